From an optimization exercise on the open Yosys and OpenROAD flow, aimed at small area; shortcuts taken in it are not production practice.
At most, simulation tests tie the RTL to the original design; equivalence was not proved.
The runs stand in the order in which they began. Some may have run side by side, so a run need not build on the results above it, and the first need not be the original design.
Not every run is shown, and edits may drop behaviour that the tests do not exercise.
No functional check of the RTL was part of runs 6 and 10 to 12.
The flow treats the clock pin as an ideal source, which a real chip does not have.
Power figures rest on the tool's default switching activity, not on a simulated workload.

## flow/design.v

```verilog
module i281_trace_buffer #(
   parameter int DEPTH     = 64,
   parameter int NUM_REGS  = 4,
   parameter int REG_W     = 8,
   parameter int INSTR_W   = 5,
   parameter int STATE_W   = 5,
   parameter int FLAG_W    = 4,
   parameter int CYC_W     = 16,
   parameter int POST_TRIG = 8
) (
   input  logic                      clock,
   input  logic                      reset_n,
   input  logic                      capture_en,
   input  logic [INSTR_W-1:0]        instr,
   input  logic [STATE_W-1:0]        state,
   input  logic [NUM_REGS*REG_W-1:0] regs,
   input  logic [FLAG_W-1:0]         flags,
   input  logic                      arm,
   input  logic                      trig_en,
   input  logic [INSTR_W-1:0]        trig_instr,
   input  logic [STATE_W-1:0]        trig_state,
   output logic                      busy,
   output logic                      done,
   output logic                      wrapped,
   input  logic                      rd_start,
   input  logic                      rd_ready,
   output logic                      rd_valid,
   output logic [CYC_W+INSTR_W+STATE_W+NUM_REGS*REG_W+FLAG_W-1:0] rd_data,
   output logic                      rd_last
);
   localparam int AW      = $clog2(DEPTH);
   localparam int FW      = AW + 1;
   localparam int PW      = (POST_TRIG > 1) ? $clog2(POST_TRIG) : 1;
   localparam int SNAP_W  = INSTR_W + STATE_W + NUM_REGS*REG_W + FLAG_W;
   localparam int ENTRY_W = CYC_W + SNAP_W;
   typedef enum logic [2:0] {
      ST_IDLE,
      ST_ARMED,
      ST_POST,
      ST_DONE,
      ST_READOUT
   } state_e;
   state_e             state_q, state_d;
   logic [FW-1:0]      fill_q, fill_d;      
   logic [PW-1:0]      post_cnt_q, post_cnt_d;
   logic               wrapped_q, wrapped_d;
   logic [CYC_W-1:0]   cyc_q, cyc_d;        
   logic [ENTRY_W-1:0] mem_q [DEPTH];
   logic               capturing, reading, full, wr_en, shift, trig_hit;
   assign capturing = (state_q == ST_ARMED) || (state_q == ST_POST);
   assign reading   = (state_q == ST_READOUT);
   assign full      = fill_q[FW-1];
   assign wr_en     = capturing && capture_en;
   assign shift     = wr_en || (reading && (!full || rd_ready));
   assign trig_hit  = (state_q == ST_ARMED) && capture_en && trig_en &&
                      (instr == trig_instr) && (state == trig_state);
   always_comb begin
      state_d    = state_q;
      fill_d     = fill_q;
      post_cnt_d = post_cnt_q;
      wrapped_d  = wrapped_q;
      cyc_d      = cyc_q;
      if (arm) begin
         state_d    = ST_ARMED;
         fill_d     = '0;
         post_cnt_d = '0;
         wrapped_d  = 1'b0;
         cyc_d      = '0;
      end else begin
         unique case (state_q)
            ST_IDLE: begin
            end
            ST_ARMED, ST_POST: begin
               cyc_d = cyc_q + CYC_W'(1);
               if (capture_en) begin
                  if (full) wrapped_d = 1'b1;
                  else      fill_d    = fill_q + FW'(1);
               end
               if (trig_hit) begin
                  post_cnt_d = '0;
                  state_d    = ST_POST;
               end else if ((state_q == ST_POST) && capture_en) begin
                  post_cnt_d = post_cnt_q + PW'(1);
                  if (post_cnt_q == PW'(POST_TRIG - 1)) state_d = ST_DONE;
               end
            end
            ST_DONE: begin
               if (rd_start) begin
                  state_d = ST_READOUT;
                  cyc_d   = '0;
               end
            end
            ST_READOUT: begin
               if (shift) cyc_d = cyc_q + CYC_W'(1);
               if (!full) begin
                  fill_d = fill_q + FW'(1);
               end else if (rd_ready && (cyc_q[AW-1:0] == AW'(DEPTH - 1))) begin
                  state_d = ST_IDLE;
               end
            end
            default: begin
               state_d = ST_IDLE;
            end
         endcase
      end
   end
   always_ff @(posedge clock or negedge reset_n) begin
      if (!reset_n) begin
         state_q    <= ST_IDLE;
         fill_q     <= '0;
         post_cnt_q <= '0;
         wrapped_q  <= 1'b0;
         cyc_q      <= '0;
      end else begin
         state_q    <= state_d;
         fill_q     <= fill_d;
         post_cnt_q <= post_cnt_d;
         wrapped_q  <= wrapped_d;
         cyc_q      <= cyc_d;
      end
   end
   always_ff @(posedge clock) begin
      if (shift) begin
         mem_q[0] <= {cyc_q, instr, state, regs, flags};
         for (int i = 1; i < DEPTH; i++) begin
            mem_q[i] <= mem_q[i-1];
         end
      end
   end
   assign busy     = capturing;
   assign done     = (state_q == ST_DONE);
   assign wrapped  = wrapped_q;
   assign rd_valid = reading && full;
   assign rd_data  = mem_q[DEPTH-1];
   assign rd_last  = reading && full && (cyc_q[AW-1:0] == AW'(DEPTH - 1));
endmodule
```

## flow/run.sh

```bash
#!/bin/bash
# synth_recipe.tcl (not shown) runs the flow's synth.tcl, then flattens the netlist and writes it again
# the make line also repeats each setting of config.mk as NAME=value (left out here)
make -C /OpenROAD-flow-scripts/flow DESIGN_CONFIG=/design/flow/config.mk WORK_HOME=/design/flow/orfs CLKGATE_MAP_FILE= SYNTH_SCRIPT=/design/flow/synth_recipe.tcl finish
```

## flow/config.mk

```make
export PLATFORM = sky130hd
export DESIGN_NAME = i281_trace_buffer
export DESIGN_NICKNAME = i281_trace_buffer
export VERILOG_FILES = /design/flow/design.v
export SDC_FILE = /design/flow/constraint.sdc
export NUM_CORES = 4
export LEC_CHECK = 0
export CAP_MARGIN = 20
export CORE_MARGIN = 2
export CORE_UTILIZATION = 55
export PLACE_DENSITY = 0.65
export SLEW_MARGIN = 20
```

## flow/constraint.sdc

```tcl
create_clock -name core_clock -period 6.0 [get_ports {clock}]
set_input_delay 1.2000 -clock core_clock [delete_from_list [all_inputs] [get_ports {clock}]]
set_output_delay 1.2000 -clock core_clock [all_outputs]
set_load 0.01 [all_outputs]
```

==> results.json, run 1 <==
{
  "outcome": "finished clean",
  "r2r_cells": 5,
  "rows": 172,
  "antenna_found_initial": 5,
  "p_switching_mw": 10.8,
  "route.antenna.remaining_nets": 0,
  "yosys_warnings": 2,
  "routed_wl_um": 122000,
  "hold_violations": 0,
  "yosysUniqueCellTypes": 46,
  "via_per_inst": 4.88,
  "p_leak_nw": 43.9,
  "synthCells": 4150,
  "cts_root_buffer": "clkbuf_16",
  "startpoint_type": "flop",
  "pwr-share-clk": 0.400,
  "worst_slew_pin_slew_ns": 0.801,
  "synth_area_leaders": "edfxtp_1, dfrtp_1, xor2_1, xnor2_1, nor2_1",
  "synth-edff-count": 3968,
  "syn_area_um2": 121000,
  "use_met2": 0.147,
  "n_fill_cell": 14159,
  "swShare": 0.186,
  "worst_clock_skew_ns": 0.0347,
  "cts_max_path_buffers": 4,
  "die_w_um": 473,
  "regToRegSetupSlack_ns": 3.06,
  "pwr-share-comb": 0.020,
  "synth-seq-cells": 3998,
  "placed_cell_area_um2": 127000,
  "yosysTopAreaCellShare": 0.985,
  "seqPwrFrac": 0.580,
  "first_pass_iters": 5,
  "ctsResizeCount": 0,
  "cts_buffers": 392,
  "hold_end": "mem_q[44][39]$_DFFE_PN_",
  "yosys.area.top_type": "edfxtp_1",
  "cp.required_ns": 4.80,
  "hold_depth": 0,
  "synthFlopType": "edfxtp_1",
  "synth.net_count": 4217,
  "clkSinkCount": 3998,
  "worst-setup-path-type": "flop to primary output",
  "reg2reg_from": "state_q[0]$_DFFE_PN0P_",
  "start_util": 0.552,
  "cp_max_fo": 9,
  "top_usage_layer": "met1",
  "gp_congestion": 0.668,
  "clkSlewWorstSetupHoldPaths_ns": 0.06,
  "grt_max_degree": 136,
  "areaGrowthSynthToFinish_pct": 15.3,
  "fp.dieH_um": 473,
  "setup_tns_ns": 0,
  "grtUsageTotal": 0.109,
  "ir_drop_v": 0.000253,
  "crit_path_end_kind": "primary output",
  "io_pins": 130,
  "dieArea_um2": 224000,
  "r2r_end": "mem_q[56][12]$_DFFE_PN_",
  "finalCritPeriodShare": 0.649,
  "tritoncts": "done",
  "path_delay_family": "buffers and inverters",
  "htreeDepth": 5,
  "synth_seq_area_share": 0.991,
  "async_reset_ff_frac": 0.00750,
  "via_count": 38695,
  "coreArea_um2": 219000,
  "critPathArrivalTime_ns": 2.69,
  "maxSlewHeadroom": 0.462,
  "drc": 0,
  "min-delay-start": "mem_q[43][39]$_DFFE_PN_",
  "power.density_nw_per_um2": 417,
  "p_int_mw": 47.3,
  "met3_usage": 0.0343,
  "grt_pass1_vias": 38486,
  "max_freq_ghz": 0.257,
  "critPathBufInv": 1,
  "drt_iter0_drc": 3606,
  "grt_pass1_wl_um": 199000,
  "drt-wirelength-per-cell_um": 15.5,
  "clk_latency_ns": 0.94,
  "final_max_slew_viol_count": 0,
  "drive_above_1_share": 0.128,
  "fin_nets": 4831,
  "max_stage_delay_ns": 0.60,
  "portBuffers": 129,
  "dp_hpwl_um": 54500,
  "period_needed_ns": 3.89,
  "cap_violations": 0,
  "finalInstanceArea_um2": 139000,
  "min-delay-path-class": "flop to flop",
  "overflow": 0,
  "grt_use_met1": 0.167,
  "post_cts_buffers": 0,
  "setup_violations": 0,
  "postSynthAreaPerCell_um2": 29.1,
  "rsz0062_at_grt": "no",
  "crit_path_top_delay_cell": "clkdlybuf4s50_1",
  "worstPathCellList": "xor2_1 -> nor2b_1 -> clkdlybuf4s50_1",
  "hold_buffers": 0
}
[power groups by stage]
stage | Sequential [mW] | Combinational (mW) | Clock [mW]
floorplan | 36.5 | 0.704 | 0
global placement | 34.2 | 1.12 | 0
detailed placement | 34.3 | 1.19 | 0
CTS | 33.8 | 1.18 | 24.1
global route | 33.9 | 1.28 | 25.2
finish | 33.7 | 1.14 | 23.3
[synth_stat cells, types with 2 or more instances]
library cell     n
nand3b_1         3
nand2b_1         2
and2_1           2
and4_4           2
buf_2            2
nor2_1          22
nor3_1           7
dfrtp_1         30
and3b_1          2
nand3_1          9
nor2b_1          2
mux2i_1          2
nand2_1          7
xor2_1          14
edfxtp_1      3968
and3_1           3
nor4_1           3
a21oi_1          6
o31ai_1          2
ha_1             4
o21ai_0          9
nand4b_1         2
xnor2_1         10
a31oi_1          3
nor3b_1          2
and2b_1          3
clkbuf_1         4
o31ai_2          4
buf_6            4
[final cells by class]
type,instances,area [um^2],share of cell area
inverters,1,3.75,0.0000269
diodes,2,5.00,0.0000359
multi-input cells,141,991,0.00711
clock buffers,463,10200,0.0729
flip-flops and latches,3998,120000,0.860
repair buffers,230,2610,0.0187
clock inverters,219,2130,0.0153
well taps,2871,3590,0.0258
[per-stage QoR]
step / cells / setup WS [ns] / hold slack, ns / total power [mW] / utilization
6_report: 7925 / 2.11 / 0.385 / 58.1 / 0.636
5_1_grt: 7924 / 1.93 / 0.396 / 60.4 / 0.636
4_1_cts: 7922 / 2.00 / 0.382 / 59.1 / 0.636
3_5_place_dp: 7240 / 2.04 / 0.405 / 35.5 / 0.580
3_3_place_gp: 7239 / 1.93 / 0.400 / 35.3 / 0.580
2_1_floorplan: 4150 / -22.35 / 0.400 / 37.3 / -
[per-layer routing]
metal	wire [um]	vias to the layer above	share of wire
li1	-	18202	-
met5	31	-	0.00025
met2	52300	649	0.43
met4	3410	4	0.028
met1	60200	19538	0.49
met3	6560	302	0.054
[placed cells by master (no fill, tap or decap), types with 7 or more instances in the layout]
cell             instances
xnor2_1                 10
xor2_1                  14
clkbuf_1                65
buf_4                   57
clkinv_1                87
dfrtp_1                 30
buf_12                  43
nand2_1                  7
nand3_1                  9
o21ai_0                  9
nor3_1                   7
clkbuf_16              394
clkinvlp_4              11
edfxtp_1              3968
nor2_1                  22
bufinv_16               43
inv_6                    7
clkdlybuf4s50_1        129
clkinv_2                69
[kinds of logic (layout without fill, tap and decap cells)]
logic type                 Yosys count  in the layout  share of synthesized area
AOI/OAI and AO/OA                   33             33                    0.00204
xor gates and xnor gates            24             24                    0.00174
adders and majority gates            4              4                   0.000414
buffers and inverters               11            913                   0.000610
DFF                               3998           3998                      0.991
muxes                                2              2                   0.000166
other                                0              2                          0
and+or+nand+nor                     78             78                    0.00365
[worst max-delay path by stage]
stage / from / endpoint / slack [ns] / cells past startpoint
floorplan: capture_en / mem_q[0][0]$_DFFE_PN_ / -22.35 / 2
global placement: capture_en / mem_q[63][35]$_DFFE_PN_ / 1.93 / 4
detailed placement: capture_en / mem_q[61][37]$_DFFE_PN_ / 2.04 / 6
CTS: state_q[0]$_DFFE_PN0P_ / busy / 2.00 / 3
global route: state_q[0]$_DFFE_PN0P_ / busy / 1.93 / 3
finish: state_q[0]$_DFFE_PN0P_ / busy / 2.11 / 3
[state kept, by name, indices dropped and copies added (netlist names)]
register    count
cyc_q          16
fill_q          7
mem_q        3968
post_cnt_q      3
state_q         3
wrapped_q       1
==> run 2, diff against run 1 <==
--- a/flow/config.mk
+++ b/flow/config.mk
@@ -9,4 +9,7 @@
 export CORE_MARGIN = 2
-export CORE_UTILIZATION = 55
-export PLACE_DENSITY = 0.65
+export CORE_UTILIZATION = 60
+export CTS_BUF_LIST = sky130_fd_sc_hd__clkbuf_8
+export CTS_CLUSTER_DIAMETER = 50
+export CTS_CLUSTER_SIZE = 16
+export PLACE_DENSITY = 0.7
 export SLEW_MARGIN = 20
==> run 2 against run 1 <==
Still clean on timing, DRC and antenna. Count of clock-buffer cells in the layout decreased by 128. Die area fell by 8.3%. Sequential share of layout area rose by 4.9 points. Non-clock buffer count down 40. Sequential power hardly changed. Global-route usage up 0.073 points. Clock power decreased by 42%. Largest cell class unchanged. Largest power group unchanged.
==> results.json, run 2 <==
{
  "outcome": "finished clean",
  "p_switching_mw": 9.25,
  "hold_violations": 0,
  "rsz0062_at_grt": "no",
  "min-delay-path-class": "flop to flop",
  "setup_violations": 0,
  "setup_tns_ns": 0,
  "drt-wirelength-per-cell_um": 15.2,
  "hold_buffers": 0,
  "dieArea_um2": 205000,
  "cp.required_ns": 4.80,
  "grt_pass1_wl_um": 185000,
  "ctsResizeCount": 0,
  "start_util": 0.605,
  "seqPwrFrac": 0.697,
  "synth-seq-cells": 3998,
  "largest-register": "mem_q",
  "synthCells": 4150,
  "final_max_slew_viol_count": 0,
  "via_count": 37582,
  "dp_hpwl_um": 50000,
  "synth_commonest_cells": "edfxtp_1, dfrtp_1, nor2_1, xor2_1, xnor2_1",
  "p_leak_nw": 40.5,
  "coreArea_um2": 200000,
  "cp_max_fo": 9,
  "yosysUniqueCellTypes": 46,
  "die_w_um": 453,
  "max_stage_delay_ns": 0.61,
  "synth-edff-count": 3968,
  "tritoncts": "done",
  "layout_common_cells": "edfxtp_1, clkbuf_8, clkdlybuf4s50_1",
  "seq_area_um2": 120000,
  "max_freq_ghz": 0.254,
  "route.antenna.remaining_nets": 0,
  "async_reset_ff_frac": 0.00750,
  "postSynthAreaPerCell_um2": 29.1,
  "clkSlewWorstSetupHoldPaths_ns": 0.09,
  "clkSinkCount": 3998,
  "clk_latency_ns": 1.04,
  "synth_seq_area_share": 0.991,
  "cts_root_buffer": "clkbuf_8",
  "areaGrowthSynthToFinish_pct": 9.05,
  "io_pins": 130,
  "maxSlewHeadroom": 0.233,
  "worstPathCellList": "xor2_1 -> nor2b_1 -> clkdlybuf4s50_1",
  "pwr-share-comb": 0.022,
  "worst_clock_skew_ns": 0.0447,
  "gp_congestion": 0.688,
  "synthFlopType": "edfxtp_1",
  "holdWs_ns": 0.393,
  "overflow": 0,
  "swShare": 0.192,
  "cts_max_path_buffers": 4,
  "fp.dieH_um": 453,
  "grtUsageTotal": 0.110,
  "finalCritPeriodShare": 0.657,
  "reg2reg_from": "state_q[0]$_DFFE_PN0P_",
  "multiInputGateArea_um2": 991,
  "post_cts_buffers": 0,
  "synth_area_leaders": "edfxtp_1, dfrtp_1, xor2_1, xnor2_1, nor2_1",
  "grt_pass1_vias": 36713,
  "syn_area_um2": 121000,
  "min-delay-start": "mem_q[9][50]$_DFFE_PN_",
  "n_fill_cell": 12316,
  "grt_max_degree": 219,
  "yosys_warnings": 2,
  "largest_reg_flops": 3968,
  "yosys.area.top_type": "edfxtp_1",
  "drc": 0,
  "yosysTopAreaCellShare": 0.985,
  "finalInstanceArea_um2": 132000,
  "worst_slew_pin_slew_ns": 1.15,
  "worst-setup-path-type": "flop to primary output",
  "cap_violations": 0,
  "cts_buffers": 326,
  "final_util": 0.659,
  "period_needed_ns": 3.94,
  "synth.most_common_cell": "edfxtp_1",
  "final_common_cell": "edfxtp_1",
  "synth.net_count": 4217,
  "startpoint_type": "flop",
  "drive_above_1_share": 0.101,
  "critPathArrivalTime_ns": 2.74,
  "fin_nets": 4725,
  "htreeDepth": 5,
  "p_int_mw": 39.0,
  "crit_start": "state_q[0]$_DFFE_PN0P_",
  "power.density_nw_per_um2": 366,
  "reg.largest.list": "mem_q x3968, cyc_q x16, fill_q x7",
  "first_pass_iters": 5,
  "placed_cell_area_um2": 126000,
  "crit_path_top_delay_cell": "clkdlybuf4s50_1",
  "via_per_inst": 5.06,
  "pwr-share-clk": 0.281,
  "routed_wl_um": 113000,
  "crit_path_end_kind": "primary output",
  "rows": 164,
  "ir_drop_v": 0.000265,
  "drt_iter0_drc": 3407,
  "antenna_found_initial": 1,
  "portBuffers": 129
}
-- run 2: cell type report --
class,instances,area share
diodes,1,0.0000190
clock buffers,335,0.0350
clock inverters,107,0.00716
inverters,1,0.0000285
multi-input cells,141,0.00751
flip-flops and latches,3998,0.909
well taps,2656,0.0252
repair buffers,190,0.0160
-- run 2: layer usage --
metal  up-vias  wire length (um)  track usage
met1     18994             54600        0.168
met3       251              5430       0.0305
met2       605             49900        0.153
met4         0              2980       0.0440
li1      17732                 -            -
met5         -                 0            0
-- run 2: final timing paths --
path | endpoint | slack (ns) | depth (start not counted)
worst max-delay path | busy | 2.06 | 3
worst min-delay path | mem_q[10][50]$_DFFE_PN_ | 0.39 | 0
worst max register to register | mem_q[19][0]$_DFFE_PN_ | 2.98 | 5
worst min register to register | mem_q[10][50]$_DFFE_PN_ | 0.39 | 0
max in group asynchronous | fill_q[3]$_DFFE_PN0P_ | 5.13 | 2
min in group asynchronous | cyc_q[5]$_DFFE_PN0P_ | 0.58 | 2
-- run 2: stage by stage --
stage | worst slack (ns) | instances | power, mW
6_report | 2.06 | 7429 | 48.3
3_3_place_gp | 2.05 | 6984 | 35.3
4_1_cts | 1.91 | 7426 | 49.1
5_1_grt | 1.87 | 7429 | 50.4
2_1_floorplan | -22.35 | 4150 | 37.3
3_5_place_dp | 2.00 | 6984 | 35.4
-- run 2: power by group through the flow --
| stage | Sequential (mW) | Clock (mW) | Combinational (mW) |
|---|---|---|---|
| floorplan | 36.5 | 0 | 0.704 |
| global placement | 34.2 | 0 | 1.04 |
| detailed placement | 34.3 | 0 | 1.09 |
| CTS | 33.7 | 14.3 | 1.08 |
| global route | 33.9 | 15.4 | 1.19 |
| finish | 33.7 | 13.5 | 1.05 |
-- run 2: cells by family (layout without fill, tap and decap cells) --
logic type | after synthesis | after routing | share of synthesized area
buffers and inverters | 11 | 633 | 0.000610
other | 0 | 1 | 0
xor gates and xnor gates | 24 | 24 | 0.00174
muxes | 2 | 2 | 0.000166
DFF | 3998 | 3998 | 0.991
AOI/OAI and AO/OA | 33 | 33 | 0.00204
adders and majority gates | 4 | 4 | 0.000414
and+or+nand+nor | 78 | 78 | 0.00365
-- run 2: worst max-delay path, delay by kind of cell (launching register included) --
kind / cells / cell delay (ns)
flops: 1 / 0.51
simple gates: 1 / 0.32
buf+inv: 1 / 0.61
xor+xnor: 1 / 0.31
==> run 3, diff against run 2 <==
--- a/flow/config.mk
+++ b/flow/config.mk
@@ -10,5 +10,5 @@
 export CORE_UTILIZATION = 60
-export CTS_BUF_LIST = sky130_fd_sc_hd__clkbuf_8
+export CTS_BUF_LIST = sky130_fd_sc_hd__clkbuf_16
 export CTS_CLUSTER_DIAMETER = 50
-export CTS_CLUSTER_SIZE = 16
+export CTS_CLUSTER_SIZE = 30
 export PLACE_DENSITY = 0.7
==> run 3 against run 2 <==
Non-clock buffer count increased by 1. Worst hold slack worse by 0.0031 ns. Largest power group unchanged. Clock power rose by 42%. Maximum frequency is 2.7% higher. Combinational power barely moved. Critical endpoint unchanged.
==> results.json, run 3 <==
{
  "outcome": "finished clean",
  "overflow": 0,
  "n_fill_cell": 11938,
  "rsz0062_at_grt": "no",
  "cp_max_fo": 9,
  "power.density_nw_per_um2": 397,
  "ir_drop_v": 0.000311,
  "antenna_found_initial": 1,
  "synthAdderAreaFrac": 0.000414,
  "r2r_cells": 5,
  "async_reset_ff_frac": 0.00750,
  "synth_area_leaders": "edfxtp_1, dfrtp_1, xor2_1, xnor2_1, nor2_1",
  "largest-register": "mem_q",
  "drt_iter0_drc": 3491,
  "min-delay-path-class": "flop to flop",
  "rows": 164,
  "crit_path_end_kind": "primary output",
  "dieArea_um2": 205000,
  "clkSinkCount": 3998,
  "reg2reg_from": "state_q[0]$_DFFE_PN0P_",
  "cap_violations": 0,
  "synth_commonest_cells": "edfxtp_1, dfrtp_1, nor2_1, xor2_1, xnor2_1",
  "first_pass_iters": 4,
  "cts_buffers": 282,
  "hold_buffers": 0,
  "post_cts_buffers": 0,
  "grt_pass1_wl_um": 185000,
  "grt_max_degree": 219,
  "clkSlewWorstSetupHoldPaths_ns": 0.08,
  "ctsResizeCount": 0,
  "drc": 0,
  "die_w_um": 453,
  "via_per_inst": 5.04,
  "drive_above_1_share": 0.111,
  "max_freq_ghz": 0.261,
  "fin_nets": 4682,
  "yosys.area.top_type": "edfxtp_1",
  "synth_comb_area_leader": "simple AND/OR/NAND/NOR gates",
  "cts_root_buffer": "clkbuf_16",
  "min-delay-start": "mem_q[27][24]$_DFFE_PN_",
  "clk_latency_ns": 0.92,
  "syn_area_um2": 121000,
  "htreeDepth": 5,
  "cts_max_path_buffers": 4,
  "hold_violations": 0,
  "synthCells": 4150,
  "hold_depth": 0,
  "r2r_end": "mem_q[20][26]$_DFFE_PN_",
  "critPathArrivalTime_ns": 2.64,
  "setup_violations": 0,
  "postSynthAreaPerCell_um2": 29.1,
  "io_pins": 130,
  "grt_pass1_vias": 36397,
  "worst-setup-path-type": "flop to primary output",
  "maxSlewHeadroom": 0.301,
  "synth-seq-cells": 3998,
  "yosysTopAreaCellShare": 0.985,
  "gp_congestion": 0.688,
  "hold_end": "mem_q[28][24]$_DFFE_PN_",
  "tritoncts": "done",
  "synthXorXnorAreaFrac": 0.00174,
  "synthSimpleGateAreaFrac": 0.00365,
  "startpoint_type": "flop",
  "yosys_warnings": 2,
  "setup_tns_ns": 0,
  "cp.required_ns": 4.80,
  "period_needed_ns": 3.84,
  "drt-wirelength-per-cell_um": 15.2,
  "yosysUniqueCellTypes": 46,
  "route.antenna.remaining_nets": 0,
  "reg.largest.list": "mem_q x3968, cyc_q x16, fill_q x7",
  "areaGrowthSynthToFinish_pct": 12.3,
  "largest_reg_flops": 3968,
  "final_common_cell": "edfxtp_1",
  "dp.cells": 6984,
  "p_leak_nw": 42.3,
  "via_count": 37668,
  "routed_wl_um": 114000,
  "fp.dieH_um": 453,
  "synth.area.mux_share": 0.000166,
  "final_max_slew_viol_count": 0,
  "coreArea_um2": 200000,
  "finalNonFillerCells": 7477,
  "portBuffers": 129,
  "worst_slew_pin_slew_ns": 1.05,
  "synth_seq_area_share": 0.991,
  "layout_common_cells": "edfxtp_1, clkbuf_16, clkdlybuf4s50_1",
  "dp_hpwl_um": 50000,
  "synth.net_count": 4217,
  "synth-compound-area-share": 0.00204,
  "regToRegSetupSlack_ns": 3.00,
  "synth.most_common_cell": "edfxtp_1",
  "grtUsageTotal": 0.110,
  "start_util": 0.605,
  "worst_clock_skew_ns": 0.0342,
  "finalCritPeriodShare": 0.640,
  "synthFlopType": "edfxtp_1",
  "synth-edff-count": 3968
}
run 3: routing by layer:
layer  routed length, um  global-route usage
met5                   0                   0
met4                2980              0.0437
met3                5400              0.0307
met2               50000               0.154
met1               55100               0.168
run 3: final cells by class:
class                           count  area (um^2)  share of cell area
Timing Repair Buffer              191         2130              0.0157
Antenna cell                        2         5.00           0.0000368
Tap cell                         2656         3320              0.0245
Sequential cell                  3998       120000               0.883
Inverter                            1         3.75           0.0000276
Multi-Input combinational cell    141          991             0.00729
Clock inverter                    199         2270              0.0167
Clock buffer                      289         7230              0.0532
run 3: where the power goes:
group          total, mW  leakage (nW)  internal (mW)  switching (mW)
registers           33.7          36.3           33.2           0.458
clock network       19.2          4.65           9.87            9.36
logic               1.06          1.31          0.147           0.912
run 3: worst max-delay path by stage:
stage,from,endpoint
floorplan,capture_en,mem_q[0][0]$_DFFE_PN_
global placement,capture_en,mem_q[0][6]$_DFFE_PN_
detailed placement,capture_en,mem_q[0][18]$_DFFE_PN_
CTS,state_q[0]$_DFFE_PN0P_,busy
global route,state_q[0]$_DFFE_PN0P_,rd_last
finish,state_q[1]$_DFFE_PN0P_,busy
run 3: cell families after synthesis:
family | after synthesis
compound gates | 33
xor+xnor | 24
fa+ha+maj | 4
buf+inv | 11
flops | 3998
mux | 2
simple gates | 78
run 3: critical path, stage by stage, from the launching register on:
cell	delay [ns]
dfrtp_1	0.51
xor2_1	0.30
nor2b_1	0.32
clkdlybuf4s50_1	0.61
run 3: metrics by stage:
stage	util	hold WS (ns)	cell area (um^2)	setup slack, ns	power (mW)
global placement	0.631	0.400	126000	2.05	35.3
detailed placement	0.631	0.405	126000	2.00	35.4
floorplan	-	0.400	121000	-22.35	37.3
CTS	0.679	0.383	136000	2.05	54.8
finish	0.679	0.390	136000	2.16	54.0
global route	0.679	0.390	136000	2.01	56.1
==> run 4, diff against run 3 <==
==> flow/flow/run.sh (new file) <==
#!/bin/bash
set -euo pipefail
CTS_ARGS="-sink_clustering_enable -repair_clock_nets -dont_use_dummy_load -sink_clustering_size 20 -sink_clustering_max_diameter 70 -buf_list sky130_fd_sc_hd__clkbuf_8"
bash standard.sh finish \
  "CTS_ARGS=${CTS_ARGS}" \
  "BUFFER_PORTS_ARGS=-buffer_cell sky130_fd_sc_hd__buf_1" \
  > flow_make.log 2>&1
test -f out/final.def
==> flow/standard.sh (new file) <==
#!/bin/bash
# synth_recipe.tcl (not shown) runs the flow's synth.tcl, then flattens the netlist and writes it again
# the make line also repeats each setting of config.mk as NAME=value (left out here)
make -C /OpenROAD-flow-scripts/flow DESIGN_CONFIG=/design/flow/config.mk WORK_HOME=/design/flow/orfs CLKGATE_MAP_FILE= SYNTH_SCRIPT=/design/flow/synth_recipe.tcl "${@:-finish}"
--- a/flow/config.mk
+++ b/flow/config.mk
@@ -10,5 +10,2 @@
 export CORE_UTILIZATION = 60
-export CTS_BUF_LIST = sky130_fd_sc_hd__clkbuf_16
-export CTS_CLUSTER_DIAMETER = 50
-export CTS_CLUSTER_SIZE = 30
 export PLACE_DENSITY = 0.7
removed: flow/run.sh
==> run 4 against run 3 <==
Via count shrank 2.3%. Cell area decreased by 5.2%. Count of clock-buffer cells in the layout shrank 69. Sequential share of layout area up 4.9 points. Worst hold slack lost 0.15 ns.
==> results.json, run 4 <==
{
  "worst_slack_ns": 2.47,
  "synth-seq-cells": 3998,
  "r2r_cells": 5,
  "startpoint_type": "flop",
  "areaGrowthSynthToFinish_pct": 6.44,
  "finalCritPeriodShare": 0.589,
  "setup_tns_ns": 0,
  "layout_common_cells": "edfxtp_1, clkbuf_8, buf_1",
  "yosysTopAreaCellShare": 0.985,
  "fin_nets": 4640,
  "syn_area_um2": 121000,
  "worst_slew_pin_slew_ns": 0.945,
  "r2r_end": "mem_q[63][23]$_DFFE_PN_",
  "hold_violations": 0,
  "critPathArrivalTime_ns": 2.33,
  "tritoncts": "done",
  "postSynthAreaPerCell_um2": 29.1,
  "drive_above_1_share": 0.0694,
  "via_per_inst": 5.09,
  "reg.largest.list": "mem_q x3968, cyc_q x16, fill_q x7",
  "max_freq_ghz": 0.283,
  "io_pins": 130,
  "synth_seq_area_share": 0.991,
  "portBuffers": 129,
  "cts_root_buffer": "clkbuf_8",
  "outcome": "finished clean",
  "synth-edff-count": 3968,
  "worst_clock_skew_ns": 0.0481,
  "post_cts_buffers": 0,
  "largest-register": "mem_q",
  "hold_buffers": 0,
  "clkSinkCount": 3998,
  "reg2reg_from": "state_q[0]$_DFFE_PN0P_",
  "synthCells": 4150,
  "drt_iter0_drc": 3535,
  "regToRegSetupSlack_ns": 2.95,
  "synth_commonest_cells": "edfxtp_1, dfrtp_1, nor2_1, xor2_1, xnor2_1",
  "ctsResizeCount": 0,
  "dp_hpwl_um": 50600,
  "cap_violations": 0,
  "synthFlopType": "edfxtp_1",
  "synth.most_common_cell": "edfxtp_1",
  "drc": 0,
  "ir_drop_v": 0.000239,
  "crit_path_end_kind": "primary output",
  "cts_max_path_buffers": 3,
  "clkSlewWorstSetupHoldPaths_ns": 0.12,
  "antenna_found_initial": 3,
  "maxSlewHeadroom": 0.370,
  "async_reset_ff_frac": 0.00750,
  "yosys_warnings": 2,
  "power.total_mw": 45.0,
  "clk_latency_ns": 0.97,
  "grtUsageTotal": 0.107,
  "synth_area_leaders": "edfxtp_1, dfrtp_1, xor2_1, xnor2_1, nor2_1",
  "period_needed_ns": 3.53,
  "min-delay-path-class": "input port to asynchronous set/reset pin",
  "grt_pass1_vias": 35738,
  "fp.dieH_um": 453,
  "dieArea_um2": 205000,
  "worst-setup-path-type": "flop to primary output",
  "gp_congestion": 0.684,
  "rows": 164,
  "via_count": 36813,
  "place_ws_ns": 2.16,
  "cts_buffers": 220,
  "yosys.area.top_type": "edfxtp_1",
  "rsz0062_at_grt": "no",
  "synth.net_count": 4217,
  "power.density_nw_per_um2": 350,
  "largest_reg_flops": 3968,
  "final_common_cell": "edfxtp_1",
  "routed_wl_um": 111000,
  "coreArea_um2": 200000,
  "htreeDepth": 4,
  "first_pass_iters": 4,
  "overflow": 0,
  "cp.required_ns": 4.80,
  "cp_max_fo": 9,
  "die_w_um": 453,
  "grt_max_degree": 168,
  "start_util": 0.605,
  "drt-wirelength-per-cell_um": 15.4,
  "setup_violations": 0,
  "yosysUniqueCellTypes": 46,
  "final_max_slew_viol_count": 0,
  "p_leak_nw": 38.9,
  "grt_pass1_wl_um": 180000,
  "route.antenna.remaining_nets": 0
}
run 4: cell counts after synthesis:
No cell type changed its count.
run 4: final cells by class:
cell class                      instances  area, um^2
Sequential cell                      3998      120000
Fill cell                           12668       71300
Clock buffer                          220        3030
Inverter                                1        3.75
Multi-Input combinational cell        141         991
Tap cell                             2656        3320
Timing Repair Buffer                  211        1470
Antenna cell                            6        15.0
run 4: power breakdown:
part	switching, mW	internal [mW]	total [mW]
combinational	0.919	0.134	1.05
clock	7.01	3.30	10.3
sequential	0.453	33.2	33.6
run 4: logic make-up (layout without fill, tap and decap cells):
group / Yosys count / in the layout / share of synthesized area
fa+ha+maj: 4 / 4 / 0.000414
compound gates: 33 / 33 / 0.00204
other cells: 0 / 6 / 0
xor+xnor: 24 / 24 / 0.00174
flops: 3998 / 3998 / 0.991
buf+inv: 11 / 432 / 0.000610
simple gates: 78 / 78 / 0.00365
mux: 2 / 2 / 0.000166
run 4: how the worst max path moves through the flow:
stage / cells after the start / end / slack [ns] / start
after floorplan: 2 / mem_q[0][0]$_DFFE_PN_ / -22.35 / capture_en
after global placement: 5 / mem_q[63][40]$_DFFE_PN_ / 2.22 / capture_en
after detailed placement: 5 / mem_q[63][35]$_DFFE_PN_ / 2.16 / capture_en
after CTS: 4 / rd_last / 2.31 / state_q[0]$_DFFE_PN0P_
after global routing: 4 / rd_last / 2.23 / state_q[0]$_DFFE_PN0P_
final: 4 / rd_last / 2.47 / state_q[0]$_DFFE_PN0P_
run 4: routing by layer:
layer / track usage / share of wire
met5: 0 / 0
met4: 0.0404 / 0.029
met3: 0.0252 / 0.040
met2: 0.154 / 0.44
met1: 0.164 / 0.49
run 4: per-stage QoR:
stage | std cells | cell area [um^2] | hold slack, ns | util
3_3_place_gp | 7005 | 126000 | 0.400 | 0.628
6_report | 7233 | 129000 | 0.240 | 0.643
5_1_grt | 7231 | 129000 | 0.184 | 0.643
2_1_floorplan | 4150 | 121000 | 0.400 | -
3_5_place_dp | 7005 | 126000 | 0.405 | 0.628
4_1_cts | 7225 | 129000 | 0.0849 | 0.643
run 4: worst max-delay path, stage by stage (launching register included):
cell	delay (ns)
dfrtp_1	0.51
nor3b_2	0.42
and2_1	0.20
and2_1	0.12
buf_1	0.15
==> run 5, diff against run 4 <==
--- a/flow/design.v
+++ b/flow/design.v
@@ -108,14 +108,13 @@
       if (!reset_n) begin
-         state_q    <= ST_IDLE;
-         fill_q     <= '0;
-         post_cnt_q <= '0;
-         wrapped_q  <= 1'b0;
-         cyc_q      <= '0;
+         state_q   <= ST_IDLE;
+         wrapped_q <= 1'b0;
       end else begin
-         state_q    <= state_d;
-         fill_q     <= fill_d;
-         post_cnt_q <= post_cnt_d;
-         wrapped_q  <= wrapped_d;
-         cyc_q      <= cyc_d;
+         state_q   <= state_d;
+         wrapped_q <= wrapped_d;
       end
+   end
+   always_ff @(posedge clock) begin
+      fill_q     <= fill_d;
+      post_cnt_q <= post_cnt_d;
+      cyc_q      <= cyc_d;
    end
==> flow/flow/run.sh (replaced) <==
#!/bin/bash
set -euo pipefail
CTS_ARGS="-sink_clustering_enable -repair_clock_nets -dont_use_dummy_load -sink_clustering_size 18 -sink_clustering_max_diameter 70 -buf_list sky130_fd_sc_hd__clkbuf_8"
bash standard.sh finish \
  "CTS_ARGS=${CTS_ARGS}" \
  "BUFFER_PORTS_ARGS=-buffer_cell sky130_fd_sc_hd__buf_1" \
  > flow_make.log 2>&1
test -f out/final.def
==> run 5 against run 4 <==
Maximum frequency shrank 0.54%. Die area shrank 0.13%. Clock power grew 11%. Global-route usage grew 0.34 points. Largest cell class unchanged. Flip-flop and latch count is the same. Utilization grew 0.54 points. First-iteration DRC count shrank 8.1%. Final cell count grew 1.1%. Still clean. Register-to-register slack lost 0.35 ns. Highest routed layer is now met5. Wire length grew 3.5%.
==> results.json, run 5 <==
{
  "clkSinkCount": 3998,
  "drc": 0,
  "rsz0062_at_grt": "no",
  "worst_clock_skew_ns": 0.0562,
  "grt_pass1_wl_um": 184000,
  "setup_violations": 0,
  "ir_drop_v": 0.000244,
  "finalCritPeriodShare": 0.592,
  "pwr-share-clk": 0.257,
  "layout_common_cells": "edfxtp_1, clkbuf_8, buf_1",
  "multiInputGateArea_um2": 966,
  "gp_congestion": 0.687,
  "synth.most_common_cell": "edfxtp_1",
  "power.density_nw_per_um2": 342,
  "post_cts_buffers": 0,
  "grt_pass1_vias": 36333,
  "synthCells": 4155,
  "htreeDepth": 5,
  "swShare": 0.182,
  "synth-edff-count": 3968,
  "via_per_inst": 5.10,
  "setup_tns_ns": 0,
  "critPathArrivalTime_ns": 2.35,
  "first_pass_iters": 5,
  "p_int_mw": 36.2,
  "yosys.area.top_type": "edfxtp_1",
  "route.antenna.remaining_nets": 0,
  "yosysUniqueCellTypes": 41,
  "p_switching_mw": 8.09,
  "hold_violations": 0,
  "areaGrowthSynthToFinish_pct": 7.35,
  "largest_reg_flops": 3968,
  "synth_commonest_cells": "edfxtp_1, dfxtp_1, nor2_1, xor2_1",
  "final_max_slew_viol_count": 0,
  "worstPathCellList": "xor2_1 -> nor2b_1 -> buf_1",
  "ctsResizeCount": 0,
  "crit_path_end_kind": "primary output",
  "startpoint_type": "flop",
  "drive_above_1_share": 0.0829,
  "reg.largest.list": "mem_q x3968, cyc_q x16, fill_q x7",
  "fin_nets": 4723,
  "io_pins": 130,
  "coreArea_um2": 200000,
  "postSynthAreaPerCell_um2": 29.1,
  "cp_max_fo": 11,
  "async_reset_ff_frac": 0.00100,
  "maxSlewHeadroom": 0.469,
  "cts_root_buffer": "clkbuf_8",
  "grtUsageTotal": 0.111,
  "synth-seq-cells": 3998,
  "drt-wirelength-per-cell_um": 15.7,
  "seqPwrFrac": 0.728,
  "largest-register": "mem_q",
  "dp_hpwl_um": 54300,
  "fp.dieH_um": 453,
  "outcome": "finished clean",
  "max_stage_delay_ns": 0.59,
  "antenna_found_initial": 5,
  "hold_buffers": 1,
  "min-delay-path-class": "flop to flop",
  "synthFlopType": "edfxtp_1",
  "synth.net_count": 4222,
  "synth_seq_area_share": 0.992,
  "tritoncts": "done",
  "crit_path_top_delay_cell": "dfrtp_1",
  "n_fill_cell": 12459,
  "yosysTopAreaCellShare": 0.986,
  "worst_slew_pin_slew_ns": 0.793,
  "final_common_cell": "edfxtp_1",
  "portBuffers": 129,
  "drt_iter0_drc": 3248,
  "yosys_warnings": 2,
  "synth_area_leaders": "edfxtp_1, dfxtp_1, xor2_1, dfrtp_1, nor2_1",
  "overflow": 0,
  "worst-setup-path-type": "flop to primary output",
  "clk_latency_ns": 1.00,
  "grt_max_degree": 157,
  "clkSlewWorstSetupHoldPaths_ns": 0.10,
  "rows": 164,
  "dp.cells": 7035,
  "finalNonFillerCells": 7315,
  "cp.required_ns": 4.80,
  "seq_area_um2": 120000,
  "pwr-share-comb": 0.014,
  "routed_wl_um": 115000,
  "max_freq_ghz": 0.282,
  "syn_area_um2": 121000,
  "cap_violations": 0,
  "dieArea_um2": 205000,
  "p_leak_nw": 39.6,
  "cts_max_path_buffers": 4,
  "via_count": 37341,
  "start_util": 0.604,
  "period_needed_ns": 3.55,
  "cts_buffers": 274,
  "die_w_um": 453,
  "regToRegSetupSlack_ns": 2.60
}
run 5: area by class of cell:
type | instances | share of cell area
multi-input cells | 145 | 0.00745
diodes | 5 | 0.0000965
clock buffers | 274 | 0.0291
inverters | 1 | 0.0000868
flip-flops and latches | 3998 | 0.924
repair buffers | 236 | 0.0140
well taps | 2656 | 0.0256
run 5: path summary, 6_finish.rpt:
| path | startpoint | endpoint | depth (start not counted) |
|---|---|---|---|
| worst max-delay path | state_q[1]$_DFFE_PN0P_ | busy | 3 |
| worst min-delay path | mem_q[0][13]$_DFFE_PP_ | mem_q[1][13]$_DFFE_PP_ | 0 |
| worst max register to register | state_q[2]$_DFFE_PN0P_ | mem_q[37][1]$_DFFE_PP_ | 5 |
| worst min register to register | mem_q[0][13]$_DFFE_PP_ | mem_q[1][13]$_DFFE_PP_ | 0 |
| max in group asynchronous | reset_n | state_q[1]$_DFFE_PN0P_ | 2 |
| min in group asynchronous | reset_n | wrapped_q$_DFFE_PN0P_ | 2 |
run 5: critical path, delay by kind of cell, from the launching register on:
| kind | cells | cell delay, ns |
|---|---|---|
| XOR/XNOR | 1 | 0.27 |
| AND/OR/NAND/NOR | 1 | 0.29 |
| buffers and inverters | 1 | 0.19 |
| flip-flops | 1 | 0.59 |
run 5: power by group through the flow:
stage	registers [mW]	logic (mW)	clock network, mW
after floorplan	34.2	0.385	0
after global placement	32.9	0.620	0
after detailed placement	32.9	0.659	0
after CTS	32.3	0.654	12.2
after global routing	32.4	0.713	13.0
final	32.3	0.636	11.4
run 5: cell families after synthesis:
| logic type | after synthesis | synth area share |
|---|---|---|
| and+or+nand+nor | 79 | 0.00357 |
| xor gates and xnor gates | 28 | 0.00203 |
| buffers and inverters | 12 | 0.000487 |
| adders and majority gates | 4 | 0.000414 |
| AOI/OAI and AO/OA | 34 | 0.00192 |
| DFF | 3998 | 0.992 |
run 5: stage by stage:
stage | util | hold slack [ns] | instance area, um^2 | worst slack [ns] | power, mW
final | 0.649 | 0.346 | 130000 | 2.45 | 44.3
after global routing | 0.649 | 0.222 | 130000 | 2.21 | 46.1
after CTS | 0.649 | 0.189 | 130000 | 2.29 | 45.1
after detailed placement | 0.630 | 0.405 | 126000 | 2.01 | 33.6
after global placement | 0.630 | 0.400 | 126000 | 2.03 | 33.5
after floorplan | - | 0.400 | 121000 | -21.85 | 34.6
run 5: layer usage:
metal  share of wire  track usage
met5        0.000096            0
met4           0.036       0.0501
met3           0.043       0.0262
met2            0.43        0.153
met1            0.49        0.171
==> run 6, diff against run 5 <==
--- a/flow/design.v
+++ b/flow/design.v
@@ -30,7 +30,11 @@
 );
-   localparam int AW      = $clog2(DEPTH);
-   localparam int FW      = AW + 1;
-   localparam int PW      = (POST_TRIG > 1) ? $clog2(POST_TRIG) : 1;
-   localparam int SNAP_W  = INSTR_W + STATE_W + NUM_REGS*REG_W + FLAG_W;
-   localparam int ENTRY_W = CYC_W + SNAP_W;
+   localparam int AW       = $clog2(DEPTH);
+   localparam int FW       = AW + 1;
+   localparam int PW       = (POST_TRIG > 1) ? $clog2(POST_TRIG) : 1;
+   localparam int SNAP_W   = INSTR_W + STATE_W + NUM_REGS*REG_W + FLAG_W;
+   localparam int ENTRY_W  = CYC_W + SNAP_W;
+   localparam int INS_STEP = 4;                       
+   localparam int SW       = $clog2(INS_STEP);
+   localparam int NINS     = DEPTH / INS_STEP;        
+   localparam int RD_POS   = 1;                       
    typedef enum logic [2:0] {
@@ -40,2 +44,3 @@
       ST_DONE,
+      ST_RSETUP,
       ST_READOUT
@@ -43,8 +48,19 @@
    state_e             state_q, state_d;
-   logic [FW-1:0]      fill_q, fill_d;      
+   logic [FW-1:0]      fill_q, fill_d;        
    logic [PW-1:0]      post_cnt_q, post_cnt_d;
    logic               wrapped_q, wrapped_d;
-   logic [CYC_W-1:0]   cyc_q, cyc_d;        
-   logic [ENTRY_W-1:0] mem_q [DEPTH];
-   logic               capturing, reading, full, wr_en, shift, trig_hit;
+   logic [CYC_W-1:0]   cyc_q, cyc_d;
+   logic [AW-1:0]      ph_q;                  
+   logic [AW-1:0]      ptr_q, ptr_d;          
+   logic [INS_STEP-1:1] pend_q, pend_d;       
+   logic               rd_valid_q, rd_valid_d;
+   logic               rd_last_q, rd_last_d;
+   logic [ENTRY_W-1:0] rd_data_q;
+   logic [ENTRY_W-1:0] ring_q [DEPTH];
+   logic [ENTRY_W-1:0] dly_q  [1:INS_STEP-1];    
+   logic               capturing, reading, full, wr_en, trig_hit;
+   logic [ENTRY_W-1:0] entry, ins_data;
+   logic [SW-1:0]      src;
+   logic               have, due, fetch;
+   logic [AW-1:0]      ins_off;
    assign capturing = (state_q == ST_ARMED) || (state_q == ST_POST);
@@ -52,6 +68,21 @@
    assign full      = fill_q[FW-1];
-   assign wr_en     = capturing && capture_en;
-   assign shift     = wr_en || (reading && (!full || rd_ready));
+   assign wr_en     = capturing && capture_en && !arm;
    assign trig_hit  = (state_q == ST_ARMED) && capture_en && trig_en &&
                       (instr == trig_instr) && (state == trig_state);
+   assign entry     = {cyc_q, instr, state, regs, flags};
+   always_comb begin
+      src  = '0;
+      have = wr_en;
+      for (int k = 1; k < INS_STEP; k++) begin
+         if (pend_q[k]) begin
+            src  = SW'(k);
+            have = 1'b1;
+         end
+      end
+   end
+   assign ins_off  = ph_q + AW'(1) - ptr_q;            
+   assign due      = have && (ins_off[SW-1:0] == '0);
+   assign ins_data = (src == '0) ? entry : dly_q[src];
+   assign fetch = reading && (ph_q - ptr_q == AW'(RD_POS)) &&
+                  (!rd_valid_q || (rd_ready && !rd_last_q));
    always_comb begin
@@ -62,2 +93,8 @@
       cyc_d      = cyc_q;
+      ptr_d      = ptr_q;
+      rd_valid_d = rd_valid_q;
+      rd_last_d  = rd_last_q;
+      for (int k = 1; k < INS_STEP; k++) begin
+         pend_d[k] = ((k == 1) ? wr_en : pend_q[k-1]) && !(due && (src == SW'(k - 1)));
+      end
       if (arm) begin
@@ -68,3 +105,8 @@
          cyc_d      = '0;
+         ptr_d      = '0;
+         pend_d     = '0;
+         rd_valid_d = 1'b0;
+         rd_last_d  = 1'b0;
       end else begin
+         if (due) ptr_d = ptr_q + AW'(1);
          unique case (state_q)
@@ -87,5 +129,8 @@
             ST_DONE: begin
-               if (rd_start) begin
+               if (rd_start) state_d = ST_RSETUP;
+            end
+            ST_RSETUP: begin
+               if (pend_q == '0) begin
                   state_d = ST_READOUT;
-                  cyc_d   = '0;
+                  if (!wrapped_q) ptr_d = '0;
                end
@@ -93,7 +138,13 @@
             ST_READOUT: begin
-               if (shift) cyc_d = cyc_q + CYC_W'(1);
-               if (!full) begin
-                  fill_d = fill_q + FW'(1);
-               end else if (rd_ready && (cyc_q[AW-1:0] == AW'(DEPTH - 1))) begin
-                  state_d = ST_IDLE;
+               if (fetch) begin
+                  rd_valid_d = 1'b1;
+                  rd_last_d  = (fill_q == FW'(1));
+                  fill_d     = fill_q - FW'(1);
+                  ptr_d      = ptr_q + AW'(1);
+               end else if (rd_valid_q && rd_ready) begin
+                  rd_valid_d = 1'b0;
+                  if (rd_last_q) begin
+                     rd_last_d = 1'b0;
+                     state_d   = ST_IDLE;
+                  end
                end
@@ -108,7 +159,17 @@
       if (!reset_n) begin
-         state_q   <= ST_IDLE;
-         wrapped_q <= 1'b0;
+         state_q    <= ST_IDLE;
+         wrapped_q  <= 1'b0;
+         ph_q       <= '0;
+         ptr_q      <= '0;
+         pend_q     <= '0;
+         rd_valid_q <= 1'b0;
+         rd_last_q  <= 1'b0;
       end else begin
-         state_q   <= state_d;
-         wrapped_q <= wrapped_d;
+         state_q    <= state_d;
+         wrapped_q  <= wrapped_d;
+         ph_q       <= ph_q + AW'(1);
+         ptr_q      <= ptr_d;
+         pend_q     <= pend_d;
+         rd_valid_q <= rd_valid_d;
+         rd_last_q  <= rd_last_d;
       end
@@ -121,8 +182,15 @@
    always_ff @(posedge clock) begin
-      if (shift) begin
-         mem_q[0] <= {cyc_q, instr, state, regs, flags};
-         for (int i = 1; i < DEPTH; i++) begin
-            mem_q[i] <= mem_q[i-1];
+      for (int p = 0; p < DEPTH; p++) begin
+         if (p % INS_STEP != 0) begin
+            ring_q[p] <= ring_q[p-1];
+         end else if (due && (ins_off == AW'(p))) begin
+            ring_q[p] <= ((p / INS_STEP) % 2 == 1) ? ~ins_data : ins_data;
+         end else begin
+            ring_q[p] <= ~ring_q[(p + DEPTH - 1) % DEPTH];
          end
       end
+      for (int k = 1; k < INS_STEP; k++) begin
+         dly_q[k] <= (k == 1) ? entry : dly_q[k-1];
+      end
+      if (fetch) rd_data_q <= ring_q[RD_POS];
    end
@@ -131,5 +199,5 @@
    assign wrapped  = wrapped_q;
-   assign rd_valid = reading && full;
-   assign rd_data  = mem_q[DEPTH-1];
-   assign rd_last  = reading && full && (cyc_q[AW-1:0] == AW'(DEPTH - 1));
+   assign rd_valid = rd_valid_q;
+   assign rd_data  = rd_data_q;
+   assign rd_last  = rd_last_q;
 endmodule
==> run 6 against run 5 <==
Via count is 18% higher. Synthesized cell count is 54% higher. Combinational power grew to 2.8 times the previous value. Critical path depth is 8 higher. Setup slack worse by 0.66 ns. Non-clock buffer count is 14 higher. Maximum frequency is 16% lower. Power is 0.85% lower. Wire length is 50% higher. Count of clock-buffer cells in the layout is 13 higher. Critical path type is now flop to flop.
==> results.json, run 6 <==
{
  "route.antenna.remaining_nets": 0,
  "grtUsageTotal": 0.204,
  "drt_iter0_drc": 2773,
  "critPathArrivalTime_ns": 5.07,
  "cap_violations": 0,
  "fp.dieH_um": 412,
  "seqPwrFrac": 0.684,
  "outcome": "finished clean",
  "fin_nets": 6749,
  "synthCells": 6406,
  "start_util": 0.604,
  "synth.most_common_cell": "dfxtp_1",
  "ir_drop_v": 0.000269,
  "regToRegSetupSlack_ns": 1.79,
  "worst_slack_ns": 1.79,
  "layout_common_cells": "dfxtp_1, mux2i_1, nand2_1",
  "yosysUniqueCellTypes": 57,
  "cts_buffers": 287,
  "r2r_end": "ring_q[12][30]$_DFF_P_",
  "dieArea_um2": 170000,
  "path_delay_family": "simple AND/OR/NAND/NOR gates",
  "max_stage_delay_ns": 0.76,
  "maxSlewHeadroom": 0.318,
  "r2r_cells": 11,
  "min-delay-path-class": "input port to asynchronous set/reset pin",
  "reg2reg_from": "ph_q[0]$_DFF_PN0_",
  "yosys_warnings": 65,
  "syn_area_um2": 99800,
  "p_leak_nw": 42.6,
  "cts_max_path_buffers": 4,
  "worst-setup-path-type": "flop to flop",
  "rows": 149,
  "swShare": 0.215,
  "grt_pass1_wl_um": 262000,
  "coreArea_um2": 165000,
  "final_common_cell": "dfxtp_1",
  "first_pass_iters": 5,
  "rsz0062_at_grt": "no",
  "p_switching_mw": 9.43,
  "post_cts_buffers": 0,
  "crit_start": "ph_q[0]$_DFF_PN0_",
  "grt_pass1_vias": 43796,
  "worst_clock_skew_ns": 0.0896,
  "place_ws_ns": 1.61,
  "worstPathCellList": "ha_1 -> nand3_1 -> xnor2_1 -> ha_1 -> xor3_1 -> nor3_1 -> nor2_4 -> buf_4 -> nor2_4 -> buf_12 -> o22ai_1",
  "synth_commonest_cells": "dfxtp_1, mux2i_1, nand2_1, o22ai_1, clkbuf_1",
  "crit_path_end_kind": "flop",
  "cp_max_fo": 44,
  "finalInstanceArea_um2": 107000,
  "gp_congestion": 0.774,
  "cts_root_buffer": "clkbuf_8",
  "postSynthAreaPerCell_um2": 15.6,
  "drive_above_1_share": 0.0668,
  "largest_reg_flops": 3968,
  "hold_violations": 0,
  "period_needed_ns": 4.21,
  "synth_area_leaders": "dfxtp_1, mux2i_1, edfxtp_1, o22ai_1, nand2_1",
  "routed_wl_um": 173000,
  "crit_path_top_delay_cell": "nor3_1",
  "largest-register": "ring_q",
  "max_freq_ghz": 0.237,
  "clk_latency_ns": 1.05,
  "cp.depth": 11,
  "async_reset_ff_frac": 0.00493,
  "critPathBufInv": 2,
  "synth.net_count": 6488,
  "placed_cell_area_um2": 103000,
  "portBuffers": 129,
  "yosys.area.top_type": "dfxtp_1",
  "clkSinkCount": 4263,
  "io_pins": 130,
  "synth_seq_area_share": 0.862,
  "clkSlewWorstSetupHoldPaths_ns": 0.11,
  "p_int_mw": 34.5,
  "overflow": 0,
  "worst_slew_pin_slew_ns": 1.02,
  "dp_hpwl_um": 96000,
  "finalCritPeriodShare": 0.702,
  "grt_max_degree": 67,
  "drc": 0,
  "cp.required_ns": 6.86,
  "crit_end": "ring_q[12][30]$_DFF_P_",
  "tritoncts": "done",
  "synth-edff-count": 62,
  "antenna_found_initial": 15,
  "synth-seq-cells": 4263,
  "setup_tns_ns": 0,
  "drt-wirelength-per-cell_um": 19.5,
  "via_per_inst": 4.96,
  "htreeDepth": 5,
  "synthFlopType": "dfxtp_1",
  "reg.largest.list": "ring_q x3968, dly_q x186, rd_data_q x62",
  "power.density_nw_per_um2": 410,
  "final_max_slew_viol_count": 0,
  "yosysTopAreaCellShare": 0.838,
  "setup_violations": 0,
  "die_w_um": 412,
  "pwr-share-comb": 0.040,
  "areaGrowthSynthToFinish_pct": 7.28,
  "ctsResizeCount": 0,
  "via_count": 43972,
  "n_fill_cell": 11641,
  "hold_buffers": 0,
  "startpoint_type": "flop",
  "pwr-share-clk": 0.276
}
-- run 6: how the worst min path moves through the flow --
stage                           startpoint                      to  cells past startpoint
floorplan             ring_q[9][0]$_DFF_P_   ring_q[10][0]$_DFF_P_                      0
global placement    ring_q[50][53]$_DFF_P_  ring_q[51][53]$_DFF_P_                      0
detailed placement  ring_q[10][61]$_DFF_P_  ring_q[11][61]$_DFF_P_                      0
CTS                                reset_n       ph_q[0]$_DFF_PN0_                      2
global route                       reset_n       ph_q[0]$_DFF_PN0_                      2
finish                             reset_n       ph_q[0]$_DFF_PN0_                      2
-- run 6: logic make-up after synthesis --
group,Yosys count,synth area share
mux,503,0.0504
buf+inv,295,0.0138
compound gates,692,0.0426
fa+ha+maj,19,0.00246
simple gates,592,0.0246
xor+xnor,42,0.00384
flops,4263,0.862
-- run 6: layout make-up --
| cell class | instances | area (um^2) | share of cell area |
|---|---|---|---|
| Clock buffer | 287 | 3950 | 0.0369 |
| Multi-Input combinational cell | 1848 | 12600 | 0.117 |
| Antenna cell | 5 | 12.5 | 0.000117 |
| Timing Repair Buffer | 250 | 1660 | 0.0155 |
| Inverter | 17 | 66.3 | 0.000619 |
| Sequential cell | 4263 | 86100 | 0.804 |
| Tap cell | 2189 | 2740 | 0.0256 |
-- run 6: layer usage --
layer	track usage	part of all wire	wire, um
met1	0.301	0.50	85900
met2	0.309	0.44	75500
met3	0.0386	0.043	7500
met4	0.0584	0.022	3840
met5	0	0	0
-- run 6: power groups by stage --
stage / Clock [mW] / Sequential, mW / Combinational [mW]
after floorplan: 0 / 30.5 / 1.03
after global placement: 0 / 30.7 / 1.72
after detailed placement: 0 / 30.7 / 1.76
after CTS: 12.5 / 30.1 / 1.76
after global routing: 13.5 / 30.2 / 1.90
final: 12.1 / 30.1 / 1.76
-- run 6: through the flow --
step / cells / utilization / total power [mW] / hold WS (ns)
CTS: 8853 / 0.648 / 44.3 / 0.102
global route: 8857 / 0.648 / 45.6 / 0.140
global placement: 8565 / 0.624 / 32.4 / 0.309
finish: 8859 / 0.648 / 44.0 / 0.206
detailed placement: 8566 / 0.624 / 32.5 / 0.312
floorplan: 6406 / - / 31.6 / 0.310
==> run 7, diff against run 6 <==
--- a/flow/design.v
+++ b/flow/design.v
@@ -181,2 +181,17 @@
    end
+   logic [NINS-1:0]    pm_q, pmb_q, pm_d;
+   logic [AW-1:0]      ins_off_d;
+   logic [NINS-1:0]    ins_sel, ins_selb;
+   assign ins_off_d = ph_q + AW'(2) - ptr_d;
+   always_comb begin
+      for (int j = 0; j < NINS; j++) begin
+         pm_d[j]     = (ins_off_d == AW'(j * INS_STEP));
+         ins_sel[j]  = have && pm_q[j];
+         ins_selb[j] = !have || pmb_q[j];
+      end
+   end
+   always_ff @(posedge clock) begin
+      pm_q  <= pm_d;
+      pmb_q <= ~pm_d;
+   end
    always_ff @(posedge clock) begin
@@ -185,6 +200,6 @@
             ring_q[p] <= ring_q[p-1];
-         end else if (due && (ins_off == AW'(p))) begin
-            ring_q[p] <= ((p / INS_STEP) % 2 == 1) ? ~ins_data : ins_data;
          end else begin
-            ring_q[p] <= ~ring_q[(p + DEPTH - 1) % DEPTH];
+            ring_q[p] <= ~((ring_q[(p + DEPTH - 1) % DEPTH] | {ENTRY_W{ins_sel[p / INS_STEP]}}) &
+                           ({ENTRY_W{ins_selb[p / INS_STEP]}} |
+                            (((p / INS_STEP) % 2 == 1) ? ins_data : ~ins_data)));
          end
==> flow/flow/run.sh (replaced) <==
#!/bin/bash
set -euo pipefail
CTS_ARGS="-sink_clustering_enable -repair_clock_nets -dont_use_dummy_load -sink_clustering_size 30 -sink_clustering_max_diameter 80 -buf_list sky130_fd_sc_hd__clkbuf_16"
bash standard.sh finish \
  "CTS_ARGS=${CTS_ARGS}" \
  "BUFFER_PORTS_ARGS=-buffer_cell sky130_fd_sc_hd__buf_1" \
  > flow_make.log 2>&1
test -f out/final.def
==> run 7 against run 6 <==
Still clean. Clock skew decreased by 0.0064 ns. Synthesized cell count decreased by 2.6%. Critical path type unchanged. Utilization increased by 0.33 points.
==> results.json, run 7 <==
{
  "outcome": "finished clean",
  "yosys_warnings": 65,
  "synth.most_common_cell": "dfxtp_1",
  "grtUsageTotal": 0.243,
  "largest_reg_flops": 3968,
  "cap_violations": 0,
  "pwr-share-comb": 0.044,
  "p_int_mw": 35.2,
  "synth_area_leaders": "dfxtp_1, o22ai_1, edfxtp_1, clkbuf_1, a221o_1",
  "final_max_slew_viol_count": 0,
  "holdWs_ns": 0.286,
  "first_pass_iters": 6,
  "synth.net_count": 6325,
  "synthAdderAreaFrac": 0.00320,
  "start_util": 0.605,
  "drc": 0,
  "grt_pass1_vias": 46207,
  "tritoncts": "done",
  "worst_clock_skew_ns": 0.0832,
  "final_common_cell": "dfxtp_1",
  "layout_common_cells": "dfxtp_1, o22ai_1, clkbuf_16",
  "dieArea_um2": 168000,
  "setup_violations": 0,
  "cpMostUsedCell": "ha_1",
  "syn_area_um2": 98700,
  "clk_latency_ns": 0.84,
  "synth.area.mux_share": 0.000723,
  "max_freq_ghz": 0.182,
  "cts_buffers": 163,
  "synthFlopType": "dfxtp_1",
  "min-delay-path-class": "flop to flop",
  "cp_max_fo": 6,
  "reg.largest.list": "ring_q x3968, dly_q x186, rd_data_q x62",
  "synth-compound-area-share": 0.0873,
  "route.antenna.remaining_nets": 0,
  "yosysTopAreaCellShare": 0.855,
  "dp.cells": 8372,
  "yosysUniqueCellTypes": 66,
  "setup_tns_ns": 0,
  "cts_max_path_buffers": 3,
  "hold_violations": 0,
  "synth_comb_area_leader": "compound AO/OA/AOI/OAI gates",
  "portBuffers": 129,
  "areaGrowthSynthToFinish_pct": 7.64,
  "routed_wl_um": 207000,
  "worstPathCellList": "inv_1 -> ha_1 -> fa_1 -> nand2b_1 -> a2111oi_0 -> nand2_1 -> o31ai_2 -> mux2i_1 -> nor2_1 -> ha_1 -> inv_1 -> ha_1 -> fa_1 -> a21o_1 -> a21oi_1 -> xnor2_1 -> or2_1 -> or4_4 -> a31oi_1",
  "p_switching_mw": 9.65,
  "p_leak_nw": 41.1,
  "htreeDepth": 4,
  "dp_hpwl_um": 112000,
  "synth-edff-count": 62,
  "cts_root_buffer": "clkbuf_16",
  "period_needed_ns": 5.49,
  "fp.dieH_um": 409,
  "crit_path_top_delay_cell": "a2111oi_0",
  "overflow": 0,
  "clkSlewWorstSetupHoldPaths_ns": 0.11,
  "synth-seq-cells": 4295,
  "grt_max_degree": 126,
  "cp.required_ns": 6.74,
  "coreArea_um2": 163000,
  "swShare": 0.215,
  "ir_drop_v": 0.000337,
  "finalNonFillerCells": 8542,
  "critPathArrivalTime_ns": 6.23,
  "postSynthAreaPerCell_um2": 15.8,
  "rsz0062_at_grt": "no",
  "n_antenna_cell": 0,
  "max_stage_delay_ns": 0.61,
  "worst-setup-path-type": "flop to flop",
  "final_util": 0.652,
  "drt_iter0_drc": 3958,
  "rows": 148,
  "async_reset_ff_frac": 0.00489,
  "synthXorXnorAreaFrac": 0.00391,
  "via_count": 47100,
  "worst_slew_pin_slew_ns": 1.16,
  "grt_pass1_wl_um": 303000,
  "startpoint_type": "flop",
  "largest-register": "ring_q",
  "pwr-share-clk": 0.284,
  "synthCells": 6238,
  "fin_nets": 6456,
  "synthSimpleGateAreaFrac": 0.0140,
  "drt-wirelength-per-cell_um": 24.2,
  "power.density_nw_per_um2": 422,
  "synth_seq_area_share": 0.879,
  "io_pins": 130,
  "drive_above_1_share": 0.0569,
  "synth_commonest_cells": "dfxtp_1, o22ai_1, clkbuf_1, nor2_1, a22oi_1",
  "antenna_found_initial": 6,
  "seqPwrFrac": 0.672,
  "die_w_um": 409,
  "post_cts_buffers": 0,
  "maxSlewHeadroom": 0.227,
  "gp_congestion": 0.808,
  "yosys.area.top_type": "dfxtp_1",
  "via_per_inst": 5.51,
  "crit_path_end_kind": "flop",
  "clkSinkCount": 4295,
  "finalCritPeriodShare": 0.915
}
-- run 7: changes by cell type after synthesis, sizes merged, moves of 13 or more --
cell    before   now
nand2      398    37
buf        114    44
nor2b        2    21
mux2i      503     6
a221o        0    62
clkbuf     164   250
o31ai        2    18
or2          1    22
dfxtp     4180  4212
xnor2       14    27
a31oi        5    21
o22ai      253   998
o21ai      264     8
-- run 7: final cells by class --
cell class | count | area, um^2
Inverter | 17 | 66.3
Sequential cell | 4295 | 86700
Timing Repair Buffer | 260 | 1590
Tap cell | 2175 | 2720
Clock buffer | 163 | 4080
Multi-Input combinational cell | 1632 | 11000
Fill cell | 11345 | 56800
-- run 7: power by group through the flow --
| stage | combinational (mW) | clock [mW] | sequential [mW] |
|---|---|---|---|
| after global routing | 2.10 | 13.8 | 30.3 |
| final | 1.96 | 12.7 | 30.1 |
| after global placement | 1.90 | 0 | 30.7 |
| after floorplan | 1.07 | 0 | 30.6 |
| after CTS | 1.95 | 12.8 | 30.1 |
| after detailed placement | 1.94 | 0 | 30.8 |
-- run 7: layer usage --
| layer | wire length (um) | share of wire | global-route usage | up-vias |
|---|---|---|---|---|
| met5 | 13 | 0.000063 | 0 | - |
| met4 | 4430 | 0.021 | 0.0576 | 2 |
| met3 | 11000 | 0.053 | 0.0380 | 293 |
| met2 | 91100 | 0.44 | 0.369 | 1211 |
| met1 | 101000 | 0.49 | 0.369 | 23862 |
| li1 | - | - | - | 21732 |
-- run 7: what timing repair did --
item                       CTS  global route
hold endpoints to repair     0             0
resized for setup            0             2
setup endpoints to repair    0            13
hold buffers                 0             0
-- run 7: cell families (layout without fill, tap and decap cells) --
logic type | count (synthesis) | after routing
buffers and inverters | 311 | 440
AO/OA/AOI/OAI | 1293 | 1293
flip-flops | 4295 | 4295
AND/OR/NAND/NOR | 264 | 264
multiplexers | 7 | 7
adder cells (fa/ha/maj) | 24 | 24
XOR/XNOR | 44 | 44
-- run 7: critical path, delay by kind of cell, from the launching register on --
family                   cells  cell delay (ns)
AND/OR/NAND/NOR              5             1.21
buffers and inverters        2             0.15
multiplexers                 1             0.23
adder cells (fa/ha/maj)      5             1.73
XOR/XNOR                     1             0.17
AO/OA/AOI/OAI                5             1.55
flip-flops                   1             0.41
-- run 7: final timing paths --
kind | cells after the start | start | end | slack (ns)
min in group asynchronous | 2 | reset_n | ph_q[2]$_DFF_PN0_ | 0.40
hold / removal | 0 | ring_q[6][35]$_DFF_P_ | ring_q[7][35]$_DFF_P_ | 0.29
setup / recovery | 19 | ph_q[0]$_DFF_PN0_ | pm_q[15]$_DFF_P_ | 0.51
max in group asynchronous | 2 | reset_n | pend_q[3]$_DFF_PN0_ | 5.25
setup reg to reg | 19 | ph_q[0]$_DFF_PN0_ | pm_q[15]$_DFF_P_ | 0.51
hold reg to reg | 0 | ring_q[6][35]$_DFF_P_ | ring_q[7][35]$_DFF_P_ | 0.29
-- run 7: stage by stage --
stage                     cell area, um^2  setup slack [ns]  total power, mW
after detailed placement           102000             0.135             32.7
after global routing               106000            0.0624             46.2
after global placement             102000             0.164             32.6
after floorplan                     98700             0.874             31.6
after CTS                          106000             0.472             44.9
final                              106000             0.511             44.8
==> run 8, diff against run 7 <==
==> flow/flow/run.sh (replaced) <==
#!/bin/bash
set -euo pipefail
CTS_ARGS="-sink_clustering_enable -repair_clock_nets -dont_use_dummy_load -sink_clustering_size 9 -sink_clustering_max_diameter 40 -buf_list sky130_fd_sc_hd__clkbuf_4"
bash standard.sh finish \
  "CTS_ARGS=${CTS_ARGS}" \
  "BUFFER_PORTS_ARGS=-buffer_cell sky130_fd_sc_hd__buf_1" \
  > flow_make.log 2>&1
test -f out/final.def
==> run 8 against run 7 <==
Clock skew is 0.0055 ns lower. Worst hold slack worse by 0.14 ns. Sequential power hardly changed.
==> results.json, run 8 <==
{
  "synth_seq_area_share": 0.879,
  "worst_slew_pin_slew_ns": 1.15,
  "startpoint_type": "flop",
  "crit_start": "ph_q[0]$_DFF_PN0_",
  "via_per_inst": 5.50,
  "fp.dieH_um": 409,
  "layout_common_cells": "dfxtp_1, o22ai_1, clkbuf_4",
  "clk_latency_ns": 1.39,
  "multiInputGateArea_um2": 11000,
  "routed_wl_um": 211000,
  "rows": 148,
  "cap_violations": 0,
  "synth_commonest_cells": "dfxtp_1, o22ai_1, clkbuf_1, nor2_1, a22oi_1",
  "placed_cell_area_um2": 102000,
  "period_needed_ns": 5.51,
  "seq_area_um2": 86700,
  "hold_violations": 0,
  "grt_pass1_vias": 50290,
  "tritoncts": "done",
  "route.antenna.remaining_nets": 0,
  "first_pass_iters": 5,
  "clkSlewWorstSetupHoldPaths_ns": 0.09,
  "setup_tns_ns": 0,
  "reg2reg_from": "ph_q[0]$_DFF_PN0_",
  "clkSinkCount": 4295,
  "htreeDepth": 6,
  "synthCells": 6238,
  "holdWs_ns": 0.143,
  "yosys.area.top_type": "dfxtp_1",
  "cts_root_buffer": "clkbuf_4",
  "antenna_found_initial": 7,
  "r2r_end": "pm_q[15]$_DFF_P_",
  "crit_end": "pm_q[15]$_DFF_P_",
  "crit_path_end_kind": "flop",
  "setup_violations": 0,
  "synth.most_common_cell": "dfxtp_1",
  "ir_drop_v": 0.000290,
  "start_util": 0.605,
  "synth-edff-count": 62,
  "synth_area_leaders": "dfxtp_1, o22ai_1, edfxtp_1, clkbuf_1, a221o_1",
  "yosysUniqueCellTypes": 66,
  "largest-register": "ring_q",
  "n_fill_cell": 11456,
  "drt_iter0_drc": 3639,
  "regToRegSetupSlack_ns": 0.49,
  "syn_area_um2": 98700,
  "min-delay-path-class": "input port to flop",
  "critPathArrivalTime_ns": 6.74,
  "fin_nets": 6902,
  "io_pins": 130,
  "hold_depth": 1,
  "synth.net_count": 6325,
  "power.density_nw_per_um2": 420,
  "maxSlewHeadroom": 0.231,
  "r2r_cells": 19,
  "synthFlopType": "dfxtp_1",
  "cp.required_ns": 7.23,
  "finalCritPeriodShare": 0.919,
  "dp_hpwl_um": 112000,
  "rsz0062_at_grt": "no",
  "reg.largest.list": "ring_q x3968, dly_q x186, rd_data_q x62",
  "overflow": 0,
  "grt_pass1_wl_um": 314000,
  "grt_max_degree": 126,
  "post_cts_buffers": 0,
  "postSynthAreaPerCell_um2": 15.8,
  "largest_reg_flops": 3968,
  "drt-wirelength-per-cell_um": 23.5,
  "areaGrowthSynthToFinish_pct": 8.28,
  "final_common_cell": "dfxtp_1",
  "die_w_um": 409,
  "async_reset_ff_frac": 0.00489,
  "p_leak_nw": 41.9,
  "outcome": "finished clean",
  "grtUsageTotal": 0.251,
  "yosys_warnings": 65,
  "drc": 0,
  "worst-setup-path-type": "flop to flop",
  "finalInstanceArea_um2": 107000,
  "synth-seq-cells": 4295,
  "final_max_slew_viol_count": 0,
  "via_count": 49434,
  "worst_clock_skew_ns": 0.0777,
  "coreArea_um2": 163000,
  "max_freq_ghz": 0.181,
  "cts_buffers": 566,
  "dieArea_um2": 168000,
  "yosysTopAreaCellShare": 0.855,
  "cp_max_fo": 6,
  "power.total_mw": 44.8,
  "drive_above_1_share": 0.112,
  "gp_congestion": 0.808,
  "portBuffers": 129,
  "cts_max_path_buffers": 4
}
-- run 8: worst min path at each step --
stage	start	endpoint	slack, ns
global route	regs[25]	dly_q[1][29]$_DFF_P_	0.03
global placement	ring_q[53][47]$_DFF_P_	ring_q[54][47]$_DFF_P_	0.31
floorplan	ring_q[9][0]$_DFF_P_	ring_q[10][0]$_DFF_P_	0.31
finish	regs[25]	dly_q[1][29]$_DFF_P_	0.14
CTS	state[0]	dly_q[1][36]$_DFF_P_	0.01
detailed placement	ring_q[10][11]$_DFF_P_	ring_q[11][11]$_DFF_P_	0.31
-- run 8: what timing repair did --
action,in CTS,in global routing
hold endpoints to repair,64,0
resized for setup,0,2
endpoints found under the setup margin,0,18
hold buffers,44,0
-- run 8: through the flow --
step | instances | util | setup slack [ns]
after detailed placement | 8372 | 0.626 | 0.135
after CTS | 8982 | 0.655 | 0.420
final | 8996 | 0.655 | 0.486
after global routing | 8996 | 0.655 | 0.0619
after global placement | 8365 | 0.626 | 0.164
after floorplan | 6238 | - | 0.874
-- run 8: critical path, stage by stage, from the launching register on --
cell       delay [ns]
dfrtp_1          0.41
inv_1            0.10
ha_1             0.23
fa_1             0.49
nand2b_1         0.05
a2111oi_0        0.59
nand2_1          0.27
o31ai_2          0.40
mux2i_1          0.23
nor2_1           0.07
ha_1             0.30
inv_1            0.04
ha_1             0.21
fa_1             0.49
a21o_1           0.18
a21oi_1          0.16
xnor2_1          0.18
or2_1            0.34
or4_4            0.47
a31oi_1          0.21
-- run 8: cell type report --
cell class              count  area share
flip-flops and latches   4295       0.812
repair buffers            303      0.0189
inverters                  17    0.000621
well taps                2175      0.0255
diodes                      8    0.000187
multi-input cells        1632       0.103
clock buffers             566      0.0398
-- run 8: where the power goes --
group          switching (mW)  total, mW  internal (mW)
sequential              0.396       30.1           29.7
combinational            1.45       1.99          0.544
clock                    8.36       12.7           4.37
-- run 8: logic make-up (layout without fill, tap and decap cells) --
kind of cell / after synthesis / count (layout) / share of synthesized area
multiplexers: 7 / 7 / 0.000723
flip-flops: 4295 / 4295 / 0.879
adder cells (fa/ha/maj): 24 / 24 / 0.00320
AO/OA/AOI/OAI: 1293 / 1293 / 0.0873
AND/OR/NAND/NOR: 264 / 264 / 0.0140
XOR/XNOR: 44 / 44 / 0.00391
buffers and inverters: 311 / 886 / 0.0119
other: 0 / 8 / 0
-- run 8: layer usage --
layer,vias up,global-route usage,share of wire
met5,-,0,0.00013
met4,4,0.0900,0.027
met3,408,0.0535,0.059
met2,1531,0.371,0.44
met1,24668,0.366,0.48
li1,22823,-,-
==> run 9, diff against run 8 <==
==> flow/flow/run.sh (replaced) <==
#!/bin/bash
set -euo pipefail
CTS_ARGS="-sink_clustering_enable -repair_clock_nets -dont_use_dummy_load -sink_clustering_size 18 -sink_clustering_max_diameter 70 -buf_list sky130_fd_sc_hd__clkbuf_8"
bash standard.sh finish \
  "CTS_ARGS=${CTS_ARGS}" \
  "BUFFER_PORTS_ARGS=-buffer_cell sky130_fd_sc_hd__buf_1" \
  > flow_make.log 2>&1
test -f out/final.def
==> run 9 against run 8 <==
Clock power barely moved. Clock skew rose by 0.040 ns. Count of clock-buffer cells in the layout fell by 276. Critical path type unchanged. Largest power group unchanged.
==> results.json, run 9 <==
{
  "yosysUniqueCellTypes": 66,
  "via_per_inst": 5.50,
  "rows": 148,
  "reg.largest.list": "ring_q x3968, dly_q x186, rd_data_q x62",
  "gp_congestion": 0.808,
  "highest_layer": "met5",
  "multiInputGateArea_um2": 11000,
  "largest_reg_flops": 3968,
  "die_w_um": 409,
  "seqPwrFrac": 0.678,
  "met1_length_um": 99800,
  "worst_clock_skew_ns": 0.118,
  "p_leak_nw": 41.2,
  "finalCritPeriodShare": 0.916,
  "cpMostUsedCell": "ha_1",
  "setup_tns_ns": 0,
  "fp.dieH_um": 409,
  "critPathArrivalTime_ns": 6.45,
  "worstPathCellList": "inv_1 -> ha_1 -> fa_1 -> nand2b_1 -> a2111oi_0 -> nand2_1 -> o31ai_2 -> mux2i_1 -> nor2_1 -> ha_1 -> inv_1 -> ha_1 -> fa_1 -> a21o_1 -> a21oi_1 -> xnor2_1 -> or2_1 -> or4_4 -> a31oi_1",
  "finalInstanceArea_um2": 106000,
  "n_fill_cell": 11430,
  "crit_path_end_kind": "flop",
  "p_int_mw": 34.6,
  "cp_max_fo": 6,
  "io_pins": 130,
  "dieArea_um2": 168000,
  "yosys.area.top_type": "dfxtp_1",
  "clk_latency_ns": 1.06,
  "pwr-share-comb": 0.044,
  "cts_max_path_buffers": 4,
  "maxSlewHeadroom": 0.236,
  "syn_area_um2": 98700,
  "start_util": 0.605,
  "yosysTopAreaCellShare": 0.855,
  "synthCells": 6238,
  "critPathBufInv": 2,
  "wl_met3_um": 12000,
  "worst_slew_pin_slew_ns": 1.15,
  "antenna_found_initial": 8,
  "power.density_nw_per_um2": 419,
  "rsz0062_at_grt": "no",
  "synth_seq_area_share": 0.879,
  "portBuffers": 129,
  "fin_nets": 6582,
  "dp.cells": 8372,
  "synth-seq-cells": 4295,
  "drt-wirelength-per-cell_um": 24.0,
  "power.total_mw": 44.5,
  "ir_drop_v": 0.000283,
  "postSynthAreaPerCell_um2": 15.8,
  "areaGrowthSynthToFinish_pct": 7.55,
  "grt_pass1_vias": 47236,
  "overflow": 0,
  "setup_violations": 0,
  "hold_buffers": 0,
  "cts_buffers": 290,
  "clkSinkCount": 4295,
  "route.antenna.remaining_nets": 0,
  "post_cts_buffers": 0,
  "place_ws_ns": 0.135,
  "drc": 0,
  "clkSlewWorstSetupHoldPaths_ns": 0.11,
  "crit_path_top_delay_cell": "a2111oi_0",
  "synth_commonest_cells": "dfxtp_1, o22ai_1, clkbuf_1, nor2_1, a22oi_1",
  "final_common_cell": "dfxtp_1",
  "cap_violations": 0,
  "yosys_warnings": 65,
  "coreArea_um2": 163000,
  "startpoint_type": "flop",
  "worst-setup-path-type": "flop to flop",
  "routed-wl-met2_um": 91200,
  "min-delay-path-class": "input port to asynchronous set/reset pin",
  "grt_max_degree": 126,
  "synth.most_common_cell": "dfxtp_1",
  "htreeDepth": 5,
  "drive_above_1_share": 0.0753,
  "p_switching_mw": 9.82,
  "final_max_slew_viol_count": 0,
  "first_pass_iters": 5,
  "largest-register": "ring_q",
  "holdWs_ns": 0.195,
  "drt_iter0_drc": 3885,
  "pwr-share-clk": 0.278,
  "routed_wl_um": 208000,
  "grt_pass1_wl_um": 306000,
  "max_freq_ghz": 0.182,
  "placed_cell_area_um2": 102000,
  "tritoncts": "done",
  "seq_area_um2": 86700,
  "cts_root_buffer": "clkbuf_8",
  "layout_common_cells": "dfxtp_1, o22ai_1, clkbuf_8",
  "ctsResizeCount": 0,
  "final_util": 0.651,
  "path_delay_family": "adder cells",
  "max_stage_delay_ns": 0.61,
  "period_needed_ns": 5.49,
  "outcome": "finished clean",
  "swShare": 0.221,
  "grtUsageTotal": 0.245,
  "worst_slack_ns": 0.505,
  "via_count": 47685,
  "synth.net_count": 6325,
  "async_reset_ff_frac": 0.00489,
  "synthFlopType": "dfxtp_1",
  "cp.required_ns": 6.95,
  "synth_area_leaders": "dfxtp_1, o22ai_1, edfxtp_1, clkbuf_1, a221o_1",
  "synth-edff-count": 62,
  "dp_hpwl_um": 112000,
  "hold_violations": 0,
  "finalNonFillerCells": 8670
}
==> run 9: cell counts after synthesis <==
No cell type changed its count.
==> run 9: metal layers <==
layer  GRT usage  up-vias
met5           0        -
met4      0.0711        4
met3      0.0425      371
met2       0.367     1347
met1       0.367    24008
li1            -    21955
==> run 9: power by group through the flow <==
stage,clock [mW],combinational (mW),sequential [mW]
4_1_cts,12.6,1.95,30.1
2_1_floorplan,0,1.07,30.6
6_report,12.4,1.96,30.1
5_1_grt,13.6,2.10,30.2
3_5_place_dp,0,1.94,30.8
3_3_place_gp,0,1.90,30.7
==> run 9: worst paths after layout <==
kind,end,cells after the start,startpoint,slack [ns]
setup / recovery,pm_q[15]$_DFF_P_,19,ph_q[0]$_DFF_PN0_,0.51
hold / removal,ptr_q[4]$_DFF_PN0_,2,reset_n,0.19
setup reg to reg,pm_q[15]$_DFF_P_,19,ph_q[0]$_DFF_PN0_,0.51
hold reg to reg,ring_q[7][39]$_DFF_P_,0,ring_q[6][39]$_DFF_P_,0.21
max in group asynchronous,pend_q[3]$_DFF_PN0_,2,reset_n,5.45
min in group core_clock,ring_q[7][39]$_DFF_P_,0,ring_q[6][39]$_DFF_P_,0.21
==> run 9: kinds of logic (layout without fill, tap and decap cells) <==
group,Yosys count,after routing,share of synthesized area
xor gates and xnor gates,44,44,0.00391
and+or+nand+nor,264,264,0.0140
DFF,4295,4295,0.879
other,0,2,0
adders and majority gates,24,24,0.00320
buffers and inverters,311,566,0.0119
muxes,7,7,0.000723
AOI/OAI and AO/OA,1293,1293,0.0873
==> run 9: final cells by class <==
| type | instances | area share |
|---|---|---|
| well taps | 2175 | 0.0256 |
| multi-input cells | 1632 | 0.104 |
| repair buffers | 259 | 0.0149 |
| diodes | 2 | 0.0000472 |
| flip-flops and latches | 4295 | 0.817 |
| inverters | 17 | 0.000625 |
| clock buffers | 290 | 0.0376 |
==> run 10, diff against run 9 <==
--- a/flow/design.v
+++ b/flow/design.v
@@ -52,4 +52,3 @@
    logic [CYC_W-1:0]   cyc_q, cyc_d;
-   logic [AW-1:0]      ph_q;                  
-   logic [AW-1:0]      ptr_q, ptr_d;          
+   logic [AW-1:0]      off_q, off_d;          
    logic [INS_STEP-1:1] pend_q, pend_d;       
@@ -64,3 +63,2 @@
    logic               have, due, fetch;
-   logic [AW-1:0]      ins_off;
    assign capturing = (state_q == ST_ARMED) || (state_q == ST_POST);
@@ -82,6 +80,5 @@
    end
-   assign ins_off  = ph_q + AW'(1) - ptr_q;            
-   assign due      = have && (ins_off[SW-1:0] == '0);
+   assign due      = have && (off_q[SW-1:0] == '0);
    assign ins_data = (src == '0) ? entry : dly_q[src];
-   assign fetch = reading && (ph_q - ptr_q == AW'(RD_POS)) &&
+   assign fetch = reading && (off_q == AW'(RD_POS + 1)) &&
                   (!rd_valid_q || (rd_ready && !rd_last_q));
@@ -93,3 +90,3 @@
       cyc_d      = cyc_q;
-      ptr_d      = ptr_q;
+      off_d      = (due || fetch) ? off_q : off_q + AW'(1);
       rd_valid_d = rd_valid_q;
@@ -105,3 +102,2 @@
          cyc_d      = '0;
-         ptr_d      = '0;
          pend_d     = '0;
@@ -110,3 +106,2 @@
       end else begin
-         if (due) ptr_d = ptr_q + AW'(1);
          unique case (state_q)
@@ -134,3 +129,3 @@
                   state_d = ST_READOUT;
-                  if (!wrapped_q) ptr_d = '0;
+                  off_d   = off_q + AW'(1) + fill_q[AW-1:0];
                end
@@ -142,3 +137,2 @@
                   fill_d     = fill_q - FW'(1);
-                  ptr_d      = ptr_q + AW'(1);
                end else if (rd_valid_q && rd_ready) begin
@@ -161,4 +155,3 @@
          wrapped_q  <= 1'b0;
-         ph_q       <= '0;
-         ptr_q      <= '0;
+         off_q      <= '0;
          pend_q     <= '0;
@@ -169,4 +162,3 @@
          wrapped_q  <= wrapped_d;
-         ph_q       <= ph_q + AW'(1);
-         ptr_q      <= ptr_d;
+         off_q      <= off_d;
          pend_q     <= pend_d;
@@ -181,11 +173,9 @@
    end
-   logic [NINS-1:0]    pm_q, pmb_q, pm_d;
-   logic [AW-1:0]      ins_off_d;
+   logic [NINS-1:0]    pm_q, pm_d;
    logic [NINS-1:0]    ins_sel, ins_selb;
-   assign ins_off_d = ph_q + AW'(2) - ptr_d;
    always_comb begin
       for (int j = 0; j < NINS; j++) begin
-         pm_d[j]     = (ins_off_d == AW'(j * INS_STEP));
+         pm_d[j]     = (off_d == AW'(j * INS_STEP));
          ins_sel[j]  = have && pm_q[j];
-         ins_selb[j] = !have || pmb_q[j];
+         ins_selb[j] = !have || (off_q != AW'(j * INS_STEP));
       end
@@ -193,4 +183,3 @@
    always_ff @(posedge clock) begin
-      pm_q  <= pm_d;
-      pmb_q <= ~pm_d;
+      pm_q <= pm_d;
    end
==> flow/flow/run.sh (replaced) <==
#!/bin/bash
set -euo pipefail
CTS_ARGS="-sink_clustering_enable -repair_clock_nets -dont_use_dummy_load -sink_clustering_size 34 -sink_clustering_max_diameter 60 -buf_list sky130_fd_sc_hd__clkbuf_16"
bash standard.sh finish \
  "CTS_ARGS=${CTS_ARGS}" \
  "BUFFER_PORTS_ARGS=-buffer_cell sky130_fd_sc_hd__buf_1" \
  > flow_make.log 2>&1
test -f out/final.def
==> run 10 against run 9 <==
Non-clock buffer count fell by 28. Synthesized area fell by 1.1%. Still clean. Highest routed layer unchanged. Count of clock-buffer cells in the layout fell by 127. Critical path type unchanged.
==> results.json, run 10 <==
{
  "crit_path_end_kind": "flop",
  "final_max_slew_viol_count": 0,
  "pwr-share-comb": 0.078,
  "placed_cell_area_um2": 101000,
  "fp.dieH_um": 407,
  "yosysTopAreaCellShare": 0.861,
  "seq_area_um2": 86200,
  "postSynthAreaPerCell_um2": 15.9,
  "drt_iter0_drc": 3644,
  "portBuffers": 129,
  "first_pass_iters": 5,
  "synthFlopType": "dfxtp_1",
  "min-delay-path-class": "flop to flop",
  "areaGrowthSynthToFinish_pct": 7.52,
  "setup_violations": 0,
  "max_stage_delay_ns": 0.75,
  "crit_path_top_delay_cell": "o2111a_4",
  "yosys.area.top_type": "dfxtp_1",
  "worstPathCellList": "nor4_1 -> o2111a_4 -> or2_0 -> and3_1 -> nand3_4 -> buf_4 -> o22ai_1",
  "power.total_mw": 55.8,
  "clkSlewWorstSetupHoldPaths_ns": 0.11,
  "place_ws_ns": 1.34,
  "yosysUniqueCellTypes": 62,
  "worst_slew_pin_slew_ns": 1.19,
  "period_needed_ns": 4.53,
  "n_antenna_cell": 0,
  "clk_latency_ns": 0.82,
  "rsz0062_at_grt": "no",
  "cts_root_buffer": "clkbuf_16",
  "multiInputGateArea_um2": 10500,
  "synth-seq-cells": 4273,
  "via_count": 45719,
  "finalCritPeriodShare": 0.754,
  "routed_wl_um": 190000,
  "yosys_warnings": 65,
  "n_fill_cell": 11291,
  "tritoncts": "done",
  "via_per_inst": 5.44,
  "cp.required_ns": 6.70,
  "dieArea_um2": 166000,
  "worst_slack_ns": 1.47,
  "post_cts_buffers": 0,
  "synth_area_leaders": "dfxtp_1, o22ai_1, edfxtp_1, clkbuf_1, a221o_1",
  "startpoint_type": "flop",
  "grtUsageTotal": 0.226,
  "swShare": 0.233,
  "regToRegSetupSlack_ns": 1.47,
  "synth.net_count": 6212,
  "overflow": 0,
  "cp_max_fo": 39,
  "start_util": 0.606,
  "p_int_mw": 42.8,
  "largest_reg_flops": 3968,
  "power.density_nw_per_um2": 532,
  "seqPwrFrac": 0.696,
  "io_pins": 130,
  "setup_tns_ns": 0,
  "coreArea_um2": 161000,
  "final_common_cell": "dfxtp_1",
  "grt_max_degree": 133,
  "rows": 147,
  "fin_nets": 6325,
  "synth.most_common_cell": "dfxtp_1",
  "synth_seq_area_share": 0.884,
  "outcome": "finished clean",
  "cts_max_path_buffers": 3,
  "synth_commonest_cells": "dfxtp_1, o22ai_1, clkbuf_1, nor2_1, a22oi_1",
  "reg.largest.list": "ring_q x3968, dly_q x186, rd_data_q x62",
  "antenna_found_initial": 6,
  "ir_drop_v": 0.000342,
  "drt-wirelength-per-cell_um": 22.6,
  "htreeDepth": 4,
  "finalNonFillerCells": 8405,
  "hold_violations": 0,
  "die_w_um": 407,
  "cap_violations": 0,
  "p_switching_mw": 13.0,
  "synth-edff-count": 62,
  "dp.cells": 8238,
  "grt_pass1_vias": 45187,
  "drive_above_1_share": 0.0530,
  "finalInstanceArea_um2": 105000,
  "layout_common_cells": "dfxtp_1, o22ai_1, clkbuf_16",
  "async_reset_ff_frac": 0.00351,
  "worst_clock_skew_ns": 0.0967,
  "ctsResizeCount": 0,
  "max_freq_ghz": 0.221,
  "drc": 0,
  "synthCells": 6134,
  "hold_buffers": 0,
  "route.antenna.remaining_nets": 0,
  "gp_congestion": 0.769,
  "clkSinkCount": 4273,
  "syn_area_um2": 97600,
  "worst-setup-path-type": "flop to flop",
  "grt_pass1_wl_um": 284000,
  "p_leak_nw": 40.8,
  "maxSlewHeadroom": 0.206,
  "dp_hpwl_um": 106000,
  "critPathArrivalTime_ns": 5.23,
  "pwr-share-clk": 0.226,
  "cts_buffers": 163,
  "largest-register": "ring_q"
}
run 10: cell count changes after synthesis, moves of 14 or more:
cell      before   now
dfxtp_1     4212  4196
and2_1         2    18
buf_2          3    53
or2_2         20     2
buf_1         40     5
xnor2_1       27    10
a31oi_1       20     2
clkbuf_1     250   224
o31ai_1       18     1
nor3_1         5    25
nor2b_1       21     7
run 10: cell type report:
class,count,share of cell area
sequential,4273,0.822
multi-input combinational,1566,0.0996
clock buffer,163,0.0389
tap,2160,0.0258
timing repair buffer,231,0.0132
inverter,12,0.000453
run 10: kinds of logic (layout without fill, tap and decap cells):
| family | count (synthesis) | in the layout | synth area share |
|---|---|---|---|
| buf+inv | 295 | 406 | 0.0121 |
| fa+ha+maj | 15 | 15 | 0.00200 |
| compound gates | 1262 | 1262 | 0.0861 |
| flops | 4273 | 4273 | 0.884 |
| simple gates | 255 | 255 | 0.0127 |
| xor+xnor | 31 | 31 | 0.00286 |
| mux | 3 | 3 | 0.000308 |
run 10: critical path: cells and delay by family (launching register included):
family	cells	cell delay, ns
AOI/OAI and AO/OA	2	0.92
buffers and inverters	1	0.55
DFF	1	0.62
and+or+nand+nor	4	2.29
run 10: power by group through the flow:
stage                     registers (mW)  logic [mW]  clock network [mW]
final                               38.9        4.36                12.6
after global routing                39.6        4.71                13.8
after CTS                           38.9        4.33                12.8
after detailed placement            39.4        4.28                   0
after global placement              39.2        4.11                   0
after floorplan                     38.3        2.61                   0
run 10: routing by layer:
| layer | vias up | track usage | share of wire |
|---|---|---|---|
| met2 | 1036 | 0.345 | 0.45 |
| li1 | 21352 | - | - |
| met1 | 23075 | 0.341 | 0.48 |
| met4 | 2 | 0.0559 | 0.022 |
| met5 | - | 0 | 0.000058 |
| met3 | 254 | 0.0320 | 0.049 |
run 10: final timing paths:
| check | cells after the start | startpoint | end |
|---|---|---|---|
| worst max-delay path | 7 | off_q[4]$_DFF_PN0_ | ring_q[60][4]$_DFF_P_ |
| worst min-delay path | 0 | ring_q[1][19]$_DFF_P_ | ring_q[2][19]$_DFF_P_ |
| worst max register to register | 7 | off_q[4]$_DFF_PN0_ | ring_q[60][4]$_DFF_P_ |
| worst min register to register | 0 | ring_q[1][19]$_DFF_P_ | ring_q[2][19]$_DFF_P_ |
| max in group asynchronous | 1 | reset_n | pend_q[3]$_DFF_PN0_ |
| min in group asynchronous | 1 | reset_n | off_q[0]$_DFF_PN0_ |
run 10: metrics by stage:
| step | utilization | hold slack, ns |
|---|---|---|
| final | 0.651 | 0.269 |
| after detailed placement | 0.625 | 0.312 |
| after global placement | 0.625 | 0.310 |
| after global routing | 0.651 | 0.270 |
| after CTS | 0.651 | 0.267 |
| after floorplan | - | 0.310 |
==> run 11, diff against run 10 <==
==> flow/flow/run.sh (replaced) <==
#!/bin/bash
set -euo pipefail
CTS_ARGS="-sink_clustering_enable -repair_clock_nets -dont_use_dummy_load -sink_clustering_size 18 -sink_clustering_max_diameter 70 -buf_list sky130_fd_sc_hd__clkbuf_8"
bash standard.sh finish \
  "CTS_ARGS=${CTS_ARGS}" \
  "BUFFER_PORTS_ARGS=-buffer_cell sky130_fd_sc_hd__buf_1" \
  > flow_make.log 2>&1
test -f out/final.def
--- a/flow/config.mk
+++ b/flow/config.mk
@@ -9,4 +9,4 @@
 export CORE_MARGIN = 2
-export CORE_UTILIZATION = 60
-export PLACE_DENSITY = 0.7
+export CORE_UTILIZATION = 72
+export PLACE_DENSITY = 0.8
 export SLEW_MARGIN = 20
==> run 11 against run 10 <==
Cell area fell by 0.64%. Maximum frequency rose by 0.63%. Non-clock buffer count is 4 lower. Die area down 17%. Worst hold slack better by 0.025 ns. Critical endpoint is now ring_q[4][24]$_DFF_P_. Largest cell class unchanged.
==> results.json, run 11 <==
{
  "overflow": 0,
  "drive_above_1_share": 0.0712,
  "placed_cell_area_um2": 100000,
  "final_util": 0.772,
  "largest-register": "ring_q",
  "grtUsageTotal": 0.296,
  "async_reset_ff_frac": 0.00351,
  "yosys.area.top_type": "dfxtp_1",
  "dp_hpwl_um": 110000,
  "power.total_mw": 55.9,
  "cp.required_ns": 6.94,
  "setup_violations": 0,
  "dieArea_um2": 138000,
  "syn_area_um2": 97600,
  "start_util": 0.723,
  "seq_area_um2": 86200,
  "routed_wl_um": 208000,
  "r2r_end": "ring_q[4][24]$_DFF_P_",
  "fin_nets": 6445,
  "antenna_found_initial": 6,
  "layout_common_cells": "dfxtp_1, o22ai_1, clkbuf_8",
  "synthSimpleGateAreaFrac": 0.0127,
  "setup_tns_ns": 0,
  "largest_reg_flops": 3968,
  "pwr-share-clk": 0.220,
  "first_pass_iters": 6,
  "synth_seq_area_share": 0.884,
  "synthFlopType": "dfxtp_1",
  "synth.area.mux_share": 0.000308,
  "reg2reg_from": "off_q[5]$_DFF_PN0_",
  "outcome": "finished clean",
  "cts_max_path_buffers": 4,
  "worstPathCellList": "nor4_1 -> o2111a_4 -> or2_0 -> and3b_1 -> nand2_4 -> buf_4 -> o22ai_1",
  "via_per_inst": 5.90,
  "pwr-share-comb": 0.080,
  "cp_max_fo": 38,
  "areaGrowthSynthToFinish_pct": 6.84,
  "synth-compound-area-share": 0.0861,
  "synth_area_leaders": "dfxtp_1, o22ai_1, edfxtp_1, clkbuf_1, a221o_1",
  "io_pins": 130,
  "tritoncts": "done",
  "synthXorXnorAreaFrac": 0.00286,
  "rsz0062_at_grt": "no",
  "rows": 135,
  "drt_iter0_drc": 4046,
  "p_leak_nw": 40.8,
  "clkSinkCount": 4273,
  "route.antenna.remaining_nets": 0,
  "r2r_cells": 7,
  "synth.net_count": 6212,
  "drc": 0,
  "fp.dieH_um": 372,
  "synthAdderAreaFrac": 0.00200,
  "period_needed_ns": 4.50,
  "via_count": 48112,
  "power.density_nw_per_um2": 537,
  "grt_pass1_vias": 48541,
  "crit_path_end_kind": "flop",
  "die_w_um": 372,
  "regToRegSetupSlack_ns": 1.50,
  "reg.largest.list": "ring_q x3968, dly_q x186, rd_data_q x62",
  "max_stage_delay_ns": 0.74,
  "cts_buffers": 287,
  "cts_root_buffer": "clkbuf_8",
  "n_fill_cell": 7012,
  "synth_commonest_cells": "dfxtp_1, o22ai_1, clkbuf_1, nor2_1, a22oi_1",
  "swShare": 0.244,
  "hold_buffers": 0,
  "portBuffers": 129,
  "crit_path_top_delay_cell": "nor4_1",
  "synth.most_common_cell": "dfxtp_1",
  "multiInputGateArea_um2": 10500,
  "cap_violations": 0,
  "gp_congestion": 0.800,
  "htreeDepth": 5,
  "synth_comb_area_leader": "compound AO/OA/AOI/OAI gates",
  "yosysTopAreaCellShare": 0.861,
  "ir_drop_v": 0.000390,
  "grt_pass1_wl_um": 302000,
  "worst_slew_pin_slew_ns": 1.22,
  "post_cts_buffers": 0,
  "holdWs_ns": 0.294,
  "finalInstanceArea_um2": 104000,
  "grt_max_degree": 127,
  "clkSlewWorstSetupHoldPaths_ns": 0.10,
  "finalCritPeriodShare": 0.750,
  "final_max_slew_viol_count": 0,
  "seqPwrFrac": 0.699,
  "worst-setup-path-type": "flop to flop",
  "worst_clock_skew_ns": 0.0547,
  "critPathArrivalTime_ns": 5.44,
  "synth-edff-count": 62,
  "max_freq_ghz": 0.222,
  "drt-wirelength-per-cell_um": 25.5,
  "synthCells": 6134,
  "yosysUniqueCellTypes": 62,
  "final_common_cell": "dfxtp_1",
  "clk_latency_ns": 1.05,
  "p_int_mw": 42.3,
  "hold_violations": 0,
  "yosys_warnings": 65,
  "synth-seq-cells": 4273,
  "startpoint_type": "flop",
  "maxSlewHeadroom": 0.190,
  "p_switching_mw": 13.6,
  "min-delay-path-class": "input port to asynchronous set/reset pin",
  "postSynthAreaPerCell_um2": 15.9,
  "ctsResizeCount": 0,
  "coreArea_um2": 135000
}
## run 11: cell counts after synthesis
No cell type changed its count.
## run 11: per-layer routing
layer,up-vias,part of all wire,GRT usage
met5,-,0.000063,0
li1,21542,-,-
met4,2,0.027,0.0981
met3,410,0.062,0.0517
met2,1662,0.47,0.463
met1,24496,0.45,0.425
## run 11: logic make-up after synthesis
family                   after synthesis
AO/OA/AOI/OAI                       1262
adder cells (fa/ha/maj)               15
XOR/XNOR                              31
flip-flops                          4273
AND/OR/NAND/NOR                      255
buffers and inverters                295
multiplexers                           3
## run 11: layout make-up
class                      count  area share
sequential                  4273       0.827
multi-input combinational   1566       0.100
clock buffer                 287      0.0379
tap                         1781      0.0214
timing repair buffer         227      0.0123
inverter                      12    0.000456
antenna                        8    0.000192
## run 11: worst max path at each step
stage | startpoint | to | slack [ns] | cells after the start
finish | off_q[5]$_DFF_PN0_ | ring_q[4][24]$_DFF_P_ | 1.50 | 7
global route | off_q[5]$_DFF_PN0_ | ring_q[4][24]$_DFF_P_ | 1.48 | 7
CTS | off_q[5]$_DFF_PN0_ | ring_q[4][24]$_DFF_P_ | 1.65 | 7
detailed placement | rd_ready | ring_q[4][12]$_DFF_P_ | 1.46 | 8
global placement | rd_ready | ring_q[60][60]$_DFF_P_ | 1.67 | 8
floorplan | rd_ready | fill_q[3]$_SDFFE_PP0P_ | 2.54 | 8
## run 11: stage by stage
stage | std cells | setup slack, ns
floorplan | 6134 | 2.54
global placement | 7845 | 1.67
detailed placement | 7850 | 1.46
CTS | 8137 | 1.65
global route | 8150 | 1.48
finish | 8154 | 1.50
## run 11: power groups by stage
stage	combinational (mW)	clock [mW]	sequential [mW]
after floorplan	2.61	0	38.3
after global placement	4.05	0	39.2
after detailed placement	4.31	0	39.5
after CTS	4.41	12.4	39.0
after global routing	4.77	13.3	39.7
final	4.50	12.3	39.1
## run 11: critical path: cells and delay by family (launching register included)
kind            cells  cell delay [ns]
flops               1             0.63
simple gates        4             2.25
buf+inv             1             0.54
compound gates      2             1.00
==> run 12, diff against run 11 <==
==> flow/flow/run.sh (replaced) <==
#!/bin/bash
set -euo pipefail
CTS_ARGS="-sink_clustering_enable -repair_clock_nets -dont_use_dummy_load -sink_clustering_size 34 -sink_clustering_max_diameter 60 -buf_list sky130_fd_sc_hd__clkbuf_16 -sink_clustering_buffer sky130_fd_sc_hd__clkbuf_16 -tree_buf sky130_fd_sc_hd__clkbuf_4 -root_buf sky130_fd_sc_hd__clkbuf_8"
bash standard.sh finish \
  "CTS_ARGS=${CTS_ARGS}" \
  "BUFFER_PORTS_ARGS=-buffer_cell sky130_fd_sc_hd__buf_1" \
  > flow_make.log 2>&1
test -f out/final.def
--- a/flow/config.mk
+++ b/flow/config.mk
@@ -9,4 +9,4 @@
 export CORE_MARGIN = 2
-export CORE_UTILIZATION = 72
-export PLACE_DENSITY = 0.8
+export CORE_UTILIZATION = 60
+export PLACE_DENSITY = 0.7
 export SLEW_MARGIN = 20
==> run 12 against run 11 <==
Sequential power about the same. Utilization down 12 points. Final cell count up 3.2%. Cell area up 0.38%. Clock skew up 0.16 ns. Still clean.
==> results.json, run 12 <==
{
  "synth_comb_area_leader": "compound AO/OA/AOI/OAI gates",
  "hold_depth": 0,
  "max_freq_ghz": 0.217,
  "drt_iter0_drc": 3654,
  "fin_nets": 6325,
  "hold_violations": 0,
  "ctsResizeCount": 0,
  "cap_violations": 0,
  "worst-setup-path-type": "flop to flop",
  "startpoint_type": "flop",
  "critPathBufInv": 1,
  "async_reset_ff_frac": 0.00351,
  "met1_length_um": 92400,
  "synth_commonest_cells": "dfxtp_1, o22ai_1, clkbuf_1, nor2_1, a22oi_1",
  "ir_drop_v": 0.000288,
  "route.antenna.remaining_nets": 0,
  "synthCells": 6134,
  "clk_latency_ns": 1.12,
  "grtUsageTotal": 0.226,
  "areaGrowthSynthToFinish_pct": 7.25,
  "n_fill_cell": 11345,
  "layout_common_cells": "dfxtp_1, o22ai_1, clkbuf_16",
  "overflow": 0,
  "placed_cell_area_um2": 101000,
  "outcome": "finished clean",
  "worst_slew_pin_slew_ns": 1.18,
  "min-delay-path-class": "flop to flop",
  "crit_path_end_kind": "flop",
  "cp.depth": 7,
  "drc": 0,
  "synth.net_count": 6212,
  "holdWs_ns": 0.166,
  "yosysUniqueCellTypes": 62,
  "wl_met3_um": 9000,
  "path_delay_family": "simple AND/OR/NAND/NOR gates",
  "highest_layer": "met5",
  "cts_root_buffer": "clkbuf_8",
  "setup_tns_ns": 0,
  "final_common_cell": "dfxtp_1",
  "antenna_found_initial": 8,
  "coreArea_um2": 161000,
  "grt_max_degree": 133,
  "synth.area.mux_share": 0.000308,
  "first_pass_iters": 6,
  "yosys_warnings": 65,
  "synthAdderAreaFrac": 0.00200,
  "synthXorXnorAreaFrac": 0.00286,
  "period_needed_ns": 4.61,
  "cp.required_ns": 6.94,
  "p_switching_mw": 12.9,
  "hold_buffers": 0,
  "dp_hpwl_um": 106000,
  "synth_area_leaders": "dfxtp_1, o22ai_1, edfxtp_1, clkbuf_1, a221o_1",
  "rows": 147,
  "synthFlopType": "dfxtp_1",
  "power.density_nw_per_um2": 529,
  "cts_max_path_buffers": 3,
  "final_max_slew_viol_count": 0,
  "maxSlewHeadroom": 0.213,
  "dieArea_um2": 166000,
  "finalInstanceArea_um2": 105000,
  "worst_clock_skew_ns": 0.210,
  "drt-wirelength-per-cell_um": 22.6,
  "clkSlewWorstSetupHoldPaths_ns": 0.11,
  "postSynthAreaPerCell_um2": 15.9,
  "drive_above_1_share": 0.0530,
  "cts_buffers": 163,
  "max_stage_delay_ns": 0.76,
  "largest-register": "ring_q",
  "gp_congestion": 0.769,
  "swShare": 0.234,
  "seqPwrFrac": 0.703,
  "syn_area_um2": 97600,
  "crit_path_top_delay_cell": "o2111a_4",
  "io_pins": 130,
  "r2r_cells": 7,
  "routed_wl_um": 190000,
  "grt_pass1_wl_um": 284000,
  "worstPathCellList": "nor4_1 -> o2111a_4 -> or2_0 -> and3_1 -> nand3_4 -> buf_4 -> o22ai_1",
  "reg.largest.list": "ring_q x3968, dly_q x186, rd_data_q x62",
  "yosys.area.top_type": "dfxtp_1",
  "via_count": 45655,
  "cp_max_fo": 39,
  "critPathArrivalTime_ns": 5.55,
  "tritoncts": "done",
  "die_w_um": 407,
  "synthSimpleGateAreaFrac": 0.0127,
  "post_cts_buffers": 0,
  "synth-seq-cells": 4273,
  "synth-edff-count": 62,
  "via_per_inst": 5.43,
  "synth_seq_area_share": 0.884,
  "yosysTopAreaCellShare": 0.861,
  "p_leak_nw": 40.7,
  "clkSinkCount": 4273,
  "synth-compound-area-share": 0.0861,
  "fp.dieH_um": 407,
  "synth.most_common_cell": "dfxtp_1",
  "largest_reg_flops": 3968,
  "setup_violations": 0,
  "p_int_mw": 42.4,
  "htreeDepth": 4,
  "regToRegSetupSlack_ns": 1.39,
  "start_util": 0.606,
  "pwr-share-comb": 0.079,
  "portBuffers": 129,
  "pwr-share-clk": 0.219,
  "grt_pass1_vias": 45185,
  "routed-wl-met2_um": 84400,
  "rsz0062_at_grt": "no",
  "finalCritPeriodShare": 0.768
}
-- run 12: cell counts after synthesis --
No cell type changed its count.
-- run 12: per-stage QoR --
step           utilization  cells  power (mW)  worst slack [ns]
2_1_floorplan            -   6134        40.9              2.54
3_5_place_dp         0.625   8238        43.7              1.34
3_3_place_gp         0.625   8232        43.3              1.45
4_1_cts              0.649   8401        55.5              1.51
6_report             0.649   8415        55.3              1.39
5_1_grt              0.649   8413        57.5              1.36
-- run 12: cell type report --
type,instances,area [um^2],area share
repair buffers,231,1390,0.0132
diodes,10,25.0,0.000239
multi-input cells,1566,10500,0.0999
flip-flops and latches,4273,86200,0.824
well taps,2160,2700,0.0258
inverters,12,47.5,0.000454
clock buffers,163,3790,0.0362
-- run 12: path summary, 6_finish.rpt --
kind / endpoint / startpoint
worst min register to register: ring_q[2][19]$_DFF_P_ / ring_q[1][19]$_DFF_P_
worst min-delay path: ring_q[2][19]$_DFF_P_ / ring_q[1][19]$_DFF_P_
worst max register to register: ring_q[60][4]$_DFF_P_ / off_q[4]$_DFF_PN0_
min in group asynchronous: off_q[0]$_DFF_PN0_ / reset_n
worst max-delay path: ring_q[60][4]$_DFF_P_ / off_q[4]$_DFF_PN0_
max in group asynchronous: pend_q[3]$_DFF_PN0_ / reset_n
-- run 12: routing by layer --
layer | GRT usage | up-vias
li1 | - | 21359
met1 | 0.341 | 23026
met5 | 0 | -
met2 | 0.344 | 1014
met3 | 0.0313 | 254
met4 | 0.0584 | 2
-- run 12: power by group through the flow --
stage	logic, mW	registers, mW	clock network, mW
after CTS	4.32	38.9	12.3
after global placement	4.11	39.2	0
after global routing	4.71	39.6	13.2
after detailed placement	4.28	39.4	0
final	4.36	38.9	12.1
after floorplan	2.61	38.3	0
-- run 12: logic make-up after synthesis --
| family | count (synthesis) |
|---|---|
| buffers and inverters | 295 |
| DFF | 4273 |
| xor gates and xnor gates | 31 |
| adders and majority gates | 15 |
| muxes | 3 |
| and+or+nand+nor | 255 |
| AOI/OAI and AO/OA | 1262 |
==> run 13, diff against run 12 <==
--- a/flow/design.v
+++ b/flow/design.v
@@ -58,3 +58,4 @@
    logic [ENTRY_W-1:0] ring_q [DEPTH];
-   logic [ENTRY_W-1:0] dly_q  [1:INS_STEP-1];    
+   logic [ENTRY_W-1:0] dly_q  [2:INS_STEP-1];    
+   logic [ENTRY_W-1:0] dly1;                     
    logic               capturing, reading, full, wr_en, trig_hit;
@@ -81,3 +82,4 @@
    assign due      = have && (off_q[SW-1:0] == '0);
-   assign ins_data = (src == '0) ? entry : dly_q[src];
+   assign dly1     = rd_data_q;
+   assign ins_data = (src == '0) ? entry : (src == SW'(1)) ? dly1 : dly_q[src];
    assign fetch = reading && (off_q == AW'(RD_POS + 1)) &&
@@ -195,6 +197,7 @@
       end
-      for (int k = 1; k < INS_STEP; k++) begin
-         dly_q[k] <= (k == 1) ? entry : dly_q[k-1];
-      end
-      if (fetch) rd_data_q <= ring_q[RD_POS];
+      for (int k = 2; k < INS_STEP; k++) begin
+         dly_q[k] <= (k == 2) ? dly1 : dly_q[k-1];
+      end
+      if (!reading)  rd_data_q <= entry;
+      else if (fetch) rd_data_q <= ring_q[RD_POS];
    end
==> flow/flow/run.sh (replaced) <==
#!/bin/bash
set -euo pipefail
CTS_ARGS="-sink_clustering_enable -repair_clock_nets -dont_use_dummy_load -sink_clustering_size 18 -sink_clustering_max_diameter 70 -buf_list sky130_fd_sc_hd__clkbuf_8 -sink_clustering_buffer sky130_fd_sc_hd__clkbuf_8 -tree_buf sky130_fd_sc_hd__clkbuf_4 -root_buf sky130_fd_sc_hd__clkbuf_8"
bash standard.sh finish \
  "CTS_ARGS=${CTS_ARGS}" \
  "BUFFER_PORTS_ARGS=-buffer_cell sky130_fd_sc_hd__buf_1" \
  > flow_make.log 2>&1
test -f out/final.def
--- a/flow/config.mk
+++ b/flow/config.mk
@@ -9,4 +9,4 @@
 export CORE_MARGIN = 2
-export CORE_UTILIZATION = 60
-export PLACE_DENSITY = 0.7
+export CORE_UTILIZATION = 72
+export PLACE_DENSITY = 0.8
 export SLEW_MARGIN = 20
==> run 13 against run 12 <==
Still clean. Clock power hardly changed. Sequential power grew 1%. Flip-flop and latch count decreased by 62. First-iteration DRC count grew 25%. Cell area down 0.85%. Final cell count down 1.8%. Utilization rose by 13 points. Non-clock buffer count fell by 10. Critical path type unchanged.
==> results.json, run 13 <==
{
  "ir_drop_v": 0.000325,
  "clk_latency_ns": 1.02,
  "cts_root_buffer": "clkbuf_8",
  "min-delay-path-class": "input port to asynchronous set/reset pin",
  "grtUsageTotal": 0.305,
  "dp_hpwl_um": 112000,
  "drive_above_1_share": 0.0707,
  "setup_tns_ns": 0,
  "clkSlewWorstSetupHoldPaths_ns": 0.11,
  "async_reset_ff_frac": 0.00356,
  "final_max_slew_viol_count": 0,
  "synthXorXnorAreaFrac": 0.00287,
  "synth.most_common_cell": "dfxtp_1",
  "synthAdderAreaFrac": 0.00201,
  "portBuffers": 129,
  "routed_wl_um": 212000,
  "synth-compound-area-share": 0.0864,
  "cp_max_fo": 49,
  "via_count": 48792,
  "startpoint_type": "flop",
  "synthFlopType": "dfxtp_1",
  "clkSinkCount": 4211,
  "worstPathCellList": "nor3_2 -> o32ai_1 -> buf_4 -> or2_1 -> and3b_1 -> nand2_4 -> buf_4 -> o22ai_1",
  "cpMostUsedCell": "buf_4",
  "syn_area_um2": 97100,
  "period_needed_ns": 4.15,
  "critPathBufInv": 2,
  "synth-seq-cells": 4211,
  "hold_buffers": 0,
  "p_leak_nw": 41.1,
  "maxSlewHeadroom": 0.173,
  "yosysUniqueCellTypes": 65,
  "gp_congestion": 0.792,
  "postSynthAreaPerCell_um2": 15.5,
  "route.antenna.remaining_nets": 0,
  "fin_nets": 6568,
  "cp.required_ns": 6.83,
  "grt_pass1_vias": 49649,
  "yosysTopAreaCellShare": 0.853,
  "n_fill_cell": 6948,
  "path_delay_family": "simple AND/OR/NAND/NOR gates",
  "fp.dieH_um": 371,
  "ctsResizeCount": 0,
  "r2r_cells": 8,
  "layout_common_cells": "dfxtp_1, o22ai_1, clkbuf_8",
  "worst_clock_skew_ns": 0.115,
  "overflow": 0,
  "synth.net_count": 6360,
  "synth_comb_area_leader": "compound AO/OA/AOI/OAI gates",
  "final_common_cell": "dfxtp_1",
  "largest-register": "ring_q",
  "drc": 0,
  "yosys.area.top_type": "dfxtp_1",
  "crit_path_top_delay_cell": "nand2_4",
  "synth_seq_area_share": 0.876,
  "cts_buffers": 284,
  "dieArea_um2": 138000,
  "max_freq_ghz": 0.241,
  "synth_commonest_cells": "dfxtp_1, o22ai_1, clkbuf_1, nand2_1, nor2_1",
  "synth-edff-count": 62,
  "hold_violations": 0,
  "grt_pass1_wl_um": 310000,
  "regToRegSetupSlack_ns": 1.85,
  "synthSimpleGateAreaFrac": 0.0207,
  "rsz0062_at_grt": "no",
  "cts_max_path_buffers": 4,
  "finalNonFillerCells": 8263,
  "dp.cells": 7961,
  "largest_reg_flops": 3968,
  "worst_slew_pin_slew_ns": 1.24,
  "synthCells": 6282,
  "cap_violations": 0,
  "reg.largest.list": "ring_q x3968, dly_q x124, rd_data_q x62",
  "tritoncts": "done",
  "synth_area_leaders": "dfxtp_1, o22ai_1, edfxtp_1, clkbuf_1, nand2_1",
  "max_stage_delay_ns": 0.84,
  "drt-wirelength-per-cell_um": 25.6,
  "outcome": "finished clean",
  "drt_iter0_drc": 4577,
  "coreArea_um2": 134000,
  "setup_violations": 0,
  "rows": 134,
  "areaGrowthSynthToFinish_pct": 6.88,
  "crit_path_end_kind": "flop",
  "antenna_found_initial": 5,
  "reg2reg_from": "pend_q[2]$_DFF_PN0_",
  "htreeDepth": 5,
  "worst-setup-path-type": "flop to flop",
  "grt_max_degree": 79,
  "yosys_warnings": 127,
  "post_cts_buffers": 0,
  "critPathArrivalTime_ns": 4.99,
  "die_w_um": 371,
  "r2r_end": "ring_q[20][9]$_DFF_P_",
  "power.density_nw_per_um2": 532,
  "first_pass_iters": 6,
  "synth.area.mux_share": 0.000206,
  "via_per_inst": 5.90,
  "start_util": 0.726,
  "finalCritPeriodShare": 0.692,
  "io_pins": 130
}
==> run 13: cell types whose count changed after synthesis, sizes merged, moves of 2 or more <==
cell / previous run / this run
a22oi: 65 / 51
nor3: 26 / 23
nand2: 41 / 219
dfxtp: 4196 / 4134
buf: 59 / 22
a21oi: 22 / 34
a22o: 3 / 1
nor3b: 2 / 16
nor2b: 7 / 5
clkbuf: 224 / 277
o21bai: 2 / 0
==> run 13: metal layers <==
metal | track usage | up-vias | routed length (um)
met4 | 0.0912 | 0 | 4840
met5 | 0 | - | 0
li1 | - | 21922 | -
met3 | 0.0658 | 340 | 16900
met1 | 0.435 | 24590 | 92500
met2 | 0.475 | 1940 | 97300
==> run 13: worst max path at each step <==
stage	from	to	slack (ns)	cells past startpoint
3_3_place_gp	arm	ring_q[52][16]$_DFF_P_	1.39	8
5_1_grt	pend_q[2]$_DFF_PN0_	ring_q[4][16]$_DFF_P_	1.72	8
2_1_floorplan	rd_ready	rd_data_q[0]$_DFFE_PP_	1.92	4
4_1_cts	pend_q[2]$_DFF_PN0_	ring_q[12][46]$_DFF_P_	1.91	8
6_report	pend_q[2]$_DFF_PN0_	ring_q[20][9]$_DFF_P_	1.85	8
3_5_place_dp	arm	ring_q[52][57]$_DFF_P_	1.29	8
==> run 13: worst register-to-register path, cell delays in order, from the launching register on <==
cell	delay, ns
dfrtp_4	0.79
nor3_2	0.71
o32ai_1	0.23
buf_4	0.22
or2_1	0.29
and3b_1	0.36
nand2_4	0.84
buf_4	0.46
o22ai_1	0.11
==> run 13: logic make-up after synthesis <==
family | Yosys count
AOI/OAI and AO/OA | 1263
DFF | 4211
buffers and inverters | 312
adders and majority gates | 15
muxes | 2
and+or+nand+nor | 448
xor gates and xnor gates | 31
==> run 13: report_power, final <==
group	total, mW	internal (mW)	switching [mW]
registers	39.4	36.7	2.71
clock network	12.0	4.18	7.86
logic	3.78	1.25	2.53
total	55.2	42.1	13.1
==> run 13: metrics by stage <==
step / hold slack, ns / area [um^2] / setup WS, ns / utilization / power [mW]
global placement: 0.310 / 99600 / 1.39 / 0.746 / 42.8
detailed placement: 0.312 / 99800 / 1.29 / 0.747 / 43.4
CTS: 0.190 / 104000 / 1.91 / 0.775 / 55.2
finish: 0.271 / 104000 / 1.85 / 0.776 / 55.2
floorplan: 0.310 / 97100 / 1.92 / - / 40.7
global route: 0.262 / 104000 / 1.72 / 0.776 / 57.2
==> run 13: layout make-up <==
type	count	area [um^2]	area share
Timing Repair Buffer	221	1330	0.0128
Multi-Input combinational cell	1759	11300	0.109
Clock buffer	284	3810	0.0367
Tap cell	1768	2210	0.0213
Inverter	13	48.8	0.000470
Antenna cell	7	17.5	0.000169
Sequential cell	4211	85000	0.819
==> run 14, diff against run 13 <==
--- a/flow/config.mk
+++ b/flow/config.mk
@@ -7,6 +7,7 @@
 export LEC_CHECK = 0
-export CAP_MARGIN = 20
+export CAP_MARGIN = 0
 export CORE_MARGIN = 2
 export CORE_UTILIZATION = 72
+export GPL_TIMING_DRIVEN = 0
 export PLACE_DENSITY = 0.8
-export SLEW_MARGIN = 20
+export SLEW_MARGIN = 0
==> run 14 against run 13 <==
Now fails the layout checks on capacitance limit, slew limit. Critical path depth shrank 2. Clock power is essentially flat. Final cell count grew 3.2%. Wire length grew 3.3%. Die area is the same. Global-route usage grew 0.97 points. Power shrank 0.25%. Register-to-register slack lost 0.97 ns. Largest cell class unchanged.
==> results.json, run 14 <==
{
  "outcome": "complete, but fails checks",
  "failed_checks": "capacitance limit, slew limit",
  "synth-seq-cells": 4211,
  "syn_area_um2": 97100,
  "post_cts_buffers": 0,
  "hold_violations": 0,
  "cap_violations": 2,
  "max_freq_ghz": 0.195,
  "fp.dieH_um": 371,
  "regToRegSetupSlack_ns": 0.88,
  "placed_cell_area_um2": 100000,
  "rows": 134,
  "crit_path_end_kind": "flop",
  "start_util": 0.726,
  "power.density_nw_per_um2": 529,
  "fin_nets": 6823,
  "largest-register": "ring_q",
  "synth.most_common_cell": "dfxtp_1",
  "grt_max_degree": 49,
  "finalInstanceArea_um2": 104000,
  "grt_pass1_wl_um": 317000,
  "period_needed_ns": 5.12,
  "postSynthAreaPerCell_um2": 15.5,
  "reg.largest.list": "ring_q x3968, dly_q x124, rd_data_q x62",
  "synthFlopType": "dfxtp_1",
  "p_leak_nw": 41.1,
  "final_max_slew_viol_count": 18,
  "drc": 0,
  "hold_depth": 0,
  "worst_slack_ns": 0.876,
  "synth_area_leaders": "dfxtp_1, o22ai_1, edfxtp_1, clkbuf_1, nand2_1",
  "grt_pass1_vias": 50113,
  "gp_congestion": 0.875,
  "grtUsageTotal": 0.315,
  "worst_clock_skew_ns": 0.0657,
  "synth_commonest_cells": "dfxtp_1, o22ai_1, clkbuf_1, nand2_1, nor2_1",
  "dieArea_um2": 138000,
  "route.antenna.remaining_nets": 0,
  "cp.required_ns": 6.82,
  "place_ws_ns": 0.620,
  "n_fill_cell": 7206,
  "worst-setup-path-type": "flop to flop",
  "io_pins": 130,
  "synth_seq_area_share": 0.876,
  "startpoint_type": "flop",
  "areaGrowthSynthToFinish_pct": 7.34,
  "yosys.area.top_type": "dfxtp_1",
  "critPathArrivalTime_ns": 5.95,
  "r2r_cells": 6,
  "cts_buffers": 284,
  "hold_buffers": 0,
  "worst_slew_pin_slew_ns": 1.63,
  "routed_wl_um": 218000,
  "min-delay-path-class": "flop to flop",
  "yosys_warnings": 127,
  "final_common_cell": "dfxtp_1",
  "r2r_end": "ring_q[20][42]$_DFF_P_",
  "portBuffers": 128,
  "seq_area_um2": 85000,
  "cts_max_path_buffers": 4,
  "multiInputGateArea_um2": 11100,
  "cp_max_fo": 10,
  "overflow": 0,
  "antenna_found_initial": 15,
  "maxSlewHeadroom": -0.0853,
  "reg2reg_from": "pend_q[3]$_DFF_PN0_",
  "synth-edff-count": 62,
  "layout_common_cells": "dfxtp_1, o22ai_1, clkbuf_1",
  "setup_violations": 0,
  "synth.net_count": 6360,
  "synthCells": 6282,
  "yosysUniqueCellTypes": 65,
  "coreArea_um2": 134000,
  "async_reset_ff_frac": 0.00356,
  "tritoncts": "done",
  "hold_end": "ring_q[30][42]$_DFF_P_",
  "largest_reg_flops": 3968,
  "ctsResizeCount": 0,
  "clk_latency_ns": 1.03,
  "htreeDepth": 5,
  "first_pass_iters": 14,
  "finalCritPeriodShare": 0.854,
  "power.total_mw": 55.1,
  "via_per_inst": 5.86,
  "clkSlewWorstSetupHoldPaths_ns": 0.11,
  "rsz0062_at_grt": "no",
  "yosysTopAreaCellShare": 0.853,
  "die_w_um": 371,
  "drive_above_1_share": 0.0564,
  "drt_iter0_drc": 4646,
  "dp_hpwl_um": 139000,
  "clkSinkCount": 4211,
  "via_count": 49967,
  "setup_tns_ns": 0,
  "cts_root_buffer": "clkbuf_8",
  "ir_drop_v": 0.000408,
  "drt-wirelength-per-cell_um": 25.6,
  "min-delay-start": "ring_q[29][42]$_DFF_P_"
}
-- run 14: cell types whose count changed in the layout (fill, tap and decap cells not counted), moves of 6 or more --
cell | previous run | this run
clkbuf_1 | 0 | 273
buf_4 | 80 | 19
buf_1 | 128 | 146
and2_1 | 2 | 18
and2_4 | 16 | 0
buf_2 | 1 | 16
buf_6 | 0 | 15
nand2_1 | 207 | 219
nand2_4 | 9 | 0
buf_12 | 6 | 0
diode_2 | 7 | 13
-- run 14: through the flow --
step | cells | hold slack [ns] | util
finish | 8524 | 0.276 | 0.780
global route | 8518 | 0.281 | 0.780
CTS | 8506 | 0.244 | 0.779
detailed placement | 8222 | 0.312 | 0.751
global placement | 8178 | 0.309 | 0.747
floorplan | 6282 | 0.310 | -
-- run 14: power by group --
group | internal (mW) | total (mW) | switching [mW]
Clock | 4.18 | 12.0 | 7.79
Combinational | 1.25 | 3.95 | 2.70
Sequential | 36.7 | 39.2 | 2.48
Total | 42.1 | 55.1 | 13.0
-- run 14: layer usage --
layer  vias to the layer above  share of wire  track usage
li1                      22437              -            -
met1                     24709           0.42        0.435
met2                      2253           0.45        0.487
met3                       558          0.079       0.0658
met4                        10          0.043        0.136
met5                         -        0.00032            0
-- run 14: cell families (layout without fill, tap and decap cells) --
group | count (synthesis) | after routing | synth area share
AO/OA/AOI/OAI | 1263 | 1263 | 0.0864
XOR/XNOR | 31 | 31 | 0.00287
adder cells (fa/ha/maj) | 15 | 15 | 0.00201
buffers and inverters | 312 | 773 | 0.0122
flip-flops | 4211 | 4211 | 0.876
multiplexers | 2 | 2 | 0.000206
other | 0 | 13 | 0
AND/OR/NAND/NOR | 448 | 448 | 0.0207
-- run 14: how the worst max path moves through the flow --
stage,slack [ns],startpoint,endpoint
global route,1.12,pend_q[3]$_DFF_PN0_,ring_q[4][36]$_DFF_P_
floorplan,1.92,rd_ready,rd_data_q[0]$_DFFE_PP_
detailed placement,0.62,capture_en,ring_q[20][46]$_DFF_P_
global placement,-0.38,rd_ready,rd_data_q[12]$_DFFE_PP_
CTS,1.12,pend_q[3]$_DFF_PN0_,ring_q[20][46]$_DFF_P_
finish,0.88,pend_q[3]$_DFF_PN0_,ring_q[20][42]$_DFF_P_
-- run 14: cell type report --
class | instances | share of cell area
antenna | 13 | 0.000312
buffer | 299 | 0.0109
clock buffer | 284 | 0.0366
inverter | 13 | 0.000468
multi-input combinational | 1759 | 0.106
sequential | 4211 | 0.816
tap | 1768 | 0.0212
timing repair buffer | 177 | 0.00850
-- run 14: worst max-delay path, stage by stage (launching register included) --
cell and delay (ns):
dfrtp_1 0.39, clkbuf_1 0.56, nor3b_1 1.10, clkbuf_1 0.97
clkbuf_1 0.90, a221o_1 0.72, o22ai_1 0.28
==> run 15, diff against run 14 <==
==> flow/flow/run.sh (replaced) <==
#!/bin/bash
set -euo pipefail
CTS_ARGS="-sink_clustering_enable -repair_clock_nets -dont_use_dummy_load -sink_clustering_size 30 -sink_clustering_max_diameter 55 -buf_list sky130_fd_sc_hd__clkbuf_16 -sink_clustering_buffer sky130_fd_sc_hd__clkbuf_16 -tree_buf sky130_fd_sc_hd__clkbuf_4 -root_buf sky130_fd_sc_hd__clkbuf_8"
bash standard.sh finish \
  "CTS_ARGS=${CTS_ARGS}" \
  "BUFFER_PORTS_ARGS=-buffer_cell sky130_fd_sc_hd__buf_1" \
  > flow_make.log 2>&1
test -f out/final.def
--- a/flow/config.mk
+++ b/flow/config.mk
@@ -7,7 +7,6 @@
 export LEC_CHECK = 0
-export CAP_MARGIN = 0
+export CAP_MARGIN = 20
 export CORE_MARGIN = 2
 export CORE_UTILIZATION = 72
-export GPL_TIMING_DRIVEN = 0
 export PLACE_DENSITY = 0.8
-export SLEW_MARGIN = 0
+export SLEW_MARGIN = 20
==> run 15 against run 14 <==
Now clean on timing, DRC and antenna. Via count is 2.3% lower. Combinational power fell by 3%. Sequential power grew 1%. Die area is the same. Utilization decreased by 0.12 points. Non-clock buffer count is 255 lower. Cell area down 0.15%. Synthesized cell count unchanged. Count of clock-buffer cells in the layout is 109 lower. First-iteration DRC count is 1.8% lower. Final cell count down 4.4%. Critical path type unchanged. Highest routed layer unchanged.
==> results.json, run 15 <==
{
  "outcome": "finished clean",
  "yosysUniqueCellTypes": 65,
  "reg2reg_from": "pend_q[2]$_DFF_PN0_",
  "cpMostUsedCell": "buf_4",
  "crit_path_end_kind": "flop",
  "worstPathCellList": "nor3_2 -> o32ai_1 -> buf_4 -> or2_1 -> and3_1 -> nand2_4 -> buf_4 -> o22ai_1",
  "grtUsageTotal": 0.312,
  "cap_violations": 0,
  "worst_slew_pin_slew_ns": 1.26,
  "postSynthAreaPerCell_um2": 15.5,
  "cts_root_buffer": "clkbuf_8",
  "worst_clock_skew_ns": 0.194,
  "r2r_cells": 8,
  "setup_tns_ns": 0,
  "async_reset_ff_frac": 0.00356,
  "hold_buffers": 0,
  "finalCritPeriodShare": 0.694,
  "synth.most_common_cell": "dfxtp_1",
  "synthCells": 6282,
  "fp.dieH_um": 371,
  "dieArea_um2": 138000,
  "synth_comb_area_leader": "compound AO/OA/AOI/OAI gates",
  "clkSinkCount": 4211,
  "grt_pass1_wl_um": 315000,
  "rsz0062_at_grt": "no",
  "grt_max_degree": 79,
  "synth-compound-area-share": 0.0864,
  "die_w_um": 371,
  "period_needed_ns": 4.16,
  "clk_latency_ns": 1.19,
  "placed_cell_area_um2": 99800,
  "synth-edff-count": 62,
  "via_per_inst": 5.99,
  "cp.required_ns": 6.83,
  "layout_common_cells": "dfxtp_1, o22ai_1, nand2_1",
  "portBuffers": 129,
  "power.density_nw_per_um2": 538,
  "synth_area_leaders": "dfxtp_1, o22ai_1, edfxtp_1, clkbuf_1, nand2_1",
  "clkSlewWorstSetupHoldPaths_ns": 0.10,
  "dp_hpwl_um": 112000,
  "overflow": 0,
  "ir_drop_v": 0.000343,
  "syn_area_um2": 97100,
  "finalInstanceArea_um2": 104000,
  "pwr-share-comb": 0.069,
  "worst-setup-path-type": "flop to flop",
  "synth.area.mux_share": 0.000206,
  "final_util": 0.779,
  "grt_pass1_vias": 49493,
  "hold_violations": 0,
  "reg.largest.list": "ring_q x3968, dly_q x124, rd_data_q x62",
  "synth_seq_area_share": 0.876,
  "cp_max_fo": 47,
  "yosys_warnings": 127,
  "crit_start": "pend_q[2]$_DFF_PN0_",
  "swShare": 0.236,
  "min-delay-path-class": "input port to asynchronous set/reset pin",
  "fin_nets": 6459,
  "max_freq_ghz": 0.240,
  "yosys.area.top_type": "dfxtp_1",
  "first_pass_iters": 8,
  "yosysTopAreaCellShare": 0.853,
  "largest_reg_flops": 3968,
  "cts_buffers": 175,
  "max_stage_delay_ns": 0.77,
  "synthSimpleGateAreaFrac": 0.0207,
  "coreArea_um2": 134000,
  "final_common_cell": "dfxtp_1",
  "finalNonFillerCells": 8153,
  "startpoint_type": "flop",
  "crit_path_top_delay_cell": "dfrtp_4",
  "setup_violations": 0,
  "p_int_mw": 42.7,
  "areaGrowthSynthToFinish_pct": 7.18,
  "p_leak_nw": 41.1,
  "htreeDepth": 4,
  "drc": 0,
  "antenna_found_initial": 10,
  "final_max_slew_viol_count": 0,
  "drt_iter0_drc": 4561,
  "holdWs_ns": 0.200,
  "routed_wl_um": 217000,
  "synth_commonest_cells": "dfxtp_1, o22ai_1, clkbuf_1, nand2_1, nor2_1",
  "synthXorXnorAreaFrac": 0.00287,
  "post_cts_buffers": 0,
  "pwr-share-clk": 0.224,
  "maxSlewHeadroom": 0.160,
  "io_pins": 130,
  "cts_max_path_buffers": 3,
  "route.antenna.remaining_nets": 0,
  "tritoncts": "done",
  "synthAdderAreaFrac": 0.00201,
  "p_switching_mw": 13.2,
  "critPathArrivalTime_ns": 4.99,
  "start_util": 0.726,
  "via_count": 48838,
  "synth.net_count": 6360,
  "drt-wirelength-per-cell_um": 26.6,
  "gp_congestion": 0.792,
  "drive_above_1_share": 0.0549,
  "synth-seq-cells": 4211,
  "ctsResizeCount": 0,
  "synthFlopType": "dfxtp_1",
  "dp.cells": 7961,
  "largest-register": "ring_q",
  "seqPwrFrac": 0.707,
  "rows": 134
}
[run 15: critical path, delay by kind of cell (launching register included)]
| kind | cells | cell delay [ns] |
|---|---|---|
| buf+inv | 2 | 0.76 |
| flops | 1 | 0.77 |
| compound gates | 2 | 0.35 |
| simple gates | 4 | 2.03 |
[run 15: logic make-up after synthesis]
| group | Yosys count |
|---|---|
| simple gates | 448 |
| fa+ha+maj | 15 |
| compound gates | 1263 |
| flops | 4211 |
| xor+xnor | 31 |
| mux | 2 |
| buf+inv | 312 |
[run 15: power by group through the flow]
| stage | clock network, mW | logic [mW] | registers (mW) |
|---|---|---|---|
| 6_report | 12.6 | 3.83 | 39.6 |
| 5_1_grt | 13.5 | 4.08 | 40.1 |
| 4_1_cts | 12.6 | 3.75 | 39.5 |
| 3_5_place_dp | 0 | 3.61 | 39.8 |
| 3_3_place_gp | 0 | 3.38 | 39.4 |
| 2_1_floorplan | 0 | 2.20 | 38.5 |
[run 15: final cells by class]
type | instances | area (um^2)
repair buffers | 221 | 1340
fillers | 6879 | 29600
clock buffers | 175 | 4090
inverters | 13 | 48.8
flip-flops and latches | 4211 | 85000
diodes | 6 | 15.0
well taps | 1768 | 2210
multi-input cells | 1759 | 11300
[run 15: final timing paths]
| path | endpoint | slack [ns] |
|---|---|---|
| setup / recovery | ring_q[12][51]$_DFF_P_ | 1.84 |
| hold / removal | pend_q[3]$_DFF_PN0_ | 0.20 |
| setup reg to reg | ring_q[12][51]$_DFF_P_ | 1.84 |
| hold reg to reg | ring_q[33][8]$_DFF_P_ | 0.20 |
| max in group asynchronous | pend_q[2]$_DFF_PN0_ | 5.05 |
| min in group core_clock | ring_q[33][8]$_DFF_P_ | 0.20 |
[run 15: layer usage]
layer	GRT usage	vias to the layer above	part of all wire
li1	-	21737	-
met5	0	-	0.00016
met4	0.0965	4	0.026
met3	0.0503	378	0.070
met2	0.501	1963	0.47
met1	0.442	24756	0.43
[run 15: metrics by stage]
step / total power, mW / setup WS [ns]
finish: 56.0 / 1.84
detailed placement: 43.4 / 1.29
global placement: 42.8 / 1.39
CTS: 55.8 / 1.86
global route: 57.7 / 1.75
floorplan: 40.7 / 1.92
==> run 16, diff against run 15 <==
==> flow/flow/run.sh (replaced) <==
#!/bin/bash
set -euo pipefail
CTS_ARGS="-sink_clustering_enable -repair_clock_nets -dont_use_dummy_load -sink_clustering_size 24 -sink_clustering_max_diameter 55 -buf_list sky130_fd_sc_hd__clkbuf_8 -sink_clustering_buffer sky130_fd_sc_hd__clkbuf_8 -tree_buf sky130_fd_sc_hd__clkbuf_4 -root_buf sky130_fd_sc_hd__clkbuf_8"
bash standard.sh finish \
  "CTS_ARGS=${CTS_ARGS}" \
  "BUFFER_PORTS_ARGS=-buffer_cell sky130_fd_sc_hd__buf_1" \
  "POST_CTS_TCL=$(pwd)/flow/post_cts.tcl" \
  > flow_make.log 2>&1
test -f out/final.def
==> flow/flow/post_cts.tcl (new file) <==
# Sourced by ORFS at the end of CTS (POST_CTS_TCL). Upsizes each leaf clock buffer whose
# flip-flop clock pins see a slow edge in the placement estimate, then re-legalizes.
# Only the buffer's size changes; the tree and its sinks stay as CTS built them.
estimate_parasitics -placement
set lim 0.110
set up 0
foreach inst [get_cells *] {
  if {[get_property $inst ref_name] ne "sky130_fd_sc_hd__clkbuf_8"} { continue }
  set net [get_nets -of_objects [get_pins -of_objects $inst -filter "direction==output"]]
  set worst 0
  foreach p [get_pins -of_objects $net -filter "direction==input"] {
    set s [get_property $p slew_max]
    if {$s > $worst} { set worst $s }
  }
  if {$worst > $lim} {
    replace_cell $inst sky130_fd_sc_hd__clkbuf_16
    incr up
  }
}
puts "post_cts: upsized $up clock buffers"
if {$up > 0} {
  detailed_placement
  check_placement -verbose
  estimate_parasitics -placement
}
==> run 16 against run 15 <==
Still clean. Synthesized cell count did not move. Sequential power barely moved. Die area did not move. Clock skew rose by 0.0054 ns. Final cell count rose by 0.36%. Synthesized area did not move. Wire length rose by 2.8%. Utilization rose by 0.35 points. Maximum frequency fell by 1.4%. Clock power rose by 6%. Global-route usage rose by 0.76 points. Critical endpoint is now ring_q[12][53]$_DFF_P_.
==> results.json, run 16 <==
{
  "synth-seq-cells": 4211,
  "final_util": 0.782,
  "finalCritPeriodShare": 0.704,
  "pwr-share-comb": 0.068,
  "dieArea_um2": 138000,
  "holdWs_ns": 0.216,
  "synthFlopType": "dfxtp_1",
  "drt_iter0_drc": 4837,
  "grt_pass1_vias": 50763,
  "overflow": 0,
  "synth_commonest_cells": "dfxtp_1, o22ai_1, clkbuf_1, nand2_1, nor2_1",
  "portBuffers": 129,
  "yosys.area.top_type": "dfxtp_1",
  "grtUsageTotal": 0.320,
  "ir_drop_v": 0.000258,
  "p_int_mw": 43.2,
  "crit_end": "ring_q[12][53]$_DFF_P_",
  "final_max_slew_viol_count": 0,
  "drt-wirelength-per-cell_um": 27.3,
  "clkSinkCount": 4211,
  "crit_start": "pend_q[2]$_DFF_PN0_",
  "rows": 134,
  "layout_common_cells": "dfxtp_1, o22ai_1, nand2_1",
  "drc": 0,
  "yosys_warnings": 127,
  "drive_above_1_share": 0.0586,
  "areaGrowthSynthToFinish_pct": 7.65,
  "antenna_found_initial": 7,
  "startpoint_type": "flop",
  "grt_max_degree": 79,
  "cp_max_fo": 47,
  "seqPwrFrac": 0.698,
  "cp.required_ns": 6.71,
  "setup_violations": 0,
  "placed_cell_area_um2": 99800,
  "largest_reg_flops": 3968,
  "async_reset_ff_frac": 0.00356,
  "setup_tns_ns": 0,
  "crit_path_end_kind": "flop",
  "period_needed_ns": 4.22,
  "clkSlewWorstSetupHoldPaths_ns": 0.10,
  "first_pass_iters": 5,
  "via_count": 49616,
  "final_common_cell": "dfxtp_1",
  "synth.most_common_cell": "dfxtp_1",
  "synthCells": 6282,
  "min-delay-path-class": "flop to flop",
  "dp_hpwl_um": 112000,
  "clk_latency_ns": 1.06,
  "finalNonFillerCells": 8182,
  "max_freq_ghz": 0.237,
  "regToRegSetupSlack_ns": 1.78,
  "reg2reg_from": "pend_q[2]$_DFF_PN0_",
  "fp.dieH_um": 371,
  "largest-register": "ring_q",
  "reg.largest.list": "ring_q x3968, dly_q x124, rd_data_q x62",
  "critPathArrivalTime_ns": 4.94,
  "worst_slew_pin_slew_ns": 1.23,
  "start_util": 0.726,
  "finalInstanceArea_um2": 105000,
  "maxSlewHeadroom": 0.182,
  "place_ws_ns": 1.29,
  "swShare": 0.239,
  "p_leak_nw": 41.3,
  "tritoncts": "done",
  "via_per_inst": 6.06,
  "route.antenna.remaining_nets": 0,
  "power.density_nw_per_um2": 544,
  "syn_area_um2": 97100,
  "worst_clock_skew_ns": 0.200,
  "rsz0062_at_grt": "no",
  "outcome": "finished clean",
  "synth_area_leaders": "dfxtp_1, o22ai_1, edfxtp_1, clkbuf_1, nand2_1",
  "r2r_cells": 8,
  "postSynthAreaPerCell_um2": 15.5,
  "die_w_um": 371,
  "r2r_end": "ring_q[12][53]$_DFF_P_",
  "dp.cells": 7961,
  "gp_congestion": 0.792,
  "io_pins": 130,
  "hold_violations": 0,
  "power.total_mw": 56.8,
  "fin_nets": 6483,
  "pwr-share-clk": 0.233,
  "yosysTopAreaCellShare": 0.853,
  "synth-edff-count": 62,
  "cap_violations": 0,
  "worst_slack_ns": 1.78,
  "synth.net_count": 6360,
  "synth_seq_area_share": 0.876,
  "routed_wl_um": 223000,
  "coreArea_um2": 134000,
  "grt_pass1_wl_um": 323000,
  "n_fill_cell": 6732,
  "p_switching_mw": 13.6,
  "yosysUniqueCellTypes": 65,
  "worst-setup-path-type": "flop to flop"
}
run 16: cell counts after synthesis:
No cell type changed its count.
run 16: cells by family (layout without fill, tap and decap cells):
logic type | count (synthesis) | in the layout | synth area share
AO/OA/AOI/OAI | 1263 | 1263 | 0.0864
XOR/XNOR | 31 | 31 | 0.00287
adder cells (fa/ha/maj) | 15 | 15 | 0.00201
buffers and inverters | 312 | 433 | 0.0122
flip-flops | 4211 | 4211 | 0.876
multiplexers | 2 | 2 | 0.000206
other | 0 | 11 | 0
AND/OR/NAND/NOR | 448 | 448 | 0.0207
run 16: how the worst min path moves through the flow:
stage,from,to,slack (ns),cells past startpoint
after floorplan,ring_q[9][0]$_DFF_P_,ring_q[10][0]$_DFF_P_,0.31,0
after global placement,ring_q[18][26]$_DFF_P_,ring_q[19][26]$_DFF_P_,0.31,0
after detailed placement,ring_q[16][1]$_DFF_P_,ring_q[17][1]$_DFF_P_,0.31,0
after global routing,ring_q[61][41]$_DFF_P_,ring_q[62][41]$_DFF_P_,0.23,0
final,ring_q[17][48]$_DFF_P_,ring_q[18][48]$_DFF_P_,0.22,0
run 16: cell type report:
cell class	count	area [um^2]	area share
sequential	4211	85000	0.813
antenna	11	27.5	0.000263
clock buffer	201	4540	0.0434
multi-input combinational	1759	11300	0.109
tap	1768	2210	0.0212
inverter	13	48.8	0.000467
timing repair buffer	219	1330	0.0128
run 16: routing by layer:
metal  up-vias  global-route usage  share of wire
li1      21793                   -              -
met1     25208               0.445           0.42
met2      2186               0.511           0.48
met3       427              0.0590          0.076
met4         2               0.109          0.026
met5         -                   0       0.000049
run 16: worst max-delay path, stage by stage, from the launching register on:
cell and delay (ns):
dfrtp_4 0.78, nor3_2 0.73, o32ai_1 0.22, buf_4 0.21, or2_1 0.31, and3_1 0.38, nand2_4 0.66, buf_4 0.56
o22ai_1 0.15
run 16: power by group through the flow:
stage	combinational, mW	sequential, mW	clock, mW
finish	3.88	39.7	13.3
global route	4.11	40.2	14.2
detailed placement	3.61	39.8	0
global placement	3.38	39.4	0
floorplan	2.20	38.5	0
==> run 17, diff against run 16 <==
==> flow/flow/run.sh (replaced) <==
#!/bin/bash
set -euo pipefail
CTS_ARGS="-sink_clustering_enable -repair_clock_nets -dont_use_dummy_load -sink_clustering_size 20 -sink_clustering_max_diameter 55 -buf_list sky130_fd_sc_hd__clkbuf_8 -sink_clustering_buffer sky130_fd_sc_hd__clkbuf_8 -tree_buf sky130_fd_sc_hd__clkbuf_8 -root_buf sky130_fd_sc_hd__clkbuf_8"
bash standard.sh finish \
  "CTS_ARGS=${CTS_ARGS}" \
  "BUFFER_PORTS_ARGS=-buffer_cell sky130_fd_sc_hd__buf_1" \
  > flow_make.log 2>&1
test -f out/final.def
removed: flow/flow/post_cts.tcl
==> run 17 against run 16 <==
Wire length decreased by 7.0%. Synthesized cell count unchanged. Final cell count increased by 0.27%. Clock skew shrank 0.13 ns. Sequential power barely moved. Critical path depth unchanged. Utilization shrank 1.1 points. Count of clock-buffer cells in the layout is 30 higher. Synthesized area did not move. Critical path type unchanged. Critical endpoint is now ring_q[20][56]$_DFF_P_. Largest cell class unchanged. Largest power group unchanged.
==> results.json, run 17 <==
{
  "power.total_mw": 54.2,
  "hold_end": "ring_q[26][54]$_DFF_P_",
  "rsz0062_at_grt": "no",
  "syn_area_um2": 97100,
  "io_pins": 130,
  "startpoint_type": "flop",
  "outcome": "finished clean",
  "maxSlewHeadroom": 0.203,
  "yosysTopAreaCellShare": 0.853,
  "die_w_um": 371,
  "largest-register": "ring_q",
  "synth_area_leaders": "dfxtp_1, o22ai_1, edfxtp_1, clkbuf_1, nand2_1",
  "worstPathCellList": "or4_4 -> a2111oi_4 -> buf_4 -> or2_1 -> and3b_1 -> nand2_4 -> buf_4 -> o22ai_1",
  "final_max_slew_viol_count": 0,
  "yosys_warnings": 127,
  "seq_area_um2": 85000,
  "crit_path_top_delay_cell": "nand2_4",
  "final_common_cell": "dfxtp_1",
  "via_count": 48249,
  "htreeDepth": 4,
  "max_freq_ghz": 0.240,
  "route.antenna.remaining_nets": 0,
  "worst_slack_ns": 1.83,
  "routed_wl_um": 208000,
  "crit_path_end_kind": "flop",
  "ctsResizeCount": 0,
  "hold_violations": 0,
  "via_per_inst": 5.88,
  "fp.dieH_um": 371,
  "multiInputGateArea_um2": 11400,
  "async_reset_ff_frac": 0.00356,
  "reg.largest.list": "ring_q x3968, dly_q x124, rd_data_q x62",
  "post_cts_buffers": 0,
  "cts_max_path_buffers": 3,
  "regToRegSetupSlack_ns": 1.83,
  "synth.net_count": 6360,
  "drive_above_1_share": 0.0628,
  "synth_commonest_cells": "dfxtp_1, o22ai_1, clkbuf_1, nand2_1, nor2_1",
  "reg2reg_from": "off_q[4]$_DFF_PN0_",
  "layout_common_cells": "dfxtp_1, o22ai_1, clkbuf_8",
  "gp_congestion": 0.792,
  "drc": 0,
  "cp.required_ns": 6.89,
  "synth-edff-count": 62,
  "areaGrowthSynthToFinish_pct": 6.19,
  "synthFlopType": "dfxtp_1",
  "grt_pass1_wl_um": 303000,
  "synth_seq_area_share": 0.876,
  "overflow": 0,
  "portBuffers": 129,
  "yosysUniqueCellTypes": 65,
  "r2r_end": "ring_q[20][56]$_DFF_P_",
  "dp_hpwl_um": 112000,
  "cts_buffers": 231,
  "min-delay-path-class": "flop to flop",
  "coreArea_um2": 134000,
  "dieArea_um2": 138000,
  "fin_nets": 6512,
  "drt-wirelength-per-cell_um": 25.3,
  "setup_violations": 0,
  "grtUsageTotal": 0.299,
  "rows": 134,
  "yosys.area.top_type": "dfxtp_1",
  "clk_latency_ns": 0.98,
  "worst_slew_pin_slew_ns": 1.19,
  "grt_max_degree": 79,
  "worst-setup-path-type": "flop to flop",
  "cp_max_fo": 49,
  "max_stage_delay_ns": 0.70,
  "cts_root_buffer": "clkbuf_8",
  "power.density_nw_per_um2": 526,
  "critPathBufInv": 2,
  "synth-seq-cells": 4211,
  "hold_buffers": 0,
  "synth.most_common_cell": "dfxtp_1",
  "first_pass_iters": 5,
  "finalCritPeriodShare": 0.696,
  "clkSinkCount": 4211,
  "n_fill_cell": 7100,
  "cap_violations": 0,
  "place_ws_ns": 1.29,
  "r2r_cells": 8,
  "start_util": 0.726,
  "path_delay_family": "simple AND/OR/NAND/NOR gates",
  "synthCells": 6282,
  "tritoncts": "done",
  "grt_pass1_vias": 48385,
  "critPathArrivalTime_ns": 5.06,
  "largest_reg_flops": 3968,
  "cpMostUsedCell": "buf_4",
  "p_leak_nw": 40.7,
  "clkSlewWorstSetupHoldPaths_ns": 0.12,
  "final_util": 0.771,
  "period_needed_ns": 4.17,
  "min-delay-start": "ring_q[25][54]$_DFF_P_",
  "worst_clock_skew_ns": 0.0651,
  "setup_tns_ns": 0,
  "antenna_found_initial": 7,
  "postSynthAreaPerCell_um2": 15.5,
  "drt_iter0_drc": 4354,
  "ir_drop_v": 0.000364,
  "hold_depth": 0
}
run 17: cell types whose count changed in the layout (fill, tap and decap cells not counted), moves of 3 or more:
cell | before | now
clkbuf_4 | 16 | 0
clkbuf_8 | 19 | 231
clkbuf_16 | 166 | 0
diode_2 | 11 | 4
buf_16 | 5 | 2
run 17: metrics by stage:
stage	area [um^2]	cells	hold slack, ns
2_1_floorplan	97100	6282	0.310
3_3_place_gp	99600	7956	0.310
3_5_place_dp	99800	7961	0.312
4_1_cts	103000	8192	0.236
5_1_grt	103000	8203	0.286
6_report	103000	8204	0.273
run 17: cell families (layout without fill, tap and decap cells):
group / Yosys count / after routing / synth area share
DFF: 4211 / 4211 / 0.876
AOI/OAI and AO/OA: 1263 / 1263 / 0.0864
and+or+nand+nor: 448 / 448 / 0.0207
buffers and inverters: 312 / 462 / 0.0122
xor gates and xnor gates: 31 / 31 / 0.00287
adders and majority gates: 15 / 15 / 0.00201
muxes: 2 / 2 / 0.000206
other: 0 / 4 / 0
run 17: report_power, final:
part	switching, mW	total [mW]	internal [mW]
Sequential	2.67	39.4	36.7
Combinational	2.51	3.76	1.25
Clock	7.61	11.1	3.46
run 17: worst register-to-register path: stages, from the launching register on:
cell,delay (ns)
dfrtp_1,0.66
or4_4,0.62
a2111oi_4,0.32
buf_4,0.26
or2_1,0.25
and3b_1,0.50
nand2_4,0.70
buf_4,0.51
o22ai_1,0.28
run 17: worst max-delay path by stage:
stage / end / start / cells past startpoint / slack, ns
floorplan: rd_data_q[0]$_DFFE_PP_ / rd_ready / 4 / 1.92
global placement: ring_q[52][16]$_DFF_P_ / arm / 8 / 1.39
detailed placement: ring_q[52][57]$_DFF_P_ / arm / 8 / 1.29
CTS: ring_q[52][18]$_DFF_P_ / off_q[4]$_DFF_PN0_ / 7 / 1.86
global route: ring_q[20][56]$_DFF_P_ / off_q[4]$_DFF_PN0_ / 8 / 1.68
finish: ring_q[20][56]$_DFF_P_ / off_q[4]$_DFF_PN0_ / 8 / 1.83
run 17: area by class of cell:
cell class | count | share of cell area
Multi-Input combinational cell | 1759 | 0.110
Antenna cell | 4 | 0.0000971
Timing Repair Buffer | 218 | 0.0124
Tap cell | 1768 | 0.0215
Inverter | 13 | 0.000473
Clock buffer | 231 | 0.0308
Sequential cell | 4211 | 0.825
run 17: layer usage:
| layer | global-route usage | vias up | part of all wire |
|---|---|---|---|
| met5 | 0 | - | 0 |
| met4 | 0.0861 | 0 | 0.022 |
| met3 | 0.0553 | 331 | 0.077 |
| met2 | 0.464 | 1869 | 0.46 |
| met1 | 0.434 | 24242 | 0.44 |
| li1 | - | 21807 | - |
==> run 18, diff against run 17 <==
--- a/flow/design.v
+++ b/flow/design.v
@@ -58,6 +58,7 @@
    logic [ENTRY_W-1:0] ring_q [DEPTH];
-   logic [ENTRY_W-1:0] dly_q  [2:INS_STEP-1];    
-   logic [ENTRY_W-1:0] dly1;                     
+   logic [SNAP_W-1:0]  dly_q  [2:INS_STEP-1];    
+   logic [SNAP_W-1:0]  dly1;                     
    logic               capturing, reading, full, wr_en, trig_hit;
-   logic [ENTRY_W-1:0] entry, ins_data;
+   logic [SNAP_W-1:0]  snap, ins_snap;
+   logic [ENTRY_W-1:0] ins_data;
    logic [SW-1:0]      src;
@@ -70,3 +71,3 @@
                       (instr == trig_instr) && (state == trig_state);
-   assign entry     = {cyc_q, instr, state, regs, flags};
+   assign snap      = {instr, state, regs, flags};
    always_comb begin
@@ -82,4 +83,5 @@
    assign due      = have && (off_q[SW-1:0] == '0);
-   assign dly1     = rd_data_q;
-   assign ins_data = (src == '0) ? entry : (src == SW'(1)) ? dly1 : dly_q[src];
+   assign dly1     = rd_data_q[SNAP_W-1:0];
+   assign ins_snap = (src == '0) ? snap : (src == SW'(1)) ? dly1 : dly_q[src];
+   assign ins_data = {cyc_q - CYC_W'(src), ins_snap};
    assign fetch = reading && (off_q == AW'(RD_POS + 1)) &&
@@ -91,3 +93,3 @@
       wrapped_d  = wrapped_q;
-      cyc_d      = cyc_q;
+      cyc_d      = cyc_q + CYC_W'(1);      
       off_d      = (due || fetch) ? off_q : off_q + AW'(1);
@@ -112,3 +114,2 @@
             ST_ARMED, ST_POST: begin
-               cyc_d = cyc_q + CYC_W'(1);
                if (capture_en) begin
@@ -200,4 +201,5 @@
       end
-      if (!reading)  rd_data_q <= entry;
-      else if (fetch) rd_data_q <= ring_q[RD_POS];
+      if (fetch) rd_data_q[ENTRY_W-1:SNAP_W] <= ring_q[RD_POS][ENTRY_W-1:SNAP_W];
+      if (!reading)   rd_data_q[SNAP_W-1:0] <= snap;
+      else if (fetch) rd_data_q[SNAP_W-1:0] <= ring_q[RD_POS][SNAP_W-1:0];
    end
==> flow/flow/run.sh (replaced) <==
#!/bin/bash
set -euo pipefail
CTS_ARGS="-sink_clustering_enable -repair_clock_nets -dont_use_dummy_load -sink_clustering_size 18 -sink_clustering_max_diameter 70 -buf_list sky130_fd_sc_hd__clkbuf_8 -sink_clustering_buffer sky130_fd_sc_hd__clkbuf_8 -tree_buf sky130_fd_sc_hd__clkbuf_4 -root_buf sky130_fd_sc_hd__clkbuf_8"
bash standard.sh finish \
  "CTS_ARGS=${CTS_ARGS}" \
  "BUFFER_PORTS_ARGS=-buffer_cell sky130_fd_sc_hd__buf_1" \
  > flow_make.log 2>&1
test -f out/final.def
==> run 18 against run 17 <==
Largest cell class unchanged. Via count fell by 2.1%. Final cell count fell by 0.76%. Combinational power rose by 5.3%. Clock power up 7%. Clock skew up 0.015 ns. Wire length fell by 2.7%. Register-to-register slack worse by 0.13 ns. Power up 1.1%.
==> results.json, run 18 <==
{
  "fp.dieH_um": 369,
  "route.antenna.remaining_nets": 0,
  "finalNonFillerCells": 8142,
  "clkSinkCount": 4179,
  "layout_common_cells": "dfxtp_1, o22ai_1, clkbuf_8",
  "hold_violations": 0,
  "startpoint_type": "flop",
  "pwr-share-clk": 0.218,
  "synth_seq_area_share": 0.877,
  "async_reset_ff_frac": 0.00359,
  "synth_area_leaders": "dfxtp_1, o22ai_1, edfxtp_1, clkbuf_1, nand2_1",
  "p_switching_mw": 13.1,
  "post_cts_buffers": 0,
  "final_common_cell": "dfxtp_1",
  "cts_max_path_buffers": 4,
  "placed_cell_area_um2": 98600,
  "grtUsageTotal": 0.295,
  "reg.largest.list": "ring_q x3968, dly_q x92, rd_data_q x62",
  "hold_buffers": 0,
  "synth.area.mux_share": 0.000104,
  "finalInstanceArea_um2": 103000,
  "final_max_slew_viol_count": 0,
  "setup_tns_ns": 0,
  "use_met2": 0.450,
  "top_usage_layer": "met2",
  "synthXorXnorAreaFrac": 0.00571,
  "coreArea_um2": 133000,
  "postSynthAreaPerCell_um2": 15.6,
  "via_per_inst": 5.80,
  "period_needed_ns": 4.30,
  "maxSlewHeadroom": 0.171,
  "grt_max_degree": 78,
  "ctsResizeCount": 0,
  "areaGrowthSynthToFinish_pct": 6.68,
  "cap_violations": 0,
  "p_leak_nw": 40.5,
  "die_w_um": 369,
  "worst-setup-path-type": "flop to flop",
  "synthAdderAreaFrac": 0.00250,
  "power.total_mw": 54.8,
  "io_pins": 130,
  "yosysTopAreaCellShare": 0.854,
  "via_count": 47249,
  "antenna_found_initial": 12,
  "max_freq_ghz": 0.232,
  "dieArea_um2": 136000,
  "rows": 134,
  "cp.required_ns": 6.89,
  "seqPwrFrac": 0.710,
  "synthCells": 6172,
  "synth_commonest_cells": "dfxtp_1, o22ai_1, clkbuf_1, nand2_1, nor2_1",
  "ir_drop_v": 0.000344,
  "synth-edff-count": 62,
  "worst_slack_ns": 1.70,
  "min-delay-path-class": "flop to flop",
  "synthSimpleGateAreaFrac": 0.0192,
  "synth_comb_area_leader": "compound AO/OA/AOI/OAI gates",
  "htreeDepth": 5,
  "portBuffers": 129,
  "met3_usage": 0.0519,
  "synth-compound-area-share": 0.0829,
  "largest-register": "ring_q",
  "cp_max_fo": 41,
  "clkSlewWorstSetupHoldPaths_ns": 0.11,
  "clk_latency_ns": 1.06,
  "critPathArrivalTime_ns": 5.20,
  "drc": 0,
  "tritoncts": "done",
  "p_int_mw": 41.7,
  "first_pass_iters": 5,
  "synthFlopType": "dfxtp_1",
  "place_ws_ns": 1.23,
  "power.density_nw_per_um2": 535,
  "synth.most_common_cell": "dfxtp_1",
  "drt-wirelength-per-cell_um": 24.8,
  "worst_slew_pin_slew_ns": 1.24,
  "synth.net_count": 6253,
  "cts_root_buffer": "clkbuf_8",
  "crit_path_end_kind": "flop",
  "grt_pass1_wl_um": 298000,
  "synth-seq-cells": 4179,
  "worst_clock_skew_ns": 0.0801,
  "yosys_warnings": 95,
  "yosysUniqueCellTypes": 67,
  "setup_violations": 0,
  "swShare": 0.239,
  "n_fill_cell": 6962,
  "finalCritPeriodShare": 0.717,
  "dp_hpwl_um": 108000,
  "syn_area_um2": 96200,
  "rsz0062_at_grt": "no",
  "yosys.area.top_type": "dfxtp_1",
  "largest_reg_flops": 3968,
  "outcome": "finished clean",
  "drive_above_1_share": 0.0694,
  "pwr-share-comb": 0.072,
  "gp_congestion": 0.804,
  "grt_use_met1": 0.437,
  "drt_iter0_drc": 4037,
  "dp.cells": 7844,
  "start_util": 0.723,
  "overflow": 0,
  "fin_nets": 6449,
  "grt_pass1_vias": 47950,
  "cts_buffers": 283,
  "routed_wl_um": 202000
}
run 18: cell count changes in the layout (fill, tap and decap cells not counted), moves of 11 or more:
cell	delta
nor3b_1	-14
clkbuf_4	+16
dfxtp_1	-32
clkbuf_8	+36
buf_4	-16
xnor2_1	+22
nand2_1	-41
a221o_1	-15
a21oi_1	-11
run 18: layer usage:
| metal | wire (um) | part of all wire |
|---|---|---|
| met4 | 4270 | 0.021 |
| met3 | 13600 | 0.067 |
| met1 | 92500 | 0.46 |
| met2 | 91700 | 0.45 |
| met5 | 31 | 0.00015 |
run 18: cells by family (layout without fill, tap and decap cells):
group	after synthesis	after routing
AO/OA/AOI/OAI	1208	1208
XOR/XNOR	61	61
adder cells (fa/ha/maj)	18	18
buffers and inverters	306	500
flip-flops	4179	4179
multiplexers	1	1
other	0	8
AND/OR/NAND/NOR	399	399
run 18: power by group through the flow:
stage          Clock, mW  Sequential (mW)  Combinational [mW]
2_1_floorplan          0             38.1                2.29
3_3_place_gp           0             39.0                3.55
3_5_place_dp           0             39.3                3.80
4_1_cts             12.0             38.9                3.89
5_1_grt             13.0             39.5                4.22
6_report            11.9             38.9                3.96
run 18: critical path: stages, from the launching register on:
cell and delay (ns):
dfrtp_1 0.45, inv_1 0.18, ha_1 0.39, nand2b_1 0.25, o32ai_4 0.46, nor2_2 0.18, nor2_1 0.71, nand2_4 0.73
buf_4 0.52, o22ai_1 0.28
run 18: cell type report:
cell class	instances	area [um^2]	share of cell area
Sequential cell	4179	84400	0.822
Multi-Input combinational cell	1687	11000	0.108
Clock buffer	283	3790	0.0370
Tap cell	1768	2210	0.0216
Timing Repair Buffer	199	1080	0.0106
Inverter	18	67.6	0.000659
Antenna cell	8	20.0	0.000195
run 18: through the flow:
| stage | hold slack [ns] | util |
|---|---|---|
| floorplan | 0.310 | - |
| global placement | 0.310 | 0.741 |
| detailed placement | 0.312 | 0.742 |
| CTS | 0.195 | 0.770 |
| global route | 0.253 | 0.771 |
| finish | 0.247 | 0.771 |
run 18: path summary, 6_finish.rpt:
path	startpoint	end	slack, ns	cells after the start
setup / recovery	off_q[0]$_DFF_PN0_	ring_q[12][21]$_DFF_P_	1.70	9
hold / removal	ring_q[13][51]$_DFF_P_	ring_q[14][51]$_DFF_P_	0.25	0
setup reg to reg	off_q[0]$_DFF_PN0_	ring_q[12][21]$_DFF_P_	1.70	9
hold reg to reg	ring_q[13][51]$_DFF_P_	ring_q[14][51]$_DFF_P_	0.25	0
max in group asynchronous	reset_n	pend_q[3]$_DFF_PN0_	5.09	1
min in group asynchronous	reset_n	pend_q[2]$_DFF_PN0_	0.27	1
==> run 19, diff against run 18 <==
==> flow/flow/run.sh (replaced) <==
#!/bin/bash
set -euo pipefail
CTS_ARGS="-sink_clustering_enable -repair_clock_nets -dont_use_dummy_load -sink_clustering_size 20 -sink_clustering_max_diameter 55 -buf_list sky130_fd_sc_hd__clkbuf_8 -sink_clustering_buffer sky130_fd_sc_hd__clkbuf_8 -tree_buf sky130_fd_sc_hd__clkbuf_8 -root_buf sky130_fd_sc_hd__clkbuf_8"
bash standard.sh finish \
  "CTS_ARGS=${CTS_ARGS}" \
  "BUFFER_PORTS_ARGS=-buffer_cell sky130_fd_sc_hd__buf_1" \
  > flow_make.log 2>&1
test -f out/final.def
==> run 19 against run 18 <==
Still clean on timing, DRC and antenna. Combinational power is essentially flat. Synthesized area stayed put. Clock power is 8% lower. Count of clock-buffer cells in the layout is 54 lower. Final cell count is 0.72% lower. Sequential share of layout area up 0.51 points. First-iteration DRC count decreased by 3.3%. Synthesized cell count stayed put. Critical endpoint is now ring_q[60][22]$_DFF_P_. Largest cell class unchanged. Largest power group unchanged.
==> results.json, run 19 <==
{
  "outcome": "finished clean",
  "r2r_cells": 9,
  "fin_nets": 6394,
  "start_util": 0.723,
  "synthCells": 6172,
  "cp.required_ns": 6.82,
  "worstPathCellList": "inv_1 -> ha_1 -> nand2b_1 -> o32ai_4 -> nor2_2 -> nor2_1 -> nand3_4 -> buf_4 -> o22ai_1",
  "synth_area_leaders": "dfxtp_1, o22ai_1, edfxtp_1, clkbuf_1, nand2_1",
  "clkSlewWorstSetupHoldPaths_ns": 0.11,
  "antenna_found_initial": 11,
  "startpoint_type": "flop",
  "period_needed_ns": 4.21,
  "rows": 134,
  "die_w_um": 369,
  "maxSlewHeadroom": 0.201,
  "reg2reg_from": "off_q[0]$_DFF_PN0_",
  "layout_common_cells": "dfxtp_1, o22ai_1, clkbuf_8",
  "min-delay-path-class": "flop to flop",
  "post_cts_buffers": 0,
  "portBuffers": 129,
  "setup_violations": 0,
  "finalNonFillerCells": 8083,
  "coreArea_um2": 133000,
  "worst_clock_skew_ns": 0.0956,
  "setup_tns_ns": 0,
  "fp.dieH_um": 369,
  "tritoncts": "done",
  "drc": 0,
  "min-delay-start": "ring_q[62][13]$_DFF_P_",
  "cts_buffers": 229,
  "r2r_end": "ring_q[60][22]$_DFF_P_",
  "cts_root_buffer": "clkbuf_8",
  "grt_pass1_wl_um": 297000,
  "largest_reg_flops": 3968,
  "hold_end": "ring_q[63][13]$_DFF_P_",
  "max_freq_ghz": 0.237,
  "drt_iter0_drc": 3902,
  "final_util": 0.767,
  "cap_violations": 0,
  "gp_congestion": 0.804,
  "worst-setup-path-type": "flop to flop",
  "regToRegSetupSlack_ns": 1.79,
  "critPathArrivalTime_ns": 5.04,
  "ir_drop_v": 0.000344,
  "final_max_slew_viol_count": 0,
  "synth-edff-count": 62,
  "worst_slew_pin_slew_ns": 1.20,
  "holdWs_ns": 0.274,
  "routed_wl_um": 201000,
  "finalCritPeriodShare": 0.702,
  "ctsResizeCount": 0,
  "crit_path_end_kind": "flop",
  "dp.cells": 7844,
  "hold_buffers": 0,
  "synth_seq_area_share": 0.877,
  "reg.largest.list": "ring_q x3968, dly_q x92, rd_data_q x62",
  "grt_pass1_vias": 47496,
  "clkSinkCount": 4179,
  "cts_max_path_buffers": 3,
  "drt-wirelength-per-cell_um": 24.8,
  "overflow": 0,
  "drive_above_1_share": 0.0613,
  "path_delay_family": "simple AND/OR/NAND/NOR gates",
  "synthFlopType": "dfxtp_1",
  "yosysUniqueCellTypes": 67,
  "yosys.area.top_type": "dfxtp_1",
  "max_stage_delay_ns": 0.77,
  "via_count": 46926,
  "areaGrowthSynthToFinish_pct": 6.02,
  "grt_max_degree": 78,
  "yosysTopAreaCellShare": 0.854,
  "async_reset_ff_frac": 0.00359,
  "crit_path_top_delay_cell": "nand3_4",
  "p_leak_nw": 40.1,
  "grtUsageTotal": 0.292,
  "clk_latency_ns": 0.99,
  "hold_depth": 0,
  "power.density_nw_per_um2": 528,
  "dp_hpwl_um": 108000,
  "yosys_warnings": 95,
  "largest-register": "ring_q",
  "dieArea_um2": 136000,
  "io_pins": 130,
  "htreeDepth": 4,
  "final_common_cell": "dfxtp_1",
  "first_pass_iters": 7,
  "cp_max_fo": 38,
  "syn_area_um2": 96200,
  "synth.net_count": 6253,
  "synth.most_common_cell": "dfxtp_1",
  "postSynthAreaPerCell_um2": 15.6,
  "via_per_inst": 5.81,
  "synth-seq-cells": 4179,
  "route.antenna.remaining_nets": 0,
  "critPathBufInv": 2,
  "synth_commonest_cells": "dfxtp_1, o22ai_1, clkbuf_1, nand2_1, nor2_1",
  "rsz0062_at_grt": "no",
  "hold_violations": 0
}
-- run 19: cell counts after synthesis --
No cell type changed its count.
-- run 19: cell type report --
class,instances,area (um^2)
Antenna cell,4,10.0
Clock buffer,229,3150
Fill cell,7121,31000
Inverter,18,67.6
Multi-Input combinational cell,1687,11000
Sequential cell,4179,84400
Tap cell,1768,2210
Timing Repair Buffer,198,1100
-- run 19: how the worst max path moves through the flow --
stage	depth (start not counted)	from	slack, ns	to
4_1_cts	9	off_q[0]$_DFF_PN0_	1.99	ring_q[60][22]$_DFF_P_
3_3_place_gp	7	arm	1.58	ring_q[24][24]$_DFF_P_
3_5_place_dp	8	arm	1.23	ring_q[56][8]$_DFF_P_
6_report	9	off_q[0]$_DFF_PN0_	1.79	ring_q[60][22]$_DFF_P_
2_1_floorplan	11	pend_q[2]$_DFF_PN0_	2.67	ring_q[12][56]$_DFF_P_
5_1_grt	8	off_q[5]$_DFF_PN0_	1.64	ring_q[60][22]$_DFF_P_
-- run 19: power by group --
part / leakage [nW] / internal, mW / switching (mW)
logic: 3.31 / 1.25 / 2.70
registers: 35.2 / 36.3 / 2.61
clock network: 1.65 / 3.43 / 7.52
-- run 19: logic make-up (layout without fill, tap and decap cells) --
kind of cell             count (synthesis)  after routing  synth area share
buffers and inverters                  306            445            0.0123
multiplexers                             1              1          0.000104
AO/OA/AOI/OAI                         1208           1208            0.0829
AND/OR/NAND/NOR                        399            399            0.0192
other                                    0              4                 0
XOR/XNOR                                61             61           0.00571
flip-flops                            4179           4179             0.877
adder cells (fa/ha/maj)                 18             18           0.00250
-- run 19: per-stage QoR --
step	power, mW	worst slack [ns]	area (um^2)
5_1_grt	55.7	1.64	102000
4_1_cts	53.8	1.99	102000
2_1_floorplan	40.4	2.67	96200
3_5_place_dp	43.1	1.23	98600
3_3_place_gp	42.5	1.58	98500
6_report	53.8	1.79	102000
-- run 19: worst register-to-register path: stages (launching register included) --
cell,delay (ns)
dfrtp_1,0.44
inv_1,0.18
ha_1,0.39
nand2b_1,0.26
o32ai_4,0.46
nor2_2,0.18
nor2_1,0.72
nand3_4,0.78
buf_4,0.56
o22ai_1,0.19
-- run 19: metal layers --
metal | up-vias | GRT usage | part of all wire
met5 | - | 0 | 0.00033
met4 | 10 | 0.0846 | 0.023
met3 | 332 | 0.0528 | 0.064
met2 | 1553 | 0.450 | 0.46
met1 | 23718 | 0.430 | 0.46
li1 | 21313 | - | -
==> run 20, diff against run 19 <==
--- a/flow/design.v
+++ b/flow/design.v
@@ -176,8 +176,12 @@
    end
-   logic [NINS-1:0]    pm_q, pm_d;
+   localparam int PM_GRP = 4;
+   localparam int GW     = $clog2(PM_GRP);
+   logic [NINS/PM_GRP-1:0] pm_q, pm_d;
    logic [NINS-1:0]    ins_sel, ins_selb;
    always_comb begin
+      for (int g = 0; g < NINS / PM_GRP; g++) begin
+         pm_d[g] = (off_d[AW-1:SW+GW] == (AW-SW-GW)'(g)) && (off_d[SW-1:0] == '0);
+      end
       for (int j = 0; j < NINS; j++) begin
-         pm_d[j]     = (off_d == AW'(j * INS_STEP));
-         ins_sel[j]  = have && pm_q[j];
+         ins_sel[j]  = have && pm_q[j / PM_GRP] && (off_q[SW+GW-1:SW] == GW'(j % PM_GRP));
          ins_selb[j] = !have || (off_q != AW'(j * INS_STEP));
==> run 20 against run 19 <==
Still clean. Cell area is 0.27% lower. Via count fell by 0.55%. Final cell count down 0.40%. Synthesized cell count decreased by 0.91%. Clock skew rose by 0.012 ns. Sequential share of layout area about the same. Critical path depth is 2 lower. Critical path type unchanged. Largest cell class unchanged. Highest routed layer is now met4.
==> results.json, run 20 <==
{
  "finalCritPeriodShare": 0.705,
  "synthFlopType": "dfxtp_1",
  "yosys_warnings": 95,
  "finalInstanceArea_um2": 102000,
  "synth.most_common_cell": "dfxtp_1",
  "critPathArrivalTime_ns": 5.10,
  "power.density_nw_per_um2": 576,
  "pwr-share-clk": 0.187,
  "areaGrowthSynthToFinish_pct": 6.29,
  "antenna_found_initial": 3,
  "period_needed_ns": 4.23,
  "cts_max_path_buffers": 3,
  "n_fill_cell": 6952,
  "htreeDepth": 4,
  "fin_nets": 6371,
  "ir_drop_v": 0.000378,
  "routed_wl_um": 200000,
  "yosys.area.top_type": "dfxtp_1",
  "drive_above_1_share": 0.0623,
  "grt_max_degree": 99,
  "maxSlewHeadroom": 0.186,
  "p_switching_mw": 14.5,
  "yosysUniqueCellTypes": 65,
  "worst-setup-path-type": "flop to flop",
  "clkSinkCount": 4167,
  "drc": 0,
  "rows": 133,
  "rsz0062_at_grt": "no",
  "p_leak_nw": 40.2,
  "io_pins": 130,
  "r2r_cells": 7,
  "largest_reg_flops": 3968,
  "final_common_cell": "dfxtp_1",
  "grt_pass1_wl_um": 295000,
  "hold_buffers": 0,
  "gp_congestion": 0.803,
  "cp.required_ns": 6.87,
  "min-delay-start": "ring_q[6][41]$_DFF_P_",
  "reg.largest.list": "ring_q x3968, dly_q x92, rd_data_q x62",
  "placed_cell_area_um2": 98400,
  "regToRegSetupSlack_ns": 1.77,
  "crit_path_end_kind": "flop",
  "post_cts_buffers": 0,
  "synth_area_leaders": "dfxtp_1, o22ai_1, edfxtp_1, clkbuf_1, nand2_1",
  "r2r_end": "ring_q[20][7]$_DFF_P_",
  "startpoint_type": "flop",
  "syn_area_um2": 95600,
  "synth-edff-count": 62,
  "cts_root_buffer": "clkbuf_8",
  "min-delay-path-class": "flop to flop",
  "cts_buffers": 230,
  "via_per_inst": 5.80,
  "start_util": 0.727,
  "tritoncts": "done",
  "p_int_mw": 44.1,
  "yosysTopAreaCellShare": 0.856,
  "setup_tns_ns": 0,
  "synthCells": 6116,
  "async_reset_ff_frac": 0.00360,
  "worst_slew_pin_slew_ns": 1.22,
  "layout_common_cells": "dfxtp_1, o22ai_1, clkbuf_8",
  "clk_latency_ns": 0.98,
  "via_count": 46670,
  "max_freq_ghz": 0.236,
  "pwr-share-comb": 0.088,
  "clkSlewWorstSetupHoldPaths_ns": 0.12,
  "die_w_um": 368,
  "drt-wirelength-per-cell_um": 24.9,
  "grt_pass1_vias": 47259,
  "hold_violations": 0,
  "dieArea_um2": 136000,
  "postSynthAreaPerCell_um2": 15.6,
  "first_pass_iters": 8,
  "outcome": "finished clean",
  "drt_iter0_drc": 4175,
  "hold_end": "ring_q[7][41]$_DFF_P_",
  "coreArea_um2": 132000,
  "hold_depth": 0,
  "reg2reg_from": "pend_q[3]$_DFF_PN0_",
  "portBuffers": 129,
  "final_max_slew_viol_count": 0,
  "ctsResizeCount": 0,
  "cp_max_fo": 62,
  "swShare": 0.247,
  "overflow": 0,
  "cap_violations": 0,
  "seqPwrFrac": 0.725,
  "synth_commonest_cells": "dfxtp_1, o22ai_1, clkbuf_1, nand2_1, nor2_1",
  "grtUsageTotal": 0.292,
  "dp_hpwl_um": 112000,
  "synth-seq-cells": 4167,
  "fp.dieH_um": 368,
  "synth_seq_area_share": 0.879,
  "largest-register": "ring_q",
  "worst_clock_skew_ns": 0.108,
  "synth.net_count": 6197,
  "setup_violations": 0,
  "route.antenna.remaining_nets": 0
}
==> run 20: cell count changes after synthesis, moves of 4 or more <==
cell,before,now
or2_2,7,2
nor3b_1,1,6
and2_1,18,7
nand3b_1,5,1
buf_2,21,2
nor3_1,24,7
nor2_1,89,106
dfxtp_1,4102,4090
==> run 20: kinds of logic (layout without fill, tap and decap cells) <==
family | after synthesis | after routing | share of synthesized area
AOI/OAI and AO/OA | 1190 | 1190 | 0.0817
muxes | 4 | 4 | 0.000432
adders and majority gates | 18 | 18 | 0.00251
other | 0 | 8 | 0
DFF | 4167 | 4167 | 0.879
buffers and inverters | 289 | 461 | 0.0115
and+or+nand+nor | 383 | 383 | 0.0179
xor gates and xnor gates | 65 | 65 | 0.00654
==> run 20: cell type report <==
cell class,count,area [um^2],share of cell area
Tap cell,1755,2200,0.0216
Inverter,17,63.8,0.000628
Clock buffer,230,3170,0.0311
Sequential cell,4167,84100,0.827
Timing Repair Buffer,214,1260,0.0124
Antenna cell,8,20.0,0.000197
Multi-Input combinational cell,1660,10800,0.107
==> run 20: per-stage QoR <==
stage                     setup WS, ns  std cells  hold slack (ns)  utilization  power, mW
final                             1.77       8051            0.255        0.772       58.5
after detailed placement          1.83       7811            0.312        0.748       47.8
after CTS                         1.87       8041            0.238        0.772       58.5
after global routing              1.71       8047            0.249        0.772       60.7
after floorplan                   2.61       6116            0.310            -       44.2
after global placement            1.84       7806            0.310        0.747       47.1
==> run 20: power groups by stage <==
stage	combinational (mW)	clock [mW]	sequential (mW)
2_1_floorplan	2.98	0	41.2
3_3_place_gp	4.68	0	42.4
3_5_place_dp	4.97	0	42.8
4_1_cts	5.06	11.0	42.4
5_1_grt	5.50	11.9	43.3
6_report	5.13	11.0	42.5
==> run 20: worst max path at each step <==
stage	start	end	slack [ns]
after detailed placement	capture_en	ring_q[12][8]$_DFF_P_	1.83
after global placement	capture_en	ring_q[24][3]$_DFF_P_	1.84
final	pend_q[3]$_DFF_PN0_	ring_q[20][7]$_DFF_P_	1.77
after floorplan	pend_q[2]$_DFF_PN0_	ring_q[0][60]$_DFF_P_	2.61
after global routing	pend_q[3]$_DFF_PN0_	ring_q[20][7]$_DFF_P_	1.71
after CTS	pend_q[3]$_DFF_PN0_	ring_q[20][7]$_DFF_P_	1.87
==> run 20: worst max-delay path, cell delays in order (launching register included) <==
cell     delay, ns
dfrtp_4       0.88
buf_4         0.61
o31a_1        0.25
a21o_1        0.23
nand2_1       0.08
nor2_1        0.58
nand2_4       0.75
o22ai_1       0.64
==> run 20: routing by layer <==
metal | vias to the layer above | part of all wire | track usage | routed length, um
li1 | 21197 | - | - | -
met1 | 23550 | 0.45 | 0.420 | 89900
met2 | 1613 | 0.47 | 0.468 | 93400
met3 | 310 | 0.062 | 0.0466 | 12500
met4 | 0 | 0.022 | 0.0786 | 4360
met5 | - | 0 | 0 | 0
==> run 21, diff against run 20 <==
==> flow/flow/run.sh (replaced) <==
#!/bin/bash
set -euo pipefail
CTS_ARGS="-sink_clustering_enable -repair_clock_nets -dont_use_dummy_load -sink_clustering_size 18 -sink_clustering_max_diameter 70 -buf_list sky130_fd_sc_hd__clkbuf_8 -sink_clustering_buffer sky130_fd_sc_hd__clkbuf_8 -tree_buf sky130_fd_sc_hd__clkbuf_4 -root_buf sky130_fd_sc_hd__clkbuf_8"
bash standard.sh finish \
  "CTS_ARGS=${CTS_ARGS}" \
  "BUFFER_PORTS_ARGS=-buffer_cell sky130_fd_sc_hd__buf_1" \
  > flow_make.log 2>&1
test -f out/final.def
==> run 21 against run 20 <==
Maximum frequency increased by 0.59%. Clock skew decreased by 0.047 ns. Synthesized area unchanged. Register-to-register slack improved by 0.02 ns. Still clean on timing, DRC and antenna. Die area unchanged. Largest power group unchanged. Critical path depth unchanged. Sequential power about the same. Via count increased by 0.83%. Power increased by 1.8%. Critical endpoint is now ring_q[20][59]$_DFF_P_. Non-clock buffer count increased by 2. Worst hold slack improved by 0.018 ns. Synthesized cell count unchanged.
==> results.json, run 21 <==
{
  "cts_buffers": 281,
  "startpoint_type": "flop",
  "hold_buffers": 0,
  "power.total_mw": 59.6,
  "placed_cell_area_um2": 98400,
  "synth_commonest_cells": "dfxtp_1, o22ai_1, clkbuf_1, nand2_1, nor2_1",
  "seqPwrFrac": 0.713,
  "htreeDepth": 5,
  "first_pass_iters": 6,
  "yosys_warnings": 95,
  "multiInputGateArea_um2": 10800,
  "start_util": 0.727,
  "clkSlewWorstSetupHoldPaths_ns": 0.10,
  "antenna_found_initial": 4,
  "reg.largest.list": "ring_q x3968, dly_q x92, rd_data_q x62",
  "drt-wirelength-per-cell_um": 25.2,
  "ir_drop_v": 0.000370,
  "synthFlopType": "dfxtp_1",
  "io_pins": 130,
  "dp.cells": 7811,
  "tritoncts": "done",
  "routed_wl_um": 204000,
  "n_fill_cell": 6792,
  "via_count": 47056,
  "cts_max_path_buffers": 4,
  "pwr-share-comb": 0.087,
  "layout_common_cells": "dfxtp_1, o22ai_1, clkbuf_8",
  "coreArea_um2": 132000,
  "rsz0062_at_grt": "no",
  "maxSlewHeadroom": 0.167,
  "cp_max_fo": 62,
  "largest-register": "ring_q",
  "grt_pass1_vias": 48102,
  "via_per_inst": 5.81,
  "p_switching_mw": 14.8,
  "finalCritPeriodShare": 0.701,
  "max_freq_ghz": 0.238,
  "worst-setup-path-type": "flop to flop",
  "grtUsageTotal": 0.297,
  "cts_root_buffer": "clkbuf_8",
  "finalNonFillerCells": 8103,
  "dp_hpwl_um": 112000,
  "gp_congestion": 0.803,
  "synthAdderAreaFrac": 0.00251,
  "final_util": 0.777,
  "final_common_cell": "dfxtp_1",
  "postSynthAreaPerCell_um2": 15.6,
  "yosys.area.top_type": "dfxtp_1",
  "portBuffers": 129,
  "outcome": "finished clean",
  "synth-edff-count": 62,
  "drt_iter0_drc": 4316,
  "swShare": 0.248,
  "synth.area.mux_share": 0.000432,
  "rows": 133,
  "fp.dieH_um": 368,
  "cp.required_ns": 6.88,
  "largest_reg_flops": 3968,
  "pwr-share-clk": 0.200,
  "ctsResizeCount": 0,
  "synthXorXnorAreaFrac": 0.00654,
  "grt_max_degree": 99,
  "synthCells": 6116,
  "die_w_um": 368,
  "dieArea_um2": 136000,
  "synth-compound-area-share": 0.0817,
  "yosysTopAreaCellShare": 0.856,
  "worst_slew_pin_slew_ns": 1.25,
  "cap_violations": 0,
  "power.density_nw_per_um2": 583,
  "drc": 0,
  "synth-seq-cells": 4167,
  "areaGrowthSynthToFinish_pct": 6.93,
  "clk_latency_ns": 1.00,
  "clkSinkCount": 4167,
  "hold_violations": 0,
  "post_cts_buffers": 0,
  "yosysUniqueCellTypes": 65,
  "synth_area_leaders": "dfxtp_1, o22ai_1, edfxtp_1, clkbuf_1, nand2_1",
  "min-delay-path-class": "flop to flop",
  "grt_pass1_wl_um": 300000,
  "synth_seq_area_share": 0.879,
  "worst_clock_skew_ns": 0.0610,
  "setup_tns_ns": 0,
  "period_needed_ns": 4.21,
  "synth.most_common_cell": "dfxtp_1",
  "synth_comb_area_leader": "compound AO/OA/AOI/OAI gates",
  "async_reset_ff_frac": 0.00360,
  "p_leak_nw": 40.5,
  "synthSimpleGateAreaFrac": 0.0179,
  "synth.net_count": 6197,
  "drive_above_1_share": 0.0699,
  "route.antenna.remaining_nets": 0,
  "seq_area_um2": 84100,
  "setup_violations": 0,
  "crit_path_end_kind": "flop",
  "overflow": 0,
  "fin_nets": 6424,
  "syn_area_um2": 95600,
  "final_max_slew_viol_count": 0,
  "critPathArrivalTime_ns": 5.09,
  "p_int_mw": 44.8,
  "finalInstanceArea_um2": 102000
}
## run 21: cell count changes in the layout (fill, tap and decap cells not counted)
cell      previous run  this run
buf_4               71        73
clkinv_1             0         1
xnor2_2              7         6
nand2_8              0         1
inv_2                1         0
xnor2_1             30        31
diode_2              8         7
clkbuf_4             1        17
clkbuf_8           230       265
nand2_4             17        16
## run 21: per-layer routing
layer,share of wire,wire (um),track usage,vias up
met5,0.000059,12,0,-
met4,0.028,5630,0.0944,2
met3,0.065,13200,0.0474,372
met2,0.47,95000,0.476,1720
met1,0.44,90000,0.422,23653
li1,-,-,-,21309
## run 21: area by class of cell
type	count	area share
timing repair buffer	216	0.0125
antenna	7	0.000171
sequential	4167	0.822
tap	1755	0.0215
inverter	17	0.000624
multi-input combinational	1660	0.106
clock buffer	281	0.0368
## run 21: cell families after synthesis
logic type | Yosys count
buffers and inverters | 289
XOR/XNOR | 65
AND/OR/NAND/NOR | 383
flip-flops | 4167
adder cells (fa/ha/maj) | 18
multiplexers | 4
AO/OA/AOI/OAI | 1190
## run 21: worst max-delay path, cell delays in order (launching register included)
cell	delay [ns]
dfrtp_4	0.88
buf_4	0.60
o31a_1	0.25
a21o_1	0.23
nand2_1	0.08
nor2_1	0.68
nand2_4	0.74
o22ai_1	0.50
## run 21: through the flow
step / hold slack, ns / setup WS, ns
6_report: 0.273 / 1.79
5_1_grt: 0.268 / 1.69
4_1_cts: 0.257 / 1.96
3_5_place_dp: 0.312 / 1.83
3_3_place_gp: 0.310 / 1.84
2_1_floorplan: 0.310 / 2.61
## run 21: path summary, 6_finish.rpt
path | from | endpoint | slack, ns | cells after the start
hold reg to reg | ring_q[60][2]$_DFF_P_ | ring_q[61][2]$_DFF_P_ | 0.27 | 0
min in group asynchronous | reset_n | state_q[1]$_DFFE_PN0P_ | 0.34 | 1
setup / recovery | pend_q[3]$_DFF_PN0_ | ring_q[20][59]$_DFF_P_ | 1.79 | 7
max in group asynchronous | reset_n | pend_q[3]$_DFF_PN0_ | 4.91 | 1
hold / removal | ring_q[60][2]$_DFF_P_ | ring_q[61][2]$_DFF_P_ | 0.27 | 0
setup reg to reg | pend_q[3]$_DFF_PN0_ | ring_q[20][59]$_DFF_P_ | 1.79 | 7
## run 21: power by group through the flow
stage | clock, mW | sequential, mW | combinational (mW)
final | 11.9 | 42.5 | 5.17
after floorplan | 0 | 41.2 | 2.98
after global placement | 0 | 42.4 | 4.68
after global routing | 12.9 | 43.3 | 5.51
after CTS | 12.0 | 42.5 | 5.08
after detailed placement | 0 | 42.8 | 4.97

what the ideal ports hide:
How much do the figures lean on ideal ports? The routed layouts below were timed once more, with nothing changed but the port constraints.
Step 1: set_driving_cell puts a clkbuf_16 on clock and a buf_2 on each other input, an assumption about the parent block.
Step 2 times the ports against the registers' clock, not the clock port: input delays grow and output delays shrink by t, the midpoint of the rising clock arrivals with the driver on.
Slacks: ideal / step 1 / step 2; pairs: ideal / step 1.
run	shift t [ns]	setup slack, ns	worst setup path after step 2	clock arrival spread, ns	worst data-port slew with drivers (ns)
run 1	1.008	2.107 / 2.021 / 2.071	input to register	0.038 / 0.039	0.08
run 2	1.081	2.060 / 1.985 / 1.975	input to register	0.060 / 0.060	0.03
run 3	0.974	2.162 / 2.082 / 2.003	input to register	0.054 / 0.054	0.03
run 4	1.023	2.467 / 2.390 / 2.428	input to register	0.065 / 0.066	0.03
run 5	1.065	2.448 / 2.370 / 2.046	input to register	0.080 / 0.079	0.06
run 6	1.078	1.787 / 1.787 / 1.527	input to register	0.095 / 0.095	0.11
run 7	0.880	0.511 / 0.511 / 0.196	input to register	0.086 / 0.086	0.21
run 8	1.417	0.486 / 0.486 / 0.163	input to register	0.094 / 0.094	0.25
run 9	1.084	0.505 / 0.505 / 0.187	input to register	0.124 / 0.124	0.21
run 10	0.864	1.474 / 1.474 / 1.315	input to register	0.114 / 0.114	0.18
run 11	1.092	1.502 / 1.502 / 1.378	input to register	0.083 / 0.082	0.19
run 12	1.117	1.394 / 1.394 / 1.304	input to register	0.238 / 0.238	0.19
run 13	1.061	1.845 / 1.845 / 1.362	input to register	0.140 / 0.140	0.08
run 14	1.083	0.876 / 0.876 / 0.435	input to register	0.083 / 0.084	0.19
run 15	1.161	1.837 / 1.837 / 1.337	input to register	0.209 / 0.209	0.08
run 16	1.053	1.778 / 1.778 / 1.306	input to register	0.213 / 0.212	0.07
run 17	1.035	1.827 / 1.827 / 1.272	input to register	0.082 / 0.083	0.07
run 18	1.089	1.697 / 1.697 / 1.093	input to register	0.105 / 0.105	0.22
run 19	1.023	1.788 / 1.788 / 1.087	input to register	0.113 / 0.112	0.23
run 20	1.018	1.770 / 1.770 / 1.770	register to register	0.133 / 0.132	0.14
run 21	1.066	1.795 / 1.795 / 1.679	input to register	0.090 / 0.090	0.11
For run 19, which loses most, drivers alone change the setup slack by 0.000 ns; drivers and shift together by -0.701 ns.
